What follows belongs to an exercise in optimizing a design on an open flow for small area, a short achievable clock period and few clock cycles per item; a production flow would make more cautious choices. At most, simulation tests tie the RTL to the original design; equivalence was not proved. The runs stand in the order in which they began. Some may have run side by side, so a run need not build on the results above it, and the first need not be the original design. Not every run is shown, and edits may drop behaviour that the tests do not exercise. For runs 1 to 3 and 6 to 10, only the layout was checked, not whether the RTL still works. Power figures rest on the tool's default switching activity, not on a simulated workload.

===== flow/config.mk =====
export PLATFORM = sky130hd
export DESIGN_NAME = matrix_mult_top
export DESIGN_NICKNAME = matrix_mult_top
export VERILOG_FILES = /design/flow/design.v
export SDC_FILE = /design/flow/constraint.sdc
export NUM_CORES = 4
export LEC_CHECK = 0
export CAP_MARGIN = 20
export CORE_MARGIN = 2
export CORE_UTILIZATION = 40
export SLEW_MARGIN = 20

===== flow/run.sh =====
#!/bin/bash
# synth_recipe.tcl (not shown) runs the flow's synth.tcl, then flattens the netlist and writes it again
# the make line also repeats each setting of config.mk as NAME=value (left out here)
make -C /OpenROAD-flow-scripts/flow DESIGN_CONFIG=/design/flow/config.mk WORK_HOME=/design/flow/orfs CLKGATE_MAP_FILE= SYNTH_SCRIPT=/design/flow/synth_recipe.tcl finish

===== flow/constraint.sdc =====
create_clock -name core_clock -period 8.5 [get_ports {ap_clk}]
set_input_delay 1.7000 -clock core_clock [delete_from_list [all_inputs] [get_ports {ap_clk}]]
set_output_delay 1.7000 -clock core_clock [all_outputs]
set_load 0.01 [all_outputs]

===== flow/design.v =====
`default_nettype none
module mm_booth_cs (
  input  wire [23:0] enc,
  input  wire [15:0] b,
  output wire [31:0] s,
  output wire [31:0] c
);
  wire pp0_0 = ((enc[0] & b[0]) ^ enc[2]);
  wire pp0_1 = (((enc[0] & b[1]) | (enc[1] & b[0])) ^ enc[2]);
  wire pp0_2 = (((enc[0] & b[2]) | (enc[1] & b[1])) ^ enc[2]);
  wire pp0_3 = (((enc[0] & b[3]) | (enc[1] & b[2])) ^ enc[2]);
  wire pp0_4 = (((enc[0] & b[4]) | (enc[1] & b[3])) ^ enc[2]);
  wire pp0_5 = (((enc[0] & b[5]) | (enc[1] & b[4])) ^ enc[2]);
  wire pp0_6 = (((enc[0] & b[6]) | (enc[1] & b[5])) ^ enc[2]);
  wire pp0_7 = (((enc[0] & b[7]) | (enc[1] & b[6])) ^ enc[2]);
  wire pp0_8 = (((enc[0] & b[8]) | (enc[1] & b[7])) ^ enc[2]);
  wire pp0_9 = (((enc[0] & b[9]) | (enc[1] & b[8])) ^ enc[2]);
  wire pp0_10 = (((enc[0] & b[10]) | (enc[1] & b[9])) ^ enc[2]);
  wire pp0_11 = (((enc[0] & b[11]) | (enc[1] & b[10])) ^ enc[2]);
  wire pp0_12 = (((enc[0] & b[12]) | (enc[1] & b[11])) ^ enc[2]);
  wire pp0_13 = (((enc[0] & b[13]) | (enc[1] & b[12])) ^ enc[2]);
  wire pp0_14 = (((enc[0] & b[14]) | (enc[1] & b[13])) ^ enc[2]);
  wire pp0_15 = (((enc[0] & b[15]) | (enc[1] & b[14])) ^ enc[2]);
  wire pp0_16 = ~(((enc[0] & b[15]) | (enc[1] & b[15])) ^ enc[2]);
  wire pp1_0 = ((enc[3] & b[0]) ^ enc[5]);
  wire pp1_1 = (((enc[3] & b[1]) | (enc[4] & b[0])) ^ enc[5]);
  wire pp1_2 = (((enc[3] & b[2]) | (enc[4] & b[1])) ^ enc[5]);
  wire pp1_3 = (((enc[3] & b[3]) | (enc[4] & b[2])) ^ enc[5]);
  wire pp1_4 = (((enc[3] & b[4]) | (enc[4] & b[3])) ^ enc[5]);
  wire pp1_5 = (((enc[3] & b[5]) | (enc[4] & b[4])) ^ enc[5]);
  wire pp1_6 = (((enc[3] & b[6]) | (enc[4] & b[5])) ^ enc[5]);
  wire pp1_7 = (((enc[3] & b[7]) | (enc[4] & b[6])) ^ enc[5]);
  wire pp1_8 = (((enc[3] & b[8]) | (enc[4] & b[7])) ^ enc[5]);
  wire pp1_9 = (((enc[3] & b[9]) | (enc[4] & b[8])) ^ enc[5]);
  wire pp1_10 = (((enc[3] & b[10]) | (enc[4] & b[9])) ^ enc[5]);
  wire pp1_11 = (((enc[3] & b[11]) | (enc[4] & b[10])) ^ enc[5]);
  wire pp1_12 = (((enc[3] & b[12]) | (enc[4] & b[11])) ^ enc[5]);
  wire pp1_13 = (((enc[3] & b[13]) | (enc[4] & b[12])) ^ enc[5]);
  wire pp1_14 = (((enc[3] & b[14]) | (enc[4] & b[13])) ^ enc[5]);
  wire pp1_15 = (((enc[3] & b[15]) | (enc[4] & b[14])) ^ enc[5]);
  wire pp1_16 = ~(((enc[3] & b[15]) | (enc[4] & b[15])) ^ enc[5]);
  wire pp2_0 = ((enc[6] & b[0]) ^ enc[8]);
  wire pp2_1 = (((enc[6] & b[1]) | (enc[7] & b[0])) ^ enc[8]);
  wire pp2_2 = (((enc[6] & b[2]) | (enc[7] & b[1])) ^ enc[8]);
  wire pp2_3 = (((enc[6] & b[3]) | (enc[7] & b[2])) ^ enc[8]);
  wire pp2_4 = (((enc[6] & b[4]) | (enc[7] & b[3])) ^ enc[8]);
  wire pp2_5 = (((enc[6] & b[5]) | (enc[7] & b[4])) ^ enc[8]);
  wire pp2_6 = (((enc[6] & b[6]) | (enc[7] & b[5])) ^ enc[8]);
  wire pp2_7 = (((enc[6] & b[7]) | (enc[7] & b[6])) ^ enc[8]);
  wire pp2_8 = (((enc[6] & b[8]) | (enc[7] & b[7])) ^ enc[8]);
  wire pp2_9 = (((enc[6] & b[9]) | (enc[7] & b[8])) ^ enc[8]);
  wire pp2_10 = (((enc[6] & b[10]) | (enc[7] & b[9])) ^ enc[8]);
  wire pp2_11 = (((enc[6] & b[11]) | (enc[7] & b[10])) ^ enc[8]);
  wire pp2_12 = (((enc[6] & b[12]) | (enc[7] & b[11])) ^ enc[8]);
  wire pp2_13 = (((enc[6] & b[13]) | (enc[7] & b[12])) ^ enc[8]);
  wire pp2_14 = (((enc[6] & b[14]) | (enc[7] & b[13])) ^ enc[8]);
  wire pp2_15 = (((enc[6] & b[15]) | (enc[7] & b[14])) ^ enc[8]);
  wire pp2_16 = ~(((enc[6] & b[15]) | (enc[7] & b[15])) ^ enc[8]);
  wire pp3_0 = ((enc[9] & b[0]) ^ enc[11]);
  wire pp3_1 = (((enc[9] & b[1]) | (enc[10] & b[0])) ^ enc[11]);
  wire pp3_2 = (((enc[9] & b[2]) | (enc[10] & b[1])) ^ enc[11]);
  wire pp3_3 = (((enc[9] & b[3]) | (enc[10] & b[2])) ^ enc[11]);
  wire pp3_4 = (((enc[9] & b[4]) | (enc[10] & b[3])) ^ enc[11]);
  wire pp3_5 = (((enc[9] & b[5]) | (enc[10] & b[4])) ^ enc[11]);
  wire pp3_6 = (((enc[9] & b[6]) | (enc[10] & b[5])) ^ enc[11]);
  wire pp3_7 = (((enc[9] & b[7]) | (enc[10] & b[6])) ^ enc[11]);
  wire pp3_8 = (((enc[9] & b[8]) | (enc[10] & b[7])) ^ enc[11]);
  wire pp3_9 = (((enc[9] & b[9]) | (enc[10] & b[8])) ^ enc[11]);
  wire pp3_10 = (((enc[9] & b[10]) | (enc[10] & b[9])) ^ enc[11]);
  wire pp3_11 = (((enc[9] & b[11]) | (enc[10] & b[10])) ^ enc[11]);
  wire pp3_12 = (((enc[9] & b[12]) | (enc[10] & b[11])) ^ enc[11]);
  wire pp3_13 = (((enc[9] & b[13]) | (enc[10] & b[12])) ^ enc[11]);
  wire pp3_14 = (((enc[9] & b[14]) | (enc[10] & b[13])) ^ enc[11]);
  wire pp3_15 = (((enc[9] & b[15]) | (enc[10] & b[14])) ^ enc[11]);
  wire pp3_16 = ~(((enc[9] & b[15]) | (enc[10] & b[15])) ^ enc[11]);
  wire pp4_0 = ((enc[12] & b[0]) ^ enc[14]);
  wire pp4_1 = (((enc[12] & b[1]) | (enc[13] & b[0])) ^ enc[14]);
  wire pp4_2 = (((enc[12] & b[2]) | (enc[13] & b[1])) ^ enc[14]);
  wire pp4_3 = (((enc[12] & b[3]) | (enc[13] & b[2])) ^ enc[14]);
  wire pp4_4 = (((enc[12] & b[4]) | (enc[13] & b[3])) ^ enc[14]);
  wire pp4_5 = (((enc[12] & b[5]) | (enc[13] & b[4])) ^ enc[14]);
  wire pp4_6 = (((enc[12] & b[6]) | (enc[13] & b[5])) ^ enc[14]);
  wire pp4_7 = (((enc[12] & b[7]) | (enc[13] & b[6])) ^ enc[14]);
  wire pp4_8 = (((enc[12] & b[8]) | (enc[13] & b[7])) ^ enc[14]);
  wire pp4_9 = (((enc[12] & b[9]) | (enc[13] & b[8])) ^ enc[14]);
  wire pp4_10 = (((enc[12] & b[10]) | (enc[13] & b[9])) ^ enc[14]);
  wire pp4_11 = (((enc[12] & b[11]) | (enc[13] & b[10])) ^ enc[14]);
  wire pp4_12 = (((enc[12] & b[12]) | (enc[13] & b[11])) ^ enc[14]);
  wire pp4_13 = (((enc[12] & b[13]) | (enc[13] & b[12])) ^ enc[14]);
  wire pp4_14 = (((enc[12] & b[14]) | (enc[13] & b[13])) ^ enc[14]);
  wire pp4_15 = (((enc[12] & b[15]) | (enc[13] & b[14])) ^ enc[14]);
  wire pp4_16 = ~(((enc[12] & b[15]) | (enc[13] & b[15])) ^ enc[14]);
  wire pp5_0 = ((enc[15] & b[0]) ^ enc[17]);
  wire pp5_1 = (((enc[15] & b[1]) | (enc[16] & b[0])) ^ enc[17]);
  wire pp5_2 = (((enc[15] & b[2]) | (enc[16] & b[1])) ^ enc[17]);
  wire pp5_3 = (((enc[15] & b[3]) | (enc[16] & b[2])) ^ enc[17]);
  wire pp5_4 = (((enc[15] & b[4]) | (enc[16] & b[3])) ^ enc[17]);
  wire pp5_5 = (((enc[15] & b[5]) | (enc[16] & b[4])) ^ enc[17]);
  wire pp5_6 = (((enc[15] & b[6]) | (enc[16] & b[5])) ^ enc[17]);
  wire pp5_7 = (((enc[15] & b[7]) | (enc[16] & b[6])) ^ enc[17]);
  wire pp5_8 = (((enc[15] & b[8]) | (enc[16] & b[7])) ^ enc[17]);
  wire pp5_9 = (((enc[15] & b[9]) | (enc[16] & b[8])) ^ enc[17]);
  wire pp5_10 = (((enc[15] & b[10]) | (enc[16] & b[9])) ^ enc[17]);
  wire pp5_11 = (((enc[15] & b[11]) | (enc[16] & b[10])) ^ enc[17]);
  wire pp5_12 = (((enc[15] & b[12]) | (enc[16] & b[11])) ^ enc[17]);
  wire pp5_13 = (((enc[15] & b[13]) | (enc[16] & b[12])) ^ enc[17]);
  wire pp5_14 = (((enc[15] & b[14]) | (enc[16] & b[13])) ^ enc[17]);
  wire pp5_15 = (((enc[15] & b[15]) | (enc[16] & b[14])) ^ enc[17]);
  wire pp5_16 = ~(((enc[15] & b[15]) | (enc[16] & b[15])) ^ enc[17]);
  wire pp6_0 = ((enc[18] & b[0]) ^ enc[20]);
  wire pp6_1 = (((enc[18] & b[1]) | (enc[19] & b[0])) ^ enc[20]);
  wire pp6_2 = (((enc[18] & b[2]) | (enc[19] & b[1])) ^ enc[20]);
  wire pp6_3 = (((enc[18] & b[3]) | (enc[19] & b[2])) ^ enc[20]);
  wire pp6_4 = (((enc[18] & b[4]) | (enc[19] & b[3])) ^ enc[20]);
  wire pp6_5 = (((enc[18] & b[5]) | (enc[19] & b[4])) ^ enc[20]);
  wire pp6_6 = (((enc[18] & b[6]) | (enc[19] & b[5])) ^ enc[20]);
  wire pp6_7 = (((enc[18] & b[7]) | (enc[19] & b[6])) ^ enc[20]);
  wire pp6_8 = (((enc[18] & b[8]) | (enc[19] & b[7])) ^ enc[20]);
  wire pp6_9 = (((enc[18] & b[9]) | (enc[19] & b[8])) ^ enc[20]);
  wire pp6_10 = (((enc[18] & b[10]) | (enc[19] & b[9])) ^ enc[20]);
  wire pp6_11 = (((enc[18] & b[11]) | (enc[19] & b[10])) ^ enc[20]);
  wire pp6_12 = (((enc[18] & b[12]) | (enc[19] & b[11])) ^ enc[20]);
  wire pp6_13 = (((enc[18] & b[13]) | (enc[19] & b[12])) ^ enc[20]);
  wire pp6_14 = (((enc[18] & b[14]) | (enc[19] & b[13])) ^ enc[20]);
  wire pp6_15 = (((enc[18] & b[15]) | (enc[19] & b[14])) ^ enc[20]);
  wire pp6_16 = ~(((enc[18] & b[15]) | (enc[19] & b[15])) ^ enc[20]);
  wire pp7_0 = ((enc[21] & b[0]) ^ enc[23]);
  wire pp7_1 = (((enc[21] & b[1]) | (enc[22] & b[0])) ^ enc[23]);
  wire pp7_2 = (((enc[21] & b[2]) | (enc[22] & b[1])) ^ enc[23]);
  wire pp7_3 = (((enc[21] & b[3]) | (enc[22] & b[2])) ^ enc[23]);
  wire pp7_4 = (((enc[21] & b[4]) | (enc[22] & b[3])) ^ enc[23]);
  wire pp7_5 = (((enc[21] & b[5]) | (enc[22] & b[4])) ^ enc[23]);
  wire pp7_6 = (((enc[21] & b[6]) | (enc[22] & b[5])) ^ enc[23]);
  wire pp7_7 = (((enc[21] & b[7]) | (enc[22] & b[6])) ^ enc[23]);
  wire pp7_8 = (((enc[21] & b[8]) | (enc[22] & b[7])) ^ enc[23]);
  wire pp7_9 = (((enc[21] & b[9]) | (enc[22] & b[8])) ^ enc[23]);
  wire pp7_10 = (((enc[21] & b[10]) | (enc[22] & b[9])) ^ enc[23]);
  wire pp7_11 = (((enc[21] & b[11]) | (enc[22] & b[10])) ^ enc[23]);
  wire pp7_12 = (((enc[21] & b[12]) | (enc[22] & b[11])) ^ enc[23]);
  wire pp7_13 = (((enc[21] & b[13]) | (enc[22] & b[12])) ^ enc[23]);
  wire pp7_14 = (((enc[21] & b[14]) | (enc[22] & b[13])) ^ enc[23]);
  wire pp7_15 = (((enc[21] & b[15]) | (enc[22] & b[14])) ^ enc[23]);
  wire pp7_16 = ~(((enc[21] & b[15]) | (enc[22] & b[15])) ^ enc[23]);
  wire t1, t2, t3, t4, t5, t6, t7, t8, t9, t10, t11, t12, t13, t14, t15, t16, t17, t18, t19, t20, t21, t22, t23, t24, t25, t26, t27, t28, t29, t30, t31, t32, t33, t34, t35, t36, t37, t38, t39, t40, t41, t42, t43, t44, t45, t46, t47, t48, t49, t50, t51, t52, t53, t54, t55, t56, t57, t58, t59, t60, t61, t62, t63, t64, t65, t66, t67, t68, t69, t70, t71, t72, t73, t74, t75, t76, t77, t78, t79, t80, t81, t82, t83, t84, t85, t86, t87, t88, t89, t90, t91, t92, t93, t94, t95, t96, t97, t98, t99, t100, t101, t102, t103, t104, t105, t106, t107, t108, t109, t110, t111, t112, t113, t114, t115, t116, t117, t118, t119, t120, t121, t122, t123, t124, t125, t126, t127, t128, t129, t130, t131, t132, t133, t134, t135, t136, t137, t138, t139, t140, t141, t142, t143, t144, t145, t146, t147, t148, t149, t150, t151, t152, t153, t154, t155, t156, t157, t158, t159, t160, t161, t162, t163, t164, t165, t166, t167, t168, t169, t170, t171, t172, t173, t174, t175, t176, t177, t178, t179, t180, t181, t182, t183, t184, t185, t186, t187, t188, t189, t190, t191, t192, t193, t194, t195, t196, t197, t198, t199, t200, t201, t202, t203, t204, t205, t206, t207, t208, t209, t210, t211, t212, t213, t214, t215, t216, t217, t218, t219, t220, t221, t222, t223, t224;
  assign t1 = pp0_10 ^ pp1_8;
  assign t2 = pp0_10 & pp1_8;
  assign t3 = pp0_11 ^ pp1_9;
  assign t4 = pp0_11 & pp1_9;
  assign t5 = pp0_12 ^ pp1_10 ^ pp2_8;
  assign t6 = (pp0_12 & pp1_10) | (pp0_12 & pp2_8) | (pp1_10 & pp2_8);
  assign t7 = pp3_6 ^ pp4_4;
  assign t8 = pp3_6 & pp4_4;
  assign t9 = pp0_13 ^ pp1_11 ^ pp2_9;
  assign t10 = (pp0_13 & pp1_11) | (pp0_13 & pp2_9) | (pp1_11 & pp2_9);
  assign t11 = pp3_7 ^ pp4_5;
  assign t12 = pp3_7 & pp4_5;
  assign t13 = pp0_14 ^ pp1_12 ^ pp2_10;
  assign t14 = (pp0_14 & pp1_12) | (pp0_14 & pp2_10) | (pp1_12 & pp2_10);
  assign t15 = pp3_8 ^ pp4_6 ^ pp5_4;
  assign t16 = (pp3_8 & pp4_6) | (pp3_8 & pp5_4) | (pp4_6 & pp5_4);
  assign t17 = pp6_2 ^ pp7_0;
  assign t18 = pp6_2 & pp7_0;
  assign t19 = pp0_15 ^ pp1_13 ^ pp2_11;
  assign t20 = (pp0_15 & pp1_13) | (pp0_15 & pp2_11) | (pp1_13 & pp2_11);
  assign t21 = pp3_9 ^ pp4_7 ^ pp5_5;
  assign t22 = (pp3_9 & pp4_7) | (pp3_9 & pp5_5) | (pp4_7 & pp5_5);
  assign t23 = pp6_3 ^ pp7_1;
  assign t24 = pp6_3 & pp7_1;
  assign t25 = pp0_16 ^ pp1_14 ^ pp2_12;
  assign t26 = (pp0_16 & pp1_14) | (pp0_16 & pp2_12) | (pp1_14 & pp2_12);
  assign t27 = pp3_10 ^ pp4_8 ^ pp5_6;
  assign t28 = (pp3_10 & pp4_8) | (pp3_10 & pp5_6) | (pp4_8 & pp5_6);
  assign t29 = pp6_4 ^ pp7_2 ^ 1'b1;
  assign t30 = (pp6_4 & pp7_2) | (pp6_4 & 1'b1) | (pp7_2 & 1'b1);
  assign t31 = pp1_15 ^ pp2_13 ^ pp3_11;
  assign t32 = (pp1_15 & pp2_13) | (pp1_15 & pp3_11) | (pp2_13 & pp3_11);
  assign t33 = pp4_9 ^ pp5_7 ^ pp6_5;
  assign t34 = (pp4_9 & pp5_7) | (pp4_9 & pp6_5) | (pp5_7 & pp6_5);
  assign t35 = pp7_3 ^ 1'b1;
  assign t36 = pp7_3 & 1'b1;
  assign t37 = pp1_16 ^ pp2_14 ^ pp3_12;
  assign t38 = (pp1_16 & pp2_14) | (pp1_16 & pp3_12) | (pp2_14 & pp3_12);
  assign t39 = pp4_10 ^ pp5_8 ^ pp6_6;
  assign t40 = (pp4_10 & pp5_8) | (pp4_10 & pp6_6) | (pp5_8 & pp6_6);
  assign t41 = pp2_15 ^ pp3_13 ^ pp4_11;
  assign t42 = (pp2_15 & pp3_13) | (pp2_15 & pp4_11) | (pp3_13 & pp4_11);
  assign t43 = pp5_9 ^ pp6_7;
  assign t44 = pp5_9 & pp6_7;
  assign t45 = pp2_16 ^ pp3_14 ^ pp4_12;
  assign t46 = (pp2_16 & pp3_14) | (pp2_16 & pp4_12) | (pp3_14 & pp4_12);
  assign t47 = pp3_15 ^ pp4_13;
  assign t48 = pp3_15 & pp4_13;
  assign t49 = pp0_6 ^ pp1_4;
  assign t50 = pp0_6 & pp1_4;
  assign t51 = pp0_7 ^ pp1_5;
  assign t52 = pp0_7 & pp1_5;
  assign t53 = pp0_8 ^ pp1_6 ^ pp2_4;
  assign t54 = (pp0_8 & pp1_6) | (pp0_8 & pp2_4) | (pp1_6 & pp2_4);
  assign t55 = pp3_2 ^ pp4_0;
  assign t56 = pp3_2 & pp4_0;
  assign t57 = pp0_9 ^ pp1_7 ^ pp2_5;
  assign t58 = (pp0_9 & pp1_7) | (pp0_9 & pp2_5) | (pp1_7 & pp2_5);
  assign t59 = pp3_3 ^ pp4_1;
  assign t60 = pp3_3 & pp4_1;
  assign t61 = pp2_6 ^ pp3_4 ^ pp4_2;
  assign t62 = (pp2_6 & pp3_4) | (pp2_6 & pp4_2) | (pp3_4 & pp4_2);
  assign t63 = pp5_0 ^ enc[17] ^ t1;
  assign t64 = (pp5_0 & enc[17]) | (pp5_0 & t1) | (enc[17] & t1);
  assign t65 = pp2_7 ^ pp3_5 ^ pp4_3;
  assign t66 = (pp2_7 & pp3_5) | (pp2_7 & pp4_3) | (pp3_5 & pp4_3);
  assign t67 = pp5_1 ^ t2 ^ t3;
  assign t68 = (pp5_1 & t2) | (pp5_1 & t3) | (t2 & t3);
  assign t69 = pp5_2 ^ pp6_0 ^ enc[20];
  assign t70 = (pp5_2 & pp6_0) | (pp5_2 & enc[20]) | (pp6_0 & enc[20]);
  assign t71 = t4 ^ t5 ^ t7;
  assign t72 = (t4 & t5) | (t4 & t7) | (t5 & t7);
  assign t73 = pp5_3 ^ pp6_1 ^ t6;
  assign t74 = (pp5_3 & pp6_1) | (pp5_3 & t6) | (pp6_1 & t6);
  assign t75 = t8 ^ t9 ^ t11;
  assign t76 = (t8 & t9) | (t8 & t11) | (t9 & t11);
  assign t77 = enc[23] ^ t10 ^ t12;
  assign t78 = (enc[23] & t10) | (enc[23] & t12) | (t10 & t12);
  assign t79 = t13 ^ t15 ^ t17;
  assign t80 = (t13 & t15) | (t13 & t17) | (t15 & t17);
  assign t81 = t14 ^ t16 ^ t18;
  assign t82 = (t14 & t16) | (t14 & t18) | (t16 & t18);
  assign t83 = t19 ^ t21 ^ t23;
  assign t84 = (t19 & t21) | (t19 & t23) | (t21 & t23);
  assign t85 = t20 ^ t22 ^ t24;
  assign t86 = (t20 & t22) | (t20 & t24) | (t22 & t24);
  assign t87 = t25 ^ t27 ^ t29;
  assign t88 = (t25 & t27) | (t25 & t29) | (t27 & t29);
  assign t89 = t26 ^ t28 ^ t30;
  assign t90 = (t26 & t28) | (t26 & t30) | (t28 & t30);
  assign t91 = t31 ^ t33 ^ t35;
  assign t92 = (t31 & t33) | (t31 & t35) | (t33 & t35);
  assign t93 = pp7_4 ^ t32 ^ t34;
  assign t94 = (pp7_4 & t32) | (pp7_4 & t34) | (t32 & t34);
  assign t95 = t36 ^ t37 ^ t39;
  assign t96 = (t36 & t37) | (t36 & t39) | (t37 & t39);
  assign t97 = pp7_5 ^ 1'b1 ^ t38;
  assign t98 = (pp7_5 & 1'b1) | (pp7_5 & t38) | (1'b1 & t38);
  assign t99 = t40 ^ t41 ^ t43;
  assign t100 = (t40 & t41) | (t40 & t43) | (t41 & t43);
  assign t101 = pp5_10 ^ pp6_8 ^ pp7_6;
  assign t102 = (pp5_10 & pp6_8) | (pp5_10 & pp7_6) | (pp6_8 & pp7_6);
  assign t103 = t42 ^ t44 ^ t45;
  assign t104 = (t42 & t44) | (t42 & t45) | (t44 & t45);
  assign t105 = pp5_11 ^ pp6_9 ^ pp7_7;
  assign t106 = (pp5_11 & pp6_9) | (pp5_11 & pp7_7) | (pp6_9 & pp7_7);
  assign t107 = 1'b1 ^ t46 ^ t47;
  assign t108 = (1'b1 & t46) | (1'b1 & t47) | (t46 & t47);
  assign t109 = pp3_16 ^ pp4_14 ^ pp5_12;
  assign t110 = (pp3_16 & pp4_14) | (pp3_16 & pp5_12) | (pp4_14 & pp5_12);
  assign t111 = pp6_10 ^ pp7_8 ^ t48;
  assign t112 = (pp6_10 & pp7_8) | (pp6_10 & t48) | (pp7_8 & t48);
  assign t113 = pp4_15 ^ pp5_13 ^ pp6_11;
  assign t114 = (pp4_15 & pp5_13) | (pp4_15 & pp6_11) | (pp5_13 & pp6_11);
  assign t115 = pp7_9 ^ 1'b1;
  assign t116 = pp7_9 & 1'b1;
  assign t117 = pp4_16 ^ pp5_14 ^ pp6_12;
  assign t118 = (pp4_16 & pp5_14) | (pp4_16 & pp6_12) | (pp5_14 & pp6_12);
  assign t119 = pp5_15 ^ pp6_13;
  assign t120 = pp5_15 & pp6_13;
  assign t121 = pp0_4 ^ pp1_2;
  assign t122 = pp0_4 & pp1_2;
  assign t123 = pp0_5 ^ pp1_3;
  assign t124 = pp0_5 & pp1_3;
  assign t125 = pp2_2 ^ pp3_0 ^ enc[11];
  assign t126 = (pp2_2 & pp3_0) | (pp2_2 & enc[11]) | (pp3_0 & enc[11]);
  assign t127 = pp2_3 ^ pp3_1 ^ t50;
  assign t128 = (pp2_3 & pp3_1) | (pp2_3 & t50) | (pp3_1 & t50);
  assign t129 = enc[14] ^ t52 ^ t53;
  assign t130 = (enc[14] & t52) | (enc[14] & t53) | (t52 & t53);
  assign t131 = t54 ^ t56 ^ t57;
  assign t132 = (t54 & t56) | (t54 & t57) | (t56 & t57);
  assign t133 = t58 ^ t60 ^ t61;
  assign t134 = (t58 & t60) | (t58 & t61) | (t60 & t61);
  assign t135 = t62 ^ t64 ^ t65;
  assign t136 = (t62 & t64) | (t62 & t65) | (t64 & t65);
  assign t137 = t66 ^ t68 ^ t69;
  assign t138 = (t66 & t68) | (t66 & t69) | (t68 & t69);
  assign t139 = t70 ^ t72 ^ t73;
  assign t140 = (t70 & t72) | (t70 & t73) | (t72 & t73);
  assign t141 = t74 ^ t76 ^ t77;
  assign t142 = (t74 & t76) | (t74 & t77) | (t76 & t77);
  assign t143 = t78 ^ t80 ^ t81;
  assign t144 = (t78 & t80) | (t78 & t81) | (t80 & t81);
  assign t145 = t82 ^ t84 ^ t85;
  assign t146 = (t82 & t84) | (t82 & t85) | (t84 & t85);
  assign t147 = t86 ^ t88 ^ t89;
  assign t148 = (t86 & t88) | (t86 & t89) | (t88 & t89);
  assign t149 = t90 ^ t92 ^ t93;
  assign t150 = (t90 & t92) | (t90 & t93) | (t92 & t93);
  assign t151 = t94 ^ t96 ^ t97;
  assign t152 = (t94 & t96) | (t94 & t97) | (t96 & t97);
  assign t153 = t98 ^ t100 ^ t101;
  assign t154 = (t98 & t100) | (t98 & t101) | (t100 & t101);
  assign t155 = t102 ^ t104 ^ t105;
  assign t156 = (t102 & t104) | (t102 & t105) | (t104 & t105);
  assign t157 = t106 ^ t108 ^ t109;
  assign t158 = (t106 & t108) | (t106 & t109) | (t108 & t109);
  assign t159 = t110 ^ t112 ^ t113;
  assign t160 = (t110 & t112) | (t110 & t113) | (t112 & t113);
  assign t161 = pp7_10 ^ t114 ^ t116;
  assign t162 = (pp7_10 & t114) | (pp7_10 & t116) | (t114 & t116);
  assign t163 = pp7_11 ^ 1'b1 ^ t118;
  assign t164 = (pp7_11 & 1'b1) | (pp7_11 & t118) | (1'b1 & t118);
  assign t165 = pp5_16 ^ pp6_14 ^ pp7_12;
  assign t166 = (pp5_16 & pp6_14) | (pp5_16 & pp7_12) | (pp6_14 & pp7_12);
  assign t167 = pp6_15 ^ pp7_13;
  assign t168 = pp6_15 & pp7_13;
  assign t169 = pp0_2 ^ pp1_0;
  assign t170 = pp0_2 & pp1_0;
  assign t171 = pp0_3 ^ pp1_1;
  assign t172 = pp0_3 & pp1_1;
  assign t173 = pp2_0 ^ enc[8] ^ t121;
  assign t174 = (pp2_0 & enc[8]) | (pp2_0 & t121) | (enc[8] & t121);
  assign t175 = pp2_1 ^ t122 ^ t123;
  assign t176 = (pp2_1 & t122) | (pp2_1 & t123) | (t122 & t123);
  assign t177 = t49 ^ t124 ^ t125;
  assign t178 = (t49 & t124) | (t49 & t125) | (t124 & t125);
  assign t179 = t51 ^ t126 ^ t127;
  assign t180 = (t51 & t126) | (t51 & t127) | (t126 & t127);
  assign t181 = t55 ^ t128 ^ t129;
  assign t182 = (t55 & t128) | (t55 & t129) | (t128 & t129);
  assign t183 = t59 ^ t130 ^ t131;
  assign t184 = (t59 & t130) | (t59 & t131) | (t130 & t131);
  assign t185 = t63 ^ t132 ^ t133;
  assign t186 = (t63 & t132) | (t63 & t133) | (t132 & t133);
  assign t187 = t67 ^ t134 ^ t135;
  assign t188 = (t67 & t134) | (t67 & t135) | (t134 & t135);
  assign t189 = t71 ^ t136 ^ t137;
  assign t190 = (t71 & t136) | (t71 & t137) | (t136 & t137);
  assign t191 = t75 ^ t138 ^ t139;
  assign t192 = (t75 & t138) | (t75 & t139) | (t138 & t139);
  assign t193 = t79 ^ t140 ^ t141;
  assign t194 = (t79 & t140) | (t79 & t141) | (t140 & t141);
  assign t195 = t83 ^ t142 ^ t143;
  assign t196 = (t83 & t142) | (t83 & t143) | (t142 & t143);
  assign t197 = t87 ^ t144 ^ t145;
  assign t198 = (t87 & t144) | (t87 & t145) | (t144 & t145);
  assign t199 = t91 ^ t146 ^ t147;
  assign t200 = (t91 & t146) | (t91 & t147) | (t146 & t147);
  assign t201 = t95 ^ t148 ^ t149;
  assign t202 = (t95 & t148) | (t95 & t149) | (t148 & t149);
  assign t203 = t99 ^ t150 ^ t151;
  assign t204 = (t99 & t150) | (t99 & t151) | (t150 & t151);
  assign t205 = t103 ^ t152 ^ t153;
  assign t206 = (t103 & t152) | (t103 & t153) | (t152 & t153);
  assign t207 = t107 ^ t154 ^ t155;
  assign t208 = (t107 & t154) | (t107 & t155) | (t154 & t155);
  assign t209 = t111 ^ t156 ^ t157;
  assign t210 = (t111 & t156) | (t111 & t157) | (t156 & t157);
  assign t211 = t115 ^ t158 ^ t159;
  assign t212 = (t115 & t158) | (t115 & t159) | (t158 & t159);
  assign t213 = t117 ^ t160 ^ t161;
  assign t214 = (t117 & t160) | (t117 & t161) | (t160 & t161);
  assign t215 = t119 ^ t162 ^ t163;
  assign t216 = (t119 & t162) | (t119 & t163) | (t162 & t163);
  assign t217 = t120 ^ t164 ^ t165;
  assign t218 = (t120 & t164) | (t120 & t165) | (t164 & t165);
  assign t219 = 1'b1 ^ t166 ^ t167;
  assign t220 = (1'b1 & t166) | (1'b1 & t167) | (t166 & t167);
  assign t221 = pp6_16 ^ pp7_14 ^ t168;
  assign t222 = (pp6_16 & pp7_14) | (pp6_16 & t168) | (pp7_14 & t168);
  assign t223 = pp7_15 ^ 1'b1;
  assign t224 = pp7_15 & 1'b1;
  assign s = {1'b1, pp7_16, t222, t220, t218, t216, t214, t212, t210, t208, t206, t204, t202, t200, t198, t196, t194, t192, t190, t188, t186, t184, t182, t180, t178, t176, t174, t172, t170, enc[5], pp0_1, pp0_0};
  assign c = {1'b0, t224, t223, t221, t219, t217, t215, t213, t211, t209, t207, t205, t203, t201, t199, t197, t195, t193, t191, t189, t187, t185, t183, t181, t179, t177, t175, t173, t171, t169, 1'b0, enc[2]};
endmodule
`default_nettype wire
`default_nettype none
module matrix_mult_top (
  input  wire                           ap_clk,
  input  wire                           areset,
  input  wire                           i_start,
  output logic                          o_idle,
  output logic                          o_done,
  input  wire                           i_a_valid,
  output logic                          o_a_ready,
  input  wire  [4*16-1:0] i_a_data,
  input  wire                           i_b_valid,
  output logic                          o_b_ready,
  input  wire  [4*16-1:0] i_b_data,
  output logic                          o_c_valid,
  input  wire                           i_c_ready,
  output logic [4*32-1:0]  o_c_data,
  output logic                          o_c_last
);
  logic       start_r;
  logic       busy;
  logic       job_open;
  logic       job_end;
  assign job_open = i_start & ~start_r & ~busy;
  assign job_end  = o_c_valid & i_c_ready & o_c_last;
  always_ff @(posedge ap_clk) begin
    if (areset) begin
      start_r <= 1'b0;
    end else begin
      start_r <= i_start;
    end
  end
  always_ff @(posedge ap_clk) begin
    if (areset) begin
      busy   <= 1'b0;
      o_done <= 1'b0;
    end else begin
      o_done <= job_end;
      if (job_end) begin
        busy <= 1'b0;
      end else if (job_open) begin
        busy <= 1'b1;
      end
    end
  end
  assign o_idle = ~busy;
  logic [1:0] ph;
  logic [1:0] kb;           
  logic       inbeat;       
  logic       intake_done;  
  logic       take0;
  logic       cap;
  logic       xfer;
  assign take0 = busy & ~intake_done & ~inbeat & (ph == 2'd0) & i_a_valid & i_b_valid;
  assign cap   = take0 | inbeat;
  assign xfer  = inbeat & (ph == 2'd3);
  assign o_a_ready = xfer;
  assign o_b_ready = xfer;
  always_ff @(posedge ap_clk) begin
    if (areset) begin
      ph          <= 2'd0;
      kb          <= 2'd0;
      inbeat      <= 1'b0;
      intake_done <= 1'b0;
    end else if (job_open) begin
      ph          <= 2'd0;
      kb          <= 2'd0;
      inbeat      <= 1'b0;
      intake_done <= 1'b0;
    end else begin
      ph <= ph + 2'd1;
      if (take0) begin
        inbeat <= 1'b1;
      end else if (xfer) begin
        inbeat <= 1'b0;
        kb     <= kb + 2'd1;
        if (kb == 2'd3) begin
          intake_done <= 1'b1;
        end
      end
    end
  end
  logic [15:0] a_sel;
  logic [16:0] a_ext;
  logic [23:0] enc_d;
  logic [23:0] enc0;
  logic [63:0] b0;
  logic        first0;
  logic        last0;
  assign a_sel = cap ? i_a_data[ph*16 +: 16] : 16'd0;
  assign a_ext = {a_sel, 1'b0};
  always_comb begin
    for (int d = 0; d < 8; d++) begin
      enc_d[3*d]   = a_ext[2*d] ^ a_ext[2*d+1];
      enc_d[3*d+1] = (a_ext[2*d +: 3] == 3'b011) | (a_ext[2*d +: 3] == 3'b100);
      enc_d[3*d+2] = a_ext[2*d+2];
    end
  end
  always_ff @(posedge ap_clk) begin
    enc0 <= enc_d;
    b0   <= i_b_data;
  end
  always_ff @(posedge ap_clk) begin
    if (areset) begin
      first0 <= 1'b0;
      last0  <= 1'b0;
    end else begin
      first0 <= cap & (kb == 2'd0);
      last0  <= cap & (kb == 2'd3);
    end
  end
  logic [31:0] s1 [4];
  logic [31:0] c1 [4];
  logic        first1;
  logic        last1;
  for (genvar j = 0; j < 4; j++) begin : g_mul
    logic [31:0] s_w;
    logic [31:0] c_w;
    mm_booth_cs mul (
      .enc (enc0),
      .b   (b0[16*j +: 16]),
      .s   (s_w),
      .c   (c_w)
    );
    always_ff @(posedge ap_clk) begin
      s1[j] <= s_w;
      c1[j] <= c_w;
    end
  end
  always_ff @(posedge ap_clk) begin
    if (areset) begin
      first1 <= 1'b0;
      last1  <= 1'b0;
    end else begin
      first1 <= first0;
      last1  <= last0;
    end
  end
  logic [127:0] sum;
  for (genvar j = 0; j < 4; j++) begin : g_acc
    logic [31:0] acc [4];
    assign sum[32*j +: 32] = (acc[3] & {32{~first1}}) + s1[j] + c1[j];
    always_ff @(posedge ap_clk) begin
      acc[0] <= sum[32*j +: 32];
      acc[1] <= acc[0];
      acc[2] <= acc[1];
      acc[3] <= acc[2];
    end
  end
  logic [1:0]   row2;
  logic [1:0]   orow;
  logic         post;
  logic         all_loaded;
  logic         load;
  logic [127:0] out_data;
  assign row2 = ph - 2'd2;
  assign load = busy & ~all_loaded & (row2 == orow) & (last1 | post)
              & (~o_c_valid | i_c_ready);
  always_ff @(posedge ap_clk) begin
    if (areset) begin
      o_c_valid  <= 1'b0;
      o_c_last   <= 1'b0;
      orow       <= 2'd0;
      post       <= 1'b0;
      all_loaded <= 1'b0;
    end else if (job_open) begin
      o_c_valid  <= 1'b0;
      o_c_last   <= 1'b0;
      orow       <= 2'd0;
      post       <= 1'b0;
      all_loaded <= 1'b0;
    end else begin
      if (last1 & (row2 == 2'd3)) begin
        post <= 1'b1;
      end
      if (load) begin
        o_c_valid <= 1'b1;
        o_c_last  <= (orow == 2'd3);
        orow      <= orow + 2'd1;
        if (orow == 2'd3) begin
          all_loaded <= 1'b1;
        end
      end else if (i_c_ready) begin
        o_c_valid <= 1'b0;
      end
    end
  end
  always_ff @(posedge ap_clk) begin
    if (load) begin
      out_data <= sum;
    end
  end
  assign o_c_data = out_data;
endmodule
`default_nettype wire

==> results_dict.tcl, run 1 <==
set metrics [dict create \
    setup_viol 0 \
    syn-num-nets 5285 \
    place_area_sq_um 54540 \
    cts_resized 0 \
    synth_edf_count 128 \
    gp_congestion 0.8462 \
    fin_setup_tns_ns 0 \
    worstPathCellList "buf_12 -> nor2b_1 -> fa_1 -> ha_1 -> fa_1 -> a211oi_1 -> o21bai_1 -> o21ai_1 -> o311ai_1 -> a221oi_4 -> o221ai_1 -> a21o_1 -> xnor2_1" \
    grt_pass1_vias 34950 \
    wl_per_cell_um 20.65 \
    cpMostUsedCell "fa_1" \
    fin_ws_ns 3.739 \
    cts_buffers 103 \
    period_needed_ns 4.761 \
    track_usage_pct 19.96 \
    crit_buf_inv 1 \
    relSlewSlack_pct 28.43 \
    min_from "g_acc[1].acc[2][19]" \
    drcViolationCount 0 \
    clock_skew_ns 0.04465 \
    fp-row-count 130 \
    path_class "register to register" \
    design_area_sq_um 58080 \
    cp.required_ns 8.93 \
    layout-drive-gt1-share_pct 6.503 \
    dieArea_sq_um 129800 \
    path_delay_family "compound AO/OA/AOI/OAI gates" \
    whs_endpoint "g_acc[1].acc[3][19]" \
    synth_top_area_share_pct 33.80 \
    whs_ns 0.2943 \
    status "complete, no violations" \
    nets 5347 \
    drt_first_pass_iters 6 \
    seq_area_frac_synth_pct 41.38 \
    design.core.area_sq_um 125700 \
    via_count 32780 \
    postCtsHoldBufs 0 \
    synthTopCellsByCount "dfxtp_1 (857), a22oi_1 (481), fa_1 (452)" \
    arrival_ns 5.19 \
    r2r_cells 13 \
    areaGrowthSynthToFinish_pct 14.43 \
    rrSetupSlack_ns 3.74 \
    synthCells 4463 \
    ant_nets 0 \
    die_w_um 360.2 \
    htreeDepth 3 \
    io_buffers 267 \
    startpoint_type "register" \
    cts_root_buf "clkbuf_16" \
    ios 268 \
    finalHoldViolCount 0 \
    finalCritPeriodShare_pct 56.01 \
    drt_iter0_markers 2789 \
    fin_cells 6264 \
    cts_tree "built" \
    cts_setup_buffers 0 \
    worstHoldPathCells 0 \
    critPathCaptureType "register" \
    rsz0062_at_grt "no" \
    synth_top_area_cell "dfxtp_1" \
    die_h_um 360.2 \
    postSynthAreaPerCell_sq_um 11.37 \
    clk_pin_slew_worst_paths_ns 0.06 \
    cts_sinks 985 \
    tightest_slew_ns 1.074 \
    postSynth.asyncResetShare_pct 0 \
    min_path_type "register to register" \
    grt_first_pass_wirelength_mm 202.6 \
    p_leak_nw 23.41 \
    overflow 0 \
    synthFlopType "dfxtp_1" \
    yosysMostFrequentCell "dfxtp_1" \
    hpwl_mm 85.71 \
    vdd_ir_drop_max_mv 0.2702 \
    ys_ff_latch 985 \
    r2r-end "out_data[127]" \
    clockBufferDepth 3 \
    netlist-cell-type-count 71 \
    start_util_pct 40.37 \
    r2r-start "first1" \
    drt-total-wl_mm 129.4 \
    p_per_area_nw_per_um2 394.0 \
    grt_max_degree 69 \
    ys_top_cells_by_area "dfxtp_1 (34%), fa_1 (18%), edfxtp_1 (7.6%)" \
    ys_warn_count 7 \
    slowest_stage "dfxtp_4" \
    via_per_inst 5.233 \
    fmax_mhz 210.0 \
    preCtsSetupSlack_ns 3.730 \
    maxSlewViolCount 0 \
    crit_path_max_incr_delay_ns 0.89 \
    antenna_found_initial 4 \
    crit_fanout 65 \
    place_inst 6070 \
    worstSkewPairLatency_ns 0.71 \
    synthesis.area_sq_um 50750 \
    drv_cap 0 \
]
## layout by cell type (no fill, tap or decap), types with 82 or more instances in the layout
cell,count
a22oi_1,481
dfxtp_1,832
xor2_1,230
edfxtp_1,128
fa_1,452
a21oi_1,126
nand2_1,113
inv_1,407
o21ai_0,82
xnor2_1,427
ha_1,236
clkbuf_16,107
nor2b_1,140
clkdlybuf4s50_1,267
## worst max-delay path by stage
stage	from	end	slack [ns]	depth (start not counted)
CTS	first1	out_data[127]	3.71	13
floorplan	i_c_ready	o_c_last	2.35	5
detailed placement	first1	out_data[127]	3.73	13
finish	first1	out_data[127]	3.74	13
global route	first1	out_data[127]	3.40	13
global placement	first1	out_data[127]	3.77	13
## power by group
part           total (mW)  leakage, nW  internal, mW  switching (mW)
registers            7.78         8.34          7.09           0.681
clock network        4.64         1.72          2.72            1.93
logic                10.5         13.3          4.28            6.18
total                22.9         23.4          14.1            8.79
## flip-flops by register name (all words and copies together) (netlist names), 2 cells and up
register / count
g_acc.acc: 512
enc0: 24
c1: 117
orow: 2
out_data: 128
kb: 2
b0: 64
ph: 2
s1: 121
## cell type report
class	count	area (sq um)
sequential	985	21050
inverter	408	1531
fill	11510	67650
clock buffer	135	2923
clock inverter	58	613.1
timing repair buffer	308	2993
tap	1650	2064
multi-input combinational	2719	26900
antenna	1	2.502
## metal layers
metal  up-vias  GRT usage (%)  part of all wire [%]
met1     16420          26.97                    45
met5         -              0                 0.010
li1      14930              -                     -
met4         2          5.487                   2.3
met2      1206          32.10                    46
met3       212          4.556                   7.4
## logic make-up (layout without fill, tap and decap cells)
kind of cell | after synthesis | count (layout) | synth area share (%)
DFF | 985 | 985 | 41.38
AOI/OAI and AO/OA | 888 | 888 | 12.24
buffers and inverters | 759 | 909 | 5.640
adders and majority gates | 688 | 688 | 23.65
xor gates and xnor gates | 657 | 657 | 11.34
and+or+nand+nor | 433 | 433 | 4.423
muxes | 53 | 53 | 1.331
other | 0 | 1 | 0
## metrics by stage
stage                     utilization (%)  power (mW)
final                               46.19       22.88
after global routing                46.19       24.74
after CTS                           46.19       23.11
after detailed placement            43.38       18.31
after global placement              43.38       18.19
after floorplan                         -       15.40
==> inputs of run 2 (changes only) <==
--- a/flow/design.v
+++ b/flow/design.v
@@ -394,2 +394,3 @@
   logic       job_end;
+  logic       idle_r;
   assign job_open = i_start & ~start_r & ~busy;
@@ -406,2 +407,3 @@
       busy   <= 1'b0;
+      idle_r <= 1'b1;
       o_done <= 1'b0;
@@ -410,5 +412,7 @@
       if (job_end) begin
-        busy <= 1'b0;
+        busy   <= 1'b0;
+        idle_r <= 1'b1;
       end else if (job_open) begin
-        busy <= 1'b1;
+        busy   <= 1'b1;
+        idle_r <= 1'b0;
       end
@@ -416,3 +420,3 @@
   end
-  assign o_idle = ~busy;
+  assign o_idle = idle_r;
   logic [1:0] ph;
@@ -426,3 +430,9 @@
   assign cap   = take0 | inbeat;
-  assign xfer  = inbeat & (ph == 2'd3);
+  always_ff @(posedge ap_clk) begin
+    if (areset) begin
+      xfer <= 1'b0;
+    end else begin
+      xfer <= inbeat & (ph == 2'd2) & ~job_open;
+    end
+  end
   assign o_a_ready = xfer;
@@ -484,3 +494,2 @@
   logic [31:0] c1 [4];
-  logic        first1;
   logic        last1;
@@ -502,7 +511,5 @@
     if (areset) begin
-      first1 <= 1'b0;
-      last1  <= 1'b0;
+      last1 <= 1'b0;
     end else begin
-      first1 <= first0;
-      last1  <= last0;
+      last1 <= last0;
     end
@@ -512,3 +519,7 @@
     logic [31:0] acc [4];
-    assign sum[32*j +: 32] = (acc[3] & {32{~first1}}) + s1[j] + c1[j];
+    logic [31:0] x;
+    logic [31:0] y;
+    assign x = acc[3] ^ s1[j] ^ c1[j];
+    assign y = (acc[3] & s1[j]) | (acc[3] & c1[j]) | (s1[j] & c1[j]);
+    assign sum[32*j +: 32] = x + {y[30:0], 1'b0};
     always_ff @(posedge ap_clk) begin
@@ -517,3 +528,3 @@
       acc[2] <= acc[1];
-      acc[3] <= acc[2];
+      acc[3] <= acc[2] & {32{~first0}};
     end
--- a/flow/config.mk
+++ b/flow/config.mk
@@ -7,2 +7,3 @@
 export LEC_CHECK = 0
+export ABC_CLOCK_PERIOD_IN_PS = 3000
 export CAP_MARGIN = 20
@@ -10,2 +11,3 @@
 export CORE_UTILIZATION = 40
+export SETUP_SLACK_MARGIN = 5
 export SLEW_MARGIN = 20
==> results_dict.tcl, run 2 <==
set metrics [dict create \
    synthCells 4457 \
    relSlewSlack_pct 40.10 \
    htreeDepth 3 \
    overflow 0 \
    rsz0062_at_grt "yes" \
    status "complete, no violations" \
    hpwl_mm 84.20 \
    areaGrowthSynthToFinish_pct 16.93 \
    synthesis.area_sq_um 50760 \
    ant_nets 0 \
    wl_per_cell_um 21.05 \
    startpoint_type "register" \
    design_area_sq_um 59350 \
    antenna_found_initial 5 \
    period_needed_ns 3.497 \
    crit_fanout 4 \
    worstSkewPairLatency_ns 0.72 \
    postSynth.asyncResetShare_pct 0 \
    cp.required_ns 8.93 \
    synth_edf_count 128 \
    gp_congestion 0.8598 \
    drt_first_pass_iters 5 \
    layout_common_cells "dfxtp_1 (788), a22oi_1 (480), fa_1 (445)" \
    ys_warn_count 7 \
    tightest_slew_ns 0.8985 \
    grt_max_degree 72 \
    design.core.area_sq_um 125700 \
    fp-row-count 130 \
    drt-total-wl_mm 132.5 \
    cts_sinks 986 \
    maxSlewViolCount 0 \
    clockBufferDepth 3 \
    track_usage_pct 20.05 \
    cts_buffers 103 \
    synth_top_area_share_pct 33.84 \
    die_h_um 360.2 \
    clock_skew_ns 0.03538 \
    start_util_pct 40.37 \
    largest_register_ff_count 512 \
    drt_iter0_markers 2510 \
    setup_viol 0 \
    grt_first_pass_wirelength_mm 202.9 \
    drv_cap 0 \
    cts_root_buf "clkbuf_16" \
    ios 268 \
    cts_tree "built" \
    fmax_mhz 285.9 \
    mostFrequentLayoutCell "dfxtp_1" \
    p_per_area_nw_per_um2 387.0 \
    finalCritPeriodShare_pct 41.14 \
    vdd_ir_drop_max_mv 0.2510 \
    ys_top_cells_by_area "dfxtp_1 (34%), fa_1 (18%), edfxtp_1 (7.6%)" \
    die_w_um 360.2 \
    ys_ff_latch 986 \
    place_area_sq_um 54500 \
    min_path_type "register to register" \
    syn-num-nets 5279 \
    fin_setup_tns_ns 0 \
    clk_pin_slew_worst_paths_ns 0.06 \
    via_count 32730 \
    drcViolationCount 0 \
    synthTopCellsByCount "dfxtp_1 (858), a22oi_1 (480), fa_1 (452)" \
    dieArea_sq_um 129800 \
    path_class "register to register" \
    finalHoldViolCount 0 \
    whs_ns 0.2979 \
    p_leak_nw 23.94 \
    netlist-cell-type-count 67 \
    reg.largest.list "g_acc.acc: 512 flops, out_data: 128 flops, s1: 121 flops" \
    layout-drive-gt1-share_pct 8.895 \
    arrival_ns 3.93 \
    via_per_inst 5.200 \
    grt_pass1_vias 34640 \
    registers.top_by_ff_count "g_acc.acc" \
    postCtsHoldBufs 0 \
    synth_top_area_cell "dfxtp_1" \
    yosysMostFrequentCell "dfxtp_1" \
    seq_area_frac_synth_pct 41.41 \
    nets 5375 \
    io_buffers 267 \
    synthFlopType "dfxtp_1" \
    critPathCaptureType "register" \
    postSynthAreaPerCell_sq_um 11.39 \
]
run 2: logic make-up (layout without fill, tap and decap cells):
| kind of cell | after synthesis | in the layout | synth area share (%) |
|---|---|---|---|
| buffers and inverters | 765 | 951 | 5.682 |
| DFF | 986 | 986 | 41.41 |
| other | 0 | 1 | 0 |
| adders and majority gates | 688 | 688 | 23.64 |
| xor gates and xnor gates | 656 | 656 | 11.32 |
| AOI/OAI and AO/OA | 862 | 862 | 12.02 |
| and+or+nand+nor | 449 | 449 | 4.639 |
| muxes | 51 | 51 | 1.292 |
run 2: through the flow:
| step | cells | utilization [%] | power (mW) | setup slack (ns) |
|---|---|---|---|---|
| floorplan | 4457 | - | 15.08 | 5.015 |
| global placement | 6060 | 43.35 | 17.64 | 4.171 |
| detailed placement | 6060 | 43.35 | 17.76 | 4.145 |
| CTS | 6278 | 46.76 | 22.83 | 4.925 |
| global route | 6294 | 47.21 | 24.76 | 4.894 |
| finish | 6294 | 47.21 | 22.97 | 5.003 |
run 2: power breakdown:
group	internal, mW	total, mW	switching, mW	leakage [nW]
combinational	4.38	10.5	6.16	13.8
clock	2.73	4.64	1.91	1.73
sequential	7.07	7.79	0.713	8.35
total	14.2	23.0	8.78	23.9
run 2: worst paths after layout:
| check | startpoint | endpoint | slack, ns | cells past startpoint |
|---|---|---|---|---|
| hold / removal | g_acc[3].acc[0][2] | g_acc[3].acc[1][2] | 0.30 | 0 |
| hold reg to reg | g_acc[3].acc[0][2] | g_acc[3].acc[1][2] | 0.30 | 0 |
| setup reg to reg | s1[0][2] | out_data[31] | 5.00 | 11 |
| setup / recovery | s1[0][2] | out_data[31] | 5.00 | 11 |
run 2: what timing repair did:
| action | 4_1_cts | 5_1_grt |
|---|---|---|
| setup buffers | 22 | 10 |
| pin swaps | 21 | 30 |
| gates resized for setup | 108 | 92 |
| cloned | 1 | 5 |
| endpoints found under the setup margin | 287 | 141 |
run 2: critical path: stages, from the launching register on:
cell,delay [ns]
dfxtp_4,0.51
fa_2,0.55
fa_2,0.44
a211oi_2,0.27
o211ai_1,0.16
a221oi_2,0.24
buf_4,0.17
or4_4,0.14
a31oi_4,0.10
a311o_1,0.36
a21oi_2,0.16
xnor2_1,0.08
run 2: layer usage:
metal,GRT usage [%],part of all wire (%)
met1,26.28,43
met3,3.273,6.4
met4,8.164,3.5
met2,32.98,47
met5,0,0
run 2: cell type report:
| class | instances | area [sq um] |
|---|---|---|
| inverter | 416 | 1565 |
| clock buffer | 144 | 2925 |
| sequential | 986 | 21160 |
| antenna | 1 | 2.502 |
| multi-input combinational | 2706 | 27200 |
| clock inverter | 51 | 643.1 |
| tap | 1650 | 2064 |
| fill | 11250 | 66380 |
| timing repair buffer | 340 | 3799 |
==> inputs of run 3 (changes only) <==
--- a/flow/config.mk
+++ b/flow/config.mk
@@ -7,3 +7,2 @@
 export LEC_CHECK = 0
-export ABC_CLOCK_PERIOD_IN_PS = 3000
 export CAP_MARGIN = 20
==> results_dict.tcl, run 3 <==
set metrics [dict create \
    status "complete, no violations" \
    cpMostUsedCell "fa_2" \
    arrival_ns 3.93 \
    drt_iter0_markers 2510 \
    cts_tree "built" \
    finalCritPeriodShare_pct 41.14 \
    yosysMostFrequentCell "dfxtp_1" \
    vdd_ir_drop_max_mv 0.2510 \
    crit_fanout 4 \
    synthFlopType "dfxtp_1" \
    p_leak_nw 23.94 \
    registers.top_by_ff_count "g_acc.acc" \
    die_w_um 360.2 \
    nets 5375 \
    critPathCaptureType "register" \
    finalPower_mw 22.97 \
    mostFrequentLayoutCell "dfxtp_1" \
    design.core.area_sq_um 125700 \
    fp-row-count 130 \
    setup_viol 0 \
    worstPathCellList "fa_2 -> fa_2 -> a211oi_2 -> o211ai_1 -> a221oi_2 -> buf_4 -> or4_4 -> a31oi_4 -> a311o_1 -> a21oi_2 -> xnor2_1" \
    grt_first_pass_wirelength_mm 202.9 \
    drt_first_pass_iters 5 \
    clockBufferDepth 3 \
    tightest_slew_ns 0.8985 \
    via_count 32730 \
    largest_register_ff_count 512 \
    dieArea_sq_um 129800 \
    track_usage_pct 20.05 \
    cts_root_buf "clkbuf_16" \
    startpoint_type "register" \
    layout-drive-gt1-share_pct 8.895 \
    crit_path_max_incr_delay_ns 0.55 \
    fin_ws_ns 5.003 \
    ios 268 \
    fin_setup_tns_ns 0 \
    cts_buffers 103 \
    reg.largest.list "g_acc.acc: 512 flops, out_data: 128 flops, s1: 121 flops" \
    clk_pin_slew_worst_paths_ns 0.06 \
    areaGrowthSynthToFinish_pct 16.93 \
    overflow 0 \
    r2r-start "s1[0][2]" \
    drcViolationCount 0 \
    finalHoldViolCount 0 \
    wl_per_cell_um 21.05 \
    preCtsSetupSlack_ns 4.145 \
    cp.required_ns 8.93 \
    relSlewSlack_pct 40.10 \
    synthCells 4457 \
    fill_cells 11250 \
    slowest_stage "fa_2" \
    synthTopCellsByCount "dfxtp_1 (858), a22oi_1 (480), fa_1 (452)" \
    register_area_sq_um 21160 \
    rrSetupSlack_ns 5.00 \
    postSynth.asyncResetShare_pct 0 \
    io_buffers 267 \
    place_area_sq_um 54500 \
    cts_sinks 986 \
    netlist-cell-type-count 67 \
    hpwl_mm 84.20 \
    synthesis.area_sq_um 50760 \
    htreeDepth 3 \
    clock_skew_ns 0.03538 \
    synth_top_area_cell "dfxtp_1" \
    design_area_sq_um 59350 \
    drv_cap 0 \
    min_path_type "register to register" \
    ys_ff_latch 986 \
    r2r_cells 11 \
    grt_pass1_vias 34640 \
    fmax_mhz 285.9 \
    seq_area_frac_synth_pct 41.41 \
    postSynthAreaPerCell_sq_um 11.39 \
    path_class "register to register" \
    gp_congestion 0.8598 \
    r2r-end "out_data[31]" \
    multi_input_area_sq_um 27200 \
    ys_top_cells_by_area "dfxtp_1 (34%), fa_1 (18%), edfxtp_1 (7.6%)" \
    antenna_found_initial 5 \
    syn-num-nets 5279 \
    layout_common_cells "dfxtp_1 (788), a22oi_1 (480), fa_1 (445)" \
    rsz0062_at_grt "yes" \
    period_needed_ns 3.497 \
    ys_warn_count 7 \
    postCtsHoldBufs 0 \
    via_per_inst 5.200 \
    die_h_um 360.2 \
    min_from "g_acc[3].acc[0][2]" \
    synth_edf_count 128 \
    start_util_pct 40.37 \
    worstHoldPathCells 0 \
    maxSlewViolCount 0 \
    crit_buf_inv 1 \
    drt-total-wl_mm 132.5 \
    synth_top_area_share_pct 33.84 \
    ant_nets 0 \
    p_per_area_nw_per_um2 387.0 \
    grt_max_degree 72 \
    worstSkewPairLatency_ns 0.72 \
    whs_endpoint "g_acc[3].acc[1][2]" \
    path_delay_family "compound AO/OA/AOI/OAI gates" \
]
## run 3: cell counts after synthesis
No cell type changed its count.
## run 3: timing repair
| item | 4_1_cts | 5_1_grt |
|---|---|---|
| setup buffers | 22 | 10 |
| gates resized for setup | 108 | 92 |
| gates cloned | 1 | 5 |
| setup endpoints to repair | 287 | 141 |
| pin swaps | 21 | 30 |
## run 3: cells by family after synthesis
family | share of synthesized area, %
flip-flops | 41.41
AO/OA/AOI/OAI | 12.02
buffers and inverters | 5.682
adder cells (fa/ha/maj) | 23.64
XOR/XNOR | 11.32
AND/OR/NAND/NOR | 4.639
multiplexers | 1.292
## run 3: worst register-to-register path: stages, from the launching register on
cell      delay, ns
dfxtp_4        0.51
fa_2           0.58
fa_2           0.44
a211oi_2       0.27
o211ai_1       0.16
a221oi_2       0.24
buf_4          0.17
or4_4          0.15
a31oi_4        0.10
a311o_1        0.36
a21oi_2        0.16
xnor2_1        0.08
## run 3: layout make-up
cell class,instances,area share (%)
multi-input combinational,2706,45.82
sequential,986,35.65
timing repair buffer,340,6.400
clock buffer,144,4.929
tap,1650,3.478
inverter,416,2.637
clock inverter,51,1.084
antenna,1,0.004216
## run 3: how the worst max path moves through the flow
stage / startpoint / to / slack, ns / cells past startpoint
6_report: s1[0][2] / out_data[31] / 5.00 / 11
5_1_grt: c1[0][0] / out_data[31] / 4.89 / 14
4_1_cts: s1[0][2] / out_data[63] / 4.93 / 11
3_5_place_dp: s1[0][2] / out_data[63] / 4.15 / 10
3_3_place_gp: s1[0][2] / out_data[63] / 4.17 / 10
2_1_floorplan: enc0[11] / c1[1][15] / 5.01 / 10
## run 3: report_power, final
part / total [mW] / leakage (nW) / switching [mW] / internal (mW)
clock: 4.64 / 1.73 / 1.91 / 2.73
combinational: 10.5 / 13.8 / 6.16 / 4.38
sequential: 7.79 / 8.35 / 0.713 / 7.07
## run 3: metal layers
metal	vias up	GRT usage, %	share of wire, %
met2	1138	32.98	47
met3	270	3.273	6.4
met1	16340	26.28	43
met4	0	8.164	3.5
met5	-	0	0
li1	14980	-	-
## run 3: per-stage QoR
stage	cells	util, %	hold slack [ns]
3_3_place_gp	6060	43.35	0.3095
2_1_floorplan	4457	-	0.3096
4_1_cts	6278	46.76	0.2898
6_report	6294	47.21	0.2979
3_5_place_dp	6060	43.35	0.3121
5_1_grt	6294	47.21	0.2953
==> inputs of run 4 (changes only) <==
--- a/flow/design.v
+++ b/flow/design.v
@@ -421,11 +421,16 @@
   assign o_idle = idle_r;
-  logic [1:0] ph;
-  logic [1:0] kb;           
-  logic       inbeat;       
-  logic       intake_done;  
-  logic       take0;
-  logic       cap;
-  logic       xfer;
+  logic [1:0]  ph;
+  logic [1:0]  kb;           
+  logic        inbeat;       
+  logic        intake_done;  
+  logic        spec;         
+  logic        spec_ok;
+  logic        take0;
+  logic        cap;
+  logic        xfer;
+  logic [15:0] a_raw;
+  logic [63:0] b0;
+  assign spec_ok = i_a_valid & i_b_valid & (i_a_data[15:0] == a_raw) & (i_b_data == b0);
   assign take0 = busy & ~intake_done & ~inbeat & (ph == 2'd0) & i_a_valid & i_b_valid;
-  assign cap   = take0 | inbeat;
+  assign cap   = ~busy | take0 | inbeat;
   always_ff @(posedge ap_clk) begin
@@ -445,10 +450,15 @@
       intake_done <= 1'b0;
+      spec        <= 1'b0;
     end else if (job_open) begin
-      ph          <= 2'd0;
+      ph          <= 2'd1;
       kb          <= 2'd0;
-      inbeat      <= 1'b0;
+      inbeat      <= 1'b1;
       intake_done <= 1'b0;
+      spec        <= 1'b1;
     end else begin
-      ph <= ph + 2'd1;
-      if (take0) begin
+      spec <= 1'b0;
+      ph   <= (busy & ~job_end) ? ph + 2'd1 : 2'd0;
+      if (spec & ~spec_ok) begin
+        inbeat <= 1'b0;
+      end else if (take0) begin
         inbeat <= 1'b1;
@@ -467,3 +477,2 @@
   logic [23:0] enc0;
-  logic [63:0] b0;
   logic        first0;
@@ -480,4 +489,5 @@
   always_ff @(posedge ap_clk) begin
-    enc0 <= enc_d;
-    b0   <= i_b_data;
+    enc0  <= enc_d;
+    b0    <= i_b_data;
+    a_raw <= i_a_data[15:0];
   end
==> results_dict.tcl, run 4 <==
set metrics [dict create \
    maxSlewViolCount 0 \
    yosysMostFrequentCell "dfxtp_1" \
    cts_root_buf "clkbuf_16" \
    ys_warn_count 7 \
    start_util_pct 40.15 \
    postSynth.asyncResetShare_pct 0 \
    registers.top_by_ff_count "g_acc.acc" \
    utilization_pct 47.84 \
    netlist-cell-type-count 75 \
    slowest_stage "clkdlybuf4s50_1" \
    worstPathCellList "clkdlybuf4s50_1 -> xnor2_2 -> nand4_1 -> nor4_2 -> nand4_1 -> o31ai_2 -> and3_4 -> mux2i_1 -> nor2_1" \
    clockBufferDepth 3 \
    arrival_ns 4.37 \
    cp.required_ns 9.07 \
    mostFrequentLayoutCell "dfxtp_1" \
    dieArea_sq_um 132400 \
    drt-total-wl_mm 145.2 \
    synthTopCellsByCount "dfxtp_1 (875), a22oi_1 (481), xnor2_1 (456)" \
    synth_top_area_share_pct 33.83 \
    clock_skew_ns 0.04131 \
    gp_congestion 0.8652 \
    clk_pin_slew_worst_paths_ns 0.06 \
    die_w_um 363.8 \
    wl_per_cell_um 22.05 \
    hpwl_mm 92.16 \
    fin_setup_tns_ns 0 \
    layout_common_cells "dfxtp_1 (811), a22oi_1 (480), fa_1 (444)" \
    via_per_inst 5.210 \
    track_usage_pct 21.65 \
    fmax_mhz 263.1 \
    die_h_um 363.8 \
    crit_path_max_incr_delay_ns 0.53 \
    grt_first_pass_wirelength_mm 217.8 \
    synth_edf_count 128 \
    synth_top_area_cell "dfxtp_1" \
    cpMostUsedCell "nand4_1" \
    drt_iter0_markers 2878 \
    postCtsHoldBufs 0 \
    areaGrowthSynthToFinish_pct 19.17 \
    startpoint_type "primary input" \
    worstSkewPairLatency_ns 0.73 \
    ant_nets 0 \
    cts_tree "built" \
    period_needed_ns 3.801 \
    cts_buffers 105 \
    largest_register_ff_count 512 \
    grt_max_degree 80 \
    nets 5569 \
    drt_first_pass_iters 6 \
    synthFlopType "dfxtp_1" \
    whs_ns 0.3117 \
    io_buffers 267 \
    reg.largest.list "g_acc.acc: 512 flops, out_data: 128 flops, s1: 121 flops" \
    min_path_type "register to register" \
    ios 268 \
    via_count 34300 \
    design.core.area_sq_um 129000 \
    setup_viol 0 \
    drcViolationCount 0 \
    overflow 0 \
    layout-drive-gt1-share_pct 11.36 \
    ys_ff_latch 1003 \
    fp-row-count 132 \
    grt_pass1_vias 35800 \
    rsz0062_at_grt "yes" \
    htreeDepth 3 \
    seq_area_frac_synth_pct 41.25 \
    synthCells 4573 \
    antenna_found_initial 10 \
    path_class "primary input to register" \
    ys_top_cells_by_area "dfxtp_1 (34%), fa_1 (17%), xnor2_1 (7.7%)" \
    finalCritPeriodShare_pct 44.72 \
    tightest_slew_ns 1.106 \
    finalHoldViolCount 0 \
    syn-num-nets 5395 \
    drv_cap 0 \
    postSynthAreaPerCell_sq_um 11.32 \
    status "complete, no violations" \
    crit_fanout 2 \
    synthesis.area_sq_um 51790 \
    critPathCaptureType "register" \
    relSlewSlack_pct 26.25 \
    cts_sinks 1003 \
]
[run 4: cell count changes after synthesis, moves of 8 or more]
cell and change:
inv_1 +26, o22ai_1 +8, nand2_1 +21, xnor2_1 +38, xor2_1 +21, a21o_1 -10
dfxtp_1 +17, nor4_1 +10, o21ai_0 -12
[run 4: logic make-up after synthesis]
kind of cell | synth area share [%]
AO/OA/AOI/OAI | 11.84
flip-flops | 41.25
adder cells (fa/ha/maj) | 23.18
buffers and inverters | 5.690
AND/OR/NAND/NOR | 4.844
multiplexers | 1.114
XOR/XNOR | 12.09
[run 4: cell type report]
cell class	count	area [sq um]
antenna	1	2.502
tap	1742	2180
inverter	442	1665
fill	11630	67270
multi-input combinational	2786	28180
clock inverter	73	903.4
timing repair buffer	409	4375
clock buffer	127	2904
sequential	1003	21500
[run 4: through the flow]
stage	setup WS, ns	area [sq um]	instances
2_1_floorplan	5.017	51810	4573
3_3_place_gp	2.983	55850	6294
3_5_place_dp	2.986	55850	6294
4_1_cts	4.802	60860	6542
5_1_grt	4.662	61710	6582
6_report	4.699	61710	6583
[run 4: worst paths after layout]
| kind | start | to | slack (ns) | cells after the start |
|---|---|---|---|---|
| worst max-delay path | i_b_data[1] | kb[1] | 4.70 | 9 |
| worst min-delay path | g_acc[1].acc[0][19] | g_acc[1].acc[1][19] | 0.31 | 0 |
| worst max register to register | s1[0][2] | out_data[125] | 4.88 | 12 |
| worst min register to register | g_acc[1].acc[0][19] | g_acc[1].acc[1][19] | 0.31 | 0 |
[run 4: worst max-delay path, delay by kind of cell]
kind                      cells  cell delay, ns
xor gates and xnor gates      1            0.34
buffers and inverters         1            0.53
and+or+nand+nor               5            1.24
AOI/OAI and AO/OA             1            0.33
muxes                         1            0.22
[run 4: what timing repair did]
item,in CTS,in global routing
pin swaps,43,39
resized for setup,175,87
cloned,0,2
setup endpoints to repair,248,113
setup buffers,48,38
[run 4: metal layers]
metal  up-vias  GRT usage (%)  part of all wire [%]
met5         -              0                 0.050
met1     16990          27.82                    41
met3       373          4.888                   8.2
met4        12          9.446                   4.7
met2      1387          34.95                    46
li1      15530              -                     -
Testbench counts for the RTL of run 4, summed over its fixed seeds: cycles 7,296, jobs 384.
Power of run 4 is not shown: the default activity estimate is doubtful for this run.
==> inputs of run 5 (changes only) <==
==> flow/flow/run.sh (new file) <==
#!/bin/bash
set -e
cp standard.sh flow_standard_copy.sh.txt
cat >> config.mk <<'CFG'
export SETUP_SLACK_MARGIN = 5.6
export BUFFER_PORTS_ARGS = -buffer_cell sky130_fd_sc_hd__buf_4
CFG
bash standard.sh > standard.log 2>&1
==> flow/standard.sh (new file) <==
#!/bin/bash
# synth_recipe.tcl (not shown) runs the flow's synth.tcl, then flattens the netlist and writes it again
# the make line also repeats each setting of config.mk as NAME=value (left out here)
make -C /OpenROAD-flow-scripts/flow DESIGN_CONFIG=/design/flow/config.mk WORK_HOME=/design/flow/orfs CLKGATE_MAP_FILE= SYNTH_SCRIPT=/design/flow/synth_recipe.tcl "${@:-finish}"
--- a/flow/config.mk
+++ b/flow/config.mk
@@ -10,3 +10,4 @@
 export CORE_UTILIZATION = 40
-export SETUP_SLACK_MARGIN = 5
 export SLEW_MARGIN = 20
+export SETUP_SLACK_MARGIN = 5.6
+export BUFFER_PORTS_ARGS = -buffer_cell sky130_fd_sc_hd__buf_4
removed: flow/run.sh
==> results_dict.tcl, run 5 <==
set metrics [dict create \
    status "complete, no violations" \
    largest_register_ff_count 512 \
    ys_top_cells_by_area "dfxtp_1 (34%), fa_1 (17%), xnor2_1 (7.7%)" \
    postSynthAreaPerCell_sq_um 11.32 \
    overflow 0 \
    fin_cells 6838 \
    io_buffers 267 \
    nets 5823 \
    ant_nets 0 \
    grt_pass1_vias 38120 \
    fin_setup_tns_ns 0 \
    synth_top_area_cell "dfxtp_1" \
    crit_start "g_acc[3].acc[3][2]" \
    die_w_um 363.8 \
    preCtsSetupSlack_ns 4.285 \
    crit_fanout 3 \
    areaGrowthSynthToFinish_pct 33.25 \
    htreeDepth 3 \
    antenna_found_initial 5 \
    gp_congestion 0.8502 \
    grt_first_pass_wirelength_mm 238.8 \
    synthesis.area_sq_um 51790 \
    via_per_inst 5.429 \
    r2r-start "g_acc[3].acc[3][2]" \
    fmax_mhz 274.8 \
    synthFlopType "dfxtp_1" \
    via_count 37130 \
    maxSlewViolCount 0 \
    drt_first_pass_iters 6 \
    yosysMostFrequentCell "dfxtp_1" \
    period_needed_ns 3.639 \
    layout-drive-gt1-share_pct 34.93 \
    clk_pin_slew_worst_paths_ns 0.06 \
    cts_buffers 108 \
    finalCritPeriodShare_pct 42.81 \
    rsz0062_at_grt "yes" \
    finalHoldViolCount 0 \
    drcViolationCount 0 \
    dieArea_sq_um 132400 \
    drv_cap 0 \
    cts_tree "built" \
    track_usage_pct 24.21 \
    netlist-cell-type-count 75 \
    seq_area_frac_synth_pct 41.25 \
    worstSkewPairLatency_ns 0.75 \
    diodes 0 \
    reg.largest.list "g_acc.acc: 512 flops, out_data: 128 flops, s1: 121 flops" \
    arrival_ns 4.24 \
    fin_ws_ns 4.861 \
    design.core.area_sq_um 129000 \
    setup_viol 0 \
    postSynth.asyncResetShare_pct 0 \
    ys_ff_latch 1003 \
    registers.top_by_ff_count "g_acc.acc" \
    synth_edf_count 128 \
    cp.required_ns 9.10 \
    clockBufferDepth 3 \
    grt_max_degree 67 \
    min_from "g_acc[2].acc[0][21]" \
    whs_ns 0.3188 \
    fp-row-count 132 \
    hpwl_mm 91.91 \
    critPathCaptureType "register" \
    mostFrequentLayoutCell "dfxtp_1" \
    startpoint_type "register" \
    tightest_slew_ns 1.025 \
    ys_warn_count 7 \
    min_path_type "register to register" \
    cts_sinks 1003 \
    synthCells 4573 \
    drt-total-wl_mm 166.5 \
    ios 268 \
    synthTopCellsByCount "dfxtp_1 (875), a22oi_1 (481), xnor2_1 (456)" \
    wl_per_cell_um 24.35 \
    place_inst 6287 \
    clock_skew_ns 0.03897 \
    die_h_um 363.8 \
    syn-num-nets 5395 \
    relSlewSlack_pct 31.68 \
    start_util_pct 40.15 \
    path_class "register to register" \
    synth_top_area_share_pct 33.83 \
    layout_common_cells "dfxtp_1 (796), xnor2_1 (346), inv_1 (339)" \
    drt_iter0_markers 3132 \
    cts_root_buf "clkbuf_16" \
]
## run 5: cell counts after synthesis
Identical to the previous run, type by type.
## run 5: area by class of cell
type | instances | area, sq um
tap | 1742 | 2180
timing repair buffer | 659 | 8053
inverter | 442 | 1672
multi-input combinational | 2787 | 31690
clock buffer | 142 | 3057
fill | 10790 | 59990
sequential | 1003 | 21620
clock inverter | 63 | 737.0
## run 5: through the flow
stage	instance area, sq um	utilization (%)
2_1_floorplan	54200	-
3_5_place_dp	56040	43.44
6_report	69000	53.49
5_1_grt	69000	53.49
4_1_cts	66200	51.32
3_3_place_gp	56040	43.44
## run 5: worst paths after layout
kind                          to  slack (ns)  cells after the start
min          g_acc[2].acc[1][21]        0.32                      0
min reg2reg  g_acc[2].acc[1][21]        0.32                      0
max                out_data[125]        4.86                     12
max reg2reg        out_data[125]        4.86                     12
## run 5: logic make-up after synthesis
group | Yosys count | synth area share (%)
DFF | 1003 | 41.25
adders and majority gates | 688 | 23.18
AOI/OAI and AO/OA | 857 | 11.84
xor gates and xnor gates | 715 | 12.09
and+or+nand+nor | 482 | 4.844
buffers and inverters | 784 | 5.690
muxes | 44 | 1.114
## run 5: repair_timing
action                     CTS  global route
setup endpoints to repair  548           491
pin swaps                  414           353
resized for setup          806           394
gates cloned                40            12
hold buffers                 0             0
setup buffers              199            95
## run 5: worst max-delay path, stage by stage, from the launching register on
cell,delay [ns]
dfxtp_2,0.33
fa_1,0.52
fa_2,0.40
a21oi_4,0.20
o21ai_4,0.10
a211oi_4,0.24
buf_6,0.16
o21ai_4,0.07
a211oi_4,0.36
o21ai_2,0.11
a221o_1,0.40
or4b_4,0.53
nand3_4,0.08
## run 5: per-layer routing
layer  routed length, um  up-vias  global-route usage (%)
li1                    -    16070                       -
met3               19410      580                   7.663
met2               73130     2002                   37.77
met5                  30        -                       0
met1               64760    18470                   30.63
met4                9183        4                   11.02
Power of run 5 is not shown: the default activity estimate is doubtful for this run.
==> inputs of run 6 (changes only) <==
--- a/flow/design.v
+++ b/flow/design.v
@@ -4,4 +4,5 @@
   input  wire [15:0] b,
-  output wire [31:0] s,
-  output wire [31:0] c
+  output wire [31:0] r0,
+  output wire [31:0] r1,
+  output wire [31:0] r2
 );
@@ -143,3 +144,3 @@
   wire pp7_16 = ~(((enc[21] & b[15]) | (enc[22] & b[15])) ^ enc[23]);
-  wire t1, t2, t3, t4, t5, t6, t7, t8, t9, t10, t11, t12, t13, t14, t15, t16, t17, t18, t19, t20, t21, t22, t23, t24, t25, t26, t27, t28, t29, t30, t31, t32, t33, t34, t35, t36, t37, t38, t39, t40, t41, t42, t43, t44, t45, t46, t47, t48, t49, t50, t51, t52, t53, t54, t55, t56, t57, t58, t59, t60, t61, t62, t63, t64, t65, t66, t67, t68, t69, t70, t71, t72, t73, t74, t75, t76, t77, t78, t79, t80, t81, t82, t83, t84, t85, t86, t87, t88, t89, t90, t91, t92, t93, t94, t95, t96, t97, t98, t99, t100, t101, t102, t103, t104, t105, t106, t107, t108, t109, t110, t111, t112, t113, t114, t115, t116, t117, t118, t119, t120, t121, t122, t123, t124, t125, t126, t127, t128, t129, t130, t131, t132, t133, t134, t135, t136, t137, t138, t139, t140, t141, t142, t143, t144, t145, t146, t147, t148, t149, t150, t151, t152, t153, t154, t155, t156, t157, t158, t159, t160, t161, t162, t163, t164, t165, t166, t167, t168, t169, t170, t171, t172, t173, t174, t175, t176, t177, t178, t179, t180, t181, t182, t183, t184, t185, t186, t187, t188, t189, t190, t191, t192, t193, t194, t195, t196, t197, t198, t199, t200, t201, t202, t203, t204, t205, t206, t207, t208, t209, t210, t211, t212, t213, t214, t215, t216, t217, t218, t219, t220, t221, t222, t223, t224;
+  wire t1, t2, t3, t4, t5, t6, t7, t8, t9, t10, t11, t12, t13, t14, t15, t16, t17, t18, t19, t20, t21, t22, t23, t24, t25, t26, t27, t28, t29, t30, t31, t32, t33, t34, t35, t36, t37, t38, t39, t40, t41, t42, t43, t44, t45, t46, t47, t48, t49, t50, t51, t52, t53, t54, t55, t56, t57, t58, t59, t60, t61, t62, t63, t64, t65, t66, t67, t68, t69, t70, t71, t72, t73, t74, t75, t76, t77, t78, t79, t80, t81, t82, t83, t84, t85, t86, t87, t88, t89, t90, t91, t92, t93, t94, t95, t96, t97, t98, t99, t100, t101, t102, t103, t104, t105, t106, t107, t108, t109, t110, t111, t112, t113, t114, t115, t116, t117, t118, t119, t120, t121, t122, t123, t124, t125, t126, t127, t128, t129, t130, t131, t132, t133, t134, t135, t136, t137, t138, t139, t140, t141, t142, t143, t144, t145, t146, t147, t148, t149, t150, t151, t152, t153, t154, t155, t156, t157, t158, t159, t160, t161, t162, t163, t164, t165, t166, t167, t168;
   assign t1 = pp0_10 ^ pp1_8;
@@ -312,60 +313,5 @@
   assign t168 = pp6_15 & pp7_13;
-  assign t169 = pp0_2 ^ pp1_0;
-  assign t170 = pp0_2 & pp1_0;
-  assign t171 = pp0_3 ^ pp1_1;
-  assign t172 = pp0_3 & pp1_1;
-  assign t173 = pp2_0 ^ enc[8] ^ t121;
-  assign t174 = (pp2_0 & enc[8]) | (pp2_0 & t121) | (enc[8] & t121);
-  assign t175 = pp2_1 ^ t122 ^ t123;
-  assign t176 = (pp2_1 & t122) | (pp2_1 & t123) | (t122 & t123);
-  assign t177 = t49 ^ t124 ^ t125;
-  assign t178 = (t49 & t124) | (t49 & t125) | (t124 & t125);
-  assign t179 = t51 ^ t126 ^ t127;
-  assign t180 = (t51 & t126) | (t51 & t127) | (t126 & t127);
-  assign t181 = t55 ^ t128 ^ t129;
-  assign t182 = (t55 & t128) | (t55 & t129) | (t128 & t129);
-  assign t183 = t59 ^ t130 ^ t131;
-  assign t184 = (t59 & t130) | (t59 & t131) | (t130 & t131);
-  assign t185 = t63 ^ t132 ^ t133;
-  assign t186 = (t63 & t132) | (t63 & t133) | (t132 & t133);
-  assign t187 = t67 ^ t134 ^ t135;
-  assign t188 = (t67 & t134) | (t67 & t135) | (t134 & t135);
-  assign t189 = t71 ^ t136 ^ t137;
-  assign t190 = (t71 & t136) | (t71 & t137) | (t136 & t137);
-  assign t191 = t75 ^ t138 ^ t139;
-  assign t192 = (t75 & t138) | (t75 & t139) | (t138 & t139);
-  assign t193 = t79 ^ t140 ^ t141;
-  assign t194 = (t79 & t140) | (t79 & t141) | (t140 & t141);
-  assign t195 = t83 ^ t142 ^ t143;
-  assign t196 = (t83 & t142) | (t83 & t143) | (t142 & t143);
-  assign t197 = t87 ^ t144 ^ t145;
-  assign t198 = (t87 & t144) | (t87 & t145) | (t144 & t145);
-  assign t199 = t91 ^ t146 ^ t147;
-  assign t200 = (t91 & t146) | (t91 & t147) | (t146 & t147);
-  assign t201 = t95 ^ t148 ^ t149;
-  assign t202 = (t95 & t148) | (t95 & t149) | (t148 & t149);
-  assign t203 = t99 ^ t150 ^ t151;
-  assign t204 = (t99 & t150) | (t99 & t151) | (t150 & t151);
-  assign t205 = t103 ^ t152 ^ t153;
-  assign t206 = (t103 & t152) | (t103 & t153) | (t152 & t153);
-  assign t207 = t107 ^ t154 ^ t155;
-  assign t208 = (t107 & t154) | (t107 & t155) | (t154 & t155);
-  assign t209 = t111 ^ t156 ^ t157;
-  assign t210 = (t111 & t156) | (t111 & t157) | (t156 & t157);
-  assign t211 = t115 ^ t158 ^ t159;
-  assign t212 = (t115 & t158) | (t115 & t159) | (t158 & t159);
-  assign t213 = t117 ^ t160 ^ t161;
-  assign t214 = (t117 & t160) | (t117 & t161) | (t160 & t161);
-  assign t215 = t119 ^ t162 ^ t163;
-  assign t216 = (t119 & t162) | (t119 & t163) | (t162 & t163);
-  assign t217 = t120 ^ t164 ^ t165;
-  assign t218 = (t120 & t164) | (t120 & t165) | (t164 & t165);
-  assign t219 = 1'b1 ^ t166 ^ t167;
-  assign t220 = (1'b1 & t166) | (1'b1 & t167) | (t166 & t167);
-  assign t221 = pp6_16 ^ pp7_14 ^ t168;
-  assign t222 = (pp6_16 & pp7_14) | (pp6_16 & t168) | (pp7_14 & t168);
-  assign t223 = pp7_15 ^ 1'b1;
-  assign t224 = pp7_15 & 1'b1;
-  assign s = {1'b1, pp7_16, t222, t220, t218, t216, t214, t212, t210, t208, t206, t204, t202, t200, t198, t196, t194, t192, t190, t188, t186, t184, t182, t180, t178, t176, t174, t172, t170, enc[5], pp0_1, pp0_0};
-  assign c = {1'b0, t224, t223, t221, t219, t217, t215, t213, t211, t209, t207, t205, t203, t201, t199, t197, t195, t193, t191, t189, t187, t185, t183, t181, t179, t177, t175, t173, t171, t169, 1'b0, enc[2]};
+  assign r0 = {1'b1, pp7_16, pp7_15, pp6_16, 1'b1, t120, t119, t117, t115, t111, t107, t103, t99, t95, t91, t87, t83, t79, t75, t71, t67, t63, t59, t55, t51, t49, pp2_1, pp2_0, pp0_3, pp0_2, pp0_1, pp0_0};
+  assign r1 = {1'b0, 1'b0, 1'b1, pp7_14, t166, t164, t162, t160, t158, t156, t154, t152, t150, t148, t146, t144, t142, t140, t138, t136, t134, t132, t130, t128, t126, t124, t122, enc[8], pp1_1, pp1_0, 1'b0, enc[2]};
+  assign r2 = {1'b0, 1'b0, 1'b0, t168, t167, t165, t163, t161, t159, t157, t155, t153, t151, t149, t147, t145, t143, t141, t139, t137, t135, t133, t131, t129, t127, t125, t123, t121, 1'b0, enc[5], 1'b0, 1'b0};
 endmodule
@@ -425,4 +371,5 @@
   logic        intake_done;  
-  logic        spec;         
-  logic        spec_ok;
+  logic        spec1;        
+  logic        spec2;        
+  logic        eq_r;         
   logic        take0;
@@ -432,3 +379,5 @@
   logic [63:0] b0;
-  assign spec_ok = i_a_valid & i_b_valid & (i_a_data[15:0] == a_raw) & (i_b_data == b0);
+  always_ff @(posedge ap_clk) begin
+    eq_r <= i_a_valid & i_b_valid & (i_a_data[15:0] == a_raw) & (i_b_data == b0);
+  end
   assign take0 = busy & ~intake_done & ~inbeat & (ph == 2'd0) & i_a_valid & i_b_valid;
@@ -439,3 +388,3 @@
     end else begin
-      xfer <= inbeat & (ph == 2'd2) & ~job_open;
+      xfer <= inbeat & (ph == 2'd2) & ~(spec2 & ~eq_r);
     end
@@ -450,3 +399,4 @@
       intake_done <= 1'b0;
-      spec        <= 1'b0;
+      spec1       <= 1'b0;
+      spec2       <= 1'b0;
     end else if (job_open) begin
@@ -456,7 +406,9 @@
       intake_done <= 1'b0;
-      spec        <= 1'b1;
+      spec1       <= 1'b1;
+      spec2       <= 1'b0;
     end else begin
-      spec <= 1'b0;
-      ph   <= (busy & ~job_end) ? ph + 2'd1 : 2'd0;
-      if (spec & ~spec_ok) begin
+      spec1 <= 1'b0;
+      spec2 <= spec1;
+      ph    <= (busy & ~job_end) ? ph + 2'd1 : 2'd0;
+      if (spec2 & ~eq_r) begin
         inbeat <= 1'b0;
@@ -466,3 +418,5 @@
         inbeat <= 1'b0;
-        kb     <= kb + 2'd1;
+      end
+      if (xfer) begin
+        kb <= kb + 2'd1;
         if (kb == 2'd3) begin
@@ -502,8 +456,10 @@
   end
-  logic [31:0] s1 [4];
-  logic [31:0] c1 [4];
+  logic [31:0] r0_1 [4];
+  logic [31:0] r1_1 [4];
+  logic [31:0] r2_1 [4];
   logic        last1;
   for (genvar j = 0; j < 4; j++) begin : g_mul
-    logic [31:0] s_w;
-    logic [31:0] c_w;
+    logic [31:0] r0_w;
+    logic [31:0] r1_w;
+    logic [31:0] r2_w;
     mm_booth_cs mul (
@@ -511,8 +467,10 @@
       .b   (b0[16*j +: 16]),
-      .s   (s_w),
-      .c   (c_w)
+      .r0  (r0_w),
+      .r1  (r1_w),
+      .r2  (r2_w)
     );
     always_ff @(posedge ap_clk) begin
-      s1[j] <= s_w;
-      c1[j] <= c_w;
+      r0_1[j] <= r0_w;
+      r1_1[j] <= r1_w;
+      r2_1[j] <= r2_w;
     end
@@ -529,7 +487,19 @@
     logic [31:0] acc [4];
-    logic [31:0] x;
-    logic [31:0] y;
-    assign x = acc[3] ^ s1[j] ^ c1[j];
-    assign y = (acc[3] & s1[j]) | (acc[3] & c1[j]) | (s1[j] & c1[j]);
-    assign sum[32*j +: 32] = x + {y[30:0], 1'b0};
+    logic [31:0] x1;
+    logic [31:0] y1;
+    logic [31:0] x2;
+    logic [31:0] y2;
+    logic [16:0] lo;
+    logic [15:0] hi0;
+    logic [15:0] hi1;
+    assign x1 = acc[3] ^ r0_1[j] ^ r1_1[j];
+    assign y1 = {(acc[3][30:0] & r0_1[j][30:0]) | (acc[3][30:0] & r1_1[j][30:0])
+                 | (r0_1[j][30:0] & r1_1[j][30:0]), 1'b0};
+    assign x2 = x1 ^ y1 ^ r2_1[j];
+    assign y2 = {(x1[30:0] & y1[30:0]) | (x1[30:0] & r2_1[j][30:0])
+                 | (y1[30:0] & r2_1[j][30:0]), 1'b0};
+    assign lo  = {1'b0, x2[15:0]} + {1'b0, y2[15:0]};
+    assign hi0 = x2[31:16] + y2[31:16];
+    assign hi1 = x2[31:16] + y2[31:16] + 16'd1;
+    assign sum[32*j +: 32] = {lo[16] ? hi1 : hi0, lo[15:0]};
     always_ff @(posedge ap_clk) begin
==> flow/flow/run.sh (replaced) <==
#!/bin/bash
# The standard layout (standard.sh), with two repair settings added to
# its config.mk:
#  - every port buffer is a buf_4 cell
#  - timing repair aims at a 5.55 ns setup margin
# standard.sh writes all tool logs under orfs/logs; its own output goes to
# standard.log here.
set -e
cat >> config.mk <<'CFG'
export SETUP_SLACK_MARGIN = 5.55
export BUFFER_PORTS_ARGS = -buffer_cell sky130_fd_sc_hd__buf_4
CFG
bash standard.sh > standard.log 2>&1
--- a/flow/config.mk
+++ b/flow/config.mk
@@ -11,3 +11,3 @@
 export SLEW_MARGIN = 20
-export SETUP_SLACK_MARGIN = 5.6
+export SETUP_SLACK_MARGIN = 5.55
 export BUFFER_PORTS_ARGS = -buffer_cell sky130_fd_sc_hd__buf_4
==> results_dict.tcl, run 6 <==
set metrics [dict create \
    status "complete, no violations" \
    cts_root_buf "clkbuf_16" \
    cts_sinks 1094 \
    synth_top_area_cell "dfxtp_1" \
    ys_warn_count 8 \
    syn-num-nets 5501 \
    track_usage_pct 21.55 \
    postCtsHoldBufs 0 \
    yosysMostFrequentCell "dfxtp_1" \
    rrSetupSlack_ns 4.28 \
    worstPathCellList "fa_1 -> inv_1 -> fa_1 -> inv_2 -> ha_4 -> inv_2 -> fa_2 -> nor2b_1 -> o21ai_1 -> a21bo_2 -> a211o_1 -> a31oi_4 -> nand4b_4 -> or4_4 -> nor2_4 -> xnor2_2" \
    fin_setup_tns_ns 0 \
    ys_ff_latch 1094 \
    fp-row-count 134 \
    netlist-cell-type-count 91 \
    hpwl_mm 96.94 \
    gp_congestion 0.8393 \
    overflow 0 \
    yosys.area_share.simple_pct 5.086 \
    synthFlopType "dfxtp_1" \
    register_area_sq_um 23350 \
    setup_viol 0 \
    postSynthAreaPerCell_sq_um 11.61 \
    layout_common_cells "dfxtp_1 (882), a22oi_1 (484), xnor2_1 (467)" \
    largest_register_ff_count 512 \
    registers.top_by_ff_count "g_acc.acc" \
    synth_top_area_share_pct 35.74 \
    nets 5751 \
    cp.required_ns 8.99 \
    relSlewSlack_pct 25.63 \
    grt_first_pass_wirelength_mm 225.9 \
    via_count 35480 \
    r2r_cells 16 \
    fill_cells 11800 \
    drt_first_pass_iters 6 \
    postSynth.asyncResetShare_pct 0 \
    drcViolationCount 0 \
    finalCritPeriodShare_pct 49.68 \
    synth-xor-area-share_pct 12.50 \
    rsz0062_at_grt "yes" \
    r2r-end "out_data[94]" \
    dieArea_sq_um 138200 \
    grt_pass1_vias 36580 \
    seq_area_frac_synth_pct 42.85 \
    period_needed_ns 4.223 \
    layout-drive-gt1-share_pct 21.59 \
    worstHoldPathCells 0 \
    worstSkewPairLatency_ns 0.78 \
    die_w_um 371.8 \
    crit_buf_inv 3 \
    synthTopCellsByCount "dfxtp_1 (966), xnor2_1 (517), a22oi_1 (484)" \
    start_util_pct 40.44 \
    clk_pin_slew_worst_paths_ns 0.06 \
    crit_path_max_incr_delay_ns 0.59 \
    r2r-start "g_acc[2].acc[3][2]" \
    drt-total-wl_mm 150.4 \
    io_buffers 267 \
    grt_max_degree 73 \
    path_delay_family "adder cells" \
    whs_endpoint "g_acc[0].acc[2][4]" \
    multi_input_area_sq_um 29980 \
    synth_comb_area_leader "adder cells" \
    wl_per_cell_um 22.16 \
    clockBufferDepth 3 \
    min_path_type "register to register" \
    via_per_inst 5.229 \
    arrival_ns 4.71 \
    synth_edf_count 128 \
    synthAdderAreaFrac_pct 22.70 \
    maxSlewViolCount 0 \
    drt_iter0_markers 2906 \
    ant_nets 0 \
    die_h_um 371.8 \
    min_from "g_acc[0].acc[1][4]" \
    tightest_slew_ns 1.108 \
    clock_skew_ns 0.04321 \
    drv_cap 0 \
    antenna_found_initial 16 \
    startpoint_type "register" \
    synth-compound-area-share_pct 10.59 \
    fmax_mhz 236.8 \
    mostFrequentLayoutCell "dfxtp_1" \
    cts_buffers 116 \
    design.core.area_sq_um 133800 \
    synthCells 4659 \
    slowest_stage "or4_4" \
    ios 268 \
    synthesis.area_sq_um 54100 \
    path_class "register to register" \
    areaGrowthSynthToFinish_pct 21.89 \
    cts_tree "built" \
    reg.largest.list "g_acc.acc: 512 flops, out_data: 128 flops, r0_1: 120 flops" \
    synthMuxAreaShare_pct 1.096 \
    ys_top_cells_by_area "dfxtp_1 (36%), fa_1 (17%), xnor2_1 (8.4%)" \
    crit_fanout 3 \
    htreeDepth 3 \
    finalHoldViolCount 0 \
    critPathCaptureType "register" \
]
## run 6: cell types whose count changed after synthesis, moves of 18 or more
cell / before / now
dfxtp_1: 875 / 966
xnor2_1: 456 / 517
inv_1: 442 / 404
a21o_1: 61 / 38
clkbuf_1: 280 / 259
a21oi_1: 90 / 72
## run 6: logic make-up (layout without fill, tap and decap cells)
family	count (synthesis)	after routing
XOR/XNOR	769	769
buffers and inverters	742	1095
other	0	5
adder cells (fa/ha/maj)	708	708
flip-flops	1094	1094
AND/OR/NAND/NOR	504	504
multiplexers	45	45
AO/OA/AOI/OAI	797	797
## run 6: cell type report
cell class	instances	share of cell area, %
tap	1768	3.354
clock buffer	143	4.849
timing repair buffer	469	7.100
sequential	1094	35.40
clock inverter	78	1.501
multi-input combinational	2823	45.46
antenna	5	0.01897
inverter	405	2.317
## run 6: worst max path at each step
stage	start	end	slack (ns)	cells past startpoint
after CTS	g_acc[2].acc[3][2]	out_data[94]	4.24	16
after global placement	r1_1[0][4]	out_data[29]	3.99	12
after floorplan	r0_1[2][2]	out_data[92]	4.50	16
after global routing	r0_1[2][16]	out_data[94]	4.12	15
after detailed placement	r1_1[0][4]	out_data[29]	3.90	12
final	g_acc[2].acc[3][2]	out_data[94]	4.28	16
## run 6: worst reg2reg max path, delay by kind of cell (launching register included)
family	cells	cell delay [ns]
AO/OA/AOI/OAI	4	0.91
XOR/XNOR	1	0.08
adder cells (fa/ha/maj)	4	1.45
buffers and inverters	3	0.17
flip-flops	1	0.32
AND/OR/NAND/NOR	4	1.01
## run 6: layer usage
metal	wire [um]	up-vias	track usage [%]
li1	-	15960	-
met1	66100	17810	29.94
met2	65600	1390	32.15
met3	13760	294	5.950
met4	4732	24	7.615
met5	162	-	0
## run 6: metrics by stage
stage               instance area [sq um]  hold WS (ns)  cells  setup WS [ns]  utilization, %
floorplan                           54510        0.3096   4659          4.499               -
global placement                    57780        0.3100   6397          3.989           43.19
detailed placement                  57780        0.3121   6397          3.901           43.19
CTS                                 64420        0.3004   6706          4.235           48.15
global route                        65940        0.3063   6782          4.122           49.28
finish                              65950        0.2958   6785          4.277           49.29
## run 6: repair_timing
action,4_1_cts,5_1_grt
endpoints found under the setup margin,467,452
resized for setup,369,193
pin swaps,103,90
cloned,0,0
setup buffers,88,74
Power of run 6 is left out: the tool's default activity adds up to more than one toggle a clock period on the data nets, which glitch-free logic cannot reach.
==> inputs of run 7 (changes only) <==
==> flow/flow/run.sh (replaced) <==
#!/bin/bash
# The standard layout (standard.sh), with two repair settings added to
# its config.mk:
#  - every port buffer is a buf_4 cell
#  - timing repair aims at a 5.3 ns setup margin
# standard.sh writes all tool logs under orfs/logs; its own output goes to
# standard.log here.
set -e
cat >> config.mk <<'CFG'
export SETUP_SLACK_MARGIN = 5.3
export BUFFER_PORTS_ARGS = -buffer_cell sky130_fd_sc_hd__buf_4
CFG
bash standard.sh > standard.log 2>&1
--- a/flow/config.mk
+++ b/flow/config.mk
@@ -11,3 +11,3 @@
 export SLEW_MARGIN = 20
-export SETUP_SLACK_MARGIN = 5.55
+export SETUP_SLACK_MARGIN = 5.3
 export BUFFER_PORTS_ARGS = -buffer_cell sky130_fd_sc_hd__buf_4
==> results_dict.tcl, run 7 <==
set metrics [dict create \
    die_w_um 371.8 \
    yosysMostFrequentCell "dfxtp_1" \
    ys_ff_latch 1094 \
    cts_tree "built" \
    arrival_ns 4.63 \
    dieArea_sq_um 138200 \
    period_needed_ns 4.155 \
    grt_pass1_vias 36880 \
    clock_skew_ns 0.03624 \
    wl_met3_mm 15.69 \
    postSynth.asyncResetShare_pct 0 \
    htreeDepth 3 \
    top_layer "met5" \
    status "complete, no violations" \
    fin_setup_tns_ns 0 \
    registers.top_by_ff_count "g_acc.acc" \
    design.core.area_sq_um 133800 \
    via_per_inst 5.243 \
    areaGrowthSynthToFinish_pct 19.17 \
    fmax_mhz 240.7 \
    tightest_slew_ns 1.053 \
    cts_buffers 116 \
    syn-num-nets 5501 \
    start_util_pct 40.44 \
    grt_max_degree 69 \
    finalCritPeriodShare_pct 48.88 \
    wl_per_cell_um 22.18 \
    crit_fanout 3 \
    postCtsHoldBufs 0 \
    rsz0062_at_grt "yes" \
    grt_first_pass_wirelength_mm 224.1 \
    via_count 35410 \
    clockBufferDepth 3 \
    synth_top_area_share_pct 35.74 \
    gp_congestion 0.8432 \
    reg.largest.list "g_acc.acc: 512 flops, out_data: 128 flops, r0_1: 120 flops" \
    cp.required_ns 8.98 \
    drt-total-wl_mm 149.8 \
    mostFrequentLayoutCell "dfxtp_1" \
    synth_top_area_cell "dfxtp_1" \
    synthCells 4659 \
    synthesis.area_sq_um 54100 \
    synth_edf_count 128 \
    hpwl_mm 98.79 \
    layout-drive-gt1-share_pct 19.42 \
    layout_common_cells "dfxtp_1 (929), a22oi_1 (484), xnor2_1 (473)" \
    fp-row-count 134 \
    drcViolationCount 0 \
    largest_register_ff_count 512 \
    ys_top_cells_by_area "dfxtp_1 (36%), fa_1 (17%), xnor2_1 (8.4%)" \
    path_class "register to register" \
    ant_nets 0 \
    track_usage_pct 21.45 \
    finalHoldViolCount 0 \
    setup_viol 0 \
    seq_area_frac_synth_pct 42.85 \
    clk_pin_slew_worst_paths_ns 0.06 \
    wl_met2_mm 64.40 \
    cts_root_buf "clkbuf_16" \
    wl_met1_mm 64.60 \
    cts_sinks 1094 \
    drv_cap 0 \
    startpoint_type "register" \
    synthTopCellsByCount "dfxtp_1 (966), xnor2_1 (517), a22oi_1 (484)" \
    drt_iter0_markers 2986 \
    netlist-cell-type-count 91 \
    ys_warn_count 8 \
    nets 5724 \
    drt_first_pass_iters 6 \
    worstSkewPairLatency_ns 0.77 \
    overflow 0 \
    postSynthAreaPerCell_sq_um 11.61 \
    io_buffers 267 \
    relSlewSlack_pct 29.70 \
    ios 268 \
    antenna_found_initial 33 \
    min_path_type "register to register" \
    synthFlopType "dfxtp_1" \
    maxSlewViolCount 0 \
    critPathCaptureType "register" \
    utilization_pct 48.19 \
    die_h_um 371.8 \
]
==> run 7: metrics by stage <==
stage          worst slack, ns  cell area, sq um  instances  hold WS (ns)
6_report                 4.345             64470       6754        0.2992
5_1_grt                  4.204             64460       6748        0.3137
4_1_cts                  4.307             63200       6683        0.3041
3_5_place_dp             3.969             57660       6395        0.3121
3_3_place_gp             4.021             57660       6395        0.3102
2_1_floorplan            4.499             54390       4659        0.3096
==> run 7: cell families (layout without fill, tap and decap cells) <==
| kind of cell | Yosys count | count (layout) | synth area share [%] |
|---|---|---|---|
| buf+inv | 742 | 1063 | 5.171 |
| flops | 1094 | 1094 | 42.85 |
| xor+xnor | 769 | 769 | 12.50 |
| mux | 45 | 45 | 1.096 |
| simple gates | 504 | 504 | 5.086 |
| compound gates | 797 | 797 | 10.59 |
| other cells | 0 | 6 | 0 |
| fa+ha+maj | 708 | 708 | 22.70 |
==> run 7: cell type report <==
type,count,area (sq um)
Clock inverter,49,658.1
Sequential cell,1094,23270
Clock buffer,167,3323
Timing Repair Buffer,442,3742
Inverter,405,1531
Tap cell,1768,2212
Antenna cell,6,15.01
Fill cell,12060,69320
Multi-Input combinational cell,2823,29720
==> run 7: timing repair <==
item	4_1_cts	5_1_grt
setup endpoints to repair	314	222
setup buffers	72	65
resized for setup	208	136
endpoints found under the hold margin	0	0
pin swaps	100	70
gates cloned	0	0
==> run 7: final timing paths <==
check	end	startpoint	cells past startpoint	slack (ns)
setup / recovery	out_data[122]	r0_1[3][16]	15	4.35
hold / removal	g_acc[0].acc[2][4]	g_acc[0].acc[1][4]	0	0.30
setup reg to reg	out_data[122]	r0_1[3][16]	15	4.35
hold reg to reg	g_acc[0].acc[2][4]	g_acc[0].acc[1][4]	0	0.30
==> run 7: layer usage <==
layer | global-route usage (%) | vias to the layer above
met4 | 7.429 | 40
met5 | 0 | -
li1 | - | 15900
met1 | 29.54 | 17600
met2 | 31.87 | 1528
met3 | 6.558 | 342
==> run 7: worst max-delay path: stages, from the launching register on <==
cell,delay (ns)
dfxtp_2,0.32
fa_1,0.53
inv_1,0.05
fa_1,0.49
inv_2,0.05
ha_4,0.15
fa_2,0.34
a21o_1,0.21
a221oi_2,0.31
xnor2_2,0.16
nand4_1,0.13
and4bb_4,0.34
nand4_1,0.19
mux2_4,0.37
a22oi_2,0.15
xnor2_1,0.10
Power of run 7 is left out for the same reason.
==> inputs of run 8 (changes only) <==
--- a/flow/design.v
+++ b/flow/design.v
@@ -4,5 +4,4 @@
   input  wire [15:0] b,
-  output wire [31:0] r0,
-  output wire [31:0] r1,
-  output wire [31:0] r2
+  output wire [31:0] s,
+  output wire [31:0] c
 );
@@ -144,3 +143,3 @@
   wire pp7_16 = ~(((enc[21] & b[15]) | (enc[22] & b[15])) ^ enc[23]);
-  wire t1, t2, t3, t4, t5, t6, t7, t8, t9, t10, t11, t12, t13, t14, t15, t16, t17, t18, t19, t20, t21, t22, t23, t24, t25, t26, t27, t28, t29, t30, t31, t32, t33, t34, t35, t36, t37, t38, t39, t40, t41, t42, t43, t44, t45, t46, t47, t48, t49, t50, t51, t52, t53, t54, t55, t56, t57, t58, t59, t60, t61, t62, t63, t64, t65, t66, t67, t68, t69, t70, t71, t72, t73, t74, t75, t76, t77, t78, t79, t80, t81, t82, t83, t84, t85, t86, t87, t88, t89, t90, t91, t92, t93, t94, t95, t96, t97, t98, t99, t100, t101, t102, t103, t104, t105, t106, t107, t108, t109, t110, t111, t112, t113, t114, t115, t116, t117, t118, t119, t120, t121, t122, t123, t124, t125, t126, t127, t128, t129, t130, t131, t132, t133, t134, t135, t136, t137, t138, t139, t140, t141, t142, t143, t144, t145, t146, t147, t148, t149, t150, t151, t152, t153, t154, t155, t156, t157, t158, t159, t160, t161, t162, t163, t164, t165, t166, t167, t168;
+  wire t1, t2, t3, t4, t5, t6, t7, t8, t9, t10, t11, t12, t13, t14, t15, t16, t17, t18, t19, t20, t21, t22, t23, t24, t25, t26, t27, t28, t29, t30, t31, t32, t33, t34, t35, t36, t37, t38, t39, t40, t41, t42, t43, t44, t45, t46, t47, t48, t49, t50, t51, t52, t53, t54, t55, t56, t57, t58, t59, t60, t61, t62, t63, t64, t65, t66, t67, t68, t69, t70, t71, t72, t73, t74, t75, t76, t77, t78, t79, t80, t81, t82, t83, t84, t85, t86, t87, t88, t89, t90, t91, t92, t93, t94, t95, t96, t97, t98, t99, t100, t101, t102, t103, t104, t105, t106, t107, t108, t109, t110, t111, t112, t113, t114, t115, t116, t117, t118, t119, t120, t121, t122, t123, t124, t125, t126, t127, t128, t129, t130, t131, t132, t133, t134, t135, t136, t137, t138, t139, t140, t141, t142, t143, t144, t145, t146, t147, t148, t149, t150, t151, t152, t153, t154, t155, t156, t157, t158, t159, t160, t161, t162, t163, t164, t165, t166, t167, t168, t169, t170, t171, t172, t173, t174, t175, t176, t177, t178, t179, t180, t181, t182, t183, t184, t185, t186, t187, t188, t189, t190, t191, t192, t193, t194, t195, t196, t197, t198, t199, t200, t201, t202, t203, t204, t205, t206, t207, t208, t209, t210, t211, t212, t213, t214, t215, t216, t217, t218, t219, t220, t221, t222, t223, t224;
   assign t1 = pp0_10 ^ pp1_8;
@@ -313,5 +312,60 @@
   assign t168 = pp6_15 & pp7_13;
-  assign r0 = {1'b1, pp7_16, pp7_15, pp6_16, 1'b1, t120, t119, t117, t115, t111, t107, t103, t99, t95, t91, t87, t83, t79, t75, t71, t67, t63, t59, t55, t51, t49, pp2_1, pp2_0, pp0_3, pp0_2, pp0_1, pp0_0};
-  assign r1 = {1'b0, 1'b0, 1'b1, pp7_14, t166, t164, t162, t160, t158, t156, t154, t152, t150, t148, t146, t144, t142, t140, t138, t136, t134, t132, t130, t128, t126, t124, t122, enc[8], pp1_1, pp1_0, 1'b0, enc[2]};
-  assign r2 = {1'b0, 1'b0, 1'b0, t168, t167, t165, t163, t161, t159, t157, t155, t153, t151, t149, t147, t145, t143, t141, t139, t137, t135, t133, t131, t129, t127, t125, t123, t121, 1'b0, enc[5], 1'b0, 1'b0};
+  assign t169 = pp0_2 ^ pp1_0;
+  assign t170 = pp0_2 & pp1_0;
+  assign t171 = pp0_3 ^ pp1_1;
+  assign t172 = pp0_3 & pp1_1;
+  assign t173 = pp2_0 ^ enc[8] ^ t121;
+  assign t174 = (pp2_0 & enc[8]) | (pp2_0 & t121) | (enc[8] & t121);
+  assign t175 = pp2_1 ^ t122 ^ t123;
+  assign t176 = (pp2_1 & t122) | (pp2_1 & t123) | (t122 & t123);
+  assign t177 = t49 ^ t124 ^ t125;
+  assign t178 = (t49 & t124) | (t49 & t125) | (t124 & t125);
+  assign t179 = t51 ^ t126 ^ t127;
+  assign t180 = (t51 & t126) | (t51 & t127) | (t126 & t127);
+  assign t181 = t55 ^ t128 ^ t129;
+  assign t182 = (t55 & t128) | (t55 & t129) | (t128 & t129);
+  assign t183 = t59 ^ t130 ^ t131;
+  assign t184 = (t59 & t130) | (t59 & t131) | (t130 & t131);
+  assign t185 = t63 ^ t132 ^ t133;
+  assign t186 = (t63 & t132) | (t63 & t133) | (t132 & t133);
+  assign t187 = t67 ^ t134 ^ t135;
+  assign t188 = (t67 & t134) | (t67 & t135) | (t134 & t135);
+  assign t189 = t71 ^ t136 ^ t137;
+  assign t190 = (t71 & t136) | (t71 & t137) | (t136 & t137);
+  assign t191 = t75 ^ t138 ^ t139;
+  assign t192 = (t75 & t138) | (t75 & t139) | (t138 & t139);
+  assign t193 = t79 ^ t140 ^ t141;
+  assign t194 = (t79 & t140) | (t79 & t141) | (t140 & t141);
+  assign t195 = t83 ^ t142 ^ t143;
+  assign t196 = (t83 & t142) | (t83 & t143) | (t142 & t143);
+  assign t197 = t87 ^ t144 ^ t145;
+  assign t198 = (t87 & t144) | (t87 & t145) | (t144 & t145);
+  assign t199 = t91 ^ t146 ^ t147;
+  assign t200 = (t91 & t146) | (t91 & t147) | (t146 & t147);
+  assign t201 = t95 ^ t148 ^ t149;
+  assign t202 = (t95 & t148) | (t95 & t149) | (t148 & t149);
+  assign t203 = t99 ^ t150 ^ t151;
+  assign t204 = (t99 & t150) | (t99 & t151) | (t150 & t151);
+  assign t205 = t103 ^ t152 ^ t153;
+  assign t206 = (t103 & t152) | (t103 & t153) | (t152 & t153);
+  assign t207 = t107 ^ t154 ^ t155;
+  assign t208 = (t107 & t154) | (t107 & t155) | (t154 & t155);
+  assign t209 = t111 ^ t156 ^ t157;
+  assign t210 = (t111 & t156) | (t111 & t157) | (t156 & t157);
+  assign t211 = t115 ^ t158 ^ t159;
+  assign t212 = (t115 & t158) | (t115 & t159) | (t158 & t159);
+  assign t213 = t117 ^ t160 ^ t161;
+  assign t214 = (t117 & t160) | (t117 & t161) | (t160 & t161);
+  assign t215 = t119 ^ t162 ^ t163;
+  assign t216 = (t119 & t162) | (t119 & t163) | (t162 & t163);
+  assign t217 = t120 ^ t164 ^ t165;
+  assign t218 = (t120 & t164) | (t120 & t165) | (t164 & t165);
+  assign t219 = 1'b1 ^ t166 ^ t167;
+  assign t220 = (1'b1 & t166) | (1'b1 & t167) | (t166 & t167);
+  assign t221 = pp6_16 ^ pp7_14 ^ t168;
+  assign t222 = (pp6_16 & pp7_14) | (pp6_16 & t168) | (pp7_14 & t168);
+  assign t223 = pp7_15 ^ 1'b1;
+  assign t224 = pp7_15 & 1'b1;
+  assign s = {1'b1, pp7_16, t222, t220, t218, t216, t214, t212, t210, t208, t206, t204, t202, t200, t198, t196, t194, t192, t190, t188, t186, t184, t182, t180, t178, t176, t174, t172, t170, enc[5], pp0_1, pp0_0};
+  assign c = {1'b0, t224, t223, t221, t219, t217, t215, t213, t211, t209, t207, t205, t203, t201, t199, t197, t195, t193, t191, t189, t187, t185, t183, t181, t179, t177, t175, t173, t171, t169, 1'b0, enc[2]};
 endmodule
@@ -456,10 +510,8 @@
   end
-  logic [31:0] r0_1 [4];
-  logic [31:0] r1_1 [4];
-  logic [31:0] r2_1 [4];
+  logic [31:0] s1 [4];
+  logic [31:0] c1 [4];
   logic        last1;
   for (genvar j = 0; j < 4; j++) begin : g_mul
-    logic [31:0] r0_w;
-    logic [31:0] r1_w;
-    logic [31:0] r2_w;
+    logic [31:0] s_w;
+    logic [31:0] c_w;
     mm_booth_cs mul (
@@ -467,10 +519,8 @@
       .b   (b0[16*j +: 16]),
-      .r0  (r0_w),
-      .r1  (r1_w),
-      .r2  (r2_w)
+      .s   (s_w),
+      .c   (c_w)
     );
     always_ff @(posedge ap_clk) begin
-      r0_1[j] <= r0_w;
-      r1_1[j] <= r1_w;
-      r2_1[j] <= r2_w;
+      s1[j] <= s_w;
+      c1[j] <= c_w;
     end
@@ -487,19 +537,7 @@
     logic [31:0] acc [4];
-    logic [31:0] x1;
-    logic [31:0] y1;
-    logic [31:0] x2;
-    logic [31:0] y2;
-    logic [16:0] lo;
-    logic [15:0] hi0;
-    logic [15:0] hi1;
-    assign x1 = acc[3] ^ r0_1[j] ^ r1_1[j];
-    assign y1 = {(acc[3][30:0] & r0_1[j][30:0]) | (acc[3][30:0] & r1_1[j][30:0])
-                 | (r0_1[j][30:0] & r1_1[j][30:0]), 1'b0};
-    assign x2 = x1 ^ y1 ^ r2_1[j];
-    assign y2 = {(x1[30:0] & y1[30:0]) | (x1[30:0] & r2_1[j][30:0])
-                 | (y1[30:0] & r2_1[j][30:0]), 1'b0};
-    assign lo  = {1'b0, x2[15:0]} + {1'b0, y2[15:0]};
-    assign hi0 = x2[31:16] + y2[31:16];
-    assign hi1 = x2[31:16] + y2[31:16] + 16'd1;
-    assign sum[32*j +: 32] = {lo[16] ? hi1 : hi0, lo[15:0]};
+    logic [31:0] x;
+    logic [31:0] y;
+    assign x = acc[3] ^ s1[j] ^ c1[j];
+    assign y = (acc[3] & s1[j]) | (acc[3] & c1[j]) | (s1[j] & c1[j]);
+    assign sum[32*j +: 32] = x + {y[30:0], 1'b0};
     always_ff @(posedge ap_clk) begin
==> flow/flow/run.sh (replaced) <==
#!/bin/bash
# The standard layout (standard.sh) with these settings added to its
# config.mk:
#  - every port buffer is a buf_2 cell
#  - timing repair aims at a 5.3 ns setup margin
# standard.sh writes every tool's log under orfs/logs; its own output goes
# to standard.log here.
set -e
cat >> config.mk <<'CFG'

export SETUP_SLACK_MARGIN = 5.3
export BUFFER_PORTS_ARGS = -buffer_cell sky130_fd_sc_hd__buf_2
CFG
bash standard.sh > standard.log 2>&1
--- a/flow/config.mk
+++ b/flow/config.mk
@@ -11,3 +11,4 @@
 export SLEW_MARGIN = 20
+
 export SETUP_SLACK_MARGIN = 5.3
-export BUFFER_PORTS_ARGS = -buffer_cell sky130_fd_sc_hd__buf_4
+export BUFFER_PORTS_ARGS = -buffer_cell sky130_fd_sc_hd__buf_2
==> results_dict.tcl, run 8 <==
set metrics [dict create \
    io_buffers 267 \
    htreeDepth 3 \
    fill_cells 11470 \
    track_usage_pct 23.53 \
    grt_max_degree 69 \
    synthTopCellsByCount "dfxtp_1 (877), a22oi_1 (482), xnor2_1 (474)" \
    path_class "register to register" \
    cts_sinks 1005 \
    tightest_slew_ns 1.108 \
    maxSlewViolCount 0 \
    synth_edf_count 128 \
    reg.largest.list "g_acc.acc: 512 flops, out_data: 128 flops, s1: 121 flops" \
    overflow 0 \
    layout_common_cells "dfxtp_1 (805), a22oi_1 (439), xnor2_1 (433)" \
    hpwl_mm 96.71 \
    synthesis.area_sq_um 52170 \
    drt_first_pass_iters 6 \
    min_path_type "register to register" \
    via_count 36380 \
    worstSkewPairLatency_ns 0.75 \
    arrival_ns 4.10 \
    cts_buffers 108 \
    drt-total-wl_mm 160.3 \
    postSynthAreaPerCell_sq_um 11.20 \
    ys_warn_count 7 \
    antenna_found_initial 42 \
    relSlewSlack_pct 25.43 \
    design.core.area_sq_um 129500 \
    ant_nets 0 \
    largest_register_ff_count 512 \
    drcViolationCount 0 \
    via_per_inst 5.352 \
    grt_pass1_vias 37580 \
    cp.required_ns 8.97 \
    start_util_pct 40.29 \
    clockBufferDepth 3 \
    ios 268 \
    period_needed_ns 3.633 \
    die_h_um 365.1 \
    nets 5762 \
    synthCells 4659 \
    cts_root_buf "clkbuf_16" \
    die_w_um 365.1 \
    fmax_mhz 275.2 \
    startpoint_type "register" \
    setup_viol 0 \
    synth_top_area_cell "dfxtp_1" \
    ys_top_cells_by_area "dfxtp_1 (34%), fa_1 (17%), xnor2_1 (8.0%)" \
    crit_fanout 3 \
    drv_cap 0 \
    drt_iter0_markers 3174 \
    registers.top_by_ff_count "g_acc.acc" \
    dieArea_sq_um 133300 \
    cts_tree "built" \
    areaGrowthSynthToFinish_pct 22.23 \
    netlist-cell-type-count 68 \
    whs_ns 0.2961 \
    finalHoldViolCount 0 \
    clk_pin_slew_worst_paths_ns 0.06 \
    fp-row-count 132 \
    synth_top_area_share_pct 33.65 \
    clock_skew_ns 0.04123 \
    mostFrequentLayoutCell "dfxtp_1" \
    fin_setup_tns_ns 0 \
    rsz0062_at_grt "yes" \
    grt_first_pass_wirelength_mm 235.1 \
    status "complete, no violations" \
    postSynth.asyncResetShare_pct 0 \
    ys_ff_latch 1005 \
    wl_per_cell_um 23.58 \
    gp_congestion 0.8885 \
    layout-drive-gt1-share_pct 22.46 \
    finalCritPeriodShare_pct 42.74 \
    seq_area_frac_synth_pct 41.02 \
    yosysMostFrequentCell "dfxtp_1" \
    critPathCaptureType "register" \
    synthFlopType "dfxtp_1" \
    syn-num-nets 5481 \
]
-- run 8: timing repair --
action,4_1_cts,5_1_grt
hold buffers,0,0
gates cloned,10,11
endpoints found under the hold margin,0,0
pin swaps,93,205
setup buffers,128,63
endpoints found under the setup margin,261,210
gates resized for setup,281,329
-- run 8: metrics by stage --
| step | std cells | setup slack, ns | util, % | cell area [sq um] |
|---|---|---|---|---|
| final | 6798 | 4.867 | 49.24 | 63760 |
| after global routing | 6781 | 4.828 | 49.21 | 63720 |
| after CTS | 6703 | 4.892 | 47.51 | 61520 |
| after detailed placement | 6360 | 4.518 | 42.35 | 54830 |
| after global placement | 6360 | 4.544 | 42.35 | 54830 |
| after floorplan | 4659 | 5.278 | - | 52400 |
-- run 8: kinds of logic (layout without fill, tap and decap cells) --
logic type,after synthesis,count (layout),synth area share [%]
buf+inv,805,1181,5.799
simple gates,515,515,5.140
xor+xnor,714,714,11.99
fa+ha+maj,688,688,23.01
flops,1005,1005,41.02
other cells,0,21,0
mux,42,42,1.067
compound gates,890,890,11.98
-- run 8: final timing paths --
check	from	endpoint	slack [ns]	cells after the start
setup reg to reg	s1[0][2]	out_data[72]	4.87	16
hold reg to reg	g_acc[3].acc[1][4]	g_acc[3].acc[2][4]	0.30	0
hold / removal	g_acc[3].acc[1][4]	g_acc[3].acc[2][4]	0.30	0
setup / recovery	s1[0][2]	out_data[72]	4.87	16
-- run 8: routing by layer --
metal  wire, um  global-route usage [%]  part of all wire (%)  up-vias
met3      16650                   7.025                    10      590
met4       9476                   11.89                   5.9       44
met2      70630                   36.65                    44     1764
met1      63290                   29.55                    39    17900
met5        274                  0.8351                  0.17        -
li1           -                       -                     -    16080
-- run 8: area by class of cell --
| class | count | area (sq um) | area share, % |
|---|---|---|---|
| multi-input cells | 2849 | 29650 | 46.50 |
| flip-flops and latches | 1005 | 21650 | 33.95 |
| repair buffers | 526 | 4780 | 7.496 |
| clock buffers | 152 | 3104 | 4.868 |
| well taps | 1742 | 2180 | 3.418 |
| inverters | 450 | 1694 | 2.657 |
| clock inverters | 53 | 659.4 | 1.034 |
| diodes | 21 | 52.55 | 0.08241 |
-- run 8: critical path, stage by stage, from the launching register on --
cell	delay [ns]
dfxtp_4	0.41
fa_1	0.47
ha_1	0.30
a21o_1	0.17
a21oi_4	0.09
o211ai_1	0.53
nand2_1	0.20
buf_4	0.19
buf_6	0.10
buf_6	0.10
buf_6	0.10
buf_6	0.10
buf_6	0.10
buf_6	0.10
buf_6	0.10
buf_6	0.12
xnor2_4	0.14
Power of run 8 is left out for the same reason.
==> inputs of run 9 (changes only) <==
==> flow/flow/run.sh (replaced) <==
#!/bin/bash
# The standard layout (standard.sh) with these settings added to its
# config.mk:
#  - no full/half-adder cells: adders stay plain gates for abc to map
#  - every port buffer is a buf_2 cell
#  - timing repair aims at a 5.5 ns setup margin
# standard.sh writes every tool's log under orfs/logs; its own output goes
# to standard.log here.
set -e
cat >> config.mk <<'CFG'
export ADDER_MAP_FILE =
export SETUP_SLACK_MARGIN = 5.5
export BUFFER_PORTS_ARGS = -buffer_cell sky130_fd_sc_hd__buf_2
CFG
bash standard.sh > standard.log 2>&1
--- a/flow/config.mk
+++ b/flow/config.mk
@@ -11,4 +11,4 @@
 export SLEW_MARGIN = 20
-
-export SETUP_SLACK_MARGIN = 5.3
+export ADDER_MAP_FILE =
+export SETUP_SLACK_MARGIN = 5.5
 export BUFFER_PORTS_ARGS = -buffer_cell sky130_fd_sc_hd__buf_2
==> results_dict.tcl, run 9 <==
set metrics [dict create \
    status "complete, no violations" \
    ant_nets 0 \
    min_path_type "register to register" \
    maxSlewViolCount 0 \
    tightest_slew_ns 0.9219 \
    design_area_sq_um 66900 \
    gp_congestion 0.8642 \
    r2r-end "out_data[63]" \
    top_layer "met5" \
    start_util_pct 40.18 \
    crit_path_max_incr_delay_ns 0.37 \
    worstSkewPairLatency_ns 0.76 \
    cts_tree "built" \
    hpwl_mm 106.5 \
    crit_fanout 4 \
    io_buffers 267 \
    postSynth.asyncResetShare_pct 0 \
    setup_viol 0 \
    syn-num-nets 5961 \
    worstPathCellList "maj3_2 -> maj3_1 -> a221o_1 -> nand3_2 -> o311ai_4 -> a21oi_4 -> o41ai_4 -> buf_4 -> a31oi_4 -> o21ba_4 -> buf_4 -> o21ai_2 -> maj3_2 -> a31o_4 -> xnor2_2" \
    clk_pin_slew_worst_paths_ns 0.06 \
    critPathCaptureType "register" \
    drt_iter0_markers 3177 \
    wl_met3_mm 11.89 \
    largest_register_ff_count 512 \
    via_per_inst 5.288 \
    drcViolationCount 0 \
    clock_skew_ns 0.07079 \
    period_needed_ns 3.775 \
    reg.largest.list "g_acc.acc: 512 flops, out_data: 128 flops, s1: 121 flops" \
    ios 268 \
    fill_cells 12940 \
    worstHoldPathCells 0 \
    synthesis.area_sq_um 55930 \
    grt_max_degree 59 \
    ys_ff_latch 1005 \
    netlist-cell-type-count 89 \
    yosysMostFrequentCell "xnor2_1" \
    mostFrequentLayoutCell "xnor2_1" \
    rsz0062_at_grt "yes" \
    cts_buffers 107 \
    grt_pass1_vias 41180 \
    synthCells 5827 \
    drv_cap 0 \
    antenna_found_initial 10 \
    die_h_um 377.9 \
    overflow 0 \
    track_usage_pct 22.25 \
    via_count 42750 \
    synthTopCellsByCount "xnor2_1 (1340), dfxtp_1 (877), a22oi_1 (499)" \
    r2r-start "g_acc[1].acc[3][4]" \
    cp.required_ns 8.96 \
    synthFlopType "dfxtp_1" \
    arrival_ns 4.23 \
    path_class "register to register" \
    wl_per_cell_um 20.46 \
    fmax_mhz 264.9 \
    wl_met1_mm 73.39 \
    wl_met2_mm 74.08 \
    postCtsHoldBufs 0 \
    whs_endpoint "g_acc[2].acc[1][28]" \
    drt-total-wl_mm 165.4 \
    synth_top_area_share_pct 31.39 \
    nets 6246 \
    areaGrowthSynthToFinish_pct 19.62 \
    registers.top_by_ff_count "g_acc.acc" \
    grt_first_pass_wirelength_mm 246.0 \
    rrSetupSlack_ns 4.73 \
    htreeDepth 3 \
    die_w_um 377.9 \
    place_area_sq_um 59120 \
    slowest_stage "maj3_2" \
    cts_root_buf "clkbuf_16" \
    dieArea_sq_um 142800 \
    fp-row-count 137 \
    ys_top_cells_by_area "dfxtp_1 (31%), xnor2_1 (21%), edfxtp_1 (6.9%)" \
    layout-drive-gt1-share_pct 17.61 \
    design.core.area_sq_um 139200 \
    relSlewSlack_pct 38.54 \
    drt_first_pass_iters 6 \
    r2r_cells 15 \
    clockBufferDepth 3 \
    startpoint_type "register" \
    layout_common_cells "xnor2_1 (1298), dfxtp_1 (792), a22oi_1 (491)" \
    min_from "g_acc[2].acc[0][28]" \
    fin_setup_tns_ns 0 \
    seq_area_frac_synth_pct 38.27 \
    finalCritPeriodShare_pct 44.41 \
    ys_warn_count 7 \
    cts_sinks 1005 \
    postSynthAreaPerCell_sq_um 9.598 \
    finalHoldViolCount 0 \
    synth_top_area_cell "dfxtp_1" \
    synth_edf_count 128 \
]
run 9: worst max path at each step:
stage | start | to | slack [ns]
finish | g_acc[1].acc[3][4] | out_data[63] | 4.73
global placement | s1[0][2] | out_data[30] | 4.22
global route | c1[3][3] | out_data[127] | 4.56
detailed placement | s1[0][2] | out_data[28] | 4.19
floorplan | i_c_ready | orow[1] | 4.19
CTS | c1[1][3] | out_data[57] | 4.67
run 9: logic make-up after synthesis:
family	after synthesis	share of synthesized area, %
compound gates	1135	13.77
xor+xnor	1778	28.62
fa+ha+maj	373	6.703
buf+inv	468	3.195
flops	1005	38.27
mux	32	0.8591
simple gates	1036	8.586
run 9: area by class of cell:
cell class	instances	area [sq um]	share of cell area [%]
timing repair buffer	532	4384	6.554
clock inverter	64	838.3	1.253
multi-input combinational	4354	34360	51.37
sequential	1005	21610	32.30
tap	1876	2347	3.509
clock buffer	140	2933	4.384
antenna	2	5.005	0.007481
inverter	112	420.4	0.6284
run 9: routing by layer:
metal	global-route usage (%)	vias up
met5	0	-
met4	8.855	6
li1	-	20430
met2	35.25	1467
met3	3.974	296
met1	29.94	20550
run 9: stage by stage:
step                hold WS (ns)  setup slack (ns)  cells  utilization, %
global placement          0.3099             4.219   7679           42.48
global route              0.3204             4.563   8085           48.06
finish                    0.3059             4.725   8085           48.06
detailed placement        0.3121             4.186   7679           42.48
CTS                       0.3082             4.667   7992           46.92
floorplan                 0.3096             4.185   5827               -
run 9: critical path: cells and delay by family, from the launching register on:
kind            cells  cell delay (ns)
compound gates      8             1.53
xor+xnor            1             0.13
fa+ha+maj           3             1.06
buf+inv             2             0.30
flops               1             0.33
simple gates        1             0.11
run 9: timing repair:
action | in CTS | in global routing
setup endpoints to repair | 498 | 302
setup buffers | 106 | 85
resized for setup | 301 | 157
hold endpoints to repair | 0 | 0
cloned | 3 | 6
pin swaps | 113 | 99
Power of run 9 is not shown: the default activity estimate is doubtful for this run.
==> inputs of run 10 (changes only) <==
--- a/flow/design.v
+++ b/flow/design.v
@@ -4,4 +4,5 @@
   input  wire [15:0] b,
-  output wire [31:0] s,
-  output wire [31:0] c
+  output wire [31:0] r0,
+  output wire [31:0] r1,
+  output wire [31:0] r2
 );
@@ -143,3 +144,3 @@
   wire pp7_16 = ~(((enc[21] & b[15]) | (enc[22] & b[15])) ^ enc[23]);
-  wire t1, t2, t3, t4, t5, t6, t7, t8, t9, t10, t11, t12, t13, t14, t15, t16, t17, t18, t19, t20, t21, t22, t23, t24, t25, t26, t27, t28, t29, t30, t31, t32, t33, t34, t35, t36, t37, t38, t39, t40, t41, t42, t43, t44, t45, t46, t47, t48, t49, t50, t51, t52, t53, t54, t55, t56, t57, t58, t59, t60, t61, t62, t63, t64, t65, t66, t67, t68, t69, t70, t71, t72, t73, t74, t75, t76, t77, t78, t79, t80, t81, t82, t83, t84, t85, t86, t87, t88, t89, t90, t91, t92, t93, t94, t95, t96, t97, t98, t99, t100, t101, t102, t103, t104, t105, t106, t107, t108, t109, t110, t111, t112, t113, t114, t115, t116, t117, t118, t119, t120, t121, t122, t123, t124, t125, t126, t127, t128, t129, t130, t131, t132, t133, t134, t135, t136, t137, t138, t139, t140, t141, t142, t143, t144, t145, t146, t147, t148, t149, t150, t151, t152, t153, t154, t155, t156, t157, t158, t159, t160, t161, t162, t163, t164, t165, t166, t167, t168, t169, t170, t171, t172, t173, t174, t175, t176, t177, t178, t179, t180, t181, t182, t183, t184, t185, t186, t187, t188, t189, t190, t191, t192, t193, t194, t195, t196, t197, t198, t199, t200, t201, t202, t203, t204, t205, t206, t207, t208, t209, t210, t211, t212, t213, t214, t215, t216, t217, t218, t219, t220, t221, t222, t223, t224;
+  wire t1, t2, t3, t4, t5, t6, t7, t8, t9, t10, t11, t12, t13, t14, t15, t16, t17, t18, t19, t20, t21, t22, t23, t24, t25, t26, t27, t28, t29, t30, t31, t32, t33, t34, t35, t36, t37, t38, t39, t40, t41, t42, t43, t44, t45, t46, t47, t48, t49, t50, t51, t52, t53, t54, t55, t56, t57, t58, t59, t60, t61, t62, t63, t64, t65, t66, t67, t68, t69, t70, t71, t72, t73, t74, t75, t76, t77, t78, t79, t80, t81, t82, t83, t84, t85, t86, t87, t88, t89, t90, t91, t92, t93, t94, t95, t96, t97, t98, t99, t100, t101, t102, t103, t104, t105, t106, t107, t108, t109, t110, t111, t112, t113, t114, t115, t116, t117, t118, t119, t120, t121, t122, t123, t124, t125, t126, t127, t128, t129, t130, t131, t132, t133, t134, t135, t136, t137, t138, t139, t140, t141, t142, t143, t144, t145, t146, t147, t148, t149, t150, t151, t152, t153, t154, t155, t156, t157, t158, t159, t160, t161, t162, t163, t164, t165, t166, t167, t168;
   assign t1 = pp0_10 ^ pp1_8;
@@ -312,60 +313,5 @@
   assign t168 = pp6_15 & pp7_13;
-  assign t169 = pp0_2 ^ pp1_0;
-  assign t170 = pp0_2 & pp1_0;
-  assign t171 = pp0_3 ^ pp1_1;
-  assign t172 = pp0_3 & pp1_1;
-  assign t173 = pp2_0 ^ enc[8] ^ t121;
-  assign t174 = (pp2_0 & enc[8]) | (pp2_0 & t121) | (enc[8] & t121);
-  assign t175 = pp2_1 ^ t122 ^ t123;
-  assign t176 = (pp2_1 & t122) | (pp2_1 & t123) | (t122 & t123);
-  assign t177 = t49 ^ t124 ^ t125;
-  assign t178 = (t49 & t124) | (t49 & t125) | (t124 & t125);
-  assign t179 = t51 ^ t126 ^ t127;
-  assign t180 = (t51 & t126) | (t51 & t127) | (t126 & t127);
-  assign t181 = t55 ^ t128 ^ t129;
-  assign t182 = (t55 & t128) | (t55 & t129) | (t128 & t129);
-  assign t183 = t59 ^ t130 ^ t131;
-  assign t184 = (t59 & t130) | (t59 & t131) | (t130 & t131);
-  assign t185 = t63 ^ t132 ^ t133;
-  assign t186 = (t63 & t132) | (t63 & t133) | (t132 & t133);
-  assign t187 = t67 ^ t134 ^ t135;
-  assign t188 = (t67 & t134) | (t67 & t135) | (t134 & t135);
-  assign t189 = t71 ^ t136 ^ t137;
-  assign t190 = (t71 & t136) | (t71 & t137) | (t136 & t137);
-  assign t191 = t75 ^ t138 ^ t139;
-  assign t192 = (t75 & t138) | (t75 & t139) | (t138 & t139);
-  assign t193 = t79 ^ t140 ^ t141;
-  assign t194 = (t79 & t140) | (t79 & t141) | (t140 & t141);
-  assign t195 = t83 ^ t142 ^ t143;
-  assign t196 = (t83 & t142) | (t83 & t143) | (t142 & t143);
-  assign t197 = t87 ^ t144 ^ t145;
-  assign t198 = (t87 & t144) | (t87 & t145) | (t144 & t145);
-  assign t199 = t91 ^ t146 ^ t147;
-  assign t200 = (t91 & t146) | (t91 & t147) | (t146 & t147);
-  assign t201 = t95 ^ t148 ^ t149;
-  assign t202 = (t95 & t148) | (t95 & t149) | (t148 & t149);
-  assign t203 = t99 ^ t150 ^ t151;
-  assign t204 = (t99 & t150) | (t99 & t151) | (t150 & t151);
-  assign t205 = t103 ^ t152 ^ t153;
-  assign t206 = (t103 & t152) | (t103 & t153) | (t152 & t153);
-  assign t207 = t107 ^ t154 ^ t155;
-  assign t208 = (t107 & t154) | (t107 & t155) | (t154 & t155);
-  assign t209 = t111 ^ t156 ^ t157;
-  assign t210 = (t111 & t156) | (t111 & t157) | (t156 & t157);
-  assign t211 = t115 ^ t158 ^ t159;
-  assign t212 = (t115 & t158) | (t115 & t159) | (t158 & t159);
-  assign t213 = t117 ^ t160 ^ t161;
-  assign t214 = (t117 & t160) | (t117 & t161) | (t160 & t161);
-  assign t215 = t119 ^ t162 ^ t163;
-  assign t216 = (t119 & t162) | (t119 & t163) | (t162 & t163);
-  assign t217 = t120 ^ t164 ^ t165;
-  assign t218 = (t120 & t164) | (t120 & t165) | (t164 & t165);
-  assign t219 = 1'b1 ^ t166 ^ t167;
-  assign t220 = (1'b1 & t166) | (1'b1 & t167) | (t166 & t167);
-  assign t221 = pp6_16 ^ pp7_14 ^ t168;
-  assign t222 = (pp6_16 & pp7_14) | (pp6_16 & t168) | (pp7_14 & t168);
-  assign t223 = pp7_15 ^ 1'b1;
-  assign t224 = pp7_15 & 1'b1;
-  assign s = {1'b1, pp7_16, t222, t220, t218, t216, t214, t212, t210, t208, t206, t204, t202, t200, t198, t196, t194, t192, t190, t188, t186, t184, t182, t180, t178, t176, t174, t172, t170, enc[5], pp0_1, pp0_0};
-  assign c = {1'b0, t224, t223, t221, t219, t217, t215, t213, t211, t209, t207, t205, t203, t201, t199, t197, t195, t193, t191, t189, t187, t185, t183, t181, t179, t177, t175, t173, t171, t169, 1'b0, enc[2]};
+  assign r0 = {1'b1, pp7_16, pp7_15, pp6_16, 1'b1, t120, t119, t117, t115, t111, t107, t103, t99, t95, t91, t87, t83, t79, t75, t71, t67, t63, t59, t55, t51, t49, pp2_1, pp2_0, pp0_3, pp0_2, pp0_1, pp0_0};
+  assign r1 = {1'b0, 1'b0, 1'b1, pp7_14, t166, t164, t162, t160, t158, t156, t154, t152, t150, t148, t146, t144, t142, t140, t138, t136, t134, t132, t130, t128, t126, t124, t122, enc[8], pp1_1, pp1_0, 1'b0, enc[2]};
+  assign r2 = {1'b0, 1'b0, 1'b0, t168, t167, t165, t163, t161, t159, t157, t155, t153, t151, t149, t147, t145, t143, t141, t139, t137, t135, t133, t131, t129, t127, t125, t123, t121, 1'b0, enc[5], 1'b0, 1'b0};
 endmodule
@@ -510,8 +456,10 @@
   end
-  logic [31:0] s1 [4];
-  logic [31:0] c1 [4];
+  logic [31:0] r0_1 [4];
+  logic [31:0] r1_1 [4];
+  logic [31:0] r2_1 [4];
   logic        last1;
   for (genvar j = 0; j < 4; j++) begin : g_mul
-    logic [31:0] s_w;
-    logic [31:0] c_w;
+    logic [31:0] r0_w;
+    logic [31:0] r1_w;
+    logic [31:0] r2_w;
     mm_booth_cs mul (
@@ -519,8 +467,10 @@
       .b   (b0[16*j +: 16]),
-      .s   (s_w),
-      .c   (c_w)
+      .r0  (r0_w),
+      .r1  (r1_w),
+      .r2  (r2_w)
     );
     always_ff @(posedge ap_clk) begin
-      s1[j] <= s_w;
-      c1[j] <= c_w;
+      r0_1[j] <= r0_w;
+      r1_1[j] <= r1_w;
+      r2_1[j] <= r2_w;
     end
@@ -534,13 +484,40 @@
   end
-  logic [127:0] sum;
+  logic [127:0] res;
+  logic         last2;
+  always_ff @(posedge ap_clk) begin
+    if (areset) begin
+      last2 <= 1'b0;
+    end else begin
+      last2 <= last1;
+    end
+  end
   for (genvar j = 0; j < 4; j++) begin : g_acc
-    logic [31:0] acc [4];
-    logic [31:0] x;
-    logic [31:0] y;
-    assign x = acc[3] ^ s1[j] ^ c1[j];
-    assign y = (acc[3] & s1[j]) | (acc[3] & c1[j]) | (s1[j] & c1[j]);
-    assign sum[32*j +: 32] = x + {y[30:0], 1'b0};
+    logic [31:0] acc [1:3];
+    logic [31:0] x1;
+    logic [31:0] y1;
+    logic [31:0] x2;
+    logic [31:0] y2;
+    logic [16:0] lo;
+    logic [15:0] a0_lo;
+    logic [15:0] a0_hs;
+    logic [15:0] a0_hc;
+    logic        a0_ci;
+    logic [16:0] a0_hi;
+    logic [31:0] a0_sum;
+    assign x1 = acc[3] ^ r0_1[j] ^ r1_1[j];
+    assign y1 = {(acc[3][30:0] & r0_1[j][30:0]) | (acc[3][30:0] & r1_1[j][30:0])
+                 | (r0_1[j][30:0] & r1_1[j][30:0]), 1'b0};
+    assign x2 = x1 ^ y1 ^ r2_1[j];
+    assign y2 = {(x1[30:0] & y1[30:0]) | (x1[30:0] & r2_1[j][30:0])
+                 | (y1[30:0] & r2_1[j][30:0]), 1'b0};
+    assign lo = {1'b0, x2[15:0]} + {1'b0, y2[15:0]};
+    assign a0_hi  = {a0_hs, a0_ci} + {a0_hc, a0_ci};
+    assign a0_sum = {a0_hi[16:1], a0_lo};
+    assign res[32*j +: 32] = a0_sum;
     always_ff @(posedge ap_clk) begin
-      acc[0] <= sum[32*j +: 32];
-      acc[1] <= acc[0];
+      a0_lo  <= lo[15:0];
+      a0_ci  <= lo[16];
+      a0_hs  <= x2[31:16];
+      a0_hc  <= y2[31:16];
+      acc[1] <= a0_sum;
       acc[2] <= acc[1];
@@ -555,4 +532,4 @@
   logic [127:0] out_data;
-  assign row2 = ph - 2'd2;
-  assign load = busy & ~all_loaded & (row2 == orow) & (last1 | post)
+  assign row2 = ph - 2'd3;
+  assign load = busy & ~all_loaded & (row2 == orow) & (last2 | post)
               & (~o_c_valid | i_c_ready);
@@ -572,3 +549,3 @@
     end else begin
-      if (last1 & (row2 == 2'd3)) begin
+      if (last2 & (row2 == 2'd3)) begin
         post <= 1'b1;
@@ -589,3 +566,3 @@
     if (load) begin
-      out_data <= sum;
+      out_data <= res;
     end
--- a/flow/flow/run.sh
+++ b/flow/flow/run.sh
@@ -3,3 +3,2 @@
 # config.mk:
-#  - no full/half-adder cells: adders stay plain gates for abc to map
 #  - every port buffer is a buf_2 cell
@@ -10,3 +9,3 @@
 cat >> config.mk <<'CFG'
-export ADDER_MAP_FILE =
+
 export SETUP_SLACK_MARGIN = 5.5
--- a/flow/config.mk
+++ b/flow/config.mk
@@ -11,3 +11,3 @@
 export SLEW_MARGIN = 20
-export ADDER_MAP_FILE =
+
 export SETUP_SLACK_MARGIN = 5.5
==> results_dict.tcl, run 10 <==
set metrics [dict create \
    via_count 35380 \
    finalHoldViolCount 0 \
    fin_setup_tns_ns 0 \
    ys_warn_count 8 \
    drv_cap 0 \
    status "complete, no violations" \
    via_per_inst 5.109 \
    min_from "g_acc[3].acc[1][8]" \
    wl_per_cell_um 21.24 \
    drt-total-wl_mm 147.1 \
    synthFlopType "dfxtp_1" \
    synth_top_area_cell "dfxtp_1" \
    maxSlewViolCount 0 \
    grt_max_degree 72 \
    synthesis.area_sq_um 55300 \
    rsz0062_at_grt "yes" \
    ys_top_cells_by_area "dfxtp_1 (37%), fa_1 (17%), xnor2_1 (7.3%)" \
    reg.largest.list "g_acc.acc: 384 flops, out_data: 128 flops, r0_1: 120 flops" \
    r2r_cells 12 \
    layout_common_cells "dfxtp_1 (969), inv_1 (632), a22oi_1 (484)" \
    tightest_slew_ns 1.088 \
    cts_tree "built" \
    cts_sinks 1163 \
    io_buffers 267 \
    period_needed_ns 3.168 \
    synth_edf_count 128 \
    worstSkewPairLatency_ns 0.78 \
    wl_met1_mm 63.13 \
    postSynth.asyncResetShare_pct 0 \
    whs_endpoint "g_acc[3].acc[2][8]" \
    die_w_um 375.8 \
    synth_top_area_share_pct 37.47 \
    wl_met3_mm 13.20 \
    arrival_ns 3.87 \
    syn-num-nets 5683 \
    antenna_found_initial 11 \
    critPathCaptureType "register" \
    netlist-cell-type-count 78 \
    clk_pin_slew_worst_paths_ns 0.06 \
    r2r-start "r1_1[0][4]" \
    cts_buffers 132 \
    clockBufferDepth 3 \
    gp_congestion 0.8423 \
    startpoint_type "register" \
    ios 268 \
    cts_root_buf "clkbuf_16" \
    nets 5859 \
    registers.top_by_ff_count "g_acc.acc" \
    layout-drive-gt1-share_pct 15.46 \
    synthCells 4846 \
    rrSetupSlack_ns 5.33 \
    largest_register_ff_count 384 \
    drcViolationCount 0 \
    clock_skew_ns 0.04323 \
    start_util_pct 40.27 \
    top_layer "met5" \
    cp.required_ns 9.21 \
    worstHoldPathCells 0 \
    grt_pass1_vias 36930 \
    hpwl_mm 97.73 \
    path_class "register to register" \
    grt_first_pass_wirelength_mm 221.8 \
    postSynthAreaPerCell_sq_um 11.41 \
    yosysMostFrequentCell "dfxtp_1" \
    finalCritPeriodShare_pct 37.26 \
    min_path_type "register to register" \
    track_usage_pct 20.72 \
    htreeDepth 4 \
    areaGrowthSynthToFinish_pct 15.88 \
    r2r-end "g_acc[3].a0_lo[12]" \
    relSlewSlack_pct 27.34 \
    crit_fanout 4 \
    seq_area_frac_synth_pct 44.42 \
    dieArea_sq_um 141200 \
    design.core.area_sq_um 137300 \
    fmax_mhz 315.7 \
    synthTopCellsByCount "dfxtp_1 (1035), inv_1 (640), a22oi_1 (484)" \
    die_h_um 375.8 \
    drt_iter0_markers 2321 \
    setup_viol 0 \
    drt_first_pass_iters 6 \
    ant_nets 0 \
    mostFrequentLayoutCell "dfxtp_1" \
    fp-row-count 136 \
    wl_met2_mm 65.93 \
    overflow 0 \
    ys_ff_latch 1163 \
]
==> run 10: cell types whose count changed after synthesis, moves of 111 or more <==
cell     before   now
a21oi_1     188    67
dfxtp_1     877  1035
fa_1          0   456
ha_1          0   247
inv_1       112   640
maj3_1      363     0
nand2_1     344   105
nor2_1      314    81
o21ai_0     199    88
xnor2_1    1340   460
xor2_1      408   229
==> run 10: repair_timing <==
item,CTS,global route
pin swaps,39,42
hold buffers,0,0
setup buffers,31,24
cloned,1,0
resized for setup,129,103
setup endpoints to repair,344,205
==> run 10: per-stage QoR <==
stage	area, sq um	worst slack, ns	utilization, %	hold WS [ns]	cells
floorplan	55360	5.484	-	0.3096	4846
global placement	58140	4.384	42.34	0.3096	6626
detailed placement	58140	4.412	42.34	0.3121	6626
CTS	63410	5.355	46.18	0.3137	6898
global route	64080	5.217	46.66	0.3281	6924
finish	64080	5.332	46.67	0.3079	6926
==> run 10: final cells by class <==
cell class	instances	area, sq um
Clock buffer	191	3934
Inverter	640	2419
Tap cell	1794	2245
Sequential cell	1163	24710
Timing Repair Buffer	376	2561
Multi-Input combinational cell	2709	27580
Clock inverter	49	623.1
Fill cell	12350	73240
Antenna cell	4	10.01
==> run 10: worst max-delay path by stage <==
stage                 start                 end
3_3_place_gp   i_b_data[46]                eq_r
6_report         r1_1[0][4]  g_acc[3].a0_lo[12]
4_1_cts          r1_1[0][4]  g_acc[3].a0_lo[13]
2_1_floorplan    r1_1[0][4]  g_acc[1].a0_lo[15]
3_5_place_dp   i_b_data[44]                eq_r
5_1_grt          r0_1[3][4]  g_acc[3].a0_lo[12]
==> run 10: cell families (layout without fill, tap and decap cells) <==
kind of cell | Yosys count | after routing | share of synthesized area [%]
adders and majority gates | 703 | 703 | 22.10
xor gates and xnor gates | 689 | 689 | 10.91
and+or+nand+nor | 453 | 454 | 4.240
other | 0 | 4 | 0
buffers and inverters | 975 | 1256 | 6.656
DFF | 1163 | 1163 | 44.42
AOI/OAI and AO/OA | 824 | 824 | 10.73
muxes | 39 | 39 | 0.9548
==> run 10: layer usage <==
metal	global-route usage, %	vias to the layer above
met5	0	-
met1	27.24	17540
met3	6.039	331
met4	7.547	6
met2	32.36	1357
li1	-	16150
==> run 10: critical path, cell delays in order (launching register included) <==
cell      delay (ns)
dfxtp_4         0.38
inv_8           0.06
fa_1            0.46
fa_1            0.52
inv_1           0.08
ha_4            0.26
nor2b_2         0.17
o31a_1          0.34
o211ai_1        0.18
nand2_1         0.13
a41oi_4         0.22
nor2b_4         0.23
xnor2_1         0.12
Power of run 10 is not shown: the default activity estimate is doubtful for this run.
==> inputs of run 11 (changes only) <==
--- a/flow/design.v
+++ b/flow/design.v
@@ -373,3 +373,3 @@
   logic        spec2;        
-  logic        eq_r;         
+  logic [8:0]  eq_r;         
   logic        take0;
@@ -380,3 +380,8 @@
   always_ff @(posedge ap_clk) begin
-    eq_r <= i_a_valid & i_b_valid & (i_a_data[15:0] == a_raw) & (i_b_data == b0);
+    eq_r[0] <= i_a_valid & i_b_valid;
+    eq_r[1] <= (i_a_data[7:0] == a_raw[7:0]);
+    eq_r[2] <= (i_a_data[15:8] == a_raw[15:8]);
+    for (int g = 0; g < 6; g++) begin
+      eq_r[3+g] <= (i_b_data[11*g +: 11] == b0[11*g +: 11]);
+    end
   end
@@ -388,3 +393,3 @@
     end else begin
-      xfer <= inbeat & (ph == 2'd2) & ~(spec2 & ~eq_r);
+      xfer <= inbeat & (ph == 2'd2) & ~(spec2 & ~(&eq_r));
     end
@@ -412,3 +417,3 @@
       ph    <= (busy & ~job_end) ? ph + 2'd1 : 2'd0;
-      if (spec2 & ~eq_r) begin
+      if (spec2 & ~(&eq_r)) begin
         inbeat <= 1'b0;
@@ -499,8 +504,8 @@
     logic [31:0] y2;
-    logic [16:0] lo;
-    logic [15:0] a0_lo;
-    logic [15:0] a0_hs;
-    logic [15:0] a0_hc;
+    logic [12:0] lo;
+    logic [11:0] a0_lo;
+    logic [19:0] a0_hs;
+    logic [19:0] a0_hc;
     logic        a0_ci;
-    logic [16:0] a0_hi;
+    logic [20:0] a0_hi;
     logic [31:0] a0_sum;
@@ -512,11 +517,11 @@
                  | (y1[30:0] & r2_1[j][30:0]), 1'b0};
-    assign lo = {1'b0, x2[15:0]} + {1'b0, y2[15:0]};
+    assign lo = {1'b0, x2[11:0]} + {1'b0, y2[11:0]};
     assign a0_hi  = {a0_hs, a0_ci} + {a0_hc, a0_ci};
-    assign a0_sum = {a0_hi[16:1], a0_lo};
+    assign a0_sum = {a0_hi[20:1], a0_lo};
     assign res[32*j +: 32] = a0_sum;
     always_ff @(posedge ap_clk) begin
-      a0_lo  <= lo[15:0];
-      a0_ci  <= lo[16];
-      a0_hs  <= x2[31:16];
-      a0_hc  <= y2[31:16];
+      a0_lo  <= lo[11:0];
+      a0_ci  <= lo[12];
+      a0_hs  <= x2[31:12];
+      a0_hc  <= y2[31:12];
       acc[1] <= a0_sum;
==> flow/flow/run.sh (replaced) <==
#!/bin/bash
# The standard layout (standard.sh) with these settings added to its
# config.mk (55% core utilization comes from config.mk):
#  - Yosys synth without its early abc -fast pass (-noabc), so that the
#    carry-save trees map to full-adder cells without extra inverters;
#    the registers and their names are the same as the standard synthesis
#  - every port buffer is a buf_2 cell
#  - timing repair aims at a 5.5 ns setup margin
#  - clock tree sink clusters of at most 30 sinks and 100 um
# standard.sh writes every tool's log under orfs/logs; its own output goes
# to standard.log here.
set -e
cat >> config.mk <<'CFG'
export SYNTH_ARGS = -noabc
export SETUP_SLACK_MARGIN = 5.5
export CTS_CLUSTER_SIZE = 30
export CTS_CLUSTER_DIAMETER = 100
export BUFFER_PORTS_ARGS = -buffer_cell sky130_fd_sc_hd__buf_2
CFG
bash standard.sh > standard.log 2>&1
--- a/flow/config.mk
+++ b/flow/config.mk
@@ -9,6 +9,8 @@
 export CORE_MARGIN = 2
-export CORE_UTILIZATION = 40
+export CORE_UTILIZATION = 55
 export SLEW_MARGIN = 20
-
+export SYNTH_ARGS = -noabc
 export SETUP_SLACK_MARGIN = 5.5
+export CTS_CLUSTER_SIZE = 30
+export CTS_CLUSTER_DIAMETER = 100
 export BUFFER_PORTS_ARGS = -buffer_cell sky130_fd_sc_hd__buf_2
==> results_dict.tcl, run 11 <==
set metrics [dict create \
    synth_edf_count 128 \
    registers.top_by_ff_count "g_acc.acc" \
    netlist-cell-type-count 75 \
    overflow 0 \
    design.core.area_sq_um 98280 \
    seq_area_frac_synth_pct 45.92 \
    startpoint_type "register" \
    antenna_found_initial 5 \
    worstPathCellList "buf_2" \
    critPathCaptureType "primary output" \
    layout-drive-gt1-share_pct 12.47 \
    relSlewSlack_pct 38.22 \
    finalHoldViolCount 0 \
    slowest_stage "edfxtp_1" \
    clock_skew_ns 0.02894 \
    cp.required_ns 6.80 \
    synthesis.area_sq_um 54540 \
    synth_top_area_cell "dfxtp_1" \
    crit_path_max_incr_delay_ns 0.60 \
    grt_max_degree 69 \
    clockBufferDepth 3 \
    maxSlewViolCount 0 \
    fmax_mhz 311.6 \
    postSynth.asyncResetShare_pct 0 \
    synthCells 4443 \
    status "complete, no violations" \
    grt_first_pass_wirelength_mm 205.2 \
    wl_per_cell_um 22.84 \
    postSynthAreaPerCell_sq_um 12.28 \
    rsz0062_at_grt "yes" \
    worstHoldPathCells 0 \
    drv_cap 0 \
    layout_common_cells "dfxtp_1 (991), xnor2_1 (603), a22oi_1 (481)" \
    r2r-end "g_acc[2].a0_lo[11]" \
    io_buffers 267 \
    period_needed_ns 3.209 \
    ys_top_cells_by_area "dfxtp_1 (39%), fa_1 (17%), xnor2_1 (9.7%)" \
    cts_root_buf "clkbuf_16" \
    track_usage_pct 26.33 \
    via_count 32710 \
    whs_endpoint "g_acc[1].acc[2][0]" \
    fin_setup_tns_ns 0 \
    mostFrequentLayoutCell "dfxtp_1" \
    path_class "register to primary output" \
    hpwl_mm 86.79 \
    synthTopCellsByCount "dfxtp_1 (1059), xnor2_1 (607), a22oi_1 (481)" \
    nets 5356 \
    drt-total-wl_mm 132.9 \
    yosysMostFrequentCell "dfxtp_1" \
    crit_fanout 1 \
    start_util_pct 55.50 \
    utilization_pct 60.11 \
    tightest_slew_ns 0.9254 \
    grt_pass1_vias 33850 \
    cts_sinks 1187 \
    synthFlopType "dfxtp_1" \
    dieArea_sq_um 101700 \
    via_per_inst 5.623 \
    path_delay_family "flip-flops" \
    fp-row-count 115 \
    whs_ns 0.3292 \
    arrival_ns 1.51 \
    cts_buffers 47 \
    die_h_um 318.9 \
    setup_viol 0 \
    finalCritPeriodShare_pct 37.76 \
    syn-num-nets 5304 \
    crit_start "out_data[32]" \
    drt_first_pass_iters 8 \
    die_w_um 318.9 \
    reg.largest.list "g_acc.acc: 384 flops, out_data: 128 flops, r0_1: 120 flops" \
    postCtsHoldBufs 0 \
    ys_warn_count 10 \
    gp_congestion 0.8307 \
    ios 268 \
    min_from "g_acc[1].acc[1][0]" \
    cts_tree "built" \
    r2r-start "r1_1[0][4]" \
    htreeDepth 2 \
    ant_nets 0 \
    r2r_cells 10 \
    min_path_type "register to register" \
    ys_ff_latch 1187 \
    worstSkewPairLatency_ns 0.69 \
    crit_buf_inv 1 \
    drt_iter0_markers 2616 \
    areaGrowthSynthToFinish_pct 8.312 \
    synth_top_area_share_pct 38.87 \
    clk_pin_slew_worst_paths_ns 0.12 \
    drcViolationCount 0 \
    rrSetupSlack_ns 5.31 \
    largest_register_ff_count 384 \
]
-- run 11: logic make-up (layout without fill, tap and decap cells) --
kind of cell               count (synthesis)  count (layout)  synth area share (%)
adders and majority gates                727             727                 23.12
other                                      0               1                     0
and+or+nand+nor                          436             436                 4.189
AOI/OAI and AO/OA                        815             815                 10.79
xor gates and xnor gates                 718             718                 11.53
muxes                                     29              29                0.7594
DFF                                     1187            1187                 45.92
buffers and inverters                    531             618                 3.691
-- run 11: per-layer routing --
metal,vias up,global-route usage [%],part of all wire (%)
met5,-,0,0.016
met4,4,8.162,3.0
met3,189,4.521,7.1
met2,1208,42.43,46
met1,16340,36.40,44
li1,14970,-,-
-- run 11: cell type report --
| class | count | area, sq um |
|---|---|---|
| fill | 8071 | 39200 |
| multi-input combinational | 2725 | 27800 |
| sequential | 1187 | 25180 |
| timing repair buffer | 346 | 2325 |
| tap | 1287 | 1610 |
| clock buffer | 75 | 1324 |
| inverter | 188 | 708.2 |
| clock inverter | 9 | 117.6 |
| antenna | 1 | 2.502 |
-- run 11: per-stage QoR --
step,cells,instance area (sq um),setup WS [ns]
after floorplan,4443,54660,5.330
after global placement,5693,56610,4.893
after detailed placement,5693,56610,4.842
after CTS,5800,58700,5.278
after global routing,5817,59070,5.247
final,5818,59070,5.291
-- run 11: how the worst max path moves through the flow --
stage	cells after the start	slack, ns	end
final	1	5.29	o_c_data[32]
after global routing	10	5.25	g_acc[2].a0_lo[11]
after CTS	1	5.28	o_c_data[32]
after detailed placement	5	4.84	out_data[30]
after global placement	5	4.89	out_data[30]
after floorplan	8	5.33	enc0[22]
-- run 11: timing repair --
action,CTS,global route
pin swaps,33,42
gates cloned,0,0
setup endpoints to repair,252,193
resized for setup,86,78
setup buffers,23,17
Testbench counts for the RTL of run 11, summed over its fixed seeds: cycles 7,680, jobs 384.
Power of run 11 is not shown: the default activity estimate is doubtful for this run.
==> inputs of run 12 (changes only) <==
--- a/flow/flow/run.sh
+++ b/flow/flow/run.sh
@@ -8,3 +8,3 @@
 #  - timing repair aims at a 5.5 ns setup margin
-#  - clock tree sink clusters of at most 30 sinks and 100 um
+#  - clock tree sink clusters of at most 25 sinks and 80 um
 # standard.sh writes every tool's log under orfs/logs; its own output goes
@@ -15,4 +15,4 @@
 export SETUP_SLACK_MARGIN = 5.5
-export CTS_CLUSTER_SIZE = 30
-export CTS_CLUSTER_DIAMETER = 100
+export CTS_CLUSTER_SIZE = 25
+export CTS_CLUSTER_DIAMETER = 80
 export BUFFER_PORTS_ARGS = -buffer_cell sky130_fd_sc_hd__buf_2
--- a/flow/config.mk
+++ b/flow/config.mk
@@ -13,4 +13,4 @@
 export SETUP_SLACK_MARGIN = 5.5
-export CTS_CLUSTER_SIZE = 30
-export CTS_CLUSTER_DIAMETER = 100
+export CTS_CLUSTER_SIZE = 25
+export CTS_CLUSTER_DIAMETER = 80
 export BUFFER_PORTS_ARGS = -buffer_cell sky130_fd_sc_hd__buf_2
==> results_dict.tcl, run 12 <==
set metrics [dict create \
    status "complete, no violations" \
    tightest_slew_ns 0.9370 \
    syn-num-nets 5304 \
    synthAdderAreaFrac_pct 23.12 \
    fmax_mhz 311.8 \
    relSlewSlack_pct 37.45 \
    critPathCaptureType "primary output" \
    synthCells 4443 \
    synth_comb_area_leader "adder cells" \
    fill_cells 8033 \
    crit_fanout 1 \
    synthTopCellsByCount "dfxtp_1 (1059), xnor2_1 (607), a22oi_1 (481)" \
    cts_sinks 1187 \
    wl_per_cell_um 22.92 \
    cp.depth 1 \
    mostFrequentLayoutCell "dfxtp_1" \
    r2r-start "r1_1[0][4]" \
    path_delay_family "flip-flops" \
    grt_first_pass_wirelength_mm 205.4 \
    die_h_um 318.9 \
    drcViolationCount 0 \
    clock_skew_ns 0.05344 \
    start_util_pct 55.50 \
    ys_warn_count 10 \
    synth_top_area_share_pct 38.87 \
    ys_top_cells_by_area "dfxtp_1 (39%), fa_1 (17%), xnor2_1 (9.7%)" \
    areaGrowthSynthToFinish_pct 8.764 \
    gp_congestion 0.8307 \
    setup_viol 0 \
    reg.largest.list "g_acc.acc: 384 flops, out_data: 128 flops, r0_1: 120 flops" \
    cts_buffers 56 \
    via_per_inst 5.625 \
    synth_top_area_cell "dfxtp_1" \
    worstSkewPairLatency_ns 0.71 \
    synth-compound-area-share_pct 10.79 \
    ys_ff_latch 1187 \
    registers.top_by_ff_count "g_acc.acc" \
    cts_root_buf "clkbuf_16" \
    seq_area_frac_synth_pct 45.92 \
    via_count 32770 \
    rrSetupSlack_ns 5.33 \
    track_usage_pct 26.33 \
    ios 268 \
    drt_iter0_markers 2500 \
    finalHoldViolCount 0 \
    layout_common_cells "dfxtp_1 (989), xnor2_1 (603), a22oi_1 (481)" \
    drv_cap 0 \
    r2r-end "g_acc[1].a0_lo[11]" \
    synthesis.area_sq_um 54540 \
    slowest_stage "edfxtp_1" \
    layout-drive-gt1-share_pct 12.72 \
    yosys.area_share.simple_pct 4.189 \
    netlist-cell-type-count 75 \
    rsz0062_at_grt "yes" \
    utilization_pct 60.36 \
    synthMuxAreaShare_pct 0.7594 \
    worstPathCellList "buf_2" \
    arrival_ns 1.51 \
    yosysMostFrequentCell "dfxtp_1" \
    ant_nets 0 \
    postCtsHoldBufs 0 \
    path_class "register to primary output" \
    grt_pass1_vias 33960 \
    endpoint "o_c_data[32]" \
    crit_path_max_incr_delay_ns 0.57 \
    fin_setup_tns_ns 0 \
    drt_first_pass_iters 6 \
    min_path_type "register to register" \
    startpoint_type "register" \
    postSynthAreaPerCell_sq_um 12.28 \
    drt-total-wl_mm 133.5 \
    nets 5361 \
    synth_edf_count 128 \
    synth-xor-area-share_pct 11.53 \
    period_needed_ns 3.208 \
    crit_start "out_data[32]" \
    cts_tree "built" \
    cp.required_ns 6.80 \
    synthFlopType "dfxtp_1" \
    design.core.area_sq_um 98280 \
    dieArea_sq_um 101700 \
    hpwl_mm 86.79 \
    die_w_um 318.9 \
    fp-row-count 115 \
    overflow 0 \
    grt_max_degree 69 \
    maxSlewViolCount 0 \
    r2r_cells 9 \
    postSynth.asyncResetShare_pct 0 \
    finalCritPeriodShare_pct 37.74 \
    largest_register_ff_count 384 \
    clk_pin_slew_worst_paths_ns 0.10 \
    io_buffers 267 \
    clockBufferDepth 3 \
    htreeDepth 2 \
    crit_buf_inv 1 \
    antenna_found_initial 6 \
]
## run 12: repair_timing
action	CTS	global route
gates resized for setup	78	86
setup buffers	19	17
endpoints found under the setup margin	249	195
pin swaps	23	43
## run 12: worst min-delay path by stage
stage / to / cells after the start / slack, ns / from
final: g_acc[0].acc[2][9] / 0 / 0.33 / g_acc[0].acc[1][9]
after global routing: g_acc[3].acc[2][27] / 0 / 0.33 / g_acc[3].acc[1][27]
after CTS: g_acc[3].acc[2][27] / 0 / 0.33 / g_acc[3].acc[1][27]
after detailed placement: g_acc[1].acc[2][11] / 0 / 0.31 / g_acc[1].acc[1][11]
after global placement: g_acc[1].acc[2][30] / 0 / 0.31 / g_acc[1].acc[1][30]
after floorplan: g_acc[0].acc[2][0] / 0 / 0.31 / g_acc[0].acc[1][0]
## run 12: layer usage
| layer | track usage [%] | vias to the layer above | share of wire [%] |
|---|---|---|---|
| met4 | 7.794 | 4 | 3.1 |
| met5 | 0 | - | 0.016 |
| li1 | - | 14990 | - |
| met3 | 4.680 | 217 | 6.9 |
| met1 | 36.48 | 16390 | 44 |
| met2 | 42.41 | 1166 | 46 |
## run 12: cell type report
cell class / instances / area [sq um] / share of cell area [%]
multi-input cells: 2725 / 27830 / 46.91
well taps: 1287 / 1610 / 2.715
inverters: 188 / 708.2 / 1.194
clock inverters: 8 / 91.34 / 0.1540
repair buffers: 342 / 2297 / 3.873
flip-flops and latches: 1187 / 25180 / 42.45
diodes: 2 / 5.005 / 0.008437
clock buffers: 86 / 1598 / 2.694
## run 12: cell families (layout without fill, tap and decap cells)
| family | after synthesis | count (layout) |
|---|---|---|
| adder cells (fa/ha/maj) | 727 | 727 |
| other | 0 | 2 |
| XOR/XNOR | 718 | 718 |
| flip-flops | 1187 | 1187 |
| multiplexers | 29 | 29 |
| AO/OA/AOI/OAI | 815 | 815 |
| AND/OR/NAND/NOR | 436 | 436 |
| buffers and inverters | 531 | 624 |
## run 12: per-stage QoR
stage | cell area, sq um | hold WS [ns] | worst slack [ns] | std cells
2_1_floorplan | 54660 | 0.3096 | 5.330 | 4443
3_3_place_gp | 56610 | 0.3099 | 4.893 | 5693
3_5_place_dp | 56610 | 0.3121 | 4.842 | 5693
5_1_grt | 59310 | 0.3321 | 5.234 | 5823
4_1_cts | 58880 | 0.3314 | 5.279 | 5806
6_report | 59320 | 0.3310 | 5.292 | 5825
Power of run 12 is not shown: the default activity estimate is doubtful for this run.
==> inputs of run 13 (changes only) <==
--- a/flow/design.v
+++ b/flow/design.v
@@ -502,10 +502,4 @@
     logic [31:0] y1;
-    logic [31:0] x2;
-    logic [31:0] y2;
-    logic [12:0] lo;
-    logic [11:0] a0_lo;
-    logic [19:0] a0_hs;
-    logic [19:0] a0_hc;
-    logic        a0_ci;
-    logic [20:0] a0_hi;
+    logic [31:0] a0_x;
+    logic [31:0] a0_y;
     logic [31:0] a0_sum;
@@ -514,14 +508,8 @@
                  | (r0_1[j][30:0] & r1_1[j][30:0]), 1'b0};
-    assign x2 = x1 ^ y1 ^ r2_1[j];
-    assign y2 = {(x1[30:0] & y1[30:0]) | (x1[30:0] & r2_1[j][30:0])
-                 | (y1[30:0] & r2_1[j][30:0]), 1'b0};
-    assign lo = {1'b0, x2[11:0]} + {1'b0, y2[11:0]};
-    assign a0_hi  = {a0_hs, a0_ci} + {a0_hc, a0_ci};
-    assign a0_sum = {a0_hi[20:1], a0_lo};
+    assign a0_sum = a0_x + a0_y;
     assign res[32*j +: 32] = a0_sum;
     always_ff @(posedge ap_clk) begin
-      a0_lo  <= lo[11:0];
-      a0_ci  <= lo[12];
-      a0_hs  <= x2[31:12];
-      a0_hc  <= y2[31:12];
+      a0_x   <= x1 ^ y1 ^ r2_1[j];
+      a0_y   <= {(x1[30:0] & y1[30:0]) | (x1[30:0] & r2_1[j][30:0])
+                 | (y1[30:0] & r2_1[j][30:0]), 1'b0};
       acc[1] <= a0_sum;
==> results_dict.tcl, run 13 <==
set metrics [dict create \
    status "complete, no violations" \
    antenna_found_initial 10 \
    postSynthAreaPerCell_sq_um 12.03 \
    place_inst 5975 \
    mostFrequentLayoutCell "dfxtp_1" \
    layout_common_cells "dfxtp_1 (1036), xnor2_1 (614), a22oi_1 (482)" \
    ys_top_cells_by_area "dfxtp_1 (39%), fa_1 (17%), xnor2_1 (9.6%)" \
    drcViolationCount 0 \
    die_w_um 323.7 \
    cts_root_buf "clkbuf_16" \
    postSynth.asyncResetShare_pct 0 \
    drv_cap 0 \
    setup_viol 0 \
    crit_buf_inv 1 \
    path_class "register to primary output" \
    yosysMostFrequentCell "dfxtp_1" \
    rrSetupSlack_ns 5.56 \
    r2r_cells 7 \
    synthCells 4671 \
    drt-total-wl_mm 138.4 \
    grt_max_degree 69 \
    seq_area_frac_synth_pct 45.85 \
    r2r-end "r2_1[3][21]" \
    relSlewSlack_pct 34.92 \
    finalCritPeriodShare_pct 35.24 \
    reg.largest.list "g_acc.acc: 384 flops, g_acc.a0_x: 128 flops, out_data: 128 flops" \
    synth_edf_count 128 \
    top_usage_layer "met1" \
    register_area_sq_um 25880 \
    io_buffers 267 \
    syn-num-nets 5528 \
    ios 268 \
    ys_warn_count 10 \
    clk_pin_slew_worst_paths_ns 0.10 \
    synthTopCellsByCount "dfxtp_1 (1095), xnor2_1 (616), a22oi_1 (482)" \
    min_path_type "register to register" \
    tightest_slew_ns 0.9749 \
    layout-drive-gt1-share_pct 11.33 \
    fmax_mhz 333.8 \
    design.core.area_sq_um 101600 \
    ant_nets 0 \
    grtUsageMet1_pct 41.22 \
    grt_first_pass_wirelength_mm 211.7 \
    synthesis.area_sq_um 56200 \
    synth_top_area_cell "dfxtp_1" \
    netlist-cell-type-count 82 \
    rsz0062_at_grt "yes" \
    min_from "g_acc[1].acc[1][20]" \
    r2r-start "enc0[10]" \
    cts_tree "built" \
    fin_cells 6099 \
    postCtsHoldBufs 0 \
    htreeDepth 2 \
    largest_register_ff_count 384 \
    crit_path_max_incr_delay_ns 0.44 \
    critPathCaptureType "primary output" \
    met2_usage_pct 37.69 \
    ys_ff_latch 1223 \
    worstSkewPairLatency_ns 0.71 \
    worstPathCellList "buf_2" \
    registers.top_by_ff_count "g_acc.acc" \
    overflow 0 \
    cts_buffers 59 \
    finalHoldViolCount 0 \
    hpwl_mm 90.34 \
    areaGrowthSynthToFinish_pct 7.937 \
    cts_sinks 1223 \
    fin_setup_tns_ns 0 \
    path_delay_family "flip-flops" \
    nets 5543 \
    whs_ns 0.3255 \
    track_usage_pct 26.61 \
    slowest_stage "edfxtp_1" \
    cp.required_ns 6.80 \
    via_count 33960 \
    whs_endpoint "g_acc[1].acc[2][20]" \
    startpoint_type "register" \
    drt_iter0_markers 2918 \
    period_needed_ns 2.996 \
    grtUsageMet3_pct 5.101 \
    synthFlopType "dfxtp_1" \
    dieArea_sq_um 104700 \
    die_h_um 323.7 \
    fill_cells 8466 \
    grt_pass1_vias 34050 \
    gp_congestion 0.8374 \
    multi_input_area_sq_um 28470 \
    arrival_ns 1.30 \
    drt_first_pass_iters 6 \
    fp-row-count 117 \
    worstHoldPathCells 0 \
    crit_fanout 1 \
    start_util_pct 55.32 \
    clockBufferDepth 3 \
    wl_per_cell_um 22.69 \
    clock_skew_ns 0.03350 \
    via_per_inst 5.568 \
    maxSlewViolCount 0 \
    synth_top_area_share_pct 39.01 \
]
-- run 13: per-layer routing --
layer  vias to the layer above  wire, um
met3                       227     10280
li1                      15730         -
met1                     16820     67110
met2                      1180     56810
met5                         -        89
met4                        14      4110
-- run 13: kinds of logic (layout without fill, tap and decap cells) --
group                    after synthesis  after routing  synth area share (%)
AO/OA/AOI/OAI                        903            903                 11.35
flip-flops                          1223           1223                 45.85
XOR/XNOR                             727            727                 11.33
AND/OR/NAND/NOR                      519            519                 4.698
adder cells (fa/ha/maj)              723            723                 22.30
multiplexers                          31             31                0.7837
buffers and inverters                545            603                 3.691
other                                  0              2                     0
-- run 13: how the worst max path moves through the flow --
stage / start / end / slack [ns] / depth (start not counted)
floorplan: i_b_valid / enc0[22] / 5.34 / 8
global placement: i_c_ready / out_data[61] / 4.71 / 5
detailed placement: i_c_ready / out_data[62] / 4.64 / 5
CTS: out_data[116] / o_c_data[116] / 5.42 / 1
global route: g_acc[1].a0_x[2] / out_data[60] / 5.38 / 9
finish: out_data[116] / o_c_data[116] / 5.50 / 1
-- run 13: area by class of cell --
class | instances | area share [%]
tap | 1368 | 2.822
sequential | 1223 | 42.66
inverter | 181 | 1.120
timing repair buffer | 318 | 3.420
clock inverter | 14 | 0.2991
antenna | 2 | 0.008251
multi-input combinational | 2903 | 46.94
clock buffer | 90 | 2.729
-- run 13: what timing repair did --
item	CTS	global route
resized for setup	51	76
pin swaps	1	6
setup buffers	9	8
endpoints found under the setup margin	263	130
cloned	0	1
endpoints found under the hold margin	0	0
-- run 13: worst register-to-register path, stage by stage (launching register included) --
cell and delay [ns]:
dfxtp_2 0.33, buf_6 0.51, a22oi_1 0.26, xor2_1 0.21, fa_1 0.50, inv_1 0.06, fa_1 0.44, fa_1 0.49
-- run 13: through the flow --
stage | instance area, sq um | utilization, % | setup slack [ns]
floorplan | 56270 | - | 5.338
global placement | 58180 | 57.26 | 4.713
detailed placement | 58180 | 57.26 | 4.642
CTS | 60330 | 59.39 | 5.423
global route | 60650 | 59.70 | 5.384
finish | 60660 | 59.71 | 5.504
Testbench counts for the RTL of run 13, summed over its fixed seeds: cycles 7,680, jobs 384.
Power of run 13 is not shown: the default activity estimate is doubtful for this run.
==> inputs of run 14 (changes only) <==
--- a/flow/flow/run.sh
+++ b/flow/flow/run.sh
@@ -2,3 +2,3 @@
 # The standard layout (standard.sh) with these settings added to its
-# config.mk (55% core utilization comes from config.mk):
+# config.mk (65% core utilization comes from config.mk):
 #  - Yosys synth without its early abc -fast pass (-noabc), so that the
@@ -7,3 +7,3 @@
 #  - every port buffer is a buf_2 cell
-#  - timing repair aims at a 5.5 ns setup margin
+#  - timing repair aims at a 5.7 ns setup margin
 #  - clock tree sink clusters of at most 25 sinks and 80 um
@@ -14,3 +14,3 @@
 export SYNTH_ARGS = -noabc
-export SETUP_SLACK_MARGIN = 5.5
+export SETUP_SLACK_MARGIN = 5.7
 export CTS_CLUSTER_SIZE = 25
--- a/flow/config.mk
+++ b/flow/config.mk
@@ -9,6 +9,6 @@
 export CORE_MARGIN = 2
-export CORE_UTILIZATION = 55
+export CORE_UTILIZATION = 65
 export SLEW_MARGIN = 20
 export SYNTH_ARGS = -noabc
-export SETUP_SLACK_MARGIN = 5.5
+export SETUP_SLACK_MARGIN = 5.7
 export CTS_CLUSTER_SIZE = 25
==> results_dict.tcl, run 14 <==
set metrics [dict create \
    rsz0062_at_grt "yes" \
    via_count 35130 \
    overflow 0 \
    synth_edf_count 128 \
    ys_top_cells_by_area "dfxtp_1 (39%), fa_1 (17%), xnor2_1 (9.6%)" \
    via_per_inst 5.924 \
    path_class "register to primary output" \
    syn-num-nets 5528 \
    ios 268 \
    synthFlopType "dfxtp_1" \
    yosys.area_share.simple_pct 4.698 \
    arrival_ns 1.24 \
    whs_endpoint "g_acc[0].acc[2][8]" \
    drt-total-wl_mm 140.8 \
    cp.required_ns 6.80 \
    cts_tree "built" \
    layout-drive-gt1-share_pct 13.46 \
    mostFrequentLayoutCell "dfxtp_1" \
    finalCritPeriodShare_pct 34.56 \
    postSynthAreaPerCell_sq_um 12.03 \
    relSlewSlack_pct 28.96 \
    layout_common_cells "dfxtp_1 (1012), xnor2_1 (610), a22oi_1 (482)" \
    setup_viol 0 \
    netlist-cell-type-count 82 \
    design.core.area_sq_um 85410 \
    gp_congestion 0.8805 \
    cts_sinks 1223 \
    io_buffers 267 \
    clk_pin_slew_worst_paths_ns 0.11 \
    drt_first_pass_iters 6 \
    drv_cap 0 \
    grt_max_degree 69 \
    synthAdderAreaFrac_pct 22.30 \
    fp-row-count 107 \
    wl_per_cell_um 23.74 \
    htreeDepth 2 \
    synth_top_area_cell "dfxtp_1" \
    period_needed_ns 2.938 \
    finalHoldViolCount 0 \
    synth_comb_area_leader "adder cells" \
    areaGrowthSynthToFinish_pct 9.449 \
    slowest_stage "edfxtp_1" \
    ys_warn_count 10 \
    ys_ff_latch 1223 \
    rrSetupSlack_ns 5.75 \
    startpoint_type "register" \
    maxSlewViolCount 0 \
    start_util_pct 65.79 \
    nets 5596 \
    crit_buf_inv 1 \
    r2r-start "g_acc[0].a0_x[2]" \
    status "complete, no violations" \
    postCtsHoldBufs 0 \
    grt_pass1_vias 35270 \
    crit_fanout 1 \
    hpwl_mm 87.13 \
    clock_skew_ns 0.03722 \
    clockBufferDepth 3 \
    synthTopCellsByCount "dfxtp_1 (1095), xnor2_1 (616), a22oi_1 (482)" \
    synth-xor-area-share_pct 11.33 \
    synthCells 4671 \
    r2r_cells 9 \
    path_delay_family "flip-flops" \
    worstPathCellList "buf_2" \
    synthMuxAreaShare_pct 0.7837 \
    synthesis.area_sq_um 56200 \
    die_h_um 298.0 \
    fin_setup_tns_ns 0 \
    r2r-end "out_data[26]" \
    min_from "g_acc[0].acc[1][8]" \
    antenna_found_initial 11 \
    ant_nets 0 \
    synth_top_area_share_pct 39.01 \
    largest_register_ff_count 384 \
    critPathCaptureType "primary output" \
    registers.top_by_ff_count "g_acc.acc" \
    postSynth.asyncResetShare_pct 0 \
    dieArea_sq_um 88820 \
    drcViolationCount 0 \
    seq_area_frac_synth_pct 45.85 \
    worstSkewPairLatency_ns 0.69 \
    synth-compound-area-share_pct 11.35 \
    fmax_mhz 340.4 \
    drt_iter0_markers 3322 \
    cts_root_buf "clkbuf_16" \
    crit_path_max_incr_delay_ns 0.40 \
    grt_first_pass_wirelength_mm 212.2 \
    crit_start "out_data[21]" \
    yosysMostFrequentCell "dfxtp_1" \
    cts_buffers 60 \
    tightest_slew_ns 1.066 \
    worstHoldPathCells 0 \
    min_path_type "register to register" \
    reg.largest.list "g_acc.acc: 384 flops, g_acc.a0_x: 128 flops, out_data: 128 flops" \
    track_usage_pct 30.85 \
    die_w_um 298.0 \
]
## run 14: cell counts after synthesis
No cell type changed its count.
## run 14: timing repair
action	CTS	global route
gates resized for setup	139	67
cloned	0	11
setup endpoints to repair	445	335
pin swaps	8	19
setup buffers	43	17
## run 14: per-stage QoR
stage	hold slack (ns)	setup WS, ns	util (%)	area [sq um]	instances
floorplan	0.3096	5.339	-	56340	4671
global placement	0.3096	4.804	67.82	57930	5750
detailed placement	0.3121	4.747	67.82	57930	5750
CTS	0.3154	5.489	71.14	60760	5899
global route	0.3100	5.501	72.00	61500	5927
finish	0.3094	5.562	72.01	61510	5930
## run 14: final cells by class
type | instances | area [sq um]
diodes | 3 | 7.507
clock buffers | 89 | 1705
clock inverters | 17 | 192.7
fillers | 6127 | 23910
inverters | 181 | 681.9
multi-input cells | 2903 | 28680
flip-flops and latches | 1223 | 25910
well taps | 1144 | 1431
repair buffers | 370 | 2895
## run 14: layer usage
| layer | part of all wire, % | global-route usage, % |
|---|---|---|
| met1 | 45 | 47.42 |
| met2 | 41 | 44.21 |
| met3 | 9.6 | 5.564 |
| met4 | 4.0 | 10.07 |
| met5 | 0.049 | 0 |
## run 14: worst max path at each step
stage | slack, ns | cells after the start | endpoint
floorplan | 5.34 | 8 | enc0[22]
global route | 5.50 | 1 | o_c_data[112]
finish | 5.56 | 1 | o_c_data[21]
detailed placement | 4.75 | 5 | out_data[58]
global placement | 4.80 | 5 | out_data[61]
CTS | 5.49 | 1 | o_c_data[112]
## run 14: kinds of logic after synthesis
logic type,after synthesis
and+or+nand+nor,519
muxes,31
DFF,1223
xor gates and xnor gates,727
adders and majority gates,723
buffers and inverters,545
AOI/OAI and AO/OA,903
Power of run 14 is not shown: the default activity estimate is doubtful for this run.
==> inputs of run 15 (changes only) <==
--- a/flow/flow/run.sh
+++ b/flow/flow/run.sh
@@ -2,3 +2,3 @@
 # The standard layout (standard.sh) with these settings added to its
-# config.mk (65% core utilization comes from config.mk):
+# config.mk (60% core utilization and 0.7 placement density come from config.mk):
 #  - Yosys synth without its early abc -fast pass (-noabc), so that the
@@ -7,3 +7,3 @@
 #  - every port buffer is a buf_2 cell
-#  - timing repair aims at a 5.7 ns setup margin
+#  - timing repair aims at a 5.6 ns setup margin
 #  - clock tree sink clusters of at most 25 sinks and 80 um
@@ -14,3 +14,3 @@
 export SYNTH_ARGS = -noabc
-export SETUP_SLACK_MARGIN = 5.7
+export SETUP_SLACK_MARGIN = 5.6
 export CTS_CLUSTER_SIZE = 25
--- a/flow/config.mk
+++ b/flow/config.mk
@@ -9,6 +9,7 @@
 export CORE_MARGIN = 2
-export CORE_UTILIZATION = 65
+export CORE_UTILIZATION = 60
+export PLACE_DENSITY = 0.7
 export SLEW_MARGIN = 20
 export SYNTH_ARGS = -noabc
-export SETUP_SLACK_MARGIN = 5.7
+export SETUP_SLACK_MARGIN = 5.6
 export CTS_CLUSTER_SIZE = 25
==> results_dict.tcl, run 15 <==
set metrics [dict create \
    status "complete, no violations" \
    drt_first_pass_iters 6 \
    crit_buf_inv 1 \
    registers.top_by_ff_count "g_acc.acc" \
    period_needed_ns 2.962 \
    synthCells 4671 \
    hpwl_mm 86.86 \
    via_count 34880 \
    slowest_stage "edfxtp_1" \
    tightest_slew_ns 0.9788 \
    relSlewSlack_pct 34.66 \
    rsz0062_at_grt "yes" \
    wl_per_cell_um 23.01 \
    antenna_found_initial 10 \
    ios 268 \
    wl_met3_mm 12.63 \
    drv_cap 0 \
    worstPathCellList "buf_2" \
    crit_path_max_incr_delay_ns 0.42 \
    arrival_ns 1.26 \
    fin_setup_tns_ns 0 \
    clockBufferDepth 3 \
    grt_max_degree 69 \
    maxSlewViolCount 0 \
    wl_met1_mm 61.55 \
    syn-num-nets 5528 \
    drcViolationCount 0 \
    place_inst 5854 \
    min_path_type "register to register" \
    cp.required_ns 6.80 \
    synth_top_area_cell "dfxtp_1" \
    grt_first_pass_wirelength_mm 211.0 \
    postSynth.asyncResetShare_pct 0 \
    top_layer "met5" \
    finalCritPeriodShare_pct 34.85 \
    setup_viol 0 \
    mostFrequentLayoutCell "dfxtp_1" \
    htreeDepth 2 \
    track_usage_pct 28.76 \
    ys_warn_count 10 \
    nets 5567 \
    ys_ff_latch 1223 \
    path_delay_family "flip-flops" \
    layout-drive-gt1-share_pct 12.55 \
    fp-row-count 112 \
    yosysMostFrequentCell "dfxtp_1" \
    wl_met2_mm 59.25 \
    die_h_um 310.0 \
    postCtsHoldBufs 0 \
    cts_tree "built" \
    start_util_pct 60.40 \
    synthesis.area_sq_um 56200 \
    fmax_mhz 337.6 \
    die_w_um 310.0 \
    finalHoldViolCount 0 \
    io_buffers 267 \
    ys_top_cells_by_area "dfxtp_1 (39%), fa_1 (17%), xnor2_1 (9.6%)" \
    via_per_inst 5.809 \
    ant_nets 0 \
    worstSkewPairLatency_ns 0.69 \
    clock_skew_ns 0.03075 \
    netlist-cell-type-count 82 \
    synthFlopType "dfxtp_1" \
    seq_area_frac_synth_pct 45.85 \
    synth_top_area_share_pct 39.01 \
    cts_buffers 58 \
    design.core.area_sq_um 93050 \
    fin_cells 6005 \
    synthTopCellsByCount "dfxtp_1 (1095), xnor2_1 (616), a22oi_1 (482)" \
    startpoint_type "register" \
    path_class "register to primary output" \
    cts_sinks 1223 \
    synth_edf_count 128 \
    layout_common_cells "dfxtp_1 (1015), xnor2_1 (611), a22oi_1 (482)" \
    drt_iter0_markers 3544 \
    grt_pass1_vias 35290 \
    dieArea_sq_um 96130 \
    drt-total-wl_mm 138.2 \
    gp_congestion 0.8711 \
    critPathCaptureType "primary output" \
    largest_register_ff_count 384 \
    clk_pin_slew_worst_paths_ns 0.10 \
    cts_root_buf "clkbuf_16" \
    postSynthAreaPerCell_sq_um 12.03 \
    reg.largest.list "g_acc.acc: 384 flops, g_acc.a0_x: 128 flops, out_data: 128 flops" \
    overflow 0 \
    areaGrowthSynthToFinish_pct 8.585 \
    crit_fanout 1 \
]
==> run 15: repair_timing <==
action | in CTS | in global routing
endpoints found under the setup margin | 418 | 340
pin swaps | 5 | 14
resized for setup | 88 | 76
setup buffers | 16 | 31
cloned | 1 | 2
==> run 15: cell type report <==
cell class                 instances  area, sq um
fill                            7164        32030
multi-input combinational       2904        28630
sequential                      1223        25910
timing repair buffer             342         2432
clock buffer                      88         1638
tap                             1254         1569
inverter                         181        681.9
clock inverter                    12        157.7
antenna                            1        2.502
==> run 15: path summary, 6_finish.rpt <==
path	slack, ns	cells past startpoint	from	end
setup / recovery	5.54	1	out_data[92]	o_c_data[92]
hold / removal	0.32	0	g_acc[0].acc[1][10]	g_acc[0].acc[2][10]
hold reg to reg	0.32	0	g_acc[0].acc[1][10]	g_acc[0].acc[2][10]
setup reg to reg	5.64	7	enc0[10]	r2_1[3][18]
==> run 15: kinds of logic (layout without fill, tap and decap cells) <==
kind of cell             after synthesis  after routing  synth area share [%]
flip-flops                          1223           1223                 45.85
AO/OA/AOI/OAI                        903            903                 11.35
XOR/XNOR                             727            727                 11.33
adder cells (fa/ha/maj)              723            723                 22.30
buffers and inverters                545            623                 3.691
AND/OR/NAND/NOR                      519            520                 4.698
multiplexers                          31             31                0.7837
other                                  0              1                     0
==> run 15: metal layers <==
metal	up-vias	track usage [%]
met2	1639	42.54
met1	17150	42.44
met4	12	9.740
met3	305	5.660
li1	15780	-
met5	-	0
==> run 15: through the flow <==
| stage | setup slack [ns] | area, sq um | util (%) | hold slack (ns) |
|---|---|---|---|---|
| global placement | 4.883 | 58030 | 62.36 | 0.3106 |
| CTS | 5.485 | 60460 | 64.97 | 0.3246 |
| global route | 5.478 | 61020 | 65.58 | 0.3252 |
| floorplan | 5.339 | 56310 | - | 0.3096 |
| finish | 5.538 | 61020 | 65.58 | 0.3161 |
| detailed placement | 4.800 | 58030 | 62.36 | 0.3121 |
Power of run 15 is not shown: the default activity estimate is doubtful for this run.
==> inputs of run 16 (changes only) <==
--- a/flow/flow/run.sh
+++ b/flow/flow/run.sh
@@ -2,3 +2,3 @@
 # The standard layout (standard.sh) with these settings added to its
-# config.mk (60% core utilization and 0.7 placement density come from config.mk):
+# config.mk (65% core utilization comes from config.mk):
 #  - Yosys synth without its early abc -fast pass (-noabc), so that the
--- a/flow/config.mk
+++ b/flow/config.mk
@@ -9,4 +9,3 @@
 export CORE_MARGIN = 2
-export CORE_UTILIZATION = 60
-export PLACE_DENSITY = 0.7
+export CORE_UTILIZATION = 65
 export SLEW_MARGIN = 20
==> results_dict.tcl, run 16 <==
set metrics [dict create \
    status "complete, no violations" \
    ant_nets 0 \
    drcViolationCount 0 \
    min_path_type "register to register" \
    register_area_sq_um 25910 \
    die_w_um 298.0 \
    grt_pass1_vias 35260 \
    synthesis.area_sq_um 56200 \
    synthFlopType "dfxtp_1" \
    yosysMostFrequentCell "dfxtp_1" \
    maxSlewViolCount 0 \
    cts_buffers 59 \
    critPathCaptureType "primary output" \
    largest_register_ff_count 384 \
    clk_pin_slew_worst_paths_ns 0.10 \
    drv_cap 0 \
    syn-num-nets 5528 \
    postSynthAreaPerCell_sq_um 12.03 \
    fin_setup_tns_ns 0 \
    cts_tree "built" \
    finalCritPeriodShare_pct 34.73 \
    cp.required_ns 6.80 \
    crit_fanout 1 \
    crit_path_max_incr_delay_ns 0.41 \
    ys_top_cells_by_area "dfxtp_1 (39%), fa_1 (17%), xnor2_1 (9.6%)" \
    tightest_slew_ns 1.036 \
    synth_edf_count 128 \
    hpwl_mm 89.03 \
    gp_congestion 0.8634 \
    start_util_pct 65.79 \
    netlist-cell-type-count 82 \
    startpoint_type "register" \
    place_inst 5753 \
    drt_iter0_markers 3275 \
    via_per_inst 5.908 \
    wl_per_cell_um 23.25 \
    design.core.area_sq_um 85410 \
    via_count 34830 \
    ys_ff_latch 1223 \
    overflow 0 \
    cts_root_buf "clkbuf_16" \
    crit_buf_inv 1 \
    postCtsHoldBufs 0 \
    fp-row-count 107 \
    grt_max_degree 69 \
    track_usage_pct 30.83 \
    areaGrowthSynthToFinish_pct 8.204 \
    drt-total-wl_mm 137.1 \
    grt_first_pass_wirelength_mm 211.8 \
    fill_cells 6184 \
    path_delay_family "flip-flops" \
    cts_sinks 1223 \
    fin_cells 5896 \
    htreeDepth 2 \
    registers.top_by_ff_count "g_acc.acc" \
    layout_common_cells "dfxtp_1 (1015), xnor2_1 (610), a22oi_1 (482)" \
    ios 268 \
    synthTopCellsByCount "dfxtp_1 (1095), xnor2_1 (616), a22oi_1 (482)" \
    synthCells 4671 \
    reg.largest.list "g_acc.acc: 384 flops, g_acc.a0_x: 128 flops, out_data: 128 flops" \
    worstSkewPairLatency_ns 0.70 \
    relSlewSlack_pct 30.94 \
    finalHoldViolCount 0 \
    multi_input_area_sq_um 28610 \
    nets 5564 \
    synth_top_area_share_pct 39.01 \
    antenna_found_initial 11 \
    path_class "register to primary output" \
    fmax_mhz 338.8 \
    clock_skew_ns 0.02746 \
    period_needed_ns 2.952 \
    postSynth.asyncResetShare_pct 0 \
    layout-drive-gt1-share_pct 12.54 \
    die_h_um 298.0 \
    worstPathCellList "buf_2" \
    clockBufferDepth 3 \
    slowest_stage "edfxtp_1" \
    arrival_ns 1.25 \
    rsz0062_at_grt "yes" \
    mostFrequentLayoutCell "dfxtp_1" \
    seq_area_frac_synth_pct 45.85 \
    synth_top_area_cell "dfxtp_1" \
    setup_viol 0 \
    drt_first_pass_iters 6 \
    dieArea_sq_um 88820 \
    io_buffers 267 \
    ys_warn_count 10 \
]
[run 16: worst paths after layout]
| check | end | cells after the start | from | slack, ns |
|---|---|---|---|---|
| worst max-delay path | o_c_data[112] | 1 | out_data[112] | 5.55 |
| worst min-delay path | g_acc[2].acc[2][27] | 0 | g_acc[2].acc[1][27] | 0.32 |
| worst max register to register | r2_1[1][18] | 8 | enc0[19] | 5.64 |
| worst min register to register | g_acc[2].acc[2][27] | 0 | g_acc[2].acc[1][27] | 0.32 |
[run 16: layer usage]
| layer | share of wire (%) | global-route usage, % | up-vias | routed length (um) |
|---|---|---|---|---|
| met4 | 3.0 | 8.638 | 20 | 4056 |
| met5 | 0.090 | 0 | - | 124 |
| met3 | 9.8 | 6.869 | 285 | 13450 |
| li1 | - | - | 15790 | - |
| met2 | 42 | 45.09 | 1639 | 57580 |
| met1 | 45 | 46.30 | 17100 | 61860 |
[run 16: area by class of cell]
class	instances	share of cell area, %
inverter	181	1.121
multi-input combinational	2903	47.05
antenna	1	0.004115
clock buffer	91	2.693
clock inverter	14	0.2922
tap	1144	2.354
timing repair buffer	339	3.885
sequential	1223	42.60
[run 16: cell families after synthesis]
logic type / Yosys count / synth area share [%]
DFF: 1223 / 45.85
AOI/OAI and AO/OA: 903 / 11.35
xor gates and xnor gates: 727 / 11.33
adders and majority gates: 723 / 22.30
buffers and inverters: 545 / 3.691
and+or+nand+nor: 519 / 4.698
muxes: 31 / 0.7837
[run 16: metrics by stage]
step / setup WS, ns / instance area, sq um / util (%) / hold WS (ns)
floorplan: 5.339 / 56310 / - / 0.3096
finish: 5.548 / 60810 / 71.19 / 0.3247
global placement: 5.029 / 57950 / 67.84 / 0.3096
detailed placement: 4.997 / 57950 / 67.84 / 0.3121
CTS: 5.499 / 60300 / 70.60 / 0.3288
global route: 5.500 / 60810 / 71.19 / 0.3303
[run 16: repair_timing]
action	CTS	global route
setup buffers	15	19
endpoints found under the setup margin	387	326
pin swaps	5	15
gates resized for setup	100	78
gates cloned	0	3
Power of run 16 is not shown: the default activity estimate is doubtful for this run.
==> inputs of run 17 (changes only) <==
--- a/flow/flow/run.sh
+++ b/flow/flow/run.sh
@@ -2,3 +2,3 @@
 # The standard layout (standard.sh) with these settings added to its
-# config.mk (65% core utilization comes from config.mk):
+# config.mk (65% core utilization and the abc area script come from config.mk):
 #  - Yosys synth without its early abc -fast pass (-noabc), so that the
--- a/flow/config.mk
+++ b/flow/config.mk
@@ -7,2 +7,3 @@
 export LEC_CHECK = 0
+export ABC_AREA = 1
 export CAP_MARGIN = 20
==> results_dict.tcl, run 17 <==
set metrics [dict create \
    ant_nets 0 \
    crit_path_max_incr_delay_ns 0.41 \
    postCtsHoldBufs 0 \
    status "complete, no violations" \
    fin_setup_tns_ns 0 \
    r2r-start "b0[14]" \
    seq_area_frac_synth_pct 44.43 \
    whs_endpoint "g_acc[1].acc[2][28]" \
    worstHoldPathCells 0 \
    rsz0062_at_grt "yes" \
    design.core.area_sq_um 88370 \
    synth-compound-area-share_pct 6.749 \
    worstPathCellList "buf_2" \
    yosysMostFrequentCell "dfxtp_1" \
    synth_top_area_share_pct 37.80 \
    antenna_found_initial 7 \
    synthAdderAreaFrac_pct 21.61 \
    start_util_pct 65.62 \
    path_class "register to primary output" \
    drt_first_pass_iters 6 \
    setup_viol 0 \
    crit_buf_inv 1 \
    finalCritPeriodShare_pct 35.14 \
    min_from "g_acc[1].acc[1][28]" \
    cts_tree "built" \
    cts_root_buf "clkbuf_16" \
    startpoint_type "register" \
    postSynth.asyncResetShare_pct 0 \
    cts_buffers 59 \
    synth_comb_area_leader "adder cells" \
    drv_cap 0 \
    die_w_um 302.7 \
    synthFlopType "dfxtp_1" \
    wl_per_cell_um 21.73 \
    ys_ff_latch 1223 \
    layout_common_cells "dfxtp_1 (1067), nand2_1 (865), inv_1 (678)" \
    grt_first_pass_wirelength_mm 234.3 \
    finalHoldViolCount 0 \
    mostFrequentLayoutCell "dfxtp_1" \
    synthCells 5739 \
    synthTopCellsByCount "dfxtp_1 (1095), nand2_1 (865), inv_1 (724)" \
    cp.required_ns 6.80 \
    period_needed_ns 2.987 \
    htreeDepth 2 \
    overflow 0 \
    relSlewSlack_pct 21.64 \
    crit_start "out_data[118]" \
    grt_pass1_vias 39770 \
    drt_iter0_markers 3945 \
    tightest_slew_ns 1.171 \
    syn-num-nets 6596 \
    arrival_ns 1.29 \
    worstSkewPairLatency_ns 0.74 \
    areaGrowthSynthToFinish_pct 10.10 \
    crit_fanout 1 \
    registers.top_by_ff_count "g_acc.acc" \
    netlist-cell-type-count 39 \
    synth_edf_count 128 \
    via_count 40450 \
    min_path_type "register to register" \
    ys_top_cells_by_area "dfxtp_1 (38%), fa_1 (16%), xor2_1 (9.5%)" \
    clk_pin_slew_worst_paths_ns 0.10 \
    rrSetupSlack_ns 5.60 \
    io_buffers 267 \
    path_delay_family "flip-flops" \
    die_h_um 302.7 \
    drcViolationCount 0 \
    ys_warn_count 10 \
    synth_top_area_cell "dfxtp_1" \
    grt_max_degree 61 \
    slowest_stage "edfxtp_1" \
    cts_sinks 1223 \
    yosys.area_share.simple_pct 10.24 \
    nets 6842 \
    reg.largest.list "g_acc.acc: 384 flops, g_acc.a0_x: 128 flops, out_data: 128 flops" \
    clockBufferDepth 3 \
    synth-xor-area-share_pct 10.23 \
    hpwl_mm 108.5 \
    gp_congestion 0.9505 \
    track_usage_pct 33.88 \
    dieArea_sq_um 91620 \
    r2r_cells 6 \
    synthMuxAreaShare_pct 0 \
    synthesis.area_sq_um 57990 \
    fp-row-count 109 \
    critPathCaptureType "primary output" \
    r2r-end "r2_1[0][20]" \
    layout-drive-gt1-share_pct 10.87 \
    largest_register_ff_count 384 \
    clock_skew_ns 0.04168 \
    maxSlewViolCount 0 \
    via_per_inst 5.623 \
    postSynthAreaPerCell_sq_um 10.10 \
    ios 268 \
    drt-total-wl_mm 156.3 \
    fmax_mhz 334.8 \
]
[run 17: cell types whose count changed after synthesis, moves of 84 or more]
cell | before | now
clkbuf_1 | 260 | 163
nand2_1 | 152 | 865
a22oi_1 | 482 | 0
nor2b_1 | 151 | 0
buf_1 | 88 | 4
o22ai_1 | 2 | 486
nor2_1 | 69 | 393
xor2_1 | 111 | 628
inv_1 | 181 | 724
xnor2_1 | 616 | 49
[run 17: logic make-up after synthesis]
family,after synthesis
DFF,1223
and+or+nand+nor,1472
adders and majority gates,723
AOI/OAI and AO/OA,644
xor gates and xnor gates,677
buffers and inverters,1000
[run 17: cell type report]
type | count | area (sq um)
diodes | 1 | 2.502
clock buffers | 84 | 1595
clock inverters | 19 | 202.7
fillers | 6577 | 24530
inverters | 758 | 3199
multi-input cells | 3516 | 28340
flip-flops and latches | 1223 | 25830
well taps | 1165 | 1458
repair buffers | 421 | 3167
repair inverters | 6 | 45.04
[run 17: worst register-to-register path: stages (launching register included)]
cell and delay (ns):
dfxtp_1 0.41, clkinvlp_4 0.39, o22ai_1 0.40, xor2_1 0.21, fa_1 0.49, fa_1 0.43
fa_1 0.46
[run 17: how the worst max path moves through the flow]
stage                    endpoint  slack, ns  cells after the start
floorplan             r2_1[1][18]       5.61                      9
global placement     out_data[96]       4.82                      6
detailed placement   out_data[60]       4.74                      6
CTS                  o_c_data[14]       5.48                      1
global route        o_c_data[118]       5.46                      1
finish              o_c_data[118]       5.51                      1
[run 17: repair_timing]
| action | CTS | global route |
|---|---|---|
| endpoints found under the setup margin | 364 | 261 |
| gates resized for setup | 95 | 95 |
| gates cloned | 2 | 5 |
| pin swaps | 0 | 1 |
| setup buffers | 20 | 100 |
[run 17: metrics by stage]
| step | util (%) | cell area [sq um] | std cells | hold WS, ns | worst slack (ns) |
|---|---|---|---|---|---|
| 2_1_floorplan | - | 58020 | 5739 | 0.3096 | 5.608 |
| 3_3_place_gp | 67.92 | 60020 | 6962 | 0.3095 | 4.820 |
| 3_5_place_dp | 67.92 | 60030 | 6962 | 0.3121 | 4.735 |
| 4_1_cts | 70.66 | 62450 | 7087 | 0.3169 | 5.477 |
| 5_1_grt | 72.24 | 63840 | 7192 | 0.3225 | 5.455 |
| 6_report | 72.24 | 63850 | 7193 | 0.3201 | 5.513 |
[run 17: per-layer routing]
metal	wire, um	part of all wire (%)	GRT usage (%)	up-vias
met5	117	0.075	0.6729	-
met4	7308	4.7	13.07	8
met3	15570	10	8.192	464
met2	68530	44	51.78	2099
met1	64770	41	46.90	19260
li1	-	-	-	18620
Power of run 17 is not shown: the default activity estimate is doubtful for this run.

## separate check: timing with driven ports
The results above use ideal ports. As a check the final layouts listed here were re-extracted and re-timed, cells and wires unchanged.
Step 1 (the two cells are an assumption about what drives the block):
set clk [get_ports {ap_clk}]
set_driving_cell -lib_cell sky130_fd_sc_hd__clkbuf_16 $clk
set_driving_cell -lib_cell sky130_fd_sc_hd__buf_2 [delete_from_list [all_inputs] $clk]
Step 2, shift: input delay + t, output delay - t, t = (earliest + latest rising clock arrival at the registers) / 2. This alone moves slack from input paths to output paths.
Three values: ideal ports, drivers, drivers and shift; two values: the first two.
run | t (ns) | slack for setup (ns) | latest minus earliest clock arrival (ns)
run 1 | 0.762 | 3.739 / 3.739 / 3.739 | 0.045 / 0.045
run 2 | 0.772 | 5.003 / 4.984 / 4.455 | 0.053 / 0.053
run 3 | 0.772 | 5.003 / 4.984 / 4.455 | 0.053 / 0.053
run 4 | 0.786 | 4.699 / 4.717 / 3.931 | 0.042 / 0.042
run 5 | 0.800 | 4.861 / 4.861 / 4.729 | 0.039 / 0.039
run 6 | 0.827 | 4.277 / 4.277 / 4.277 | 0.050 / 0.050
run 7 | 0.827 | 4.345 / 4.345 / 4.345 | 0.037 / 0.037
run 8 | 0.800 | 4.867 / 4.867 / 4.786 | 0.043 / 0.043
run 9 | 0.803 | 4.725 / 4.725 / 4.725 | 0.071 / 0.072
run 10 | 0.846 | 5.332 / 5.321 / 4.616 | 0.048 / 0.048
run 11 | 0.752 | 5.291 / 5.215 / 5.078 | 0.032 / 0.032
run 12 | 0.756 | 5.292 / 5.220 / 5.078 | 0.057 / 0.057
run 13 | 0.770 | 5.504 / 5.430 / 5.189 | 0.033 / 0.034
run 14 | 0.742 | 5.562 / 5.487 / 5.122 | 0.039 / 0.040
run 15 | 0.746 | 5.538 / 5.464 / 5.179 | 0.031 / 0.031
run 16 | 0.754 | 5.548 / 5.476 / 5.165 | 0.031 / 0.031
run 17 | 0.789 | 5.513 / 5.440 / 4.978 | 0.042 / 0.042
After both steps every run listed still meets setup and hold. The setup slack of run 4, which loses most, moves by +0.018 ns with the drivers and by -0.768 ns with both steps.
